Background: an optimization exercise with open tools, aiming at small area. Do not read the settings as production practice.
At most, simulation tests tie the RTL to the original design; equivalence was not proved.
The runs stand in the order in which they began. Some may have run side by side, so a run need not build on the results above it, and the first need not be the original design.
The series may have gaps, and a smaller design here may also do less where the tests do not look.
The RTL of runs 13, 15, 16 and 22 was laid out without a check of its function.

<file path="flow/config.mk">
export PLATFORM = sky130hd
export DESIGN_NAME = pulsing_led_level_controller_unit
export DESIGN_NICKNAME = pulsing_led_level_controller_unit
export VERILOG_FILES = /design/flow/design.v
export SDC_FILE = /design/flow/constraint.sdc
export NUM_CORES = 4
export LEC_CHECK = 0
export CAP_MARGIN = 20
export CORE_MARGIN = 2
export CORE_UTILIZATION = 40
export SLEW_MARGIN = 20
</file>
<file path="flow/constraint.sdc">
create_clock -name core_clock -period 11.0 [get_ports {clk_i}]
set_input_delay 2.2000 -clock core_clock [delete_from_list [all_inputs] [get_ports {clk_i}]]
set_output_delay 2.2000 -clock core_clock [all_outputs]
set_load 0.01 [all_outputs]
</file>
<file path="flow/design.v">
package plld_pkg;
  localparam int unsigned CmdW      = 2;
  localparam int unsigned TimeW     = 32;
  localparam int unsigned ColorW    = 8;
  localparam int unsigned PeriodW   = 13;
  localparam int unsigned LimitW    = 17;
  localparam int unsigned LevelW    = 18;
  localparam int          LevelMax  = 131071;
  localparam int          LevelMin  = -131072;
  localparam int unsigned IdleMs    = 500;
  localparam int unsigned NumColors = 3;
  localparam int unsigned ColIdxW   = 2;
  localparam int unsigned DivW      = 32;
  localparam int unsigned DivisorW  = PeriodW + 1;
  localparam int unsigned AddrW     = 4;
  localparam int unsigned DataW     = 32;
  localparam logic [PeriodW-1:0] PeriodReset = 13'd2000;
  localparam logic [LimitW-1:0]  LowerReset  = 17'd3277;
  localparam logic [LimitW-1:0]  UpperReset  = 17'd39322;
  localparam logic [LimitW-1:0]  GainReset   = 17'd65536;
  typedef enum logic [CmdW-1:0] {
    CMD_TICK  = 2'd0,
    CMD_START = 2'd1,
    CMD_STOP  = 2'd2,
    CMD_COLOR = 2'd3
  } cmd_e;
  typedef enum logic [1:0] {
    REG_PERIOD = 2'd0,
    REG_LOWER  = 2'd1,
    REG_UPPER  = 2'd2,
    REG_GAIN   = 2'd3
  } reg_idx_e;
  typedef struct packed {
    logic [PeriodW-1:0] period;
    logic [LimitW-1:0]  lower;
    logic [LimitW-1:0]  upper;
    logic [LimitW-1:0]  gain;
  } cfg_t;
  typedef struct packed {
    logic               load;
    logic               div_start;
    logic               div_map;
    logic               t_cap;
    logic               wave_cap;
    logic               upd;
    logic               lg_cap;
    logic               col_cap;
    logic [ColIdxW-1:0] col_idx;
    logic               out_load;
  } ctrl_cmd_t;
  typedef struct packed {
    cmd_e cmd;
    logic period_zero;
    logic div_done;
    logic out_busy;
  } dp_sts_t;
endpackage
module plld_div (
  input  logic                          clk_i,
  input  logic                          rst_ni,
  input  logic                          start_i,
  input  logic [plld_pkg::DivW-1:0]     dividend_i,
  input  logic [plld_pkg::DivisorW-1:0] divisor_i,
  output logic                          done_o,
  output logic [plld_pkg::DivW-1:0]     quo_o,
  output logic [plld_pkg::DivisorW-1:0] rem_o
);
  localparam int unsigned DivW = plld_pkg::DivW;
  localparam int unsigned DivisorW = plld_pkg::DivisorW;
  localparam int unsigned CntW = $clog2(DivW);
  logic                busy_q, busy_d;
  logic                done_q, done_d;
  logic [CntW-1:0]     cnt_q, cnt_d;
  logic [DivW-1:0]     quo_q, quo_d;
  logic [DivisorW-1:0] rem_q, rem_d;
  logic [DivisorW-1:0] dsr_q, dsr_d;
  logic [DivisorW:0]   rem_sh;
  logic [DivisorW:0]   rem_sub;
  logic                ge;
  assign rem_sh  = {rem_q, quo_q[DivW-1]};
  assign rem_sub = rem_sh - {1'b0, dsr_q};
  assign ge      = rem_sh >= {1'b0, dsr_q};
  always_comb begin
    busy_d = busy_q;
    done_d = 1'b0;
    cnt_d  = cnt_q;
    quo_d  = quo_q;
    rem_d  = rem_q;
    dsr_d  = dsr_q;
    if (start_i) begin
      busy_d = 1'b1;
      cnt_d  = '0;
      quo_d  = dividend_i;
      rem_d  = '0;
      dsr_d  = divisor_i;
    end else if (busy_q) begin
      rem_d = ge ? rem_sub[DivisorW-1:0] : rem_sh[DivisorW-1:0];
      quo_d = {quo_q[DivW-2:0], ge};
      cnt_d = cnt_q + 1'b1;
      if (cnt_q == CntW'(DivW - 1)) begin
        busy_d = 1'b0;
        done_d = 1'b1;
      end
    end
  end
  always_ff @(posedge clk_i or negedge rst_ni) begin
    if (!rst_ni) begin
      busy_q <= 1'b0;
      done_q <= 1'b0;
      cnt_q  <= '0;
    end else begin
      busy_q <= busy_d;
      done_q <= done_d;
      cnt_q  <= cnt_d;
    end
  end
  always_ff @(posedge clk_i) begin
    quo_q <= quo_d;
    rem_q <= rem_d;
    dsr_q <= dsr_d;
  end
  assign done_o = done_q;
  assign quo_o  = quo_q;
  assign rem_o  = rem_q;
endmodule
module plld_regs (
  input  logic                       clk_i,
  input  logic                       rst_ni,
  input  logic                       psel,
  input  logic                       penable,
  input  logic                       pwrite,
  input  logic [plld_pkg::AddrW-1:0] paddr,
  input  logic [plld_pkg::DataW-1:0] pwdata,
  output logic [plld_pkg::DataW-1:0] prdata,
  output logic                       pready,
  output plld_pkg::cfg_t             cfg_o
);
  localparam int unsigned PeriodW = plld_pkg::PeriodW;
  localparam int unsigned LimitW = plld_pkg::LimitW;
  localparam int unsigned AddrW = plld_pkg::AddrW;
  localparam int unsigned DataW = plld_pkg::DataW;
  localparam logic [PeriodW-1:0] PeriodReset = plld_pkg::PeriodReset;
  localparam logic [LimitW-1:0] LowerReset = plld_pkg::LowerReset;
  localparam logic [LimitW-1:0] UpperReset = plld_pkg::UpperReset;
  localparam logic [LimitW-1:0] GainReset = plld_pkg::GainReset;
  plld_pkg::cfg_t     cfg_q, cfg_d;
  plld_pkg::reg_idx_e idx;
  logic     wr_en;
  assign idx    = plld_pkg::reg_idx_e'(paddr[AddrW-1:2]);
  assign wr_en  = psel && penable && pwrite;
  assign pready = 1'b1;
  assign cfg_o  = cfg_q;
  always_comb begin
    cfg_d = cfg_q;
    if (wr_en) begin
      unique case (idx)
        plld_pkg::REG_PERIOD: cfg_d.period = pwdata[PeriodW-1:0];
        plld_pkg::REG_LOWER:  cfg_d.lower  = pwdata[LimitW-1:0];
        plld_pkg::REG_UPPER:  cfg_d.upper  = pwdata[LimitW-1:0];
        plld_pkg::REG_GAIN:   cfg_d.gain   = pwdata[LimitW-1:0];
        default:    cfg_d = cfg_q;
      endcase
    end
  end
  always_comb begin
    unique case (idx)
      plld_pkg::REG_PERIOD: prdata = DataW'(cfg_q.period);
      plld_pkg::REG_LOWER:  prdata = DataW'(cfg_q.lower);
      plld_pkg::REG_UPPER:  prdata = DataW'(cfg_q.upper);
      plld_pkg::REG_GAIN:   prdata = DataW'(cfg_q.gain);
      default:    prdata = '0;
    endcase
  end
  always_ff @(posedge clk_i or negedge rst_ni) begin
    if (!rst_ni) begin
      cfg_q.period <= PeriodReset;
      cfg_q.lower  <= LowerReset;
      cfg_q.upper  <= UpperReset;
      cfg_q.gain   <= GainReset;
    end else begin
      cfg_q <= cfg_d;
    end
  end
endmodule
module plld_ctrl (
  input  logic                clk_i,
  input  logic                rst_ni,
  input  logic                in_valid_i,
  output logic                in_ready_o,
  input  plld_pkg::dp_sts_t   sts_i,
  output plld_pkg::ctrl_cmd_t ctrl_o
);
  localparam int unsigned NumColors = plld_pkg::NumColors;
  localparam int unsigned ColIdxW = plld_pkg::ColIdxW;
  typedef enum logic [11:0] {
    S_IDLE = 12'b0000_0000_0001,
    S_DISP = 12'b0000_0000_0010,
    S_MOD  = 12'b0000_0000_0100,
    S_MODW = 12'b0000_0000_1000,
    S_TCAP = 12'b0000_0001_0000,
    S_MAP  = 12'b0000_0010_0000,
    S_MAPW = 12'b0000_0100_0000,
    S_WAVE = 12'b0000_1000_0000,
    S_UPD  = 12'b0001_0000_0000,
    S_LG   = 12'b0010_0000_0000,
    S_COL  = 12'b0100_0000_0000,
    S_OUT  = 12'b1000_0000_0000
  } state_e;
  state_e             state_q, state_d;
  logic [ColIdxW-1:0] chan_q, chan_d;
  always_comb begin
    state_d    = state_q;
    chan_d     = chan_q;
    in_ready_o = 1'b0;
    ctrl_o     = '0;
    ctrl_o.col_idx = chan_q;
    unique case (state_q)
      S_IDLE: begin
        in_ready_o = 1'b1;
        if (in_valid_i) begin
          ctrl_o.load = 1'b1;
          state_d     = S_DISP;
        end
      end
      S_DISP: begin
        unique case (sts_i.cmd)
          plld_pkg::CMD_TICK:  state_d = sts_i.period_zero ? S_UPD : S_MOD;
          plld_pkg::CMD_START: state_d = S_UPD;
          plld_pkg::CMD_STOP:  state_d = S_UPD;
          plld_pkg::CMD_COLOR: state_d = S_LG;
          default:   state_d = S_UPD;
        endcase
      end
      S_MOD: begin
        ctrl_o.div_start = 1'b1;
        state_d          = S_MODW;
      end
      S_MODW: begin
        if (sts_i.div_done) state_d = S_TCAP;
      end
      S_TCAP: begin
        ctrl_o.t_cap = 1'b1;
        state_d      = S_MAP;
      end
      S_MAP: begin
        ctrl_o.div_start = 1'b1;
        ctrl_o.div_map   = 1'b1;
        state_d          = S_MAPW;
      end
      S_MAPW: begin
        if (sts_i.div_done) state_d = S_WAVE;
      end
      S_WAVE: begin
        ctrl_o.wave_cap = 1'b1;
        state_d         = S_UPD;
      end
      S_UPD: begin
        ctrl_o.upd = 1'b1;
        state_d    = S_OUT;
      end
      S_LG: begin
        ctrl_o.lg_cap = 1'b1;
        chan_d        = '0;
        state_d       = S_COL;
      end
      S_COL: begin
        ctrl_o.col_cap = 1'b1;
        if (chan_q == ColIdxW'(NumColors - 1)) begin
          chan_d  = '0;
          state_d = S_OUT;
        end else begin
          chan_d = chan_q + 1'b1;
        end
      end
      S_OUT: begin
        if (!sts_i.out_busy) begin
          ctrl_o.out_load = 1'b1;
          state_d         = S_IDLE;
        end
      end
      default: state_d = S_IDLE;
    endcase
  end
  always_ff @(posedge clk_i or negedge rst_ni) begin
    if (!rst_ni) begin
      state_q <= S_IDLE;
      chan_q  <= '0;
    end else begin
      state_q <= state_d;
      chan_q  <= chan_d;
    end
  end
endmodule
module plld_dp #(
  parameter int unsigned TIME_BITS       = 32,
  parameter int unsigned LEVEL_FRAC_BITS = 16
) (
  input  logic                               clk_i,
  input  logic                               rst_ni,
  input  plld_pkg::cfg_t                     cfg_i,
  input  plld_pkg::ctrl_cmd_t                ctrl_i,
  output plld_pkg::dp_sts_t                  sts_o,
  input  logic [plld_pkg::CmdW-1:0]          command_i,
  input  logic [plld_pkg::TimeW-1:0]         now_ms_i,
  input  logic [plld_pkg::TimeW-1:0]         last_point_ms_i,
  input  logic [plld_pkg::ColorW-1:0]        red_i,
  input  logic [plld_pkg::ColorW-1:0]        green_i,
  input  logic [plld_pkg::ColorW-1:0]        blue_i,
  input  logic                               out_ready_i,
  output logic                               out_valid_o,
  output logic signed [plld_pkg::LevelW-1:0] level_o,
  output logic                               pulsing_o,
  output logic [plld_pkg::ColorW-1:0]        red_o,
  output logic [plld_pkg::ColorW-1:0]        green_o,
  output logic [plld_pkg::ColorW-1:0]        blue_o
);
  localparam int unsigned TimeW = plld_pkg::TimeW;
  localparam int unsigned ColorW = plld_pkg::ColorW;
  localparam int unsigned PeriodW = plld_pkg::PeriodW;
  localparam int unsigned LimitW = plld_pkg::LimitW;
  localparam int unsigned LevelW = plld_pkg::LevelW;
  localparam int LevelMax = plld_pkg::LevelMax;
  localparam int LevelMin = plld_pkg::LevelMin;
  localparam int unsigned IdleMs = plld_pkg::IdleMs;
  localparam int unsigned ColIdxW = plld_pkg::ColIdxW;
  localparam int unsigned DivW = plld_pkg::DivW;
  localparam int unsigned DivisorW = plld_pkg::DivisorW;
  localparam int unsigned WideW     = LevelW + 2;
  localparam int unsigned TW        = PeriodW;
  localparam int unsigned ProdW     = LimitW + PeriodW;
  localparam int unsigned LgW       = 2 * LimitW;
  localparam int unsigned ColProdW  = ColorW + LgW;
  localparam int unsigned ColShift  = 2 * LEVEL_FRAC_BITS;
  localparam int unsigned DecayStep = ((1 << LEVEL_FRAC_BITS) + 50) / 100;
  localparam logic signed [WideW-1:0]  WideMax  = WideW'(LevelMax);
  localparam logic signed [WideW-1:0]  WideMin  = WideW'(LevelMin);
  localparam logic signed [LevelW-1:0] LevelOne = (LEVEL_FRAC_BITS >= LevelW - 1) ?
                                                  LevelW'(LevelMax) :
                                                  LevelW'(1 << LEVEL_FRAC_BITS);
  function automatic logic signed [LevelW-1:0] sat_lvl(input logic signed [WideW-1:0] v);
    logic signed [LevelW-1:0] r;
    if (v > WideMax) begin
      r = LevelW'(LevelMax);
    end else if (v < WideMin) begin
      r = LevelW'(LevelMin);
    end else begin
      r = v[LevelW-1:0];
    end
    sat_lvl = r;
  endfunction
  plld_pkg::cmd_e                cmd_q;
  logic [TimeW-1:0]    now_q;
  logic [TimeW-1:0]    last_q;
  logic [ColorW-1:0]   rin_q, gin_q, bin_q;
  logic signed [LevelW-1:0] level_q, level_d;
  logic                     pulsing_q, pulsing_d;
  logic signed [LevelW-1:0] wave_q;
  logic [ProdW-1:0]         prod_mag_q;
  logic                     prod_neg_q;
  logic [LgW-1:0]           lg_q;
  logic [ColorW-1:0]        colr_q, colg_q, colb_q;
  logic                     out_valid_q, out_valid_d;
  logic signed [LevelW-1:0] out_level_q;
  logic                     out_pulsing_q;
  logic [ColorW-1:0]        out_r_q, out_g_q, out_b_q;
  logic [DivW-1:0]     div_dividend;
  logic [DivisorW-1:0] div_divisor;
  logic                div_done;
  logic [DivW-1:0]     div_quo;
  logic [DivisorW-1:0] div_rem;
  assign div_dividend = ctrl_i.div_map ? DivW'(prod_mag_q) : now_q;
  assign div_divisor  = ctrl_i.div_map ? {1'b0, cfg_i.period} : {cfg_i.period, 1'b0};
  plld_div u_div (
    .clk_i      (clk_i),
    .rst_ni     (rst_ni),
    .start_i    (ctrl_i.div_start),
    .dividend_i (div_dividend),
    .divisor_i  (div_divisor),
    .done_o     (div_done),
    .quo_o      (div_quo),
    .rem_o      (div_rem)
  );
  logic [DivisorW-1:0]      per_ext;
  logic [DivisorW-1:0]      t_full;
  logic [TW-1:0]            t_val;
  logic signed [LevelW-1:0] diff;
  logic [LevelW-1:0]        diff_abs;
  logic [ProdW-1:0]         prod;
  assign per_ext  = {1'b0, cfg_i.period};
  assign t_full   = (div_rem >= per_ext) ? (div_rem - per_ext) : (per_ext - div_rem);
  assign t_val    = t_full[TW-1:0];
  assign diff     = $signed({1'b0, cfg_i.upper}) - $signed({1'b0, cfg_i.lower});
  assign diff_abs = diff[LevelW-1] ? LevelW'(-diff) : LevelW'(diff);
  assign prod     = diff_abs[LimitW-1:0] * t_val;
  logic signed [WideW-1:0] lo_w;
  logic signed [WideW-1:0] q_w;
  logic signed [WideW-1:0] wave_sum;
  assign lo_w     = $signed(WideW'(cfg_i.lower));
  assign q_w      = $signed(WideW'(div_quo[LimitW-1:0]));
  assign wave_sum = prod_neg_q ? (lo_w - q_w) : (lo_w + q_w);
  logic [TIME_BITS-1:0]     elapsed;
  logic signed [WideW-1:0]  lvl_w;
  logic signed [WideW-1:0]  dec_w;
  logic signed [LevelW-1:0] dec_lvl;
  assign elapsed = TIME_BITS'(now_q) - TIME_BITS'(last_q);
  assign lvl_w   = {{(WideW - LevelW){level_q[LevelW-1]}}, level_q};
  assign dec_w   = lvl_w - $signed(WideW'(DecayStep));
  assign dec_lvl = sat_lvl(dec_w);
  always_comb begin
    level_d   = level_q;
    pulsing_d = pulsing_q;
    unique case (cmd_q)
      plld_pkg::CMD_TICK: begin
        if (!pulsing_q && (elapsed > TIME_BITS'(IdleMs))) begin
          level_d = dec_lvl;
          if (dec_lvl < wave_q) pulsing_d = 1'b1;
        end
        if (pulsing_d) level_d = wave_q;
      end
      plld_pkg::CMD_START: pulsing_d = 1'b1;
      plld_pkg::CMD_STOP: begin
        pulsing_d = 1'b0;
        level_d   = LevelOne;
      end
      plld_pkg::CMD_COLOR: level_d = level_q;
      default:   level_d = level_q;
    endcase
  end
  logic [ColorW-1:0]   col_in;
  logic [ColProdW-1:0] col_prod;
  logic [ColProdW-1:0] col_shift;
  logic [ColorW-1:0]   col_val;
  logic                level_pos;
  always_comb begin
    unique case (ctrl_i.col_idx)
      ColIdxW'(0): col_in = rin_q;
      ColIdxW'(1): col_in = gin_q;
      ColIdxW'(2): col_in = bin_q;
      default:     col_in = '0;
    endcase
  end
  assign level_pos = !level_q[LevelW-1] && (level_q != '0);
  assign col_prod  = col_in * lg_q;
  assign col_shift = col_prod >> ColShift;
  assign col_val   = !level_pos ? '0 :
                     (col_shift > ColProdW'({ColorW{1'b1}})) ? {ColorW{1'b1}} :
                     col_shift[ColorW-1:0];
  always_ff @(posedge clk_i) begin
    if (ctrl_i.load) begin
      cmd_q  <= plld_pkg::cmd_e'(command_i);
      now_q  <= now_ms_i;
      last_q <= last_point_ms_i;
      rin_q  <= red_i;
      gin_q  <= green_i;
      bin_q  <= blue_i;
      wave_q <= $signed({1'b0, cfg_i.lower});
      colr_q <= '0;
      colg_q <= '0;
      colb_q <= '0;
    end
    if (ctrl_i.t_cap) begin
      prod_mag_q <= prod;
      prod_neg_q <= diff[LevelW-1];
    end
    if (ctrl_i.wave_cap) wave_q <= sat_lvl(wave_sum);
    if (ctrl_i.lg_cap) lg_q <= level_q[LimitW-1:0] * cfg_i.gain;
    if (ctrl_i.col_cap) begin
      unique case (ctrl_i.col_idx)
        ColIdxW'(0): colr_q <= col_val;
        ColIdxW'(1): colg_q <= col_val;
        default:     colb_q <= col_val;
      endcase
    end
    if (ctrl_i.out_load) begin
      out_level_q   <= level_q;
      out_pulsing_q <= pulsing_q;
      out_r_q       <= colr_q;
      out_g_q       <= colg_q;
      out_b_q       <= colb_q;
    end
  end
  always_comb begin
    out_valid_d = out_valid_q;
    if (ctrl_i.out_load) begin
      out_valid_d = 1'b1;
    end else if (out_ready_i) begin
      out_valid_d = 1'b0;
    end
  end
  always_ff @(posedge clk_i or negedge rst_ni) begin
    if (!rst_ni) begin
      level_q     <= '0;
      pulsing_q   <= 1'b1;
      out_valid_q <= 1'b0;
    end else begin
      if (ctrl_i.upd) begin
        level_q   <= level_d;
        pulsing_q <= pulsing_d;
      end
      out_valid_q <= out_valid_d;
    end
  end
  assign sts_o.cmd         = cmd_q;
  assign sts_o.period_zero = (cfg_i.period == '0);
  assign sts_o.div_done    = div_done;
  assign sts_o.out_busy    = out_valid_q && !out_ready_i;
  assign out_valid_o = out_valid_q;
  assign level_o     = out_level_q;
  assign pulsing_o   = out_pulsing_q;
  assign red_o       = out_r_q;
  assign green_o     = out_g_q;
  assign blue_o      = out_b_q;
endmodule
module pulsing_led_level_controller_unit (
  input  logic                       clk_i,
  input  logic                       rst_ni,
  input  logic                       in_valid,
  output logic                       in_ready,
  input  logic [1:0]                 in_command,
  input  logic [31:0]                in_now_ms,
  input  logic [31:0]                in_last_point_ms,
  input  logic [7:0]                 in_red,
  input  logic [7:0]                 in_green,
  input  logic [7:0]                 in_blue,
  output logic                       out_valid,
  input  logic                       out_ready,
  output logic [17:0]                out_level,
  output logic                       out_pulsing,
  output logic [7:0]                 out_red,
  output logic [7:0]                 out_green,
  output logic [7:0]                 out_blue,
  input  logic                       psel,
  input  logic                       penable,
  input  logic                       pwrite,
  input  logic [3:0]                 paddr,
  input  logic [31:0]                pwdata,
  output logic [31:0]                prdata,
  output logic                       pready
);
  localparam int unsigned TIME_BITS       = 32;
  localparam int unsigned LEVEL_FRAC_BITS = 16;
  plld_pkg::cfg_t      cfg;
  plld_pkg::ctrl_cmd_t ctrl;
  plld_pkg::dp_sts_t   sts;
  plld_regs u_regs (
    .clk_i   (clk_i),
    .rst_ni  (rst_ni),
    .psel    (psel),
    .penable (penable),
    .pwrite  (pwrite),
    .paddr   (paddr),
    .pwdata  (pwdata),
    .prdata  (prdata),
    .pready  (pready),
    .cfg_o   (cfg)
  );
  plld_ctrl u_ctrl (
    .clk_i      (clk_i),
    .rst_ni     (rst_ni),
    .in_valid_i (in_valid),
    .in_ready_o (in_ready),
    .sts_i      (sts),
    .ctrl_o     (ctrl)
  );
  plld_dp #(
    .TIME_BITS       (TIME_BITS),
    .LEVEL_FRAC_BITS (LEVEL_FRAC_BITS)
  ) u_dp (
    .clk_i           (clk_i),
    .rst_ni          (rst_ni),
    .cfg_i           (cfg),
    .ctrl_i          (ctrl),
    .sts_o           (sts),
    .command_i       (in_command),
    .now_ms_i        (in_now_ms),
    .last_point_ms_i (in_last_point_ms),
    .red_i           (in_red),
    .green_i         (in_green),
    .blue_i          (in_blue),
    .out_ready_i     (out_ready),
    .out_valid_o     (out_valid),
    .level_o         (out_level),
    .pulsing_o       (out_pulsing),
    .red_o           (out_red),
    .green_o         (out_green),
    .blue_o          (out_blue)
  );
endmodule
</file>
<file path="flow/run.sh">
#!/bin/bash
# synth_recipe.tcl (not shown) runs the flow's synth.tcl, then flattens the netlist and writes it again
# the make line also repeats each setting of config.mk as NAME=value (left out here)
make -C /OpenROAD-flow-scripts/flow DESIGN_CONFIG=/design/flow/config.mk WORK_HOME=/design/flow/orfs CLKGATE_MAP_FILE= SYNTH_SCRIPT=/design/flow/synth_recipe.tcl finish
</file>
==> results of run 1 <==
==> worst max-delay path, delay by kind of cell, from the launching register on <==
family,cells,cell delay (ns)
muxes,1,0.42
and+or+nand+nor,3,0.32
buffers and inverters,3,0.18
DFF,1,0.58
adders and majority gates,7,3.28
xor gates and xnor gates,2,0.68
AOI/OAI and AO/OA,16,4.00
==> area by class of cell <==
type                    count  area share (%)
repair buffers            252            4.49
clock buffers              67            2.73
multi-input cells        3464            60.9
inverters                 811            5.86
flip-flops and latches    405            21.7
diodes                      2         0.00963
well taps                1524            3.67
clock inverters            29           0.585
==> state kept, by name (all words and copies together), names as in the netlist, 18 cells and up <==
signal,cells
u_regs.cfg_q,64
u_dp.level_q,18
u_dp.last_q,32
u_dp.prod_mag_q,30
u_dp.lg_q,34
u_dp.out_level_q,18
u_dp.wave_q,18
u_dp.u_div.quo_q,32
u_dp.now_q,32
==> cell usage in the layout (no fill, tap or decap), types with 10 or more instances in the layout <==
cell,instances
mux4_2,13
nor3_1,49
a31oi_1,25
conb_1,16
dfstp_2,24
dfxtp_1,38
o211ai_1,16
nand2b_1,61
and2_1,357
fa_1,587
nand4_1,24
mux2i_1,88
clkdlybuf4s50_1,176
nor2_1,275
o21ai_2,11
dfrtp_1,81
nand3_1,45
and3_1,20
a211o_1,10
inv_1,811
or3_1,26
o21bai_1,14
or2_2,28
a21oi_1,194
o21a_1,33
a21o_1,56
xnor2_1,94
nor4_1,20
a211oi_1,24
clkbuf_16,52
xor2_1,60
buf_4,76
ha_1,389
nor2b_1,23
o22ai_1,10
edfxtp_1,262
mux2_2,47
nand2_1,469
o21ai_0,201
==> cells in the mapped netlist, types with 47 or more instances <==
| master | number |
|---|---|
| inv_1 | 811 |
| clkbuf_1 | 156 |
| and2_1 | 358 |
| xnor2_1 | 96 |
| a21oi_1 | 195 |
| mux2_2 | 47 |
| a21o_1 | 56 |
| xor2_1 | 60 |
| nand2_1 | 469 |
| dfrtp_1 | 81 |
| o21ai_0 | 208 |
| edfxtp_1 | 262 |
| mux2i_1 | 88 |
| ha_1 | 389 |
| nor2_1 | 275 |
| nand2b_1 | 61 |
| fa_1 | 587 |
| nor3_1 | 50 |
==> worst max path at each step <==
stage                                 from             endpoint  slack [ns]  cells past startpoint
after floorplan           u_regs.cfg_q[60]  u_dp.prod_mag_q[28]        2.54                     34
final                     u_regs.cfg_q[60]  u_dp.prod_mag_q[28]        1.28                     32
after CTS                 u_regs.cfg_q[60]  u_dp.prod_mag_q[28]        1.27                     32
after global placement    u_regs.cfg_q[60]  u_dp.prod_mag_q[28]        1.33                     32
after detailed placement  u_regs.cfg_q[60]  u_dp.prod_mag_q[28]        1.31                     32
after global routing      u_regs.cfg_q[35]  u_dp.prod_mag_q[28]        0.56                     33
==> routing by layer <==
layer  track usage (%)  vias to the layer above  wire (um)
li1                  -                    16000          -
met1              25.8                    17200      51100
met2              37.6                      686      62400
met3              2.00                      194       4040
met4              8.34                        0       5720
met5                 0                        -          0
==> kinds of logic (layout without fill, tap and decap cells) <==
logic type | Yosys count | in the layout | synth area share (%)
AOI/OAI and AO/OA | 719 | 719 | 9.76
xor gates and xnor gates | 157 | 157 | 2.96
adders and majority gates | 976 | 976 | 35.6
buffers and inverters | 1011 | 1159 | 8.39
DFF | 405 | 405 | 24.2
muxes | 150 | 150 | 3.70
other | 2 | 18 | 0.0161
and+or+nand+nor | 1446 | 1446 | 15.4
==> through the flow <==
step,area [um^2],setup slack (ns)
global route,52000,0.563
finish,52000,1.28
floorplan,46700,2.54
global placement,50200,1.33
detailed placement,50200,1.31
CTS,52000,1.27
==> results by group, run 1 <==
Status
  • Status: no timing/DRC/antenna violations

Synth
  • Synth warnings: 4
  • Post-synthesis area per instance: 9.59 um^2
  • Sequential element share of the synthesized area: 24.2%
  • Area share of the largest cell type after synthesis: 25.2%
  • Cell Area, Synth: 46700 um^2
  • Top FF cell, synth: edfxtp_1
  • Post-synthesis instance total: 4866
  • Area contributors post-synth: fa_1, edfxtp_1, ha_1
  • Async set-reset flop share out of synthesis: 25.9%
  • Area leader, netlist: fa_1
  • Post-synth cell types: 98
  • Synthesized flop and latch total: 405
  • Number of flops mapped to enable cells by yosys: 262

STA
  • Max transition margin: 22.0%
  • Worst hold slack: 0.428 ns
  • Worst-margin pin slew: 1.15 ns
  • Setup violators final: 0
  • Total Negative Setup Slacks: 0 ns
  • Fin Clk Skew: 0.0371 ns
  • Fin. Hold Viols: 0
  • Period utilisation layout: 88.3%
  • Number of max-slew violations in the final report: 0
  • Maximum clock frequency: 0.103 GHz
  • Unrepaired setup endpoints after global routing: false
  • Shortest period the worst path allows: 9.72 ns

Finish
  • Final core area utilization: 44.8%
  • Number of nets in the final layout: 6094
  • Area growth from synthesis to final layout: 11.4%
  • Multi-input combinational cell area: 31700 um^2
  • Area occupied by registers: 11300 um^2
  • Number of filler instances in the final layout: 11100
  • Cell Count, Final, Fillers Out: 6554
  • Share of final-layout standard cells stronger than drive strength 1: 6.50%

Global routing
  • Congestion Overflow GR: 0
  • Global-route wire length before repair: 198 mm
  • Vias in the first global route: 35300
  • Largest net degree at the start of global routing: 82
  • Global-route total usage across every layer: 20.9%
  • Number of antenna violations at the first check in global routing: 4

CTS
  • Number of setup buffers added after CTS: 0
  • CTS tree: built
  • Buffers from clock root to sink, at most: 3
  • Clock Tree Root: clkbuf_16
  • CTS Sinks: 405
  • Count of H-tree levels built during CTS: 2
  • Hold Buf Count CTS: 0
  • Clock transition at the registers of the reported paths: 0.06 ns
  • TritonCTS Buffers: 51
  • Resized cells post-CTS: 0
  • Clock insertion delay at the later pin of the skew report: 0.63 ns

Detailed routing
  • Antenna-violating nets left: 0
  • DRC violation count after routing: 0
  • Detailed Route WL: 123 mm
  • Via count: 34100
  • Detailed-router iteration count before antenna repair: 5
  • DR vias/cell: 5.20
  • Detail-routed net length per standard cell: 18.8 um
  • Starting DRC count in detailed routing: 2239

Floorplanning
  • Boundary Pins: 211
  • Area of the placeable core: 116000 um^2
  • X dimension of the die: 346 um
  • Die area: 119000 um^2
  • Effective utilization at floorplan: 40.3%
  • Die height: 346 um
  • Num rows: 125

Critical path
  • Largest stage delay, worst path: 0.62 ns
  • Most frequent CP cell: fa_1
  • Setup crit end kind: register
  • Worst setup path class: reg -> reg
  • Data required, critical path: 11.36 ns
  • Worst Path Max Fanout: 9
  • FF-to-FF path depth: 32
  • Crit path launch type: register
  • R2R setup slack: 1.28 ns
  • Worst reg2reg startpoint: u_regs.cfg_q[60]
  • WP data arrival: 10.07 ns
  • End of the worst register-to-register path: u_dp.prod_mag_q[28]
  • Crit-path slowest cell: a2111oi_0

Placed design
  • Routability congestion estimate: 0.911
  • Port bufs: 177
  • HPWL reported at the end of detailed placement: 96.4 mm
  • Total instance count after detailed placement: 6456

Job
  • MaxCap Viol Count: 0

Worst hold path
  • Worst hold start: u_dp.colg_q[7]
  • Worst hold-check path type: reg -> reg
  • Min-Delay Endpoint: u_dp.out_g_q[7]
  • Number of instances on the worst hold path: 0
Power of run 1 is not shown: default switching activity piles up to over one toggle a cycle in this logic, so the estimate is an artifact.
==> run 2, diff against run 1 <==
==> flow/design.v (replaced) <==
module pulsing_led_level_controller_unit (
  input  logic                       clk_i,
  input  logic                       rst_ni,
  input  logic                       in_valid,
  output logic                       in_ready,
  input  logic [1:0]                 in_command,
  input  logic [31:0]                in_now_ms,
  input  logic [31:0]                in_last_point_ms,
  input  logic [7:0]                 in_red,
  input  logic [7:0]                 in_green,
  input  logic [7:0]                 in_blue,
  output logic                       out_valid,
  input  logic                       out_ready,
  output logic [17:0]                out_level,
  output logic                       out_pulsing,
  output logic [7:0]                 out_red,
  output logic [7:0]                 out_green,
  output logic [7:0]                 out_blue,
  input  logic                       psel,
  input  logic                       penable,
  input  logic                       pwrite,
  input  logic [3:0]                 paddr,
  input  logic [31:0]                pwdata,
  output logic [31:0]                prdata,
  output logic                       pready
);
  logic [12:0] per_q;
  logic [16:0] low_q, upp_q, gain_q;
  always_ff @(posedge clk_i or negedge rst_ni) begin
    if (!rst_ni) begin
      per_q  <= 13'd2000;
      low_q  <= 17'd3277;
      upp_q  <= 17'd39322;
      gain_q <= 17'd65536;
    end else if (psel && penable && pwrite) begin
      case (paddr[3:2])
        2'd0: per_q  <= pwdata[12:0];
        2'd1: low_q  <= pwdata[16:0];
        2'd2: upp_q  <= pwdata[16:0];
        default: gain_q <= pwdata[16:0];
      endcase
    end
  end
  always_comb begin
    case (paddr[3:2])
      2'd0: prdata = {19'd0, per_q};
      2'd1: prdata = {15'd0, low_q};
      2'd2: prdata = {15'd0, upp_q};
      default: prdata = {15'd0, gain_q};
    endcase
  end
  assign pready = 1'b1;
  typedef enum logic [3:0] {
    S_IDLE = 4'd0,
    S_EL   = 4'd1,
    S_MOD  = 4'd2,
    S_TABS = 4'd3,
    S_MDA  = 4'd4,
    S_MDB  = 4'd5,
    S_W1   = 4'd6,
    S_W2   = 4'd7,
    S_STOP = 4'd8,
    S_COL  = 4'd9,
    S_ACC  = 4'd10,
    S_OUT  = 4'd11
  } state_e;
  state_e      st;
  logic [4:0]  k;       
  logic [4:0]  step;    
  logic [1:0]  ch;      
  logic        k0, k16;
  assign k0  = (k == 5'd0);
  assign k16 = (k == 5'd16);
  logic [16:0] lv;      
  logic        pul;
  logic [23:0] col;     
  logic        ov;
  logic [16:0] rr, tr, qr;
  logic        bw, gt, lt, seen, dbit, sR, neg, bq, ca, cb, cq, rd, qd, ybit, sat;
  logic [31:0] per_z, low_z, upp_z, gain_z;
  assign per_z  = {19'd0, per_q};
  assign low_z  = {15'd0, low_q};
  assign upp_z  = {15'd0, upp_q};
  assign gain_z = {15'd0, gain_q};
  logic [4:0] tidx;
  logic       now_b, last_b;
  assign tidx   = (st == S_EL) ? ~step : step;
  assign now_b  = in_now_ms[tidx];
  assign last_b = in_last_point_ms[tidx];
  logic p_b, l_b, u_b, g_b;
  assign p_b = per_z[k];
  assign l_b = low_z[k];
  assign u_b = upp_z[k];
  assign g_b = gain_z[k];
  logic [31:0] c500, c655;
  assign c500 = 32'd500;
  assign c655 = 32'd655;
  logic shr;             
  logic r_h, t_h, q_h, lv_h;
  assign r_h  = (shr && k16) ? rr[16] : rr[0];
  assign t_h  = (shr && k16) ? tr[16] : tr[0];
  assign q_h  = qr[0];
  assign lv_h = lv[0];
  logic [7:0] cin_sel;
  logic [2:0] cj_idx;
  logic       cj;
  always_comb begin
    case (ch)
      2'd0: cin_sel = in_red;
      2'd1: cin_sel = in_green;
      default: cin_sel = in_blue;
    endcase
  end
  assign cj_idx = ~step[2:0];
  assign cj     = cin_sel[cj_idx] & (step[4:3] == 2'b11);
  logic bw_e, e_b, gt_n;
  assign bw_e = bw;
  assign e_b  = now_b ^ last_b ^ bw_e;
  assign gt_n = (e_b ^ c500[tidx]) ? e_b : gt;
  logic bw0, d_b, bw_ul;
  assign bw0   = k0 ? 1'b0 : bw;
  assign d_b   = u_b ^ l_b ^ bw0;
  assign bw_ul = (~u_b & (l_b | bw0)) | (l_b & bw0);
  logic seen0;
  assign seen0 = k0 ? 1'b0 : seen;
  logic fa_x, fa_y, fa_c, fa_s, fa_co;
  always_comb begin
    case (st)
      S_MDB:   begin fa_x = rr[0]; fa_y = dbit & tr[0]; fa_c = k0 ? 1'b0 : ca; end
      S_COL:   begin fa_x = t_h;   fa_y = cj & lv_h;    fa_c = k0 ? 1'b0 : ca; end
      default: begin fa_x = l_b;   fa_y = q_h ^ neg;    fa_c = k0 ? (neg ^ bq) : ca; end
    endcase
  end
  assign fa_s  = fa_x ^ fa_y ^ fa_c;
  assign fa_co = (fa_x & fa_y) | (fa_x & fa_c) | (fa_y & fa_c);
  logic fb_x, fb_y, fb_c, fb_s, fb_co, ybit_n;
  assign ybit_n = k0 ? fa_s : ybit;
  always_comb begin
    case (st)
      S_MOD:   begin fb_x = k0 ? now_b : rd; fb_y = p_b ^ ~sR;  fb_c = k0 ? ~sR : cb; end
      S_MDA:   begin fb_x = k0 ? 1'b0 : rd;  fb_y = p_b ^ ~sR;  fb_c = k0 ? ~sR : cb; end
      S_MDB:   begin fb_x = fa_s;            fb_y = ~sR & ~p_b; fb_c = k0 ? ~sR : cb; end
      default: begin fb_x = r_h;             fb_y = ybit_n & g_b; fb_c = k0 ? 1'b0 : cb; end
    endcase
  end
  assign fb_s  = fb_x ^ fb_y ^ fb_c;
  assign fb_co = (fb_x & fb_y) | (fb_x & fb_c) | (fb_y & fb_c);
  logic dec_b, bw_d, lt_n;
  assign dec_b = lv_h ^ c655[k] ^ bw0;
  assign bw_d  = (~lv_h & (c655[k] | bw0)) | (c655[k] & bw0);
  assign lt_n  = (dec_b ^ fa_s) ? fa_s : (k0 ? 1'b0 : lt);
  logic cq0, hs;
  assign cq0 = k0 ? bq : cq;
  assign hs  = q_h ^ cq0;
  logic        xfer;      
  assign xfer = (st == S_COL) && (step == 5'd6);
  assign shr  = (st == S_COL) && !xfer;
  logic r_in, t_in, q_in, lv_in, lv_en, col_en, col_in;
  always_comb begin
    r_in   = r_h;
    t_in   = t_h;
    q_in   = q_h;
    lv_in  = lv_h;
    lv_en  = 1'b0;
    col_en = 1'b0;
    col_in = 1'b0;
    case (st)
      S_EL: begin
        r_in = 1'b0; t_in = 1'b0; q_in = 1'b0;
        col_en = 1'b1;
      end
      S_MOD, S_MDA: r_in = fb_s;
      S_MDB: begin
        r_in = fb_s;
        q_in = k0 ? ~sR : qd;
      end
      S_TABS: begin
        r_in = 1'b0;
        t_in = rr[0] ^ (sR & seen0);
      end
      S_W1: lv_en = 1'b1;
      S_W2: begin
        lv_en = 1'b1;
        lv_in = pul ? fa_s : dec_b;
      end
      S_STOP: begin
        lv_en = 1'b1;
        lv_in = k16;
      end
      S_COL: begin
        lv_en = 1'b1;
        if (xfer) begin
          r_in = 1'b0; t_in = 1'b0;
          col_en = (k >= 5'd7) && (k <= 5'd14);
          col_in = sat | rr[0];
        end else begin
          r_in = fb_s; t_in = fa_s;
        end
      end
      default: ;
    endcase
  end
  always_ff @(posedge clk_i) begin
    rr[14:0] <= rr[15:1];
    tr[14:0] <= tr[15:1];
    if (shr) begin
      rr[15] <= r_in;
      tr[15] <= t_in;
      if (k16) begin
        rr[16] <= fb_co;
        tr[16] <= fa_co;
      end
    end else begin
      rr[15] <= rr[16];
      tr[15] <= tr[16];
      rr[16] <= r_in;
      tr[16] <= t_in;
    end
    qr <= {q_in, qr[16:1]};
    rd <= rr[0];
    qd <= hs;
    if (col_en) col <= {col_in, col[23:1]};
  end
  always_ff @(posedge clk_i or negedge rst_ni) begin
    if (!rst_ni) begin
      lv <= '0;
    end else if (lv_en) begin
      lv <= {lv_in, lv[16:1]};
    end
  end
  always_ff @(posedge clk_i) begin
    case (st)
      S_IDLE: begin
        bw <= 1'b0; gt <= 1'b0;
      end
      S_EL: begin
        bw <= (~now_b & (last_b | bw_e)) | (last_b & bw_e);
        gt <= gt_n;
        sR <= 1'b0; neg <= 1'b0; bq <= 1'b0;
      end
      S_MOD: begin
        cb <= fb_co;
        if (k16) sR <= fb_s;
      end
      S_TABS: begin
        seen <= seen0 | rr[0];
        bw   <= bw_ul;
        if (k16) begin
          neg <= bw_ul;
          sR  <= 1'b0;
        end
      end
      S_MDA: begin
        cb   <= fb_co;
        bw   <= bw_ul;
        seen <= seen0 | d_b;
        if (k == step) dbit <= d_b ^ (neg & seen0);
        if (k16) sR <= fb_s;
      end
      S_MDB: begin
        ca <= fa_co;
        cb <= fb_co;
        cq <= q_h & cq0;
        if (k16) begin
          sR <= fb_s;
          bq <= ~fb_s;
        end
      end
      S_W1, S_W2: begin
        ca <= fa_co;
        bw <= bw_d;
        lt <= lt_n;
      end
      S_COL: begin
        ca   <= fa_co;
        cb   <= fb_co;
        ybit <= ybit_n;
        if (k16 && !xfer) sat <= fb_s | fb_co;
      end
      default: ;
    endcase
  end
  always_ff @(posedge clk_i or negedge rst_ni) begin
    if (!rst_ni) begin
      st   <= S_IDLE;
      pul  <= 1'b1;
      ov   <= 1'b0;
      k    <= '0;
      step <= '0;
      ch   <= '0;
    end else begin
      if (st == S_IDLE || st == S_EL || k16) k <= '0;
      else k <= k + 5'd1;
      case (st)
        S_IDLE: begin
          if (in_valid) begin
            st   <= S_EL;
            step <= 5'd31;
          end
        end
        S_EL: begin
          step <= step - 5'd1;
          if (step == 5'd0) begin
            step <= 5'd31;
            ch   <= 2'd0;
            case (in_command)
              2'd0: begin
                if (pul || gt_n) st <= (per_q == '0) ? S_W1 : S_MOD;
                else st <= S_ACC;
              end
              2'd1: begin
                pul <= 1'b1;
                st  <= S_ACC;
              end
              2'd2: st <= S_STOP;
              default: st <= S_COL;
            endcase
          end
        end
        S_MOD: begin
          if (k16) begin
            step <= step - 5'd1;
            if (step == 5'd0) st <= S_TABS;
          end
        end
        S_TABS: begin
          if (k16) begin
            step <= 5'd16;
            st   <= S_MDA;
          end
        end
        S_MDA: begin
          if (k16) st <= S_MDB;
        end
        S_MDB: begin
          if (k16) begin
            step <= step - 5'd1;
            st   <= (step == 5'd0) ? S_W1 : S_MDA;
          end
        end
        S_W1: begin
          if (k16) begin
            pul <= pul | bw_d | lt_n;
            st  <= S_W2;
          end
        end
        S_W2: begin
          if (k16) st <= S_ACC;
        end
        S_STOP: begin
          if (k16) begin
            pul <= 1'b0;
            st  <= S_ACC;
          end
        end
        S_COL: begin
          if (k16) begin
            step <= step - 5'd1;
            if (xfer) begin
              step <= 5'd31;
              ch   <= ch + 2'd1;
              if (ch == 2'd2) st <= S_ACC;
            end
          end
        end
        S_ACC: begin
          ov <= 1'b1;
          st <= S_OUT;
        end
        S_OUT: begin
          if (out_ready) begin
            ov <= 1'b0;
            st <= S_IDLE;
          end
        end
        default: st <= S_IDLE;
      endcase
    end
  end
  assign in_ready    = (st == S_ACC);
  assign out_valid   = ov;
  assign out_level   = {1'b0, lv};
  assign out_pulsing = pul;
  assign out_red     = col[7:0];
  assign out_green   = col[15:8];
  assign out_blue    = col[23:16];
endmodule
==> run 2 against run 1 <==
  * Sequential share of layout area is 16 points higher
  * Critical path depth is 26 lower
  * Register-to-register slack improved by 4.7 ns
  * Global-route usage down 0.74 points
  * Area after synthesis is 79% lower
  * Sequential cell count shrank 216
  * Synthesized cell count is 83% lower
  * Critical endpoint is now prdata[16]
==> results by group, run 2 <==
STA
  • Worst-margin pin slew: 1.05 ns (-0.109 ns)
  • Total Negative Setup Slacks: 0 ns (unchanged)
  • Unrepaired setup endpoints after global routing: false
  • Shortest period the worst path allows: 6.47 ns (-3.25 ns)
  • Number of max-slew violations in the final report: 0 (unchanged)
  • Final critical-path setup slack: 4.53 ns (+3.25 ns)
  • Maximum clock frequency: 0.155 GHz (+50%)
  • Setup violators final: 0 (unchanged)
  • Fin. Hold Viols: 0 (unchanged)
  • Period utilisation layout: 58.8% (-30 points)
  • Fin Clk Skew: 0.00967 ns (-0.0274 ns)
  • Max transition margin: 30.1% (+8.0 points)

Floorplanning
  • Area of the placeable core: 24400 um^2 (-79%)
  • Die area: 26200 um^2 (-78%)
  • Boundary Pins: 211 (unchanged)
  • Num rows: 57 (-54%)
  • Die height: 162 um (-53%)
  • Effective utilization at floorplan: 40.9% (+0.60 points)
  • X dimension of the die: 162 um (-53%)

Finish
  • Reg with most FFs: col
  • Most common cell after layout, fill and taps aside: clkdlybuf4s50_1
  • Most frequent cells in the layout: clkdlybuf4s50_1, mux2_2, dfrtp_1, dfxtp_1, nor2_1
  • Number of filler instances in the final layout: 2200 (-80%)
  • Area growth from synthesis to final layout: 26.1%
  • Number of nets in the final layout: 1138 (-81%)
  • Final core area utilization: 51.5% (+6.7 points)
  • Share of final-layout standard cells stronger than drive strength 1: 22.0% (+16 points)
  • Cell Count, Final, Fillers Out: 1322 (-80%)
  • Ant diodes: 0 (-2)
  • Flip-flop count of the largest register after layout: 24 (-63%)

Global routing
  • Number of antenna violations at the first check in global routing: 0 (-4)
  • Largest net degree at the start of global routing: 70 (-15%)
  • Congestion Overflow GR: 0 (unchanged)
  • Global-route total usage across every layer: 20.2% (-0.74 points)
  • Vias in the first global route: 7379 (-79%)
  • Global-route wire length before repair: 41.7 mm (-79%)

CTS
  • Clock insertion delay at the later pin of the skew report: 0.43 ns (-0.20 ns)
  • Clock transition at the registers of the reported paths: 0.07 ns (about the same)
  • CTS tree: built
  • CTS Sinks: 189 (-53%)
  • Count of H-tree levels built during CTS: 4 (+2)
  • Clock Tree Root: clkbuf_16
  • Resized cells post-CTS: 0 (unchanged)
  • TritonCTS Buffers: 17 (-67%)
  • Hold Buf Count CTS: 0 (unchanged)
  • Number of setup buffers added after CTS: 0 (unchanged)
  • Buffers from clock root to sink, at most: 2 (-1)

Synth
  • Synth warnings: 1 (-3)
  • Top FF cell, synth: dfrtp_1
  • Sequential element share of the synthesized area: 47.1% (+23 points)
  • Area contributors post-synth: dfrtp_1, edfxtp_1, mux4_2
  • Post-synthesis area per instance: 12.0 um^2 (+26%)
  • Synthesized flop and latch total: 189 (-53%)
  • Post-synthesis instance total: 828 (-83%)
  • Async set-reset flop share out of synthesis: 52.4% (+26 points)
  • Most instantiated cells after synthesis: mux2_2, dfrtp_1, dfxtp_1
  • Post-synth cell types: 68 (-31%)
  • Area leader, netlist: dfrtp_1
  • Number of flops mapped to enable cells by yosys: 39 (-85%)
  • Cell Area, Synth: 9970 um^2 (-79%)
  • Area share of the largest cell type after synthesis: 19.1% (-6.1 points)
  • Most used standard cell by instance count after synthesis: mux2_2

Worst hold path
  • Worst hold-check path type: reg -> reg

Job
  • MaxCap Viol Count: 0 (unchanged)

Placed design
  • Total instance count after detailed placement: 1290 (-80%)
  • HPWL reported at the end of detailed placement: 18.6 mm (-81%)
  • Routability congestion estimate: 0.909 (-0.23%)
  • Port bufs: 176 (-0.56%)
  • Placement-stage worst setup slack: 4.47 ns (+3.16 ns)

Critical path
  • Worst setup path class: in -> out
  • End of the worst register-to-register path: rr[16]
  • Worst Path Max Fanout: 20 (+11)
  • Crit-path cells: clkdlybuf4s50_1, buf_4, inv_1, nor2_1, a22o_1, clkdlybuf4s50_1
  • Worst reg2reg startpoint: st[0]
  • Crit path launch type: input pin
  • Worst Setup EP: prdata[16]
  • Data required, critical path: 8.80 ns (-2.56 ns)
  • Start point of the critical path: paddr[2]
  • WP data arrival: 4.27 ns (-5.80 ns)
  • FF-to-FF path depth: 13 (-59%)
  • Most frequent CP cell: clkdlybuf4s50_1
  • Largest stage delay, worst path: 0.55 ns (-0.07 ns)
  • Crit-path slowest cell: clkdlybuf4s50_1
  • Setup crit end kind: output port
  • R2R setup slack: 5.98 ns (+4.70 ns)

Detailed routing
  • Via count: 7357 (-78%)
  • Starting DRC count in detailed routing: 494 (-78%)
  • Detail-routed net length per standard cell: 19.5 um (+3.7%)
  • DRC violation count after routing: 0 (unchanged)
  • Antenna-violating nets left: 0 (unchanged)
  • Detailed Route WL: 25.8 mm (-79%)
  • DR vias/cell: 5.57 (+7.0%)
  • Detailed-router iteration count before antenna repair: 5 (unchanged)

Status
  • Status: no timing/DRC/antenna violations
run 2: cell count changes after synthesis, moves of 93 or more:
cell	delta
edfxtp_1	-223
ha_1	-374
fa_1	-582
o21ai_0	-182
nor2_1	-225
and2_1	-355
xnor2_1	-93
a21oi_1	-168
clkbuf_1	-124
nand2_1	-421
inv_1	-789
run 2: kinds of logic after synthesis:
family          after synthesis  share of synthesized area [%]
compound gates              158                           11.1
xor+xnor                     12                           1.05
fa+ha+maj                    20                           2.89
buf+inv                      93                           4.57
flops                       189                           47.1
mux                         166                           23.8
other cells                   2                         0.0754
simple gates                188                           9.40
run 2: worst max-delay path, delay by kind of cell:
family	cells	cell delay [ns]
buffers and inverters	4	1.48
AND/OR/NAND/NOR	1	0.34
AO/OA/AOI/OAI	1	0.25
run 2: how the worst min path moves through the flow:
stage,start,endpoint,slack [ns],cells past startpoint
finish,rr[2],rr[1],0.32,0
CTS,qr[1],qr[0],0.33,0
global placement,tr[15],tr[14],0.31,0
floorplan,qr[1],qr[0],0.31,0
global route,tr[7],tr[6],0.33,0
detailed placement,tr[1],tr[0],0.31,0
run 2: routing by layer:
layer / part of all wire [%] / global-route usage [%] / vias up
met1: 45 / 27.6 / 3676
met4: 1.5 / 5.19 / 0
met5: 0 / 0 / -
met3: 4.6 / 3.73 / 32
met2: 49 / 33.4 / 222
li1: - / - / 3427
run 2: cell type report:
type	instances	area, um^2	share of cell area (%)
clock buffer	17	425	3.39
sequential	189	4700	37.4
timing repair buffer	194	1890	15.1
multi-input combinational	561	4900	39.0
tap	324	405	3.23
inverter	22	82.6	0.657
clock inverter	15	159	1.26
run 2: metrics by stage:
stage	instance area (um^2)	hold WS (ns)
final	12600	0.321
after global routing	12600	0.331
after CTS	12600	0.327
after detailed placement	12000	0.312
after global placement	12000	0.312
after floorplan	10000	0.310
Power of run 2 is not shown: the default activity estimate is doubtful for this run.
==> run 3, diff against run 2 <==
--- a/flow/design.v
+++ b/flow/design.v
@@ -77,4 +77,4 @@
   logic        ov;
-  logic [16:0] rr, tr, qr;
-  logic        bw, gt, lt, seen, dbit, sR, neg, bq, ca, cb, cq, rd, qd, ybit, sat;
+  logic [16:0] rr, tr;
+  logic        bw, gt, lt, seen, seen2, dbit, sR, neg, bq, ca, cb, cq, rd, qd, ybit, sat;
   logic [31:0] per_z, low_z, upp_z, gain_z;
@@ -101,3 +101,3 @@
   assign t_h  = (shr && k16) ? tr[16] : tr[0];
-  assign q_h  = qr[0];
+  assign q_h  = col[0];
   assign lv_h = lv[0];
@@ -123,4 +123,5 @@
   assign bw_ul = (~u_b & (l_b | bw0)) | (l_b & bw0);
-  logic seen0;
-  assign seen0 = k0 ? 1'b0 : seen;
+  logic seen0, seen20;
+  assign seen0  = k0 ? 1'b0 : seen;
+  assign seen20 = k0 ? 1'b0 : seen2;
   logic fa_x, fa_y, fa_c, fa_s, fa_co;
@@ -157,3 +158,3 @@
   assign shr  = (st == S_COL) && !xfer;
-  logic r_in, t_in, q_in, lv_in, lv_en, col_en, col_in;
+  logic r_in, t_in, q_in, lv_in, lv_en, col_en, col_in, qmode;
   always_comb begin
@@ -166,8 +167,12 @@
     col_in = 1'b0;
+    qmode  = 1'b0;
     case (st)
       S_EL: begin
-        r_in = 1'b0; t_in = 1'b0; q_in = 1'b0;
+        r_in = 1'b0; t_in = 1'b0;
         col_en = 1'b1;
       end
-      S_MOD, S_MDA: r_in = fb_s;
+      S_MOD, S_MDA: begin
+        r_in = fb_s;
+        col_en = 1'b1; qmode = 1'b1;
+      end
       S_MDB: begin
@@ -175,2 +180,3 @@
         q_in = k0 ? ~sR : qd;
+        col_en = 1'b1; qmode = 1'b1;
       end
@@ -179,4 +185,9 @@
         t_in = rr[0] ^ (sR & seen0);
+        q_in = d_b ^ (neg & seen20);
+        col_en = 1'b1; qmode = 1'b1;
+      end
+      S_W1: begin
+        lv_en = 1'b1;
+        col_en = 1'b1; qmode = 1'b1;
       end
-      S_W1: lv_en = 1'b1;
       S_W2: begin
@@ -184,2 +195,4 @@
         lv_in = pul ? fa_s : dec_b;
+        q_in = 1'b0;
+        col_en = 1'b1; qmode = 1'b1;
       end
@@ -218,6 +231,5 @@
     end
-    qr <= {q_in, qr[16:1]};
     rd <= rr[0];
     qd <= hs;
-    if (col_en) col <= {col_in, col[23:1]};
+    if (col_en) col <= {col_in, col[23:18], qmode ? q_in : col[17], col[16:1]};
   end
@@ -231,9 +243,18 @@
   always_ff @(posedge clk_i) begin
+    ca    <= fa_co;
+    cb    <= fb_co;
+    cq    <= q_h & cq0;
+    ybit  <= ybit_n;
+    lt    <= lt_n;
+    seen  <= seen0 | rr[0];
+    seen2 <= seen20 | d_b;
+    gt    <= (st == S_EL) & gt_n;
+    case (st)
+      S_IDLE:     bw <= 1'b0;
+      S_EL:       bw <= (~now_b & (last_b | bw_e)) | (last_b & bw_e);
+      S_W1, S_W2: bw <= bw_d;
+      default:    bw <= bw_ul;
+    endcase
     case (st)
-      S_IDLE: begin
-        bw <= 1'b0; gt <= 1'b0;
-      end
       S_EL: begin
-        bw <= (~now_b & (last_b | bw_e)) | (last_b & bw_e);
-        gt <= gt_n;
         sR <= 1'b0; neg <= 1'b0; bq <= 1'b0;
@@ -241,24 +262,17 @@
       S_MOD: begin
-        cb <= fb_co;
-        if (k16) sR <= fb_s;
-      end
-      S_TABS: begin
-        seen <= seen0 | rr[0];
-        bw   <= bw_ul;
         if (k16) begin
+          sR  <= fb_s;
           neg <= bw_ul;
-          sR  <= 1'b0;
         end
       end
+      S_TABS: begin
+        if (k16) sR <= 1'b0;
+      end
       S_MDA: begin
-        cb   <= fb_co;
-        bw   <= bw_ul;
-        seen <= seen0 | d_b;
-        if (k == step) dbit <= d_b ^ (neg & seen0);
-        if (k16) sR <= fb_s;
+        if (k16) begin
+          sR   <= fb_s;
+          dbit <= q_h;
+        end
       end
       S_MDB: begin
-        ca <= fa_co;
-        cb <= fb_co;
-        cq <= q_h & cq0;
         if (k16) begin
@@ -268,11 +282,3 @@
       end
-      S_W1, S_W2: begin
-        ca <= fa_co;
-        bw <= bw_d;
-        lt <= lt_n;
-      end
       S_COL: begin
-        ca   <= fa_co;
-        cb   <= fb_co;
-        ybit <= ybit_n;
         if (k16 && !xfer) sat <= fb_s | fb_co;
@@ -282,2 +288,21 @@
   end
+  always_ff @(posedge clk_i) begin
+    if (st == S_IDLE || st == S_EL || k16) k <= '0;
+    else k <= k + 5'd1;
+    case (st)
+      S_IDLE: step <= 5'd31;
+      S_EL: begin
+        step <= step - 5'd1;
+        ch   <= 2'd0;
+      end
+      S_MOD, S_MDB: if (k16) step <= (st == S_MOD && step == 5'd0) ? 5'd16 : step - 5'd1;
+      S_COL: begin
+        if (k16) begin
+          step <= xfer ? 5'd31 : step - 5'd1;
+          if (xfer) ch <= ch + 2'd1;
+        end
+      end
+      default: ;
+    endcase
+  end
   always_ff @(posedge clk_i or negedge rst_ni) begin
@@ -287,20 +312,9 @@
       ov   <= 1'b0;
-      k    <= '0;
-      step <= '0;
-      ch   <= '0;
     end else begin
-      if (st == S_IDLE || st == S_EL || k16) k <= '0;
-      else k <= k + 5'd1;
       case (st)
         S_IDLE: begin
-          if (in_valid) begin
-            st   <= S_EL;
-            step <= 5'd31;
-          end
+          if (in_valid) st <= S_EL;
         end
         S_EL: begin
-          step <= step - 5'd1;
           if (step == 5'd0) begin
-            step <= 5'd31;
-            ch   <= 2'd0;
             case (in_command)
@@ -320,12 +334,6 @@
         S_MOD: begin
-          if (k16) begin
-            step <= step - 5'd1;
-            if (step == 5'd0) st <= S_TABS;
-          end
+          if (k16 && step == 5'd0) st <= S_TABS;
         end
         S_TABS: begin
-          if (k16) begin
-            step <= 5'd16;
-            st   <= S_MDA;
-          end
+          if (k16) st <= S_MDA;
         end
@@ -335,6 +343,3 @@
         S_MDB: begin
-          if (k16) begin
-            step <= step - 5'd1;
-            st   <= (step == 5'd0) ? S_W1 : S_MDA;
-          end
+          if (k16) st <= (step == 5'd0) ? S_W1 : S_MDA;
         end
@@ -356,10 +361,3 @@
         S_COL: begin
-          if (k16) begin
-            step <= step - 5'd1;
-            if (xfer) begin
-              step <= 5'd31;
-              ch   <= ch + 2'd1;
-              if (ch == 2'd2) st <= S_ACC;
-            end
-          end
+          if (k16 && xfer && ch == 2'd2) st <= S_ACC;
         end
--- a/flow/config.mk
+++ b/flow/config.mk
@@ -7,2 +7,3 @@
 export LEC_CHECK = 0
+export ABC_AREA = 1
 export CAP_MARGIN = 20
==> run 3 against run 2 <==
  * Core utilization up 0.79 points
  * Die area down 9.5%
  * Sequential cell count down 16
  * Clock-buffer cell count unchanged
  * Global-route usage up 0.70 points
  * Area after synthesis down 9.7%
  * Hold slack better by 0.0039 ns
  * Critical path depth up 1
  * First-iteration DRC count up 18%
  * Largest cell class is now registers
==> results by group, run 3 <==
Status
  • Status: no timing/DRC/antenna violations

Detailed routing
  • Detail-routed net length per standard cell: 15.8 um (-19%)
  • DRC violation count after routing: 0 (unchanged)
  • Via count: 7969 (+8.3%)
  • DR vias/cell: 5.10 (-8.4%)
  • Detailed-router iteration count before antenna repair: 5 (unchanged)
  • Starting DRC count in detailed routing: 584 (+18%)
  • Antenna-violating nets left: 0 (unchanged)
  • Detailed Route WL: 24.7 mm (-4.0%)

STA
  • Total Negative Setup Slacks: 0 ns (unchanged)
  • Number of max-slew violations in the final report: 0 (unchanged)
  • Maximum clock frequency: 0.150 GHz (-2.7%)
  • Fin Clk Skew: 0.0158 ns (+0.00611 ns)
  • Unrepaired setup endpoints after global routing: false
  • Shortest period the worst path allows: 6.65 ns (+0.177 ns)
  • Worst-margin pin slew: 1.05 ns (+0.00789 ns)
  • Period utilisation layout: 60.4% (+1.6 points)
  • Max transition margin: 29.6% (-0.47 points)
  • Fin. Hold Viols: 0 (unchanged)
  • Setup violators final: 0 (unchanged)

Floorplanning
  • Effective utilization at floorplan: 41.0% (+0.12 points)
  • Boundary Pins: 211 (unchanged)
  • Num rows: 54 (-5.3%)
  • X dimension of the die: 154 um (-4.9%)
  • Die height: 154 um (-4.9%)
  • Area of the placeable core: 22000 um^2 (-10%)
  • Die area: 23700 um^2 (-9.5%)

Critical path
  • Crit-path cells: clkdlybuf4s50_1, nand2_1, inv_1, a22o_1, a21oi_1, o21ai_0, clkdlybuf4s50_1
  • FF-to-FF path depth: 19 (+6)
  • Crit-path slowest cell: clkdlybuf4s50_1
  • Kind of cell with the highest combined delay on the critical path: buffers and inverters
  • Crit path launch type: input pin
  • Worst reg2reg startpoint: k[1]
  • Largest stage delay, worst path: 0.59 ns (+0.04 ns)
  • Most frequent CP cell: clkdlybuf4s50_1
  • Data required, critical path: 8.80 ns (about the same)
  • Depth of the critical timing path with buffers and inverters included: 7 (+1)
  • WP data arrival: 4.45 ns (+0.18 ns)
  • Worst setup path class: in -> out
  • Buffers & Inverters on Critical Path: 3 (-1)
  • Setup crit end kind: output port
  • Worst Path Max Fanout: 14 (-30%)
  • Start point of the critical path: paddr[3]

Synth
  • Top FF cell, synth: dfrtp_1
  • Cell Area, Synth: 9000 um^2 (-9.7%)
  • Synthesized flop and latch total: 173 (-8.5%)
  • Post-synthesis instance total: 1116 (+35%)
  • Number of flops mapped to enable cells by yosys: 38 (-2.6%)
  • Post-synthesis area per instance: 8.06 um^2 (-33%)
  • Synth warnings: 1 (unchanged)
  • Post-synth cell types: 53 (-22%)
  • Sequential element share of the synthesized area: 47.9% (+0.74 points)
  • Most used standard cell by instance count after synthesis: nand2_1
  • Area share of the largest cell type after synthesis: 17.8% (-1.3 points)
  • Async set-reset flop share out of synthesis: 50.3% (-2.1 points)
  • Area contributors post-synth: dfrtp_1, nand2_1, edfxtp_1
  • Area leader, netlist: dfrtp_1
  • Most instantiated cells after synthesis: nand2_1, o21ai_0, inv_1

CTS
  • TritonCTS Buffers: 17 (unchanged)
  • Buffers from clock root to sink, at most: 2 (unchanged)
  • Resized cells post-CTS: 0 (unchanged)
  • CTS Sinks: 173 (-8.5%)
  • Count of H-tree levels built during CTS: 4 (unchanged)
  • CTS tree: built
  • Number of setup buffers added after CTS: 0 (unchanged)
  • Clock transition at the registers of the reported paths: 0.07 ns (about the same)
  • Clock Tree Root: clkbuf_16
  • Clock insertion delay at the later pin of the skew report: 0.44 ns (about the same)
  • Hold Buf Count CTS: 0 (unchanged)

Finish
  • Area growth from synthesis to final layout: 27.6%
  • Number of nets in the final layout: 1425 (+25%)
  • Reg with most FFs: col
  • Area of all placed cells without fillers: 11500 um^2 (-8.6%)
  • Most frequent cells in the layout: nand2_1, clkdlybuf4s50_1, o21ai_0, inv_1, nand3_1
  • Area occupied by registers: 4310 um^2 (-8.3%)
  • Ant diodes: 0 (unchanged)
  • Multi-input combinational cell area: 4020 um^2 (-18%)
  • Number of filler instances in the final layout: 2106 (-4.3%)
  • Flip-flop count of the largest register after layout: 24 (unchanged)
  • Share of final-layout standard cells stronger than drive strength 1: 8.10% (-14 points)
  • Most common cell after layout, fill and taps aside: nand2_1

Global routing
  • Congestion Overflow GR: 0 (unchanged)
  • Largest net degree at the start of global routing: 47 (-33%)
  • Global-route wire length before repair: 39.5 mm (-5.3%)
  • Vias in the first global route: 7577 (+2.7%)
  • Number of antenna violations at the first check in global routing: 0 (unchanged)
  • Global-route total usage across every layer: 20.9% (+0.70 points)

Worst hold path
  • Worst hold-check path type: reg -> reg
  • Worst hold start: tr[11]
  • Number of instances on the worst hold path: 0 (unchanged)

Job
  • MaxCap Viol Count: 0 (unchanged)

Placed design
  • Port bufs: 176 (unchanged)
  • Placed cell areas: 10900 um^2 (-9.3%)
  • HPWL reported at the end of detailed placement: 17.6 mm (-5.3%)
  • Routability congestion estimate: 0.925 (+1.7%)
==> run 3: cell count changes after synthesis, sizes merged, moves of 20 or more <==
| cell | delta |
|---|---|
| nand2 | +277 |
| o21ai | +117 |
| mux2 | -88 |
| inv | +79 |
| nand3 | +62 |
| mux4 | -48 |
| nor2 | +39 |
| mux2i | -20 |
==> run 3: layout make-up <==
cell class	count	share of cell area (%)
sequential	173	37.5
tap	280	3.05
multi-input combinational	792	35.0
clock buffer	17	3.70
timing repair buffer	182	15.7
inverter	105	3.44
clock inverter	15	1.61
==> run 3: stage by stage <==
| stage | hold slack (ns) | setup slack (ns) | instances | utilization, % |
|---|---|---|---|---|
| after floorplan | 0.310 | 5.84 | 1131 | - |
| after global placement | 0.311 | 4.37 | 1532 | 49.5 |
| after detailed placement | 0.312 | 4.32 | 1532 | 49.5 |
| after CTS | 0.329 | 4.33 | 1564 | 52.3 |
| after global routing | 0.332 | 4.30 | 1564 | 52.3 |
| final | 0.324 | 4.35 | 1564 | 52.3 |
==> run 3: final timing paths <==
path	slack (ns)	end
max	4.35	prdata[2]
min	0.32	tr[10]
max reg2reg	6.01	rr[16]
min reg2reg	0.32	tr[10]
max in group asynchronous	8.21	lv[0]
min in group asynchronous	1.74	gain_q[13]
==> run 3: layer usage <==
metal	share of wire [%]	track usage, %	vias to the layer above
met3	6.2	4.88	26
met2	45	33.3	285
met1	47	28.4	3685
li1	-	-	3973
met4	1.4	6.14	0
met5	0	0	-
==> run 3: cells by family after synthesis <==
| kind of cell | share of synthesized area (%) |
|---|---|
| AO/OA/AOI/OAI | 13.9 |
| buffers and inverters | 8.23 |
| AND/OR/NAND/NOR | 24.7 |
| flip-flops | 47.9 |
| XOR/XNOR | 0.779 |
| multiplexers | 1.11 |
| adder cells (fa/ha/maj) | 3.34 |
| other | 0.0835 |
Power of run 3 is not shown: the default activity estimate is doubtful for this run.
==> run 4, diff against run 3 <==
==> flow/flow/run.sh (new file) <==
#!/bin/bash
# Standard ORFS layout (standard.sh, unchanged synthesis) with smaller cells where the
# flow has a choice: buf_1 as the port buffer, no CTS dummy loads, and power recovery (cell
# downsizing on paths with slack) after global routing. Each tool's output goes to the ORFS
# logs under orfs/logs; make's own output goes to flow.log here.
set -euo pipefail
export BUFFER_PORTS_ARGS="-buffer_cell sky130_fd_sc_hd__buf_1"
export CTS_ARGS="-sink_clustering_enable -repair_clock_nets -dont_use_dummy_load"
export RECOVER_POWER=100
bash standard.sh > flow.log 2>&1
==> flow/standard.sh (new file) <==
#!/bin/bash
# synth_recipe.tcl (not shown) runs the flow's synth.tcl, then flattens the netlist and writes it again
# the make line also repeats each setting of config.mk as NAME=value (left out here)
make -C /OpenROAD-flow-scripts/flow DESIGN_CONFIG=/design/flow/config.mk WORK_HOME=/design/flow/orfs CLKGATE_MAP_FILE= SYNTH_SCRIPT=/design/flow/synth_recipe.tcl "${@:-finish}"
removed: flow/run.sh
==> run 4 against run 3 <==
  * Now fails the layout checks on capacitance limit, slew limit
  * Cell count shrank 0.77%
  * Hold slack lost 0.014 ns
  * Setup slack gained 0.46 ns
  * Clock skew grew 0.020 ns
  * Sequential share of layout area grew 5.0 points
  * Die area is the same
  * Final area shrank 12%
  * Clock-buffer cell count is the same
  * Largest cell class unchanged
  * Highest routed layer unchanged
==> results by group, run 4 <==
Status
  • Status: finished with violations
  • Layout check faults: capacitance limit, slew limit

CTS
  • CTS tree: built
  • Buffers from clock root to sink, at most: 2 (unchanged)
  • Count of H-tree levels built during CTS: 4 (unchanged)
  • Clock Tree Root: clkbuf_16
  • TritonCTS Buffers: 17 (unchanged)
  • CTS Sinks: 173 (unchanged)
  • Hold Buf Count CTS: 0 (unchanged)
  • Number of setup buffers added after CTS: 0 (unchanged)
  • Resized cells post-CTS: 0 (unchanged)
  • Clock transition at the registers of the reported paths: 0.08 ns (about the same)
  • Clock insertion delay at the later pin of the skew report: 0.43 ns (about the same)

STA
  • Total Negative Setup Slacks: 0 ns (unchanged)
  • Max transition margin: -64.7% (-94 points)
  • Number of max-slew violations in the final report: 125 (+125)
  • Worst-margin pin slew: 2.47 ns (+1.42 ns)
  • Setup violators final: 0 (unchanged)
  • Fin Clk Skew: 0.0357 ns (+0.0199 ns)
  • Final critical-path setup slack: 4.81 ns (+0.462 ns)
  • Period utilisation layout: 56.2% (-4.2 points)
  • Fin. Hold Viols: 0 (unchanged)
  • Unrepaired setup endpoints after global routing: false
  • Maximum clock frequency: 0.162 GHz (+7.5%)
  • Shortest period the worst path allows: 6.19 ns (-0.462 ns)

Critical path
  • FF-to-FF path depth: 19 (unchanged)
  • Crit path launch type: input pin
  • Data required, critical path: 8.80 ns (about the same)
  • End of the worst register-to-register path: rr[16]
  • Largest stage delay, worst path: 0.68 ns (+0.09 ns)
  • Kind of cell with the highest combined delay on the critical path: buffers and inverters
  • Buffers & Inverters on Critical Path: 5 (+2)
  • WP data arrival: 3.99 ns (-0.46 ns)
  • Worst reg2reg startpoint: k[1]
  • Crit-path slowest cell: clkbuf_1
  • Crit-path cells: buf_1, inv_1, nor2_1, clkbuf_1, inv_1, o22ai_1, a21oi_1, nand2_1, buf_1
  • Worst setup path class: in -> out
  • Worst Path Max Fanout: 15 (+1)
  • R2R setup slack: 5.06 ns (-0.95 ns)
  • Setup crit end kind: output port

Worst hold path
  • Worst hold-check path type: reg -> reg
  • Worst hold start: tr[4]
  • Min-Delay Endpoint: tr[3]
  • Number of instances on the worst hold path: 0 (unchanged)

Finish
  • Most frequent cells in the layout: nand2_1, buf_1, o21ai_0, inv_1, nor2_1
  • Ant diodes: 0 (unchanged)
  • Flip-flop count of the largest register after layout: 24 (unchanged)
  • Cell Count, Final, Fillers Out: 1552 (-0.77%)
  • Share of final-layout standard cells stronger than drive strength 1: 5.42% (-2.7 points)
  • Area growth from synthesis to final layout: 12.6%
  • Reg with most FFs: col
  • Number of filler instances in the final layout: 2220 (+5.4%)
  • Most common cell after layout, fill and taps aside: nand2_1
  • Number of nets in the final layout: 1428 (+0.21%)

Synth
  • Post-synthesis area per instance: 8.06 um^2 (unchanged)
  • Synth warnings: 1 (unchanged)
  • Most instantiated cells after synthesis: nand2_1, o21ai_0, inv_1
  • Area share of the largest cell type after synthesis: 17.8% (unchanged)
  • Cell Area, Synth: 9000 um^2 (unchanged)
  • Most used standard cell by instance count after synthesis: nand2_1
  • Async set-reset flop share out of synthesis: 50.3% (unchanged)
  • Top FF cell, synth: dfrtp_1
  • Post-synth cell types: 53 (unchanged)
  • Post-synthesis instance total: 1116 (unchanged)
  • Synthesized flop and latch total: 173 (unchanged)
  • Area contributors post-synth: dfrtp_1, nand2_1, edfxtp_1
  • Sequential element share of the synthesized area: 47.9% (unchanged)
  • Number of flops mapped to enable cells by yosys: 38 (unchanged)
  • Area leader, netlist: dfrtp_1

Placed design
  • Total instance count after detailed placement: 1532 (unchanged)
  • Routability congestion estimate: 0.912 (-1.4%)
  • Placement-stage worst setup slack: 5.08 ns (+0.756 ns)
  • Port bufs: 176 (unchanged)
  • HPWL reported at the end of detailed placement: 17.2 mm (-2.5%)

Detailed routing
  • Antenna-violating nets left: 0 (unchanged)
  • DR vias/cell: 5.12 (+0.55%)
  • Starting DRC count in detailed routing: 671 (+15%)
  • Via count: 7951 (-0.23%)
  • Detailed Route WL: 24.0 mm (-3.1%)
  • Detailed-router iteration count before antenna repair: 7 (+2)
  • Detail-routed net length per standard cell: 15.5 um (-2.3%)
  • DRC violation count after routing: 0 (unchanged)

Floorplanning
  • Effective utilization at floorplan: 41.0% (unchanged)
  • Area of the placeable core: 22000 um^2 (unchanged)
  • Die height: 154 um (unchanged)
  • Die area: 23700 um^2 (unchanged)
  • X dimension of the die: 154 um (unchanged)
  • Num rows: 54 (unchanged)
  • Boundary Pins: 211 (unchanged)

Global routing
  • Vias in the first global route: 7561 (-0.21%)
  • Number of antenna violations at the first check in global routing: 0 (unchanged)
  • Global-route wire length before repair: 38.9 mm (-1.5%)
  • Largest net degree at the start of global routing: 45 (-4.3%)
  • Global-route total usage across every layer: 20.3% (-0.55 points)
  • Congestion Overflow GR: 0 (unchanged)

Job
  • MaxCap Viol Count: 3 (+3)
-- run 4: changes by cell type in the layout (fill, tap and decap cells not counted), sizes merged --
cell	before	now
buf	7	177
bufinv	1	0
clkbuf	17	25
clkdlybuf4s50	175	0
clkinv	14	3
inv	104	101
-- run 4: cell type report --
cell class | count | area, um^2 | area share (%)
Clock buffer | 17 | 425 | 4.20
Inverter | 105 | 395 | 3.90
Sequential cell | 173 | 4310 | 42.5
Multi-Input combinational cell | 792 | 3950 | 39.0
Timing Repair Buffer | 185 | 702 | 6.93
Tap cell | 280 | 350 | 3.46
-- run 4: worst max path at each step --
stage               startpoint    endpoint  slack [ns]  cells past startpoint
floorplan             paddr[2]  prdata[14]        5.84                      5
global route            rst_ni      lv[13]        4.44                      2
finish                paddr[2]   prdata[1]        4.81                      9
detailed placement    paddr[3]   prdata[6]        5.08                      6
global placement      paddr[3]   prdata[6]        5.10                      6
CTS                   paddr[3]   prdata[6]        5.08                      6
-- run 4: stage by stage --
stage                     area (um^2)  hold WS, ns  util, %
final                           10100        0.310     46.2
after global routing            10100        0.317     46.2
after CTS                       10200        0.302     46.4
after detailed placement         9770        0.312     44.5
after global placement           9770        0.311     44.5
after floorplan                  9050        0.310        -
-- run 4: cell families after synthesis --
logic type,count (synthesis),synth area share [%]
mux,10,1.11
other cells,2,0.0835
fa+ha+maj,21,3.34
compound gates,223,13.9
buf+inv,166,8.23
simple gates,513,24.7
flops,173,47.9
xor+xnor,8,0.779
-- run 4: worst reg2reg max path, delay by kind of cell, from the launching register on --
kind | cells | cell delay, ns
flip-flops | 1 | 0.30
buffers and inverters | 5 | 1.85
AND/OR/NAND/NOR | 4 | 0.97
AO/OA/AOI/OAI | 7 | 0.98
adder cells (fa/ha/maj) | 3 | 1.62
-- run 4: routing by layer --
layer  vias up  GRT usage [%]  part of all wire [%]
li1       3958              -                     -
met1      3676           27.8                    47
met2       290           33.2                    46
met3        27           3.66                   5.6
met4         0           5.79                   1.3
met5         -              0                     0
Power of run 4 is not shown: the default activity estimate is doubtful for this run.
==> run 5, diff against run 4 <==
==> flow/flow/run.sh (replaced) <==
#!/bin/bash
# Standard ORFS layout (standard.sh, unchanged synthesis) with smaller cells where the
# flow has a choice: buf_1 as the port buffer and no CTS dummy loads. Each tool's output goes
# to the ORFS logs under orfs/logs; make's own output goes to flow.log here.
set -euo pipefail
export BUFFER_PORTS_ARGS="-buffer_cell sky130_fd_sc_hd__buf_1"
export CTS_ARGS="-sink_clustering_enable -repair_clock_nets -dont_use_dummy_load"
bash standard.sh > flow.log 2>&1
==> run 5 against run 4 <==
  * Now clean on timing, DRC and antenna
  * Area after synthesis unchanged
  * Setup slack better by 0.28 ns
  * Clock skew rose by 0.0028 ns
  * Critical path depth fell by 3
  * Hold slack lost 0.0026 ns
  * Sequential share of layout area down 0.47 points
  * Die area is the same
  * Cell count unchanged
  * First-iteration DRC count shrank 6.3%
  * Wire length shrank 0.13%
  * Maximum frequency up 4.8%
  * Sequential cell count unchanged
  * Critical endpoint is now prdata[6]
  * Highest routed layer unchanged
==> results by group, run 5 <==
Floorplanning
  • Num rows: 54 (unchanged)
  • Area of the placeable core: 22000 um^2 (unchanged)
  • Die height: 154 um (unchanged)
  • Boundary Pins: 211 (unchanged)
  • Effective utilization at floorplan: 41.0% (unchanged)
  • X dimension of the die: 154 um (unchanged)
  • Die area: 23700 um^2 (unchanged)

STA
  • Period utilisation layout: 53.7% (-2.6 points)
  • Maximum clock frequency: 0.169 GHz (+4.8%)
  • Fin Clk Skew: 0.0385 ns (+0.00283 ns)
  • Fin. Hold Viols: 0 (unchanged)
  • Unrepaired setup endpoints after global routing: false
  • Number of max-slew violations in the final report: 0 (-100%)
  • Max transition margin: 44.9% (+110 points)
  • Setup violators final: 0 (unchanged)
  • Shortest period the worst path allows: 5.90 ns (-0.281 ns)
  • Total Negative Setup Slacks: 0 ns (unchanged)
  • Worst-margin pin slew: 0.824 ns (-1.65 ns)

Critical path
  • Crit path launch type: input pin
  • Data required, critical path: 8.80 ns (about the same)
  • Worst Path Max Fanout: 10 (-5)
  • Setup crit end kind: output port
  • Worst setup path class: in -> out
  • WP data arrival: 3.70 ns (-0.29 ns)

CTS
  • CTS tree: built
  • Buffers from clock root to sink, at most: 2 (unchanged)
  • Clock transition at the registers of the reported paths: 0.08 ns (about the same)
  • Count of H-tree levels built during CTS: 4 (unchanged)
  • Clock insertion delay at the later pin of the skew report: 0.43 ns (about the same)
  • Hold Buf Count CTS: 0 (unchanged)
  • TritonCTS Buffers: 17 (unchanged)
  • Resized cells post-CTS: 0 (unchanged)
  • Clock Tree Root: clkbuf_16
  • CTS Sinks: 173 (unchanged)
  • Number of setup buffers added after CTS: 0 (unchanged)

Detailed routing
  • Starting DRC count in detailed routing: 629 (-6.3%)
  • Detailed-router iteration count before antenna repair: 7 (unchanged)
  • DR vias/cell: 5.09 (-0.68%)
  • Antenna-violating nets left: 0 (unchanged)
  • Via count: 7897 (-0.68%)
  • DRC violation count after routing: 0 (unchanged)
  • Detail-routed net length per standard cell: 15.4 um (-0.13%)
  • Detailed Route WL: 24.0 mm (-0.13%)

Global routing
  • Largest net degree at the start of global routing: 45 (unchanged)
  • Congestion Overflow GR: 0 (unchanged)
  • Global-route total usage across every layer: 20.3% (unchanged)
  • Global-route wire length before repair: 38.9 mm (unchanged)
  • Vias in the first global route: 7561 (unchanged)
  • Number of antenna violations at the first check in global routing: 0 (unchanged)

Synth
  • Post-synthesis instance total: 1116 (unchanged)
  • Synthesized flop and latch total: 173 (unchanged)
  • Synth warnings: 1 (unchanged)
  • Post-synthesis area per instance: 8.06 um^2 (unchanged)
  • Top FF cell, synth: dfrtp_1
  • Area leader, netlist: dfrtp_1
  • Number of flops mapped to enable cells by yosys: 38 (unchanged)
  • Area share of the largest cell type after synthesis: 17.8% (unchanged)
  • Sequential element share of the synthesized area: 47.9% (unchanged)
  • Async set-reset flop share out of synthesis: 50.3% (unchanged)
  • Post-synth cell types: 53 (unchanged)
  • Most instantiated cells after synthesis: nand2_1, o21ai_0, inv_1
  • Area contributors post-synth: dfrtp_1, nand2_1, edfxtp_1
  • Most used standard cell by instance count after synthesis: nand2_1
  • Cell Area, Synth: 9000 um^2 (unchanged)

Finish
  • Ant diodes: 0 (unchanged)
  • Reg with most FFs: col
  • Final core area utilization: 46.7% (+0.52 points)
  • Flip-flop count of the largest register after layout: 24 (unchanged)
  • Number of filler instances in the final layout: 2203 (-0.77%)
  • Most frequent cells in the layout: nand2_1, buf_1, o21ai_0, inv_1
  • Multi-input combinational cell area: 4010 um^2 (+1.4%)
  • Area growth from synthesis to final layout: 13.9%
  • Number of nets in the final layout: 1428 (unchanged)
  • Share of final-layout standard cells stronger than drive strength 1: 7.08% (+1.7 points)
  • Area occupied by registers: 4310 um^2 (unchanged)
  • Most common cell after layout, fill and taps aside: nand2_1

Placed design
  • Routability congestion estimate: 0.912 (unchanged)
  • HPWL reported at the end of detailed placement: 17.2 mm (unchanged)
  • Port bufs: 176 (unchanged)

Worst hold path
  • Worst hold-check path type: reg -> reg

Status
  • Status: no timing/DRC/antenna violations

Job
  • MaxCap Viol Count: 0 (-3)
[run 5: metal layers]
metal | up-vias | GRT usage (%) | routed length (um)
li1 | 3959 | - | -
met1 | 3634 | 27.8 | 11400
met2 | 279 | 33.2 | 11000
met3 | 25 | 3.66 | 1280
met4 | 0 | 5.79 | 318
met5 | - | 0 | 0
[run 5: final cells by class]
class / instances / share of cell area (%)
Sequential cell: 173 / 42.0
Multi-Input combinational cell: 792 / 39.1
Timing Repair Buffer: 185 / 7.41
Clock buffer: 17 / 4.15
Inverter: 105 / 3.86
Tap cell: 280 / 3.42
[run 5: path summary, 6_finish.rpt]
check,startpoint,end,slack (ns),cells after the start
worst max-delay path,paddr[3],prdata[6],5.10,6
worst min-delay path,tr[4],tr[3],0.31,0
worst max register to register,k[1],rr[16],6.09,19
worst min register to register,tr[4],tr[3],0.31,0
max in group asynchronous,rst_ni,low_q[0],8.16,2
min in group asynchronous,rst_ni,low_q[13],1.81,1
[run 5: metrics by stage]
step / worst slack (ns) / hold slack, ns / std cells / area (um^2)
finish: 5.10 / 0.308 / 1552 / 10200
global route: 4.98 / 0.317 / 1552 / 10200
CTS: 5.08 / 0.302 / 1549 / 10200
detailed placement: 5.08 / 0.312 / 1532 / 9770
global placement: 5.10 / 0.311 / 1532 / 9770
floorplan: 5.84 / 0.310 / 1131 / 9050
[run 5: cell families after synthesis]
| family | after synthesis | share of synthesized area, % |
|---|---|---|
| multiplexers | 10 | 1.11 |
| buffers and inverters | 166 | 8.23 |
| AO/OA/AOI/OAI | 223 | 13.9 |
| flip-flops | 173 | 47.9 |
| other | 2 | 0.0835 |
| XOR/XNOR | 8 | 0.779 |
| AND/OR/NAND/NOR | 513 | 24.7 |
| adder cells (fa/ha/maj) | 21 | 3.34 |
[run 5: critical path: stages]
cell and delay, ns:
buf_1 0.10, nand2_1 0.40, clkinv_1 0.54, nand2_1 0.17, nand4_1 0.13, buf_1 0.15
Power of run 5 is not shown: the default activity estimate is doubtful for this run.
==> run 6, diff against run 5 <==
--- a/flow/flow/run.sh
+++ b/flow/flow/run.sh
@@ -6,3 +6,3 @@
 export BUFFER_PORTS_ARGS="-buffer_cell sky130_fd_sc_hd__buf_1"
-export CTS_ARGS="-sink_clustering_enable -repair_clock_nets -dont_use_dummy_load"
+export CTS_ARGS="-sink_clustering_enable -repair_clock_nets -dont_use_dummy_load -buf_list sky130_fd_sc_hd__clkbuf_8 -sink_clustering_size 30 -sink_clustering_max_diameter 100"
 bash standard.sh > flow.log 2>&1
==> run 6 against run 5 <==
  * Still clean
  * Via count is 0.20% higher
  * Sequential share of layout area rose by 0.80 points
  * Register-to-register slack improved by 0.03 ns
  * Final area shrank 1.9%
  * Synthesized cell count did not move
  * Non-clock buffer count stayed put
  * Sequential cell count unchanged
  * Core utilization decreased by 0.87 points
  * Setup slack worse by 0.036 ns
  * Largest cell class unchanged
==> results by group, run 6 <==
Synth
  • Area share of the largest cell type after synthesis: 17.8% (unchanged)
  • Top FF cell, synth: dfrtp_1
  • Most used standard cell by instance count after synthesis: nand2_1
  • Post-synth cell types: 53 (unchanged)
  • Post-synthesis area per instance: 8.06 um^2 (unchanged)
  • Synth warnings: 1 (unchanged)
  • Post-synthesis instance total: 1116 (unchanged)
  • Number of flops mapped to enable cells by yosys: 38 (unchanged)
  • Most instantiated cells after synthesis: nand2_1, o21ai_0, inv_1
  • Async set-reset flop share out of synthesis: 50.3% (unchanged)
  • Area contributors post-synth: dfrtp_1, nand2_1, edfxtp_1
  • Synthesized flop and latch total: 173 (unchanged)
  • Sequential element share of the synthesized area: 47.9% (unchanged)
  • Area leader, netlist: dfrtp_1
  • Cell Area, Synth: 9000 um^2 (unchanged)

CTS
  • Count of H-tree levels built during CTS: 4 (unchanged)
  • Clock transition at the registers of the reported paths: 0.12 ns (+0.04 ns)
  • Hold Buf Count CTS: 0 (unchanged)
  • CTS tree: built
  • Clock insertion delay at the later pin of the skew report: 0.48 ns (+0.05 ns)
  • Buffers from clock root to sink, at most: 2 (unchanged)
  • CTS Sinks: 173 (unchanged)
  • Clock Tree Root: clkbuf_8
  • TritonCTS Buffers: 17 (unchanged)
  • Number of setup buffers added after CTS: 0 (unchanged)
  • Resized cells post-CTS: 0 (unchanged)

Finish
  • Number of filler instances in the final layout: 2227 (+1.1%)
  • Area growth from synthesis to final layout: 11.8%
  • Reg with most FFs: col
  • Number of nets in the final layout: 1428 (unchanged)
  • Share of final-layout standard cells stronger than drive strength 1: 7.08% (unchanged)
  • Flip-flop count of the largest register after layout: 24 (unchanged)
  • Most common cell after layout, fill and taps aside: nand2_1
  • Ant diodes: 0 (unchanged)
  • Most frequent cells in the layout: nand2_1, buf_1, o21ai_0, inv_1

Global routing
  • Global-route total usage across every layer: 20.4% (+0.047 points)
  • Number of antenna violations at the first check in global routing: 0 (unchanged)
  • Congestion Overflow GR: 0 (unchanged)
  • Vias in the first global route: 7518 (-0.57%)
  • Global-route wire length before repair: 38.9 mm (-0.20%)
  • Largest net degree at the start of global routing: 45 (unchanged)

Critical path
  • Crit-path cells: buf_1, nand2_1, clkinv_1, nand2_1, nand4_1, buf_1
  • Kind of cell with the highest combined delay on the critical path: buffers and inverters
  • R2R setup slack: 6.12 ns (+0.03 ns)
  • Crit path launch type: input pin
  • Data required, critical path: 8.80 ns (about the same)
  • Setup crit end kind: output port
  • Worst setup path class: in -> out
  • WP data arrival: 3.74 ns (+0.04 ns)
  • Buffers & Inverters on Critical Path: 3 (unchanged)
  • Largest stage delay, worst path: 0.56 ns (+0.02 ns)
  • Worst Path Max Fanout: 10 (unchanged)
  • Crit-path slowest cell: clkinv_1

STA
  • Max transition margin: 43.1% (-1.8 points)
  • Number of max-slew violations in the final report: 0 (unchanged)
  • Shortest period the worst path allows: 5.94 ns (+0.0359 ns)
  • Fin Clk Skew: 0.0621 ns (+0.0236 ns)
  • Period utilisation layout: 54.0% (+0.33 points)
  • Unrepaired setup endpoints after global routing: false
  • Fin. Hold Viols: 0 (unchanged)
  • Setup violators final: 0 (unchanged)
  • Maximum clock frequency: 0.168 GHz (-0.60%)
  • Total Negative Setup Slacks: 0 ns (unchanged)
  • Worst-margin pin slew: 0.851 ns (+0.0276 ns)

Detailed routing
  • Antenna-violating nets left: 0 (unchanged)
  • Detail-routed net length per standard cell: 15.3 um (-0.74%)
  • Detailed Route WL: 23.8 mm (-0.74%)
  • DRC violation count after routing: 0 (unchanged)
  • Starting DRC count in detailed routing: 604 (-4.0%)
  • Via count: 7913 (+0.20%)
  • DR vias/cell: 5.10 (+0.20%)
  • Detailed-router iteration count before antenna repair: 7 (unchanged)

Floorplanning
  • Die height: 154 um (unchanged)
  • Boundary Pins: 211 (unchanged)
  • Effective utilization at floorplan: 41.0% (unchanged)
  • X dimension of the die: 154 um (unchanged)
  • Die area: 23700 um^2 (unchanged)
  • Area of the placeable core: 22000 um^2 (unchanged)
  • Num rows: 54 (unchanged)

Status
  • Status: no timing/DRC/antenna violations

Placed design
  • Routability congestion estimate: 0.912 (unchanged)
  • Port bufs: 176 (unchanged)
  • HPWL reported at the end of detailed placement: 17.2 mm (unchanged)

Worst hold path
  • Worst hold-check path type: reg -> reg

Job
  • MaxCap Viol Count: 0 (unchanged)
run 6: cell count changes in the layout (fill, tap and decap cells not counted):
cell,delta
clkbuf_16,-17
clkbuf_8,+17
run 6: cell type report:
type	instances	area, um^2	share of cell area, %
tap	280	350	3.48
multi-input combinational	792	4010	39.9
inverter	105	395	3.93
timing repair buffer	185	759	7.55
clock buffer	17	234	2.33
sequential	173	4310	42.8
run 6: per-stage QoR:
step	std cells	instance area, um^2	utilization (%)	hold WS, ns	worst slack [ns]
2_1_floorplan	1131	9050	-	0.310	5.84
3_3_place_gp	1532	9770	44.5	0.311	5.10
3_5_place_dp	1532	9770	44.5	0.312	5.08
4_1_cts	1549	10000	45.5	0.283	5.08
5_1_grt	1552	10100	45.8	0.297	4.99
6_report	1552	10100	45.8	0.295	5.06
run 6: worst paths after layout:
| kind | startpoint | cells after the start | to |
|---|---|---|---|
| max | paddr[3] | 6 | prdata[6] |
| min | tr[4] | 0 | tr[3] |
| max reg2reg | k[1] | 19 | rr[16] |
| min reg2reg | tr[4] | 0 | tr[3] |
| max in group asynchronous | rst_ni | 2 | low_q[0] |
| min in group asynchronous | rst_ni | 1 | low_q[13] |
run 6: per-layer routing:
layer	vias to the layer above	wire [um]	track usage [%]
met2	292	10900	33.1
li1	3950	-	-
met3	27	1380	3.86
met4	0	331	5.92
met1	3644	11200	27.8
met5	-	0	0
run 6: kinds of logic after synthesis:
logic type               after synthesis  synth area share (%)
adder cells (fa/ha/maj)               21                  3.34
AND/OR/NAND/NOR                      513                  24.7
AO/OA/AOI/OAI                        223                  13.9
XOR/XNOR                               8                 0.779
buffers and inverters                166                  8.23
other                                  2                0.0835
flip-flops                           173                  47.9
multiplexers                          10                  1.11
Power of run 6 is not shown: the default activity estimate is doubtful for this run.
==> run 7, diff against run 6 <==
==> flow/flow/run.sh (replaced) <==
#!/bin/bash
# Standard ORFS layout (standard.sh) with area-oriented choices:
#  - ABC maps with an area-oriented script (flow/abc_area.script, used through a copy of the
#    ORFS scripts folder); registers are mapped by the unchanged yosys flow as in the standard
#    synthesis.
#  - buf_1 as the port buffer on every input and output port.
#  - CTS with clkbuf_8 buffers, larger sink clusters and no dummy loads.
# Each tool's output goes to the ORFS logs under orfs/logs; make's output goes to flow.log.
set -euo pipefail
rm -rf orfs_scripts
cp -r "$FLOW_HOME/scripts" orfs_scripts
cp flow/abc_area.script orfs_scripts/abc_area.script
export SCRIPTS_DIR="$PWD/orfs_scripts"
export BUFFER_PORTS_ARGS="-buffer_cell sky130_fd_sc_hd__buf_1"
export CTS_ARGS="-sink_clustering_enable -repair_clock_nets -dont_use_dummy_load -buf_list sky130_fd_sc_hd__clkbuf_8 -sink_clustering_size 20 -sink_clustering_max_diameter 80"
bash standard.sh > flow.log 2>&1
==> flow/flow/abc_area.script (new file) <==
strash
&get -n
&st
&synch2
&dch -f
&put
amap
topo
stime -c
==> run 7 against run 6 <==
  * Maximum frequency fell by 14%
  * Critical path depth rose by 2
  * Final area shrank 6.3%
  * Setup slack worse by 0.97 ns
  * Synthesized cell count fell by 28%
  * Sequential cell count unchanged
  * Clock skew is 0.031 ns lower
  * Non-clock buffer count rose by 2
  * Clock-buffer cell count unchanged
  * Area after synthesis decreased by 9.1%
  * Critical path type unchanged
  * Largest cell class unchanged
==> results by group, run 7 <==
Detailed routing
  • Detail-routed net length per standard cell: 17.9 um (+17%)
  • DRC violation count after routing: 0 (unchanged)
  • Antenna-violating nets left: 0 (unchanged)
  • Starting DRC count in detailed routing: 568 (-6.0%)
  • Detailed Route WL: 22.8 mm (-4.0%)
  • Detailed-router iteration count before antenna repair: 5 (-2)
  • DR vias/cell: 5.67 (+11%)
  • Via count: 7244 (-8.5%)

STA
  • Unrepaired setup endpoints after global routing: false
  • Worst-margin pin slew: 0.958 ns (+0.107 ns)
  • Number of max-slew violations in the final report: 0 (unchanged)
  • Max transition margin: 35.9% (-7.2 points)
  • Fin Clk Skew: 0.0309 ns (-0.0312 ns)
  • Fin. Hold Viols: 0 (unchanged)
  • Maximum clock frequency: 0.145 GHz (-14%)
  • Setup violators final: 0 (unchanged)
  • Period utilisation layout: 62.8% (+8.8 points)
  • Shortest period the worst path allows: 6.91 ns (+0.966 ns)
  • Total Negative Setup Slacks: 0 ns (unchanged)

Finish
  • Number of nets in the final layout: 1163 (-19%)
  • Reg with most FFs: col
  • Share of final-layout standard cells stronger than drive strength 1: 5.46% (-1.6 points)
  • Most frequent cells in the layout: buf_1, nor2_1, clkinv_1, o22a_1, o22ai_1
  • Ant diodes: 0 (unchanged)
  • Number of filler instances in the final layout: 2041 (-8.4%)
  • Area growth from synthesis to final layout: 15.2%
  • Most common cell after layout, fill and taps aside: buf_1
  • Flip-flop count of the largest register after layout: 24 (unchanged)

Critical path
  • FF-to-FF path depth: 18 (-1)
  • Crit path launch type: input pin
  • Setup crit end kind: output port
  • Data required, critical path: 8.80 ns (about the same)
  • Start point of the critical path: paddr[2]
  • Worst Path Max Fanout: 20 (+10)
  • Worst reg2reg startpoint: st[0]
  • WP data arrival: 4.71 ns (+0.97 ns)
  • Worst setup path class: in -> out

Synth
  • Area contributors post-synth: dfrtp_1, edfxtp_1, dfxtp_1
  • Synth warnings: 1 (unchanged)
  • Most used standard cell by instance count after synthesis: nor2_1
  • Post-synth cell types: 45 (-15%)
  • Post-synthesis instance total: 807 (-28%)
  • Sequential element share of the synthesized area: 52.7% (+4.8 points)
  • Top FF cell, synth: dfrtp_1
  • Area share of the largest cell type after synthesis: 19.6% (+1.8 points)
  • Async set-reset flop share out of synthesis: 50.3% (unchanged)
  • Post-synthesis area per instance: 10.1 um^2 (+26%)
  • Most instantiated cells after synthesis: nor2_1, clkinv_1, o22a_1
  • Synthesized flop and latch total: 173 (unchanged)
  • Cell Area, Synth: 8180 um^2 (-9.1%)
  • Number of flops mapped to enable cells by yosys: 38 (unchanged)
  • Area leader, netlist: dfrtp_1

Placed design
  • Port bufs: 176 (unchanged)
  • Routability congestion estimate: 0.916 (+0.48%)
  • HPWL reported at the end of detailed placement: 16.2 mm (-5.6%)

CTS
  • Clock Tree Root: clkbuf_8
  • Buffers from clock root to sink, at most: 2 (unchanged)
  • Hold Buf Count CTS: 0 (unchanged)
  • Resized cells post-CTS: 0 (unchanged)
  • TritonCTS Buffers: 17 (unchanged)
  • CTS tree: built
  • Clock insertion delay at the later pin of the skew report: 0.47 ns (about the same)
  • Count of H-tree levels built during CTS: 4 (unchanged)
  • Number of setup buffers added after CTS: 0 (unchanged)
  • CTS Sinks: 173 (unchanged)
  • Clock transition at the registers of the reported paths: 0.10 ns (-0.02 ns)

Global routing
  • Number of antenna violations at the first check in global routing: 0 (unchanged)
  • Global-route wire length before repair: 36.3 mm (-6.6%)
  • Vias in the first global route: 6943 (-7.6%)
  • Congestion Overflow GR: 0 (unchanged)
  • Largest net degree at the start of global routing: 55 (+22%)
  • Global-route total usage across every layer: 21.1% (+0.67 points)

Floorplanning
  • Die height: 147 um (-4.5%)
  • Boundary Pins: 211 (unchanged)
  • Effective utilization at floorplan: 40.6% (-0.42 points)
  • Area of the placeable core: 20200 um^2 (-8.1%)
  • Num rows: 52 (-3.7%)
  • Die area: 21600 um^2 (-8.9%)
  • X dimension of the die: 147 um (-4.5%)

Worst hold path
  • Worst hold start: rr[10]
  • Worst hold-check path type: reg -> reg
  • Number of instances on the worst hold path: 0 (unchanged)

Job
  • MaxCap Viol Count: 0 (unchanged)

Status
  • Status: no timing/DRC/antenna violations
==> run 7: changes by cell type after synthesis, moves of 60 or more <==
cell,previous run,this run
clkinv_1,3,84
inv_1,94,0
nand2_1,314,43
nand3_1,77,9
o21ai_0,138,29
o22a_1,0,71
o22ai_1,10,70
==> run 7: cell families (layout without fill, tap and decap cells) <==
| group | after synthesis | after routing | share of synthesized area, % |
|---|---|---|---|
| DFF | 173 | 173 | 52.7 |
| AOI/OAI and AO/OA | 325 | 325 | 28.5 |
| buffers and inverters | 103 | 288 | 5.60 |
| and+or+nand+nor | 183 | 183 | 9.47 |
| adders and majority gates | 21 | 21 | 3.67 |
| other | 2 | 17 | 0.0918 |
==> run 7: worst max-delay path: stages <==
cell,delay [ns]
buf_1,0.06
buf_4,0.27
clkinv_1,0.60
nor2_1,0.33
clkinv_1,0.54
o22ai_1,0.36
a21oi_1,0.11
buf_1,0.19
==> run 7: stage by stage <==
stage | setup slack (ns) | hold WS, ns | util (%) | instances | instance area [um^2]
after CTS | 4.10 | 0.314 | 46.7 | 1277 | 9420
after floorplan | 5.48 | 0.310 | - | 822 | 8240
final | 4.09 | 0.315 | 46.7 | 1277 | 9420
after global routing | 3.87 | 0.305 | 46.7 | 1277 | 9420
after detailed placement | 4.11 | 0.312 | 45.5 | 1260 | 9190
after global placement | 4.12 | 0.312 | 45.5 | 1260 | 9190
==> run 7: worst paths after layout <==
kind,to,slack [ns]
setup reg to reg,rr[16],4.55
min in group asynchronous,gain_q[11],1.72
hold / removal,rr[9],0.31
max in group asynchronous,st[1],8.21
setup / recovery,prdata[1],4.09
hold reg to reg,rr[9],0.31
==> run 7: area by class of cell <==
cell class	count	area, um^2	share of cell area (%)
Clock buffer	17	234	2.48
Sequential cell	173	4310	45.7
Inverter	84	315	3.35
Multi-Input combinational cell	546	3480	36.9
Tap cell	270	338	3.59
Timing Repair Buffer	187	747	7.93
==> run 7: per-layer routing <==
layer  vias up  track usage, %  share of wire, %  routed length [um]
met5         -               0                 0                   0
met4         0            7.21               2.0                 457
met3        36            3.94               6.4                1460
met2       277            34.6                47               10800
met1      3429            28.2                44               10100
li1       3502               -                 -                   -
Power of run 7 is not shown: the default activity estimate is doubtful for this run.
==> run 8, diff against run 7 <==
--- a/flow/flow/run.sh
+++ b/flow/flow/run.sh
@@ -14,3 +14,3 @@
 export BUFFER_PORTS_ARGS="-buffer_cell sky130_fd_sc_hd__buf_1"
-export CTS_ARGS="-sink_clustering_enable -repair_clock_nets -dont_use_dummy_load -buf_list sky130_fd_sc_hd__clkbuf_8 -sink_clustering_size 20 -sink_clustering_max_diameter 80"
+export CTS_ARGS="-sink_clustering_enable -repair_clock_nets -dont_use_dummy_load -buf_list sky130_fd_sc_hd__clkbuf_16 -sink_clustering_size 40 -sink_clustering_max_diameter 150"
 bash standard.sh > flow.log 2>&1
==> run 8 against run 7 <==
  * First-iteration DRC count shrank 0.70%
  * Maximum frequency grew 0.49%
  * Via count grew 0.58%
  * Area after synthesis is the same
  * Hold slack gained 0.0029 ns
  * Clock skew shrank 0.011 ns
  * Register-to-register slack lost 0.03 ns
  * Final area grew 2.0%
  * Cell count is the same
  * Sequential cell count is the same
  * Highest routed layer unchanged
==> results by group, run 8 <==
Status
  • Status: no timing/DRC/antenna violations

Critical path
  • Data required, critical path: 8.80 ns (about the same)
  • Worst setup path class: in -> out
  • Crit-path cells: buf_1, buf_4, clkinv_1, nor2_1, clkinv_1, o22ai_1, a21oi_1, buf_1
  • Largest stage delay, worst path: 0.59 ns (about the same)
  • Worst Path Max Fanout: 20 (unchanged)
  • Crit path launch type: input pin
  • WP data arrival: 4.67 ns (-0.04 ns)
  • Setup crit end kind: output port
  • Crit-path slowest cell: clkinv_1

Finish
  • Number of nets in the final layout: 1163 (unchanged)
  • Area of all placed cells without fillers: 9610 um^2 (+2.0%)
  • Most frequent cells in the layout: buf_1, nor2_1, clkinv_1, o22a_1, o22ai_1
  • Flip-flop count of the largest register after layout: 24 (unchanged)
  • Share of final-layout standard cells stronger than drive strength 1: 5.46% (unchanged)
  • Reg with most FFs: col
  • Area growth from synthesis to final layout: 17.5%
  • Most common cell after layout, fill and taps aside: buf_1
  • Cell Count, Final, Fillers Out: 1277 (unchanged)
  • Ant diodes: 0 (unchanged)

Detailed routing
  • Detailed-router iteration count before antenna repair: 4 (-1)
  • DR vias/cell: 5.71 (+0.58%)
  • Detailed Route WL: 22.9 mm (+0.25%)
  • DRC violation count after routing: 0 (unchanged)
  • Starting DRC count in detailed routing: 564 (-0.70%)
  • Detail-routed net length per standard cell: 17.9 um (+0.25%)
  • Antenna-violating nets left: 0 (unchanged)
  • Via count: 7286 (+0.58%)

Synth
  • Cell Area, Synth: 8180 um^2 (unchanged)
  • Async set-reset flop share out of synthesis: 50.3% (unchanged)
  • Synthesized flop and latch total: 173 (unchanged)
  • Post-synthesis instance total: 807 (unchanged)
  • Post-synthesis area per instance: 10.1 um^2 (unchanged)
  • Most instantiated cells after synthesis: nor2_1, clkinv_1, o22a_1
  • Area leader, netlist: dfrtp_1
  • Top FF cell, synth: dfrtp_1
  • Area share of the largest cell type after synthesis: 19.6% (unchanged)
  • Synth warnings: 1 (unchanged)
  • Area contributors post-synth: dfrtp_1, edfxtp_1, dfxtp_1
  • Sequential element share of the synthesized area: 52.7% (unchanged)
  • Number of flops mapped to enable cells by yosys: 38 (unchanged)
  • Most used standard cell by instance count after synthesis: nor2_1
  • Post-synth cell types: 45 (unchanged)

STA
  • Max transition margin: 38.5% (+2.6 points)
  • Setup violators final: 0 (unchanged)
  • Unrepaired setup endpoints after global routing: false
  • Worst-margin pin slew: 0.919 ns (-0.0394 ns)
  • Fin. Hold Viols: 0 (unchanged)
  • Number of max-slew violations in the final report: 0 (unchanged)
  • Shortest period the worst path allows: 6.87 ns (-0.0338 ns)
  • Period utilisation layout: 62.5% (-0.31 points)
  • Maximum clock frequency: 0.146 GHz (+0.49%)
  • Total Negative Setup Slacks: 0 ns (unchanged)
  • Fin Clk Skew: 0.0203 ns (-0.0106 ns)

Global routing
  • Congestion Overflow GR: 0 (unchanged)
  • Met1 demand-to-capacity share in global routing: 28.4% (+0.20 points)
  • Busiest metal layer after global routing: met2
  • Global-route wire length before repair: 36.4 mm (+0.21%)
  • Vias in the first global route: 6972 (+0.42%)
  • Fraction of met3 tracks used by global routing: 3.88% (-0.062 points)
  • Met2 track demand over resource: 34.3% (-0.28 points)
  • Global-route total usage across every layer: 21.1% (+0.060 points)
  • Number of antenna violations at the first check in global routing: 0 (unchanged)
  • Largest net degree at the start of global routing: 55 (unchanged)

Floorplanning
  • Effective utilization at floorplan: 40.6% (unchanged)
  • Boundary Pins: 211 (unchanged)
  • X dimension of the die: 147 um (unchanged)
  • Num rows: 52 (unchanged)
  • Die height: 147 um (unchanged)
  • Area of the placeable core: 20200 um^2 (unchanged)
  • Die area: 21600 um^2 (unchanged)

Placed design
  • Routability congestion estimate: 0.916 (unchanged)
  • Placed cell areas: 9190 um^2 (unchanged)
  • HPWL reported at the end of detailed placement: 16.2 mm (unchanged)
  • Port bufs: 176 (unchanged)
  • Total instance count after detailed placement: 1260 (unchanged)

Worst hold path
  • Worst hold-check path type: reg -> reg

Job
  • MaxCap Viol Count: 0 (unchanged)

CTS
  • CTS tree: built
  • Hold Buf Count CTS: 0 (unchanged)
  • Resized cells post-CTS: 0 (unchanged)
  • TritonCTS Buffers: 17 (unchanged)
  • Clock Tree Root: clkbuf_16
  • Count of H-tree levels built during CTS: 4 (unchanged)
  • Clock transition at the registers of the reported paths: 0.07 ns (-0.03 ns)
  • Number of setup buffers added after CTS: 0 (unchanged)
  • CTS Sinks: 173 (unchanged)
  • Clock insertion delay at the later pin of the skew report: 0.44 ns (-0.03 ns)
  • Buffers from clock root to sink, at most: 2 (unchanged)
## run 8: path summary, 6_finish.rpt
kind	startpoint	to	slack (ns)	depth (start not counted)
worst max-delay path	paddr[2]	prdata[1]	4.13	8
worst min-delay path	rr[10]	rr[9]	0.32	0
worst min register to register	rr[10]	rr[9]	0.32	0
worst max register to register	st[0]	rr[16]	4.52	18
max in group asynchronous	rst_ni	st[3]	8.16	2
min in group asynchronous	rst_ni	gain_q[11]	1.75	1
## run 8: per-stage QoR
stage               utilization (%)  hold slack, ns  setup WS [ns]
floorplan                         -           0.310           5.48
global placement               45.5           0.312           4.12
detailed placement             45.5           0.312           4.11
CTS                            47.7           0.317           4.10
global route                   47.7           0.312           3.87
finish                         47.7           0.318           4.13
## run 8: per-layer routing
layer | part of all wire [%] | wire length [um]
met3 | 6.3 | 1440
met2 | 47 | 10800
met5 | 0 | 0
met1 | 44 | 10200
met4 | 1.9 | 440
## run 8: kinds of logic after synthesis
logic type                 after synthesis  share of synthesized area (%)
AOI/OAI and AO/OA                      325                           28.5
and+or+nand+nor                        183                           9.47
DFF                                    173                           52.7
buffers and inverters                  103                           5.60
adders and majority gates               21                           3.67
other                                    2                         0.0918
## run 8: critical path, delay by kind of cell
kind,cells,cell delay (ns)
compound gates,2,0.46
buf+inv,5,1.64
simple gates,1,0.33
## run 8: area by class of cell
| type | instances | area [um^2] |
|---|---|---|
| clock buffers | 17 | 425 |
| repair buffers | 187 | 747 |
| flip-flops and latches | 173 | 4310 |
| inverters | 84 | 315 |
| fillers | 2012 | 10600 |
| well taps | 270 | 338 |
| multi-input cells | 546 | 3480 |
Power of run 8 is not shown: the default activity estimate is doubtful for this run.
==> run 9, diff against run 8 <==
--- a/flow/flow/run.sh
+++ b/flow/flow/run.sh
@@ -14,3 +14,3 @@
 export BUFFER_PORTS_ARGS="-buffer_cell sky130_fd_sc_hd__buf_1"
-export CTS_ARGS="-sink_clustering_enable -repair_clock_nets -dont_use_dummy_load -buf_list sky130_fd_sc_hd__clkbuf_16 -sink_clustering_size 40 -sink_clustering_max_diameter 150"
+export CTS_ARGS="-sink_clustering_enable -repair_clock_nets -dont_use_dummy_load -buf_list sky130_fd_sc_hd__clkbuf_8 -sink_clustering_size 20 -sink_clustering_max_diameter 80"
 bash standard.sh > flow.log 2>&1
--- a/flow/config.mk
+++ b/flow/config.mk
@@ -8,5 +8,6 @@
 export ABC_AREA = 1
-export CAP_MARGIN = 20
+export CAP_MARGIN = 5
 export CORE_MARGIN = 2
 export CORE_UTILIZATION = 40
-export SLEW_MARGIN = 20
+export GPL_TIMING_DRIVEN = 0
+export SLEW_MARGIN = 5
==> run 9 against run 8 <==
  * Still clean
  * Cell count is 1.1% higher
  * Wire length is 1.3% higher
  * Global-route usage is 0.24 points higher
  * First-iteration DRC count is 18% higher
  * Non-clock buffer count is 14 higher
  * Sequential share of layout area is 0.16 points higher
==> results by group, run 9 <==
Synth
  • Sequential element share of the synthesized area: 52.7% (unchanged)
  • Area contributors post-synth: dfrtp_1, edfxtp_1, dfxtp_1
  • Cell Area, Synth: 8180 um^2 (unchanged)
  • Area leader, netlist: dfrtp_1
  • Top FF cell, synth: dfrtp_1
  • Synth warnings: 1 (unchanged)
  • Number of flops mapped to enable cells by yosys: 38 (unchanged)
  • Most used standard cell by instance count after synthesis: nor2_1
  • Most instantiated cells after synthesis: nor2_1, clkinv_1, o22a_1
  • Area share of the largest cell type after synthesis: 19.6% (unchanged)
  • Async set-reset flop share out of synthesis: 50.3% (unchanged)
  • Post-synth cell types: 45 (unchanged)
  • Synthesized flop and latch total: 173 (unchanged)
  • Post-synthesis area per instance: 10.1 um^2 (unchanged)
  • Post-synthesis instance total: 807 (unchanged)

Floorplanning
  • Die height: 147 um (unchanged)
  • Num rows: 52 (unchanged)
  • Effective utilization at floorplan: 40.6% (unchanged)
  • Area of the placeable core: 20200 um^2 (unchanged)
  • Die area: 21600 um^2 (unchanged)
  • X dimension of the die: 147 um (unchanged)
  • Boundary Pins: 211 (unchanged)

Critical path
  • Setup crit end kind: output port
  • Worst Path Max Fanout: 20 (unchanged)
  • Start point of the critical path: paddr[2]
  • Data required, critical path: 8.80 ns (about the same)
  • FF-to-FF path depth: 18 (unchanged)
  • WP data arrival: 5.47 ns (+0.80 ns)
  • Crit path launch type: input pin
  • Worst reg2reg startpoint: st[0]
  • Worst setup path class: in -> out

CTS
  • Hold Buf Count CTS: 0 (unchanged)
  • CTS tree: built
  • Clock Tree Root: clkbuf_8
  • Clock insertion delay at the later pin of the skew report: 0.48 ns (+0.04 ns)
  • Number of setup buffers added after CTS: 0 (unchanged)
  • Buffers from clock root to sink, at most: 2 (unchanged)
  • Clock transition at the registers of the reported paths: 0.11 ns (+0.04 ns)
  • TritonCTS Buffers: 17 (unchanged)
  • CTS Sinks: 173 (unchanged)
  • Count of H-tree levels built during CTS: 4 (unchanged)
  • Resized cells post-CTS: 0 (unchanged)

STA
  • Setup violators final: 0 (unchanged)
  • Number of max-slew violations in the final report: 0 (unchanged)
  • Unrepaired setup endpoints after global routing: false
  • Period utilisation layout: 69.7% (+7.2 points)
  • Fin. Hold Viols: 0 (unchanged)
  • Shortest period the worst path allows: 7.67 ns (+0.796 ns)
  • Worst hold slack: 0.312 ns (-0.00627 ns)
  • Maximum clock frequency: 0.130 GHz (-10%)
  • Fin Clk Skew: 0.0389 ns (+0.0185 ns)
  • Total Negative Setup Slacks: 0 ns (unchanged)
  • Worst-margin pin slew: 1.28 ns (+0.360 ns)
  • Max transition margin: 14.6% (-24 points)

Status
  • Status: no timing/DRC/antenna violations

Global routing
  • Vias in the first global route: 7086 (+1.6%)
  • Largest net degree at the start of global routing: 35 (-36%)
  • Number of antenna violations at the first check in global routing: 0 (unchanged)
  • Congestion Overflow GR: 0 (unchanged)
  • Global-route wire length before repair: 37.0 mm (+1.7%)
  • Global-route total usage across every layer: 21.3% (+0.24 points)

Finish
  • Ant diodes: 0 (unchanged)
  • Flip-flop count of the largest register after layout: 24 (unchanged)
  • Reg with most FFs: col
  • Most common cell after layout, fill and taps aside: buf_1
  • Cell Count, Final, Fillers Out: 1291 (+1.1%)
  • Number of nets in the final layout: 1177 (+1.2%)
  • Area growth from synthesis to final layout: 17.1%
  • Share of final-layout standard cells stronger than drive strength 1: 6.95% (+1.5 points)
  • Final core area utilization: 47.5% (-0.17 points)
  • Most frequent cells in the layout: buf_1, nor2_1, clkinv_1, o22a_1, o22ai_1

Detailed routing
  • DRC violation count after routing: 0 (unchanged)
  • Post-route met1 wirelength: 10.4 mm (+1.8%)
  • Antenna-violating nets left: 0 (unchanged)
  • Detail-routed net length per standard cell: 18.0 um (+0.23%)
  • Uppermost metal layer occupied by signal nets: met4
  • Detailed Route WL: 23.2 mm (+1.3%)
  • Detailed-router iteration count before antenna repair: 6 (+2)
  • Starting DRC count in detailed routing: 664 (+18%)
  • Detailed route wirelength on metal3: 1.46 mm (+1.9%)
  • Wire length on met2: 11.0 mm (+1.2%)
  • Via count: 7390 (+1.4%)
  • DR vias/cell: 5.72 (+0.33%)

Worst hold path
  • Worst hold start: rr[10]
  • Worst hold-check path type: reg -> reg
  • Number of instances on the worst hold path: 0 (unchanged)

Placed design
  • Routability congestion estimate: 0.898 (-1.9%)
  • HPWL reported at the end of detailed placement: 16.5 mm (+2.0%)
  • Port bufs: 176 (unchanged)
  • Total instance count after detailed placement: 1274 (+1.1%)

Job
  • MaxCap Viol Count: 0 (unchanged)
run 9: final cells by class:
| cell class | instances | area (um^2) |
|---|---|---|
| Inverter | 84 | 315 |
| Timing Repair Buffer | 182 | 747 |
| Tap cell | 270 | 338 |
| Buffer | 19 | 143 |
| Sequential cell | 173 | 4310 |
| Fill cell | 2001 | 10600 |
| Clock buffer | 17 | 234 |
| Multi-Input combinational cell | 546 | 3490 |
run 9: kinds of logic after synthesis:
kind of cell,synth area share (%)
adder cells (fa/ha/maj),3.67
flip-flops,52.7
AND/OR/NAND/NOR,9.47
buffers and inverters,5.60
AO/OA/AOI/OAI,28.5
other,0.0918
run 9: metal layers:
metal | GRT usage, % | vias up
li1 | - | 3518
met1 | 28.5 | 3552
met2 | 35.8 | 281
met3 | 4.29 | 39
met4 | 5.53 | 0
met5 | 0 | -
run 9: worst paths after layout:
kind	to	slack (ns)
worst max-delay path	prdata[3]	3.33
worst max register to register	rr[16]	4.37
min in group asynchronous	gain_q[10]	1.76
worst min-delay path	rr[9]	0.31
max in group asynchronous	low_q[0]	8.30
worst min register to register	rr[9]	0.31
run 9: critical path, cell delays in order:
cell and delay [ns]:
buf_1 0.78, clkinv_1 0.91, nor2_1 0.34, clkinv_1 0.53, o22ai_1 0.40, a21oi_1 0.10, buf_1 0.18
run 9: per-stage QoR:
stage	setup slack [ns]	cell area, um^2
floorplan	5.48	8240
global placement	3.13	9230
detailed placement	3.47	9330
CTS	3.46	9570
global route	3.12	9580
finish	3.33	9580
Power of run 9 is not shown: the default activity estimate is doubtful for this run.
==> run 10, diff against run 9 <==
--- a/flow/flow/run.sh
+++ b/flow/flow/run.sh
@@ -14,3 +14,3 @@
 export BUFFER_PORTS_ARGS="-buffer_cell sky130_fd_sc_hd__buf_1"
-export CTS_ARGS="-sink_clustering_enable -repair_clock_nets -dont_use_dummy_load -buf_list sky130_fd_sc_hd__clkbuf_8 -sink_clustering_size 20 -sink_clustering_max_diameter 80"
+export CTS_ARGS="-sink_clustering_enable -repair_clock_nets -dont_use_dummy_load -buf_list sky130_fd_sc_hd__clkbuf_4 sky130_fd_sc_hd__clkbuf_8"
 bash standard.sh > flow.log 2>&1
--- a/flow/config.mk
+++ b/flow/config.mk
@@ -8,6 +8,5 @@
 export ABC_AREA = 1
-export CAP_MARGIN = 5
+export CAP_MARGIN = 20
 export CORE_MARGIN = 2
-export CORE_UTILIZATION = 40
-export GPL_TIMING_DRIVEN = 0
-export SLEW_MARGIN = 5
+export CORE_UTILIZATION = 65
+export SLEW_MARGIN = 20
==> run 10 against run 9 <==
  * The flow now stops in clock tree synthesis (4_1_cts)
  * Synthesized cell count is the same
  * Area after synthesis is the same
==> results by group, run 10 <==
Status
  • Status: did not finish
  • Terminating stage of the flow: clock tree synthesis (4_1_cts)
  • Tool error message: [ERROR STA-0564] clock_tree_synthesis positional arguments not supported.

Synth
  • Cell Area, Synth: 8180 um^2 (unchanged)
  • Post-synth cell types: 45 (unchanged)
  • Async set-reset flop share out of synthesis: 50.3% (unchanged)
  • Post-synthesis instance total: 807 (unchanged)
  • Number of flops mapped to enable cells by yosys: 38 (unchanged)
  • Most used standard cell by instance count after synthesis: nor2_1
  • Synth warnings: 1 (unchanged)
  • Top FF cell, synth: dfrtp_1
  • Area leader, netlist: dfrtp_1
  • Sequential element share of the synthesized area: 52.7% (unchanged)
  • Post-synthesis area per instance: 10.1 um^2 (unchanged)
  • Area share of the largest cell type after synthesis: 19.6% (unchanged)
  • Most instantiated cells after synthesis: nor2_1, clkinv_1, o22a_1
  • Synthesized flop and latch total: 173 (unchanged)
  • Area contributors post-synth: dfrtp_1, edfxtp_1, dfxtp_1

Floorplanning
  • Boundary Pins: 211 (unchanged)
  • Die height: 116 um (-21%)
  • Num rows: 40 (-23%)
  • X dimension of the die: 116 um (-21%)
  • Effective utilization at floorplan: 67.3% (+27 points)

Placed design
  • Placed cell areas: 9060 um^2 (-2.9%)
  • Routability congestion estimate: 0.942 (+4.8%)
  • Placement-stage worst setup slack: 4.69 ns (+1.22 ns)
  • HPWL reported at the end of detailed placement: 15.9 mm (-3.7%)
  • Port bufs: 176 (unchanged)
-- run 10: worst max-delay path by stage --
stage	startpoint	endpoint	slack (ns)	cells after the start
after detailed placement	st[0]	rr[16]	4.69	18
after global placement	st[0]	rr[16]	4.82	18
after floorplan	paddr[2]	prdata[13]	5.48	4
-- run 10: per-stage QoR --
stage	hold WS [ns]	std cells	util, %
detailed placement	0.312	1158	74.5
global placement	0.313	1158	74.5
floorplan	0.310	822	-
-- run 10: kinds of logic after synthesis --
logic type / share of synthesized area, %
flops: 52.7
simple gates: 9.47
fa+ha+maj: 3.67
buf+inv: 5.60
compound gates: 28.5
other cells: 0.0918
==> run 11, diff against run 10 <==
--- a/flow/flow/run.sh
+++ b/flow/flow/run.sh
@@ -14,3 +14,3 @@
 export BUFFER_PORTS_ARGS="-buffer_cell sky130_fd_sc_hd__buf_1"
-export CTS_ARGS="-sink_clustering_enable -repair_clock_nets -dont_use_dummy_load -buf_list sky130_fd_sc_hd__clkbuf_4 sky130_fd_sc_hd__clkbuf_8"
+export CTS_ARGS="-sink_clustering_enable -repair_clock_nets -dont_use_dummy_load -buf_list sky130_fd_sc_hd__clkbuf_8 -sink_clustering_size 20 -sink_clustering_max_diameter 80"
 bash standard.sh > flow.log 2>&1
==> run 11 against run 10 <==
  * Now clean on timing, DRC and antenna
  * Area after synthesis stayed put
  * Synthesized cell count stayed put
==> results by group, run 11 <==
Placed design
  • Placed cell areas: 9060 um^2 (unchanged)
  • HPWL reported at the end of detailed placement: 15.9 mm (unchanged)
  • Routability congestion estimate: 0.942 (unchanged)
  • Port bufs: 176 (unchanged)

Synth
  • Post-synthesis instance total: 807 (unchanged)
  • Most used standard cell by instance count after synthesis: nor2_1
  • Synth warnings: 1 (unchanged)
  • Area share of the largest cell type after synthesis: 19.6% (unchanged)
  • Post-synth cell types: 45 (unchanged)
  • Cell Area, Synth: 8180 um^2 (unchanged)
  • Sequential element share of the synthesized area: 52.7% (unchanged)
  • Area leader, netlist: dfrtp_1
  • Async set-reset flop share out of synthesis: 50.3% (unchanged)
  • Synthesized flop and latch total: 173 (unchanged)
  • Most instantiated cells after synthesis: nor2_1, clkinv_1, o22a_1
  • Area contributors post-synth: dfrtp_1, edfxtp_1, dfxtp_1
  • Number of flops mapped to enable cells by yosys: 38 (unchanged)
  • Post-synthesis area per instance: 10.1 um^2 (unchanged)
  • Top FF cell, synth: dfrtp_1

Detailed routing
  • DRC violation count after routing: 0
  • Detailed-router iteration count before antenna repair: 7
  • Detailed Route WL: 22.1 mm
  • Detail-routed net length per standard cell: 18.8 um
  • Starting DRC count in detailed routing: 755
  • Antenna-violating nets left: 0
  • DR vias/cell: 6.54
  • Via count: 7683

STA
  • Max transition margin: 29.5%
  • Setup violators final: 0
  • Fin Clk Skew: 0.0198 ns
  • Total Negative Setup Slacks: 0 ns
  • Number of max-slew violations in the final report: 0
  • Maximum clock frequency: 0.156 GHz
  • Shortest period the worst path allows: 6.39 ns
  • Fin. Hold Viols: 0
  • Unrepaired setup endpoints after global routing: false
  • Period utilisation layout: 58.1%
  • Worst-margin pin slew: 1.05 ns

CTS
  • CTS Sinks: 173
  • Clock Tree Root: clkbuf_8
  • Clock transition at the registers of the reported paths: 0.09 ns
  • TritonCTS Buffers: 17
  • Clock insertion delay at the later pin of the skew report: 0.45 ns
  • CTS tree: built
  • Number of setup buffers added after CTS: 0
  • Buffers from clock root to sink, at most: 2
  • Count of H-tree levels built during CTS: 4
  • Resized cells post-CTS: 0
  • Hold Buf Count CTS: 0

Floorplanning
  • Effective utilization at floorplan: 67.3% (unchanged)
  • Num rows: 40 (unchanged)
  • Area of the placeable core: 12200 um^2
  • X dimension of the die: 116 um (unchanged)
  • Die area: 13500 um^2
  • Die height: 116 um (unchanged)
  • Boundary Pins: 211 (unchanged)

Global routing
  • Number of antenna violations at the first check in global routing: 0
  • Global-route wire length before repair: 35.1 mm
  • Largest net degree at the start of global routing: 88
  • Congestion Overflow GR: 0
  • Global-route total usage across every layer: 33.6%
  • Vias in the first global route: 7268

Finish
  • Share of final-layout standard cells stronger than drive strength 1: 5.36%
  • Most frequent cells in the layout: buf_1, nor2_1, clkinv_1, o22a_1, o22ai_1
  • Reg with most FFs: col
  • Most common cell after layout, fill and taps aside: buf_1
  • Flip-flop count of the largest register after layout: 24
  • Ant diodes: 0
  • Number of filler instances in the final layout: 868
  • Number of nets in the final layout: 1163
  • Area growth from synthesis to final layout: 13.8%
  • Area of all placed cells without fillers: 9300 um^2

Critical path
  • FF-to-FF path depth: 18
  • Data required, critical path: 11.19 ns
  • R2R setup slack: 4.61 ns
  • Worst setup path class: reg -> reg
  • Worst Path Max Fanout: 11
  • Setup crit end kind: register
  • Crit path launch type: register
  • WP data arrival: 6.58 ns

Worst hold path
  • Worst hold-check path type: reg -> reg
  • Number of instances on the worst hold path: 0

Status
  • Status: no timing/DRC/antenna violations

Job
  • MaxCap Viol Count: 0
-- run 11: cell counts after synthesis --
Identical to the previous run, type by type.
-- run 11: final cells by class --
type | count | area (um^2) | area share, %
clock buffers | 17 | 234 | 2.51
inverters | 84 | 315 | 3.39
well taps | 168 | 210 | 2.26
flip-flops and latches | 173 | 4310 | 46.3
multi-input cells | 546 | 3490 | 37.5
repair buffers | 187 | 751 | 8.07
-- run 11: layer usage --
layer | vias up | GRT usage, % | wire length [um]
met2 | 458 | 58.8 | 11100
met3 | 80 | 7.68 | 1880
met4 | 0 | 13.8 | 687
met1 | 3656 | 40.3 | 8470
li1 | 3489 | - | -
met5 | - | 0 | 0
-- run 11: critical path: stages (launching register included) --
cell and delay [ns]:
dfrtp_1 0.38, clkinv_1 0.26, nor2_1 0.34, clkinv_1 0.14, nor2_1 0.57, clkinv_1 0.50, o22ai_1 0.78, clkinv_1 0.48
a221oi_1 0.36, nor3_1 0.08, or4_1 0.53, o22ai_1 0.35, nor3_1 0.11, o22a_1 0.25, fa_1 0.53, clkinv_1 0.09
nor2_1 0.05, a221oi_1 0.23, o22ai_1 0.11
-- run 11: worst paths after layout --
path | from | end
max in group asynchronous | rst_ni | gain_q[14]
min reg2reg | tr[14] | tr[13]
max reg2reg | st[0] | rr[16]
max | st[0] | rr[16]
min | tr[14] | tr[13]
min in group asynchronous | rst_ni | upp_q[2]
-- run 11: through the flow --
| stage | setup WS [ns] | cells | util, % | hold WS (ns) |
|---|---|---|---|---|
| floorplan | 5.48 | 822 | - | 0.310 |
| global placement | 4.82 | 1158 | 74.5 | 0.313 |
| detailed placement | 4.69 | 1158 | 74.5 | 0.312 |
| CTS | 4.70 | 1175 | 76.4 | 0.328 |
| global route | 4.06 | 1175 | 76.5 | 0.336 |
| finish | 4.61 | 1175 | 76.5 | 0.320 |
-- run 11: kinds of logic (layout without fill, tap and decap cells) --
group | count (synthesis) | count (layout) | synth area share, %
other | 2 | 17 | 0.0918
adders and majority gates | 21 | 21 | 3.67
DFF | 173 | 173 | 52.7
buffers and inverters | 103 | 288 | 5.60
and+or+nand+nor | 183 | 183 | 9.47
AOI/OAI and AO/OA | 325 | 325 | 28.5
Power of run 11 is not shown: the default activity estimate is doubtful for this run.
==> run 12, diff against run 11 <==
--- a/flow/flow/run.sh
+++ b/flow/flow/run.sh
@@ -14,3 +14,3 @@
 export BUFFER_PORTS_ARGS="-buffer_cell sky130_fd_sc_hd__buf_1"
-export CTS_ARGS="-sink_clustering_enable -repair_clock_nets -dont_use_dummy_load -buf_list sky130_fd_sc_hd__clkbuf_8 -sink_clustering_size 20 -sink_clustering_max_diameter 80"
+export CTS_ARGS="-sink_clustering_enable -repair_clock_nets -dont_use_dummy_load -buf_list {sky130_fd_sc_hd__clkbuf_4 sky130_fd_sc_hd__clkbuf_8}"
 bash standard.sh > flow.log 2>&1
==> run 12 against run 11 <==
  * Still clean
  * Sequential cell count unchanged
  * Synthesized cell count is the same
  * Clock skew did not move
  * Sequential share of layout area unchanged
  * Register-to-register slack about the same
  * Via count unchanged
  * Maximum frequency unchanged
  * Cell count is the same
  * Setup slack unchanged
  * Critical path depth is the same
  * Core utilization did not move
  * Critical path type unchanged
  * Critical endpoint unchanged
==> results by group, run 12 <==
Global routing
  • Vias in the first global route: 7268 (unchanged)
  • Global-route wire length before repair: 35.1 mm (unchanged)
  • Number of antenna violations at the first check in global routing: 0 (unchanged)
  • Congestion Overflow GR: 0 (unchanged)
  • Largest net degree at the start of global routing: 88 (unchanged)
  • Global-route total usage across every layer: 33.6% (unchanged)

Finish
  • Flip-flop count of the largest register after layout: 24 (unchanged)
  • Number of nets in the final layout: 1163 (unchanged)
  • Final core area utilization: 76.5% (unchanged)
  • Reg with most FFs: col
  • Number of filler instances in the final layout: 868 (unchanged)
  • Most frequent cells in the layout: buf_1, nor2_1, clkinv_1, o22a_1, o22ai_1
  • Ant diodes: 0 (unchanged)
  • Area occupied by registers: 4310 um^2 (unchanged)
  • Multi-input combinational cell area: 3490 um^2 (unchanged)
  • Area growth from synthesis to final layout: 13.8% (unchanged)
  • Share of final-layout standard cells stronger than drive strength 1: 5.36% (unchanged)
  • Most common cell after layout, fill and taps aside: buf_1

Synth
  • Top FF cell, synth: dfrtp_1
  • Synth warnings: 1 (unchanged)
  • Number of flops mapped to enable cells by yosys: 38 (unchanged)
  • Most instantiated cells after synthesis: nor2_1, clkinv_1, o22a_1
  • Post-synth cell types: 45 (unchanged)
  • Post-synthesis area per instance: 10.1 um^2 (unchanged)
  • Area leader, netlist: dfrtp_1
  • Cell Area, Synth: 8180 um^2 (unchanged)
  • Most used standard cell by instance count after synthesis: nor2_1
  • Post-synthesis instance total: 807 (unchanged)
  • Area contributors post-synth: dfrtp_1, edfxtp_1, dfxtp_1
  • Async set-reset flop share out of synthesis: 50.3% (unchanged)
  • Sequential element share of the synthesized area: 52.7% (unchanged)
  • Synthesized flop and latch total: 173 (unchanged)
  • Area share of the largest cell type after synthesis: 19.6% (unchanged)

Placed design
  • HPWL reported at the end of detailed placement: 15.9 mm (unchanged)
  • Port bufs: 176 (unchanged)
  • Routability congestion estimate: 0.942 (unchanged)

CTS
  • Clock insertion delay at the later pin of the skew report: 0.45 ns (about the same)
  • Number of setup buffers added after CTS: 0 (unchanged)
  • Count of H-tree levels built during CTS: 4 (unchanged)
  • Buffers from clock root to sink, at most: 2 (unchanged)
  • Resized cells post-CTS: 0 (unchanged)
  • Clock transition at the registers of the reported paths: 0.09 ns (about the same)
  • CTS Sinks: 173 (unchanged)
  • Hold Buf Count CTS: 0 (unchanged)
  • CTS tree: built
  • Clock Tree Root: clkbuf_8
  • TritonCTS Buffers: 17 (unchanged)

STA
  • Maximum clock frequency: 0.156 GHz (unchanged)
  • Worst-margin pin slew: 1.05 ns (unchanged)
  • Setup violators final: 0 (unchanged)
  • Unrepaired setup endpoints after global routing: false
  • Max transition margin: 29.5% (unchanged)
  • Shortest period the worst path allows: 6.39 ns (unchanged)
  • Number of max-slew violations in the final report: 0 (unchanged)
  • Fin. Hold Viols: 0 (unchanged)
  • Period utilisation layout: 58.1% (unchanged)
  • Total Negative Setup Slacks: 0 ns (unchanged)
  • Fin Clk Skew: 0.0198 ns (unchanged)

Critical path
  • Worst Path Max Fanout: 11 (unchanged)
  • Crit path launch type: register
  • Largest stage delay, worst path: 0.78 ns (about the same)
  • Buffers & Inverters on Critical Path: 5 (unchanged)
  • Most frequent CP cell: clkinv_1
  • Crit-path cells: clkinv_1, nor2_1, clkinv_1, nor2_1, clkinv_1, o22ai_1, clkinv_1, a221oi_1, nor3_1, or4_1, o22ai_1, nor3_1, o22a_1, fa_1, clkinv_1, nor2_1, a221oi_1, o22ai_1
  • Data required, critical path: 11.19 ns (about the same)
  • Setup crit end kind: register
  • Kind of cell with the highest combined delay on the critical path: compound AO/OA/AOI/OAI gates
  • WP data arrival: 6.58 ns (about the same)
  • Crit-path slowest cell: o22ai_1
  • Worst setup path class: reg -> reg

Detailed routing
  • Starting DRC count in detailed routing: 755 (unchanged)
  • DR vias/cell: 6.54 (unchanged)
  • DRC violation count after routing: 0 (unchanged)
  • Antenna-violating nets left: 0 (unchanged)
  • Detailed Route WL: 22.1 mm (unchanged)
  • Via count: 7683 (unchanged)
  • Detail-routed net length per standard cell: 18.8 um (unchanged)
  • Detailed-router iteration count before antenna repair: 7 (unchanged)

Status
  • Status: no timing/DRC/antenna violations

Floorplanning
  • Area of the placeable core: 12200 um^2 (unchanged)
  • X dimension of the die: 116 um (unchanged)
  • Boundary Pins: 211 (unchanged)
  • Effective utilization at floorplan: 67.3% (unchanged)
  • Die area: 13500 um^2 (unchanged)
  • Num rows: 40 (unchanged)
  • Die height: 116 um (unchanged)

Worst hold path
  • Worst hold-check path type: reg -> reg

Job
  • MaxCap Viol Count: 0 (unchanged)
[run 12: cell type report]
cell class / count / area share (%)
inverters: 84 / 3.39
repair buffers: 187 / 8.07
flip-flops and latches: 173 / 46.3
well taps: 168 / 2.26
multi-input cells: 546 / 37.5
clock buffers: 17 / 2.51
[run 12: worst paths after layout]
path / cells after the start / slack, ns / endpoint / from
min: 0 / 0.32 / tr[13] / tr[14]
max: 18 / 4.61 / rr[16] / st[0]
max reg2reg: 18 / 4.61 / rr[16] / st[0]
min in group asynchronous: 2 / 1.92 / upp_q[2] / rst_ni
max in group asynchronous: 2 / 8.55 / gain_q[14] / rst_ni
min reg2reg: 0 / 0.32 / tr[13] / tr[14]
[run 12: logic make-up after synthesis]
kind of cell | count (synthesis) | synth area share [%]
buffers and inverters | 103 | 5.60
AO/OA/AOI/OAI | 325 | 28.5
AND/OR/NAND/NOR | 183 | 9.47
other | 2 | 0.0918
adder cells (fa/ha/maj) | 21 | 3.67
flip-flops | 173 | 52.7
[run 12: metal layers]
layer	part of all wire, %	track usage (%)	up-vias
met3	8.5	7.68	80
met1	38	40.3	3656
met2	50	58.8	458
met4	3.1	13.8	0
met5	0	0	-
li1	-	-	3489
[run 12: metrics by stage]
stage	cells	instance area (um^2)	worst slack (ns)	hold WS [ns]
finish	1175	9300	4.61	0.320
global route	1175	9300	4.06	0.336
CTS	1175	9290	4.70	0.328
detailed placement	1158	9060	4.69	0.312
global placement	1158	9060	4.82	0.313
floorplan	822	8240	5.48	0.310
Power of run 12 is not shown: the default activity estimate is doubtful for this run.
==> run 13, diff against run 12 <==
--- a/flow/design.v
+++ b/flow/design.v
@@ -61,6 +61,6 @@
     S_W2   = 4'd7,
-    S_STOP = 4'd8,
-    S_COL  = 4'd9,
-    S_ACC  = 4'd10,
-    S_OUT  = 4'd11
+    S_STOP = 4'd9,
+    S_COL  = 4'd10,
+    S_ACC  = 4'd8,
+    S_OUT  = 4'd12
   } state_e;
@@ -76,5 +76,4 @@
   logic [23:0] col;     
-  logic        ov;
   logic [16:0] rr, tr;
-  logic        bw, gt, lt, seen, seen2, dbit, sR, neg, bq, ca, cb, cq, rd, qd, ybit, sat;
+  logic        gt, lt, seen, seen2, dbit, sR, neg, bq, ca, cb, cq, rd, qd, ybit;
   logic [31:0] per_z, low_z, upp_z, gain_z;
@@ -115,10 +114,2 @@
   assign cj     = cin_sel[cj_idx] & (step[4:3] == 2'b11);
-  logic bw_e, e_b, gt_n;
-  assign bw_e = bw;
-  assign e_b  = now_b ^ last_b ^ bw_e;
-  assign gt_n = (e_b ^ c500[tidx]) ? e_b : gt;
-  logic bw0, d_b, bw_ul;
-  assign bw0   = k0 ? 1'b0 : bw;
-  assign d_b   = u_b ^ l_b ^ bw0;
-  assign bw_ul = (~u_b & (l_b | bw0)) | (l_b & bw0);
   logic seen0, seen20;
@@ -129,2 +120,3 @@
     case (st)
+      S_MOD, S_TABS: begin fa_x = u_b; fa_y = ~l_b; fa_c = k0 ? 1'b1 : ca; end
       S_MDB:   begin fa_x = rr[0]; fa_y = dbit & tr[0]; fa_c = k0 ? 1'b0 : ca; end
@@ -140,2 +132,4 @@
     case (st)
+      S_EL:    begin fb_x = now_b;           fb_y = ~last_b;      fb_c = cb; end
+      S_W1, S_W2: begin fb_x = lv_h;         fb_y = ~c655[k];     fb_c = k0 ? 1'b1 : cb; end
       S_MOD:   begin fb_x = k0 ? now_b : rd; fb_y = p_b ^ ~sR;  fb_c = k0 ? ~sR : cb; end
@@ -148,6 +142,6 @@
   assign fb_co = (fb_x & fb_y) | (fb_x & fb_c) | (fb_y & fb_c);
-  logic dec_b, bw_d, lt_n;
-  assign dec_b = lv_h ^ c655[k] ^ bw0;
-  assign bw_d  = (~lv_h & (c655[k] | bw0)) | (c655[k] & bw0);
-  assign lt_n  = (dec_b ^ fa_s) ? fa_s : (k0 ? 1'b0 : lt);
+  logic gt_n;
+  assign gt_n = (fb_s ^ c500[tidx]) ? fb_s : gt;
+  logic lt_n;
+  assign lt_n  = (fb_s ^ fa_s) ? fa_s : (k0 ? 1'b0 : lt);
   logic cq0, hs;
@@ -185,3 +179,3 @@
         t_in = rr[0] ^ (sR & seen0);
-        q_in = d_b ^ (neg & seen20);
+        q_in = fa_s ^ (neg & seen20);
         col_en = 1'b1; qmode = 1'b1;
@@ -194,3 +188,3 @@
         lv_en = 1'b1;
-        lv_in = pul ? fa_s : dec_b;
+        lv_in = pul ? fa_s : fb_s;
         q_in = 1'b0;
@@ -207,3 +201,3 @@
           col_en = (k >= 5'd7) && (k <= 5'd14);
-          col_in = sat | rr[0];
+          col_in = sR | rr[0];
         end else begin
@@ -244,3 +238,3 @@
     ca    <= fa_co;
-    cb    <= fb_co;
+    cb    <= (st == S_IDLE) | fb_co;
     cq    <= q_h & cq0;
@@ -249,11 +243,5 @@
     seen  <= seen0 | rr[0];
-    seen2 <= seen20 | d_b;
+    seen2 <= seen20 | fa_s;
     gt    <= (st == S_EL) & gt_n;
     case (st)
-      S_IDLE:     bw <= 1'b0;
-      S_EL:       bw <= (~now_b & (last_b | bw_e)) | (last_b & bw_e);
-      S_W1, S_W2: bw <= bw_d;
-      default:    bw <= bw_ul;
-    endcase
-    case (st)
       S_EL: begin
@@ -264,3 +252,3 @@
           sR  <= fb_s;
-          neg <= bw_ul;
+          neg <= ~fa_co;
         end
@@ -283,3 +271,3 @@
       S_COL: begin
-        if (k16 && !xfer) sat <= fb_s | fb_co;
+        if (k16 && !xfer) sR <= fb_s | fb_co;   
       end
@@ -311,3 +299,2 @@
       pul  <= 1'b1;
-      ov   <= 1'b0;
     end else begin
@@ -347,3 +334,3 @@
           if (k16) begin
-            pul <= pul | bw_d | lt_n;
+            pul <= pul | ~fb_co | lt_n;
             st  <= S_W2;
@@ -363,11 +350,5 @@
         end
-        S_ACC: begin
-          ov <= 1'b1;
-          st <= S_OUT;
-        end
+        S_ACC: st <= S_OUT;
         S_OUT: begin
-          if (out_ready) begin
-            ov <= 1'b0;
-            st <= S_IDLE;
-          end
+          if (out_ready) st <= S_IDLE;
         end
@@ -378,3 +359,3 @@
   assign in_ready    = (st == S_ACC);
-  assign out_valid   = ov;
+  assign out_valid   = (st == S_OUT);
   assign out_level   = {1'b0, lv};
--- a/flow/flow/run.sh
+++ b/flow/flow/run.sh
@@ -14,3 +14,3 @@
 export BUFFER_PORTS_ARGS="-buffer_cell sky130_fd_sc_hd__buf_1"
-export CTS_ARGS="-sink_clustering_enable -repair_clock_nets -dont_use_dummy_load -buf_list {sky130_fd_sc_hd__clkbuf_4 sky130_fd_sc_hd__clkbuf_8}"
+export CTS_ARGS="-sink_clustering_enable -repair_clock_nets -dont_use_dummy_load -buf_list sky130_fd_sc_hd__clkbuf_8 -sink_clustering_size 20 -sink_clustering_max_diameter 80"
 bash standard.sh > flow.log 2>&1
--- a/flow/config.mk
+++ b/flow/config.mk
@@ -10,3 +10,3 @@
 export CORE_MARGIN = 2
-export CORE_UTILIZATION = 65
+export CORE_UTILIZATION = 40
 export SLEW_MARGIN = 20
==> run 13 against run 12 <==
  * Register-to-register slack worse by 0.02 ns
  * Highest routed layer unchanged
  * Die area up 60%
  * Critical path depth down 13
  * Critical endpoint is now prdata[16]
  * Clock-buffer cell count unchanged
  * Synthesized cell count up 0.62%
  * Hold slack about the same
  * Final area up 1.3%
  * Maximum frequency down 5.8%
==> results by group, run 13 <==
Global routing
  • Largest net degree at the start of global routing: 73 (-17%)
  • Number of antenna violations at the first check in global routing: 0 (unchanged)
  • Global-route total usage across every layer: 21.3% (-12 points)
  • Vias in the first global route: 7119 (-2.1%)
  • Global-route wire length before repair: 36.9 mm (+4.9%)
  • Congestion Overflow GR: 0 (unchanged)

Detailed routing
  • Post-route met1 wirelength: 10.3 mm (+21%)
  • Wire length on met2: 11.0 mm (-1.0%)
  • Antenna-violating nets left: 0 (unchanged)
  • Detailed Route WL: 23.3 mm (+5.2%)
  • Starting DRC count in detailed routing: 575 (-24%)
  • Uppermost metal layer occupied by signal nets: met4
  • Detail-routed net length per standard cell: 18.1 um (-3.6%)
  • Detailed route wirelength on metal3: 1.60 mm (-15%)
  • DRC violation count after routing: 0 (unchanged)
  • Via count: 7422 (-3.4%)
  • Detailed-router iteration count before antenna repair: 5 (-2)
  • DR vias/cell: 5.78 (-12%)

Finish
  • Area growth from synthesis to final layout: 15.5%
  • Number of nets in the final layout: 1167 (+0.34%)
  • Most frequent cells in the layout: buf_1, nor2_1, clkinv_1, o22ai_1, o22a_1
  • Share of final-layout standard cells stronger than drive strength 1: 5.63% (+0.26 points)
  • Flip-flop count of the largest register after layout: 24 (unchanged)
  • Ant diodes: 0 (unchanged)
  • Most common cell after layout, fill and taps aside: buf_1
  • Reg with most FFs: col

Critical path
  • Worst Setup EP: prdata[16]
  • Largest stage delay, worst path: 0.90 ns (+0.12 ns)
  • Crit-path cells: buf_1, clkinv_1, nand2_1, o22ai_1, buf_1
  • R2R setup slack: 4.59 ns (-0.02 ns)
  • WP data arrival: 4.59 ns (-1.99 ns)
  • Worst Path Max Fanout: 20 (+9)
  • Crit path launch type: input pin
  • Data required, critical path: 8.80 ns (-2.39 ns)
  • End of the worst register-to-register path: pul
  • FF-to-FF path depth: 25 (+7)
  • Setup crit end kind: output port
  • Worst reg2reg startpoint: k[1]
  • Start point of the critical path: paddr[3]
  • Crit-path slowest cell: clkinv_1
  • Most frequent CP cell: buf_1
  • Worst setup path class: in -> out

STA
  • Worst-margin pin slew: 1.02 ns (-0.0342 ns)
  • Maximum clock frequency: 0.147 GHz (-5.8%)
  • Shortest period the worst path allows: 6.79 ns (+0.394 ns)
  • Setup violators final: 0 (unchanged)
  • Fin. Hold Viols: 0 (unchanged)
  • Total Negative Setup Slacks: 0 ns (unchanged)
  • Unrepaired setup endpoints after global routing: false
  • Fin Clk Skew: 0.0225 ns (+0.00274 ns)
  • Number of max-slew violations in the final report: 0 (unchanged)
  • Period utilisation layout: 61.7% (+3.6 points)
  • Max transition margin: 31.6% (+2.1 points)

Synth
  • Area leader, netlist: dfrtp_1
  • Most used standard cell by instance count after synthesis: nor2_1
  • Synthesized flop and latch total: 170 (-1.7%)
  • Post-synth cell types: 43 (-4.4%)
  • Synth warnings: 1 (unchanged)
  • Area share of the largest cell type after synthesis: 19.3% (-0.25 points)
  • Sequential element share of the synthesized area: 51.9% (-0.77 points)
  • Number of flops mapped to enable cells by yosys: 37 (-2.6%)
  • Area contributors post-synth: dfrtp_1, edfxtp_1, dfxtp_1
  • Post-synthesis instance total: 812 (+0.62%)
  • Post-synthesis area per instance: 10.0 um^2 (-0.89%)
  • Async set-reset flop share out of synthesis: 50.6% (+0.30 points)
  • Top FF cell, synth: dfrtp_1
  • Cell Area, Synth: 8160 um^2 (-0.28%)
  • Most instantiated cells after synthesis: nor2_1, clkinv_1, o22ai_1

CTS
  • TritonCTS Buffers: 17 (unchanged)
  • Buffers from clock root to sink, at most: 2 (unchanged)
  • Clock insertion delay at the later pin of the skew report: 0.46 ns (about the same)
  • Resized cells post-CTS: 0 (unchanged)
  • CTS tree: built
  • Clock Tree Root: clkbuf_8
  • Hold Buf Count CTS: 0 (unchanged)
  • Clock transition at the registers of the reported paths: 0.08 ns (about the same)
  • Number of setup buffers added after CTS: 0 (unchanged)
  • Count of H-tree levels built during CTS: 4 (unchanged)
  • CTS Sinks: 170 (-1.7%)

Floorplanning
  • Die area: 21600 um^2 (+60%)
  • Effective utilization at floorplan: 40.6% (-27 points)
  • Boundary Pins: 211 (unchanged)
  • Die height: 147 um (+26%)
  • Area of the placeable core: 20100 um^2 (+65%)
  • X dimension of the die: 147 um (+26%)
  • Num rows: 52 (+30%)

Placed design
  • HPWL reported at the end of detailed placement: 16.2 mm (+1.6%)
  • Port bufs: 176 (unchanged)
  • Routability congestion estimate: 0.895 (-5.0%)

Job
  • MaxCap Viol Count: 0 (unchanged)

Status
  • Status: no timing/DRC/antenna violations

Worst hold path
  • Worst hold-check path type: reg -> reg
[run 13: cell types whose count changed after synthesis, sizes merged, moves of 4 or more]
cell	delta
a22oi	+14
nand2	-12
o221ai	+6
nor2	+9
o32ai	+7
a222oi	-10
a2111oi	+6
o21ai	-6
nor4	+4
nor3	-10
[run 13: kinds of logic after synthesis]
logic type | synth area share [%]
adders and majority gates | 3.10
and+or+nand+nor | 9.10
buffers and inverters | 5.71
DFF | 51.9
other | 0.0921
AOI/OAI and AO/OA | 30.1
[run 13: final cells by class]
cell class                 count  area (um^2)
timing repair buffer         188          754
sequential                   170         4230
fill                        2015        10700
inverter                      86          323
multi-input combinational    552         3540
clock buffer                  17          234
tap                          270          338
[run 13: layer usage]
metal | GRT usage [%] | vias up
met4 | 6.99 | 0
met2 | 35.3 | 300
met1 | 28.2 | 3552
li1 | - | 3538
met5 | 0 | -
met3 | 4.16 | 32
[run 13: how the worst min path moves through the flow]
stage	from	endpoint	cells past startpoint
after global placement	tr[8]	tr[7]	0
after detailed placement	tr[15]	tr[14]	0
after floorplan	rr[1]	rr[0]	0
after global routing	rr[9]	rr[8]	0
final	rr[1]	rr[0]	0
after CTS	rr[1]	rr[0]	0
[run 13: worst max-delay path: cells and delay by family]
kind	cells	cell delay [ns]
buf+inv	3	1.70
compound gates	1	0.17
simple gates	1	0.51
[run 13: metrics by stage]
| stage | util (%) | cell area [um^2] | instances | hold WS, ns | setup slack, ns |
|---|---|---|---|---|---|
| 4_1_cts | 46.8 | 9410 | 1283 | 0.323 | 4.31 |
| 3_5_place_dp | 45.7 | 9180 | 1266 | 0.313 | 4.31 |
| 2_1_floorplan | - | 8210 | 827 | 0.310 | 5.25 |
| 5_1_grt | 46.9 | 9420 | 1283 | 0.330 | 4.01 |
| 3_3_place_gp | 45.7 | 9180 | 1266 | 0.312 | 4.34 |
| 6_report | 46.9 | 9420 | 1283 | 0.320 | 4.21 |
Power of run 13 is not shown: the default activity estimate is doubtful for this run.
==> run 14, diff against run 13 <==
--- a/flow/design.v
+++ b/flow/design.v
@@ -61,6 +61,6 @@
     S_W2   = 4'd7,
-    S_STOP = 4'd9,
-    S_COL  = 4'd10,
-    S_ACC  = 4'd8,
-    S_OUT  = 4'd12
+    S_STOP = 4'd8,
+    S_COL  = 4'd9,
+    S_ACC  = 4'd10,
+    S_OUT  = 4'd11
   } state_e;
@@ -76,2 +76,3 @@
   logic [23:0] col;     
+  logic        ov;
   logic [16:0] rr, tr;
@@ -299,2 +300,3 @@
       pul  <= 1'b1;
+      ov   <= 1'b0;
     end else begin
@@ -350,5 +352,11 @@
         end
-        S_ACC: st <= S_OUT;
+        S_ACC: begin
+          ov <= 1'b1;
+          st <= S_OUT;
+        end
         S_OUT: begin
-          if (out_ready) st <= S_IDLE;
+          if (out_ready) begin
+            ov <= 1'b0;
+            st <= S_IDLE;
+          end
         end
@@ -359,3 +367,3 @@
   assign in_ready    = (st == S_ACC);
-  assign out_valid   = (st == S_OUT);
+  assign out_valid   = ov;
   assign out_level   = {1'b0, lv};
==> run 14 against run 13 <==
  * Final area is 0.40% lower
  * Die area is 0.35% lower
  * Still clean on timing, DRC and antenna
  * Non-clock buffer count is 1 higher
  * Maximum frequency is 2.5% lower
  * Sequential share of layout area is 0.45 points higher
  * First-iteration DRC count is 19% higher
  * Critical path depth is 19 higher
  * Cell count is 0.47% lower
==> results by group, run 14 <==
Global routing
  • Global-route wire length before repair: 37.3 mm (+1.2%)
  • Vias in the first global route: 7005 (-1.6%)
  • Number of antenna violations at the first check in global routing: 0 (unchanged)
  • Largest net degree at the start of global routing: 56 (-23%)
  • Congestion Overflow GR: 0 (unchanged)
  • Global-route total usage across every layer: 22.0% (+0.74 points)

Synth
  • Synthesized flop and latch total: 171 (+0.59%)
  • Cell Area, Synth: 8130 um^2 (-0.35%)
  • Post-synthesis area per instance: 10.1 um^2 (+0.51%)
  • Async set-reset flop share out of synthesis: 50.9% (+0.29 points)
  • Top FF cell, synth: dfrtp_1
  • Post-synthesis instance total: 805 (-0.86%)
  • Post-synth cell types: 44 (+2.3%)
  • Area contributors post-synth: dfrtp_1, edfxtp_1, dfxtp_1
  • Area share of the largest cell type after synthesis: 19.7% (+0.38 points)
  • Most used standard cell by instance count after synthesis: nor2_1
  • Most instantiated cells after synthesis: nor2_1, clkinv_1, o22a_1
  • Sequential element share of the synthesized area: 52.4% (+0.49 points)
  • Number of flops mapped to enable cells by yosys: 37 (unchanged)
  • Area leader, netlist: dfrtp_1
  • Synth warnings: 1 (unchanged)

Worst hold path
  • Worst hold start: tr[15]
  • Worst hold-check path type: reg -> reg

Critical path
  • Crit path launch type: register
  • Start point of the critical path: k[1]
  • Worst reg2reg startpoint: k[1]
  • Setup crit end kind: register
  • Worst setup path class: reg -> reg
  • Worst Path Max Fanout: 36 (+80%)
  • WP data arrival: 7.34 ns (+2.75 ns)
  • Data required, critical path: 11.37 ns (+2.57 ns)

Placed design
  • Placement-stage worst setup slack: 4.01 ns (-0.303 ns)
  • Routability congestion estimate: 0.891 (-0.42%)
  • HPWL reported at the end of detailed placement: 16.9 mm (+4.5%)
  • Port bufs: 176 (unchanged)

Finish
  • Number of nets in the final layout: 1160 (-0.60%)
  • Flip-flop count of the largest register after layout: 24 (unchanged)
  • Most common cell after layout, fill and taps aside: buf_1
  • Number of filler instances in the final layout: 1972 (-2.1%)
  • Reg with most FFs: col
  • Ant diodes: 0 (unchanged)
  • Most frequent cells in the layout: buf_1, nor2_1, clkinv_1, o22a_1, o22ai_1
  • Area growth from synthesis to final layout: 15.4% (about the same)
  • Final core area utilization: 46.7% (-0.19 points)
  • Share of final-layout standard cells stronger than drive strength 1: 5.46% (-0.17 points)

Floorplanning
  • Die height: 147 um (-0.17%)
  • Num rows: 52 (unchanged)
  • X dimension of the die: 147 um (-0.17%)
  • Effective utilization at floorplan: 40.4% (-0.14 points)
  • Boundary Pins: 211 (unchanged)
  • Area of the placeable core: 20100 um^2 (unchanged)
  • Die area: 21500 um^2 (-0.35%)

STA
  • Unrepaired setup endpoints after global routing: false
  • Fin Clk Skew: 0.0518 ns (+0.0293 ns)
  • Max transition margin: 40.5% (+8.8 points)
  • Maximum clock frequency: 0.144 GHz (-2.5%)
  • Worst-margin pin slew: 0.890 ns (-0.129 ns)
  • Shortest period the worst path allows: 6.96 ns (+0.175 ns)
  • Period utilisation layout: 63.3% (+1.6 points)
  • Setup violators final: 0 (unchanged)
  • Fin. Hold Viols: 0 (unchanged)
  • Total Negative Setup Slacks: 0 ns (unchanged)
  • Worst hold slack: 0.297 ns (-0.0222 ns)
  • Number of max-slew violations in the final report: 0 (unchanged)
  • Final critical-path setup slack: 4.04 ns (-0.175 ns)

CTS
  • Buffers from clock root to sink, at most: 2 (unchanged)
  • TritonCTS Buffers: 17 (unchanged)
  • Resized cells post-CTS: 0 (unchanged)
  • Count of H-tree levels built during CTS: 4 (unchanged)
  • Clock Tree Root: clkbuf_8
  • Hold Buf Count CTS: 0 (unchanged)
  • CTS Sinks: 171 (+0.59%)
  • Clock insertion delay at the later pin of the skew report: 0.47 ns (about the same)
  • CTS tree: built
  • Clock transition at the registers of the reported paths: 0.08 ns (about the same)
  • Number of setup buffers added after CTS: 0 (unchanged)

Detailed routing
  • Detailed Route WL: 23.7 mm (+1.8%)
  • DR vias/cell: 5.78 (-0.17%)
  • DRC violation count after routing: 0 (unchanged)
  • Detail-routed net length per standard cell: 18.6 um (+2.3%)
  • Detailed-router iteration count before antenna repair: 8 (+3)
  • Via count: 7375 (-0.63%)
  • Starting DRC count in detailed routing: 685 (+19%)
  • Antenna-violating nets left: 0 (unchanged)

Job
  • MaxCap Viol Count: 0 (unchanged)

Status
  • Status: no timing/DRC/antenna violations
==> run 14: cell count changes in the layout (fill, tap and decap cells not counted), moves of 4 or more <==
cell,delta
a21oi_1,+10
a32oi_1,+5
a221o_1,+7
a221oi_1,-15
a222oi_1,+8
o221ai_1,+4
a2111oi_0,-7
nor2_1,+7
a22o_1,-7
==> run 14: cell families (layout without fill, tap and decap cells) <==
| family | Yosys count | count (layout) | synth area share (%) |
|---|---|---|---|
| compound gates | 338 | 338 | 30.1 |
| flops | 171 | 171 | 52.4 |
| simple gates | 171 | 171 | 8.73 |
| buf+inv | 105 | 292 | 5.73 |
| fa+ha+maj | 18 | 18 | 2.96 |
| other cells | 2 | 17 | 0.0924 |
==> run 14: layer usage <==
metal / track usage [%] / wire (um)
met1: 30.4 / 10800
met2: 34.6 / 10900
met3: 5.66 / 1740
met5: 0 / 0
met4: 6.07 / 289
==> run 14: stage by stage <==
step	instance area, um^2	cells
2_1_floorplan	8180	820
3_3_place_gp	9150	1260
3_5_place_dp	9150	1260
4_1_cts	9380	1277
5_1_grt	9380	1277
6_report	9380	1277
==> run 14: worst paths after layout <==
kind | slack [ns] | cells after the start | to
min in group asynchronous | 1.68 | 1 | gain_q[5]
min reg2reg | 0.30 | 0 | tr[14]
max reg2reg | 4.04 | 24 | st[2]
max in group asynchronous | 8.15 | 2 | lv[16]
min | 0.30 | 0 | tr[14]
max | 4.04 | 24 | st[2]
==> run 14: area by class of cell <==
type | count | area (um^2) | area share (%)
Multi-Input combinational cell | 544 | 3470 | 37.0
Sequential cell | 171 | 4260 | 45.4
Tap cell | 270 | 338 | 3.60
Timing Repair Buffer | 189 | 762 | 8.12
Clock buffer | 17 | 234 | 2.49
Inverter | 86 | 323 | 3.44
==> run 14: worst max-delay path, stage by stage (launching register included) <==
cell      delay [ns]
dfxtp_1         0.30
buf_4           0.25
clkinv_1        0.08
buf_4           0.36
ha_1            0.23
nand3_1         0.10
nor2_1          0.62
clkinv_1        0.48
nor2_1          0.28
clkinv_1        0.11
o22ai_1         0.21
o22ai_1         0.12
o32ai_1         0.37
fa_1            0.37
clkinv_1        0.24
o22ai_1         0.26
nor2_1          0.09
a221oi_1        0.29
o41ai_1         0.21
fa_1            0.74
a221o_1         0.21
o21ai_0         0.19
nor2b_1         0.22
o41ai_1         0.31
o221a_1         0.23
Power of run 14 is not shown: the default activity estimate is doubtful for this run.
==> run 15, diff against run 14 <==
--- a/flow/design.v
+++ b/flow/design.v
@@ -26,6 +26,23 @@
 );
+  typedef enum logic [3:0] {
+    S_IDLE = 4'd0,
+    S_EL   = 4'd1,
+    S_MOD  = 4'd2,
+    S_TABS = 4'd3,
+    S_MDA  = 4'd4,
+    S_MDB  = 4'd5,
+    S_W1   = 4'd6,
+    S_W2   = 4'd7,
+    S_STOP = 4'd8,
+    S_COL  = 4'd9,
+    S_ACC  = 4'd10,
+    S_OUT  = 4'd11,
+    S_RST  = 4'd12,
+    S_INIT = 4'd13
+  } state_e;
+  state_e      st;
   logic [12:0] per_q;
   logic [16:0] low_q, upp_q, gain_q;
-  always_ff @(posedge clk_i or negedge rst_ni) begin
-    if (!rst_ni) begin
+  always_ff @(posedge clk_i) begin
+    if (st == S_RST) begin
       per_q  <= 13'd2000;
@@ -52,17 +69,2 @@
   assign pready = 1'b1;
-  typedef enum logic [3:0] {
-    S_IDLE = 4'd0,
-    S_EL   = 4'd1,
-    S_MOD  = 4'd2,
-    S_TABS = 4'd3,
-    S_MDA  = 4'd4,
-    S_MDB  = 4'd5,
-    S_W1   = 4'd6,
-    S_W2   = 4'd7,
-    S_STOP = 4'd8,
-    S_COL  = 4'd9,
-    S_ACC  = 4'd10,
-    S_OUT  = 4'd11
-  } state_e;
-  state_e      st;
   logic [4:0]  k;       
@@ -197,2 +199,6 @@
       end
+      S_RST, S_INIT: begin
+        lv_en = 1'b1;
+        lv_in = 1'b0;
+      end
       S_COL: begin
@@ -230,8 +236,4 @@
   end
-  always_ff @(posedge clk_i or negedge rst_ni) begin
-    if (!rst_ni) begin
-      lv <= '0;
-    end else if (lv_en) begin
-      lv <= {lv_in, lv[16:1]};
-    end
+  always_ff @(posedge clk_i) begin
+    if (lv_en) lv <= {lv_in, lv[16:1]};
   end
@@ -278,3 +280,3 @@
   always_ff @(posedge clk_i) begin
-    if (st == S_IDLE || st == S_EL || k16) k <= '0;
+    if (st == S_IDLE || st == S_EL || st == S_RST || k16) k <= '0;
     else k <= k + 5'd1;
@@ -298,3 +300,3 @@
     if (!rst_ni) begin
-      st   <= S_IDLE;
+      st   <= S_RST;
       pul  <= 1'b1;
@@ -362,2 +364,6 @@
         end
+        S_RST: st <= S_INIT;
+        S_INIT: begin
+          if (k16) st <= S_IDLE;
+        end
         default: st <= S_IDLE;
==> run 15 against run 14 <==
  * Still clean on timing, DRC and antenna
  * Synthesized cell count rose by 7.0%
  * Area after synthesis is 1.5% lower
  * Sequential share of layout area down 2.3 points
  * First-iteration DRC count grew 5.3%
  * Wire length is 3.3% higher
  * Final area decreased by 1.1%
  * Highest routed layer is now met5
==> results by group, run 15 <==
Synth
  • Top FF cell, synth: dfxtp_1
  • Dominant combinational cell family by area after synthesis: compound AO/OA/AOI/OAI gates
  • Post-synth cell types: 48 (+9.1%)
  • Post-synthesis instance total: 861 (+7.0%)
  • Area contributors post-synth: dfxtp_1, edfxtp_1, nor2_1
  • Complex-gate fraction of the synthesized area: 28.1% (-2.1 points)
  • Most used standard cell by instance count after synthesis: nor2_1
  • Synthesized-area fraction occupied by and/or/nand/nor cells: 13.3% (+4.6 points)
  • Most instantiated cells after synthesis: nor2_1, dfxtp_1, clkinv_1
  • Async set-reset flop share out of synthesis: 3.51% (-47 points)
  • Synth warnings: 1 (unchanged)
  • Area share of fa/ha/maj cells after synthesis: 3.00% (+0.044 points)
  • Cell Area, Synth: 8010 um^2 (-1.5%)
  • Area leader, netlist: dfxtp_1
  • Post-synthesis area per instance: 9.30 um^2 (-7.9%)
  • Number of flops mapped to enable cells by yosys: 54 (+46%)
  • Sequential element share of the synthesized area: 49.9% (-2.5 points)
  • Fraction of synthesized area in multiplexers: 0% (unchanged)
  • Post-synthesis xor/xnor area fraction: 0% (unchanged)
  • Area share of the largest cell type after synthesis: 27.7% (+8.0 points)
  • Synthesized flop and latch total: 171 (unchanged)

Status
  • Status: no timing/DRC/antenna violations

CTS
  • Clock insertion delay at the later pin of the skew report: 0.46 ns (about the same)
  • CTS Sinks: 171 (unchanged)
  • Number of setup buffers added after CTS: 0 (unchanged)
  • CTS tree: built
  • Resized cells post-CTS: 0 (unchanged)
  • Count of H-tree levels built during CTS: 4 (unchanged)
  • Clock Tree Root: clkbuf_8
  • TritonCTS Buffers: 17 (unchanged)
  • Buffers from clock root to sink, at most: 2 (unchanged)
  • Clock transition at the registers of the reported paths: 0.10 ns (+0.02 ns)
  • Hold Buf Count CTS: 0 (unchanged)

Finish
  • Area growth from synthesis to final layout: 15.8%
  • Flip-flop count of the largest register after layout: 24 (unchanged)
  • Most frequent cells in the layout: buf_1, nor2_1, dfxtp_1, clkinv_1, o22ai_1
  • Share of final-layout standard cells stronger than drive strength 1: 3.47% (-2.0 points)
  • Number of nets in the final layout: 1218 (+5.0%)
  • Reg with most FFs: col
  • Most common cell after layout, fill and taps aside: buf_1

Floorplanning
  • X dimension of the die: 146 um (-0.71%)
  • Die height: 146 um (-0.71%)
  • Boundary Pins: 211 (unchanged)
  • Area of the placeable core: 19500 um^2 (-2.9%)
  • Effective utilization at floorplan: 41.0% (+0.59 points)
  • Die area: 21200 um^2 (-1.4%)
  • Num rows: 51 (-1.9%)

Critical path
  • Crit path launch type: register
  • End of the worst register-to-register path: k[4]
  • Data required, critical path: 11.34 ns (-0.03 ns)
  • Setup crit end kind: register
  • WP data arrival: 7.68 ns (+0.34 ns)
  • R2R setup slack: 3.66 ns (-0.38 ns)
  • Worst Path Max Fanout: 65 (+81%)
  • Crit-path slowest cell: dfxtp_1
  • Worst reg2reg startpoint: k[0]
  • Largest stage delay, worst path: 0.82 ns (+0.08 ns)
  • FF-to-FF path depth: 19 (-21%)
  • Worst setup path class: reg -> reg
  • Crit-path cells: clkinv_1, a22oi_1, a221oi_1, o41ai_1, a221oi_1, fa_1, o221ai_1, a41oi_1, o21ai_0, o22a_1, fa_1, clkinv_1, o21ai_0, a31o_1, or2_0, nor3_2, buf_4, or3_1, a211oi_1

Detailed routing
  • Via count: 7722 (+4.7%)
  • Antenna-violating nets left: 0 (unchanged)
  • Starting DRC count in detailed routing: 721 (+5.3%)
  • DR vias/cell: 5.80 (+0.46%)
  • Detail-routed net length per standard cell: 18.4 um (-0.90%)
  • Detailed-router iteration count before antenna repair: 7 (-1)
  • DRC violation count after routing: 0 (unchanged)
  • Detailed Route WL: 24.5 mm (+3.3%)

Global routing
  • Global-route total usage across every layer: 22.6% (+0.54 points)
  • Global-route wire length before repair: 38.6 mm (+3.4%)
  • Met2 track demand over resource: 37.0% (+2.3 points)
  • Congestion Overflow GR: 0 (unchanged)
  • Largest net degree at the start of global routing: 66 (+18%)
  • Number of antenna violations at the first check in global routing: 2 (+2)
  • Met1 demand-to-capacity share in global routing: 30.1% (-0.27 points)
  • Busiest metal layer after global routing: met2
  • Vias in the first global route: 7229 (+3.2%)
  • Fraction of met3 tracks used by global routing: 4.92% (-0.73 points)

STA
  • Unrepaired setup endpoints after global routing: false
  • Setup violators final: 0 (unchanged)
  • Worst-margin pin slew: 0.879 ns (-0.0113 ns)
  • Maximum clock frequency: 0.136 GHz (-5.1%)
  • Period utilisation layout: 66.7% (+3.4 points)
  • Shortest period the worst path allows: 7.34 ns (+0.378 ns)
  • Fin Clk Skew: 0.0399 ns (-0.0119 ns)
  • Total Negative Setup Slacks: 0 ns (unchanged)
  • Worst hold slack: 0.314 ns (+0.0166 ns)
  • Max transition margin: 41.2% (+0.76 points)
  • Fin. Hold Viols: 0 (unchanged)
  • Number of max-slew violations in the final report: 0 (unchanged)

Placed design
  • Routability congestion estimate: 0.956 (+7.3%)
  • HPWL reported at the end of detailed placement: 17.5 mm (+3.2%)
  • Port bufs: 176 (unchanged)

Worst hold path
  • Worst hold start: rr[5]
  • Min-Delay Endpoint: rr[4]
  • Number of instances on the worst hold path: 0 (unchanged)
  • Worst hold-check path type: reg -> reg

Job
  • MaxCap Viol Count: 0 (unchanged)
## run 15: kinds of logic after synthesis
logic type	after synthesis
other	2
DFF	171
AOI/OAI and AO/OA	318
and+or+nand+nor	251
buffers and inverters	101
adders and majority gates	18
## run 15: worst max-delay path: cells and delay by family, from the launching register on
kind / cells / cell delay, ns
AOI/OAI and AO/OA: 11 / 2.87
adders and majority gates: 2 / 1.42
buffers and inverters: 3 / 1.32
and+or+nand+nor: 3 / 0.82
DFF: 1 / 0.82
## run 15: routing by layer
layer / vias to the layer above / wire [um]
li1: 3667 / -
met1: 3619 / 10800
met2: 385 / 11400
met3: 49 / 1890
met4: 2 / 448
met5: - / 13
## run 15: stage by stage
| stage | instances | utilization, % | instance area, um^2 | setup WS, ns |
|---|---|---|---|---|
| detailed placement | 1313 | 46.3 | 9040 | 3.49 |
| global placement | 1313 | 46.3 | 9040 | 3.53 |
| floorplan | 876 | - | 8070 | 2.08 |
| CTS | 1330 | 47.5 | 9270 | 3.68 |
| finish | 1331 | 47.5 | 9280 | 3.66 |
| global route | 1330 | 47.5 | 9270 | 3.16 |
## run 15: final cells by class
cell class / instances / area, um^2
fill: 1950 / 10300
inverter: 82 / 308
timing repair buffer: 191 / 773
multi-input combinational: 604 / 3630
tap: 265 / 332
clock buffer: 17 / 234
sequential: 171 / 4000
antenna: 1 / 2.50
## run 15: worst max-delay path by stage
stage	cells past startpoint	from	endpoint	slack, ns
5_1_grt	24	k[0]	k[4]	3.16
3_5_place_dp	21	in_red[0]	k[4]	3.49
4_1_cts	19	k[0]	k[4]	3.68
6_report	19	k[0]	k[4]	3.66
2_1_floorplan	19	in_red[2]	k[0]	2.08
3_3_place_gp	21	in_red[0]	k[4]	3.53
Power of run 15 is not shown: the default activity estimate is doubtful for this run.
==> run 16, diff against run 15 <==
--- a/flow/design.v
+++ b/flow/design.v
@@ -38,3 +38,3 @@
     S_ACC  = 4'd10,
-    S_OUT  = 4'd11,
+    S_OUT  = 4'd14,
     S_RST  = 4'd12,
@@ -78,3 +78,2 @@
   logic [23:0] col;     
-  logic        ov;
   logic [16:0] rr, tr;
@@ -302,3 +301,2 @@
       pul  <= 1'b1;
-      ov   <= 1'b0;
     end else begin
@@ -354,11 +352,5 @@
         end
-        S_ACC: begin
-          ov <= 1'b1;
-          st <= S_OUT;
-        end
+        S_ACC: st <= S_OUT;
         S_OUT: begin
-          if (out_ready) begin
-            ov <= 1'b0;
-            st <= S_IDLE;
-          end
+          if (out_ready) st <= S_IDLE;
         end
@@ -373,3 +365,3 @@
   assign in_ready    = (st == S_ACC);
-  assign out_valid   = ov;
+  assign out_valid   = (st == S_OUT);
   assign out_level   = {1'b0, lv};
==> run 16 against run 15 <==
  * Still clean on timing, DRC and antenna
  * Core utilization decreased by 0.082 points
  * Cell count rose by 0.30%
  * Clock-buffer cell count unchanged
  * Final area decreased by 0.50%
  * Via count down 2.3%
  * Die area shrank 0.62%
  * Hold slack about the same
  * Critical path type is now in -> out
  * Critical endpoint is now prdata[10]
  * Highest routed layer is now met4
==> results by group, run 16 <==
Synth
  • Synthesized flop and latch total: 170 (-0.58%)
  • Post-synthesis instance total: 864 (+0.35%)
  • Top FF cell, synth: dfxtp_1
  • Most used standard cell by instance count after synthesis: clkinv_1
  • Fraction of synthesized area in multiplexers: 0% (unchanged)
  • Cell Area, Synth: 7960 um^2 (-0.64%)
  • Area share of the largest cell type after synthesis: 27.9% (+0.18 points)
  • Most instantiated cells after synthesis: clkinv_1, dfxtp_1, nor2_1
  • Post-synth cell types: 42 (-13%)
  • Area contributors post-synth: dfxtp_1, edfxtp_1, o22ai_1
  • Synth warnings: 1 (unchanged)
  • Async set-reset flop share out of synthesis: 2.94% (-0.57 points)
  • Number of flops mapped to enable cells by yosys: 54 (unchanged)
  • Area share of fa/ha/maj cells after synthesis: 3.02% (+0.019 points)
  • Post-synthesis area per instance: 9.21 um^2 (-0.99%)
  • Sequential element share of the synthesized area: 49.9% (about the same)
  • Post-synthesis xor/xnor area fraction: 0% (unchanged)
  • Synthesized-area fraction occupied by and/or/nand/nor cells: 10.7% (-2.6 points)
  • Complex-gate fraction of the synthesized area: 29.1% (+1.0 points)
  • Dominant combinational cell family by area after synthesis: compound AO/OA/AOI/OAI gates
  • Area leader, netlist: dfxtp_1

Finish
  • Area of all placed cells without fillers: 9230 um^2 (-0.50%)
  • Share of final-layout standard cells stronger than drive strength 1: 3.55% (+0.077 points)
  • Most frequent cells in the layout: buf_1, clkinv_1, dfxtp_1, nor2_1, o22ai_1
  • Flip-flop count of the largest register after layout: 24 (unchanged)
  • Most common cell after layout, fill and taps aside: buf_1
  • Reg with most FFs: col
  • Number of nets in the final layout: 1223 (+0.41%)
  • Area growth from synthesis to final layout: 16.0%
  • Ant diodes: 0 (-1)
  • Final core area utilization: 47.4% (-0.082 points)

STA
  • Shortest period the worst path allows: 7.33 ns (-0.00614 ns)
  • Fin. Hold Viols: 0 (unchanged)
  • Max transition margin: 43.5% (+2.3 points)
  • Setup violators final: 0 (unchanged)
  • Unrepaired setup endpoints after global routing: false
  • Period utilisation layout: 66.7% (about the same)
  • Final critical-path setup slack: 3.67 ns (+0.00614 ns)
  • Total Negative Setup Slacks: 0 ns (unchanged)
  • Worst-margin pin slew: 0.839 ns (-0.0399 ns)
  • Maximum clock frequency: 0.136 GHz (about the same)
  • Fin Clk Skew: 0.0275 ns (-0.0124 ns)
  • Number of max-slew violations in the final report: 0 (unchanged)

Floorplanning
  • Effective utilization at floorplan: 40.9% (-0.13 points)
  • X dimension of the die: 145 um (-0.31%)
  • Boundary Pins: 211 (unchanged)
  • Area of the placeable core: 19500 um^2 (-0.33%)
  • Die area: 21000 um^2 (-0.62%)
  • Num rows: 51 (unchanged)
  • Die height: 145 um (-0.31%)

CTS
  • Count of H-tree levels built during CTS: 4 (unchanged)
  • Clock insertion delay at the later pin of the skew report: 0.46 ns (about the same)
  • Clock Tree Root: clkbuf_8
  • CTS Sinks: 170 (-0.58%)
  • Hold Buf Count CTS: 0 (unchanged)
  • Clock transition at the registers of the reported paths: 0.09 ns (about the same)
  • Resized cells post-CTS: 0 (unchanged)
  • Number of setup buffers added after CTS: 0 (unchanged)
  • TritonCTS Buffers: 17 (unchanged)
  • Buffers from clock root to sink, at most: 2 (unchanged)
  • CTS tree: built

Placed design
  • Placed cell areas: 8990 um^2 (-0.48%)
  • Placement-stage worst setup slack: 3.79 ns (+0.305 ns)
  • Port bufs: 176 (unchanged)
  • Routability congestion estimate: 0.926 (-3.2%)
  • HPWL reported at the end of detailed placement: 17.4 mm (-0.64%)

Status
  • Status: no timing/DRC/antenna violations

Critical path
  • Crit path launch type: input pin
  • FF-to-FF path depth: 21 (+2)
  • Setup crit end kind: output port
  • Largest stage delay, worst path: 0.79 ns (-0.03 ns)
  • Depth of the critical timing path with buffers and inverters included: 8 (-11)
  • WP data arrival: 5.13 ns (-2.55 ns)
  • Crit-path slowest cell: nor2_1
  • Buffers & Inverters on Critical Path: 5 (+2)
  • R2R setup slack: 4.39 ns (+0.73 ns)
  • Start point of the critical path: paddr[3]
  • Kind of cell with the highest combined delay on the critical path: buffers and inverters
  • Worst Setup EP: prdata[10]
  • Worst setup path class: in -> out
  • Worst Path Max Fanout: 20 (-69%)
  • Data required, critical path: 8.80 ns (-2.54 ns)
  • End of the worst register-to-register path: lv[16]
  • Worst reg2reg startpoint: st[0]
  • Crit-path cells: buf_1, buf_4, clkinv_1, nor2_1, clkinv_1, o22ai_1, a21oi_1, buf_1

Detailed routing
  • Detailed Route WL: 24.1 mm (-1.4%)
  • Uppermost metal layer occupied by signal nets: met4
  • DRC violation count after routing: 0 (unchanged)
  • Starting DRC count in detailed routing: 675 (-6.4%)
  • Detail-routed net length per standard cell: 18.1 um (-1.7%)
  • Via count: 7546 (-2.3%)
  • Wire length on met2: 11.0 mm (-2.8%)
  • Antenna-violating nets left: 0 (unchanged)
  • Post-route met1 wirelength: 10.8 mm (+0.55%)
  • DR vias/cell: 5.65 (-2.6%)
  • Detailed-router iteration count before antenna repair: 5 (-2)
  • Detailed route wirelength on metal3: 1.81 mm (-4.3%)

Global routing
  • Number of antenna violations at the first check in global routing: 0 (-2)
  • Vias in the first global route: 7373 (+2.0%)
  • Global-route total usage across every layer: 22.7% (+0.077 points)
  • Largest net degree at the start of global routing: 34 (-48%)
  • Congestion Overflow GR: 0 (unchanged)
  • Global-route wire length before repair: 38.4 mm (-0.50%)

Worst hold path
  • Worst hold-check path type: reg -> reg

Job
  • MaxCap Viol Count: 0 (unchanged)
==> run 16: area by class of cell <==
class / instances / area, um^2
Timing Repair Buffer: 193 / 788
Sequential cell: 170 / 3970
Clock buffer: 17 / 234
Multi-Input combinational cell: 577 / 3480
Tap cell: 265 / 332
Fill cell: 1947 / 10200
Inverter: 113 / 424
==> run 16: worst register-to-register path, delay by kind of cell, from the launching register on <==
kind / cells / cell delay (ns)
adders and majority gates: 1 / 0.53
AOI/OAI and AO/OA: 10 / 2.43
DFF: 1 / 0.70
buffers and inverters: 7 / 2.11
and+or+nand+nor: 3 / 0.56
==> run 16: kinds of logic after synthesis <==
| kind of cell | count (synthesis) |
|---|---|
| AO/OA/AOI/OAI | 338 |
| adder cells (fa/ha/maj) | 18 |
| buffers and inverters | 132 |
| flip-flops | 170 |
| other | 2 |
| AND/OR/NAND/NOR | 204 |
==> run 16: layer usage <==
layer	track usage (%)	vias up
met4	7.52	0
li1	-	3671
met5	0	-
met2	36.1	346
met1	30.6	3489
met3	5.03	40
==> run 16: worst min-delay path by stage <==
stage	startpoint	end	slack (ns)	depth (start not counted)
after floorplan	rr[1]	rr[0]	0.31	0
after global placement	rr[1]	rr[0]	0.31	0
after detailed placement	rr[13]	rr[12]	0.31	0
after CTS	tr[11]	tr[10]	0.32	0
after global routing	tr[11]	tr[10]	0.32	0
final	tr[11]	tr[10]	0.31	0
==> run 16: stage by stage <==
step	instances	hold WS, ns
floorplan	879	0.310
global placement	1318	0.310
detailed placement	1318	0.312
CTS	1335	0.320
global route	1335	0.318
finish	1335	0.314
Power of run 16 is not shown: the default activity estimate is doubtful for this run.
==> run 17, diff against run 16 <==
--- a/flow/design.v
+++ b/flow/design.v
@@ -45,16 +45,23 @@
   logic [16:0] low_q, upp_q, gain_q;
+  logic        rst_st, wr;
+  logic [16:0] pw_lo, pw_hi;
+  logic [3:0]  we;
+  assign rst_st = (st == S_RST);
+  assign wr     = psel && penable && pwrite;
+  assign pw_lo  = pwdata[16:0] & {17{~rst_st}};
+  assign pw_hi  = pwdata[16:0] | {17{rst_st}};
+  assign we[0]  = rst_st | (wr && paddr[3:2] == 2'd0);
+  assign we[1]  = rst_st | (wr && paddr[3:2] == 2'd1);
+  assign we[2]  = rst_st | (wr && paddr[3:2] == 2'd2);
+  assign we[3]  = rst_st | (wr && paddr[3:2] == 2'd3);
+  function automatic logic [16:0] wdata(input logic [16:0] rv);
+    wdata = (pw_hi & rv) | (pw_lo & ~rv);
+  endfunction
+  logic [16:0] wd_per;
+  assign wd_per = wdata(17'd2000);
   always_ff @(posedge clk_i) begin
-    if (st == S_RST) begin
-      per_q  <= 13'd2000;
-      low_q  <= 17'd3277;
-      upp_q  <= 17'd39322;
-      gain_q <= 17'd65536;
-    end else if (psel && penable && pwrite) begin
-      case (paddr[3:2])
-        2'd0: per_q  <= pwdata[12:0];
-        2'd1: low_q  <= pwdata[16:0];
-        2'd2: upp_q  <= pwdata[16:0];
-        default: gain_q <= pwdata[16:0];
-      endcase
-    end
+    if (we[0]) per_q  <= wd_per[12:0];
+    if (we[1]) low_q  <= wdata(17'd3277);
+    if (we[2]) upp_q  <= wdata(17'd39322);
+    if (we[3]) gain_q <= wdata(17'd65536);
   end
==> run 17 against run 16 <==
  * Still clean on timing, DRC and antenna
  * Area after synthesis decreased by 0.39%
  * Sequential share of layout area increased by 7.2 points
  * Register-to-register slack improved by 0.20 ns
==> results by group, run 17 <==
Critical path
  • WP data arrival: 4.64 ns (-0.49 ns)
  • Crit-path slowest cell: clkinv_1
  • FF-to-FF path depth: 20 (-4.8%)
  • Setup crit end kind: output port
  • Worst reg2reg startpoint: k[0]
  • Data required, critical path: 8.80 ns (about the same)
  • Worst setup path class: in -> out
  • Worst Path Max Fanout: 20 (unchanged)
  • Crit path launch type: input pin
  • Largest stage delay, worst path: 0.57 ns (-0.22 ns)
  • R2R setup slack: 4.59 ns (+0.20 ns)
  • Buffers & Inverters on Critical Path: 5 (unchanged)
  • Kind of cell with the highest combined delay on the critical path: buffers and inverters
  • Crit-path cells: buf_1, buf_4, clkinv_1, nor2_1, clkinv_1, o22ai_1, a21oi_1, buf_1
  • End of the worst register-to-register path: st[2]

Finish
  • Flip-flop count of the largest register after layout: 24 (unchanged)
  • Number of nets in the final layout: 1101 (-10%)
  • Number of filler instances in the final layout: 1881 (-3.4%)
  • Area growth from synthesis to final layout: 15.9% (about the same)
  • Share of final-layout standard cells stronger than drive strength 1: 3.90% (+0.35 points)
  • Most frequent cells in the layout: buf_1, edfxtp_1, nor2_1, clkinv_1, o22ai_1
  • Ant diodes: 0 (unchanged)
  • Multi-input combinational cell area: 2920 um^2 (-16%)
  • Most common cell after layout, fill and taps aside: buf_1
  • Reg with most FFs: col
  • Area occupied by registers: 4610 um^2 (+16%)

Synth
  • Area share of the largest cell type after synthesis: 44.7% (+17 points)
  • Cell Area, Synth: 7930 um^2 (-0.39%)
  • Post-synth cell types: 42 (unchanged)
  • Area contributors post-synth: edfxtp_1, dfxtp_1, o22ai_1
  • Dominant combinational cell family by area after synthesis: compound AO/OA/AOI/OAI gates
  • Most instantiated cells after synthesis: edfxtp_1, nor2_1, clkinv_1
  • Most used standard cell by instance count after synthesis: edfxtp_1
  • Top FF cell, synth: edfxtp_1
  • Post-synthesis xor/xnor area fraction: 0% (unchanged)
  • Area leader, netlist: edfxtp_1
  • Synth warnings: 1 (unchanged)
  • Async set-reset flop share out of synthesis: 2.94% (unchanged)
  • Synthesized flop and latch total: 170 (unchanged)
  • Sequential element share of the synthesized area: 58.2% (+8.3 points)
  • Area share of fa/ha/maj cells after synthesis: 3.03% (+0.012 points)
  • Synthesized-area fraction occupied by and/or/nand/nor cells: 9.94% (-0.79 points)
  • Post-synthesis area per instance: 10.6 um^2 (+16%)
  • Post-synthesis instance total: 745 (-14%)
  • Number of flops mapped to enable cells by yosys: 118 (+120%)
  • Fraction of synthesized area in multiplexers: 0% (unchanged)
  • Complex-gate fraction of the synthesized area: 22.9% (-6.2 points)

CTS
  • Resized cells post-CTS: 0 (unchanged)
  • Clock insertion delay at the later pin of the skew report: 0.47 ns (about the same)
  • Buffers from clock root to sink, at most: 2 (unchanged)
  • Clock Tree Root: clkbuf_8
  • CTS Sinks: 170 (unchanged)
  • TritonCTS Buffers: 17 (unchanged)
  • Hold Buf Count CTS: 0 (unchanged)
  • Number of setup buffers added after CTS: 0 (unchanged)
  • CTS tree: built
  • Clock transition at the registers of the reported paths: 0.07 ns (-0.02 ns)
  • Count of H-tree levels built during CTS: 4 (unchanged)

Floorplanning
  • Die area: 21000 um^2 (-0.38%)
  • Die height: 145 um (-0.19%)
  • X dimension of the die: 145 um (-0.19%)
  • Effective utilization at floorplan: 40.7% (-0.16 points)
  • Boundary Pins: 211 (unchanged)
  • Num rows: 51 (unchanged)
  • Area of the placeable core: 19500 um^2 (unchanged)

Global routing
  • Vias in the first global route: 6301 (-15%)
  • Global-route total usage across every layer: 21.1% (-1.5 points)
  • Number of antenna violations at the first check in global routing: 0 (unchanged)
  • Largest net degree at the start of global routing: 36 (+5.9%)
  • Global-route wire length before repair: 33.7 mm (-12%)
  • Congestion Overflow GR: 0 (unchanged)

Job
  • MaxCap Viol Count: 0 (unchanged)

STA
  • Fin Clk Skew: 0.0330 ns (+0.00550 ns)
  • Period utilisation layout: 62.2% (-4.5 points)
  • Unrepaired setup endpoints after global routing: false
  • Fin. Hold Viols: 0 (unchanged)
  • Maximum clock frequency: 0.146 GHz (+7.2%)
  • Number of max-slew violations in the final report: 0 (unchanged)
  • Setup violators final: 0 (unchanged)
  • Total Negative Setup Slacks: 0 ns (unchanged)
  • Shortest period the worst path allows: 6.84 ns (-0.491 ns)
  • Max transition margin: 31.3% (-12 points)
  • Worst-margin pin slew: 1.00 ns (+0.166 ns)

Worst hold path
  • Worst hold start: tr[1]
  • Number of instances on the worst hold path: 0 (unchanged)
  • Min-Delay Endpoint: tr[0]
  • Worst hold-check path type: reg -> reg

Detailed routing
  • Detailed-router iteration count before antenna repair: 5 (unchanged)
  • Detail-routed net length per standard cell: 18.6 um (+3.1%)
  • Via count: 6921 (-8.3%)
  • DR vias/cell: 5.71 (+0.94%)
  • DRC violation count after routing: 0 (unchanged)
  • Detailed Route WL: 22.6 mm (-6.3%)
  • Antenna-violating nets left: 0 (unchanged)
  • Starting DRC count in detailed routing: 641 (-5.0%)

Placed design
  • HPWL reported at the end of detailed placement: 16.4 mm (-5.7%)
  • Port bufs: 176 (unchanged)
  • Routability congestion estimate: 0.922 (-0.41%)

Status
  • Status: no timing/DRC/antenna violations
==> run 17: changes by cell type in the layout (fill, tap and decap cells not counted), moves of 12 or more <==
cell / delta
a21oi_1: -12
a22oi_1: -32
clkinv_1: -27
dfxtp_1: -65
edfxtp_1: +64
nor2_1: -16
o21ai_0: -17
==> run 17: through the flow <==
| stage | utilization, % | setup WS [ns] | std cells | hold slack (ns) | area, um^2 |
|---|---|---|---|---|---|
| 2_1_floorplan | - | 5.24 | 760 | 0.310 | 7980 |
| 3_3_place_gp | 46.0 | 4.09 | 1196 | 0.311 | 8950 |
| 3_5_place_dp | 46.0 | 4.17 | 1196 | 0.312 | 8950 |
| 4_1_cts | 47.2 | 4.16 | 1213 | 0.316 | 9180 |
| 5_1_grt | 47.2 | 3.98 | 1213 | 0.324 | 9190 |
| 6_report | 47.2 | 4.16 | 1213 | 0.317 | 9190 |
==> run 17: worst max path at each step <==
stage / slack [ns] / cells past startpoint / end / start
after CTS: 4.16 / 8 / prdata[10] / paddr[2]
after detailed placement: 4.17 / 8 / prdata[10] / paddr[2]
after floorplan: 5.24 / 20 / pul / st[0]
after global placement: 4.09 / 8 / prdata[6] / paddr[2]
final: 4.16 / 8 / prdata[6] / paddr[2]
after global routing: 3.98 / 8 / prdata[10] / paddr[2]
==> run 17: layout make-up <==
class,instances,area share (%)
Clock buffer,17,2.55
Multi-Input combinational cell,485,31.8
Timing Repair Buffer,190,8.34
Tap cell,265,3.61
Sequential cell,170,50.2
Inverter,86,3.51
==> run 17: per-layer routing <==
metal | up-vias | share of wire (%) | GRT usage (%)
met5 | - | 0 | 0
met4 | 0 | 2.3 | 8.07
met3 | 39 | 8.3 | 4.54
met2 | 361 | 48 | 35.8
met1 | 3259 | 41 | 26.6
li1 | 3262 | - | -
==> run 17: cell families (layout without fill, tap and decap cells) <==
group | after synthesis | count (layout)
AOI/OAI and AO/OA | 262 | 262
DFF | 170 | 170
buffers and inverters | 105 | 293
other | 2 | 17
adders and majority gates | 18 | 18
and+or+nand+nor | 188 | 188
Power of run 17 is not shown: the default activity estimate is doubtful for this run.
==> run 18, diff against run 17 <==
--- a/flow/config.mk
+++ b/flow/config.mk
@@ -11,2 +11,3 @@
 export CORE_UTILIZATION = 40
+export PLACE_DENSITY = 0.8
 export SLEW_MARGIN = 20
==> run 18 against run 17 <==
  * Still clean on timing, DRC and antenna
  * Cell count shrank 0.58%
  * Register-to-register slack lost 0.42 ns
  * Clock skew shrank 0.0016 ns
  * Clock-buffer cell count is the same
  * Hold slack lost 0.020 ns
  * Largest cell class unchanged
==> results by group, run 18 <==
CTS
  • CTS Sinks: 170 (unchanged)
  • Clock insertion delay at the later pin of the skew report: 0.45 ns (-0.02 ns)
  • Number of setup buffers added after CTS: 0 (unchanged)
  • Resized cells post-CTS: 0 (unchanged)
  • CTS tree: built
  • TritonCTS Buffers: 17 (unchanged)
  • Clock transition at the registers of the reported paths: 0.09 ns (+0.02 ns)
  • Buffers from clock root to sink, at most: 2 (unchanged)
  • Clock Tree Root: clkbuf_8
  • Count of H-tree levels built during CTS: 4 (unchanged)
  • Hold Buf Count CTS: 0 (unchanged)

Global routing
  • Global-route wire length before repair: 32.4 mm (-3.8%)
  • Number of antenna violations at the first check in global routing: 0 (unchanged)
  • Congestion Overflow GR: 0 (unchanged)
  • Global-route total usage across every layer: 20.0% (-1.1 points)
  • Vias in the first global route: 6267 (-0.54%)
  • Largest net degree at the start of global routing: 36 (unchanged)

Finish
  • Most frequent cells in the layout: buf_1, edfxtp_1, nor2_1, clkinv_1, o22ai_1
  • Area growth from synthesis to final layout: 15.4%
  • Multi-input combinational cell area: 2930 um^2 (+0.47%)
  • Cell Count, Final, Fillers Out: 1206 (-0.58%)
  • Number of filler instances in the final layout: 1845 (-1.9%)
  • Share of final-layout standard cells stronger than drive strength 1: 3.61% (-0.29 points)
  • Ant diodes: 0 (unchanged)
  • Area occupied by registers: 4610 um^2 (unchanged)
  • Final core area utilization: 47.0% (-0.21 points)
  • Most common cell after layout, fill and taps aside: buf_1
  • Reg with most FFs: col
  • Number of nets in the final layout: 1094 (-0.64%)
  • Flip-flop count of the largest register after layout: 24 (unchanged)

Status
  • Status: no timing/DRC/antenna violations

Synth
  • Sequential element share of the synthesized area: 58.2% (unchanged)
  • Most instantiated cells after synthesis: edfxtp_1, nor2_1, clkinv_1
  • Post-synthesis xor/xnor area fraction: 0% (unchanged)
  • Post-synthesis instance total: 745 (unchanged)
  • Dominant combinational cell family by area after synthesis: compound AO/OA/AOI/OAI gates
  • Number of flops mapped to enable cells by yosys: 118 (unchanged)
  • Async set-reset flop share out of synthesis: 2.94% (unchanged)
  • Synthesized flop and latch total: 170 (unchanged)
  • Area share of fa/ha/maj cells after synthesis: 3.03% (unchanged)
  • Top FF cell, synth: edfxtp_1
  • Post-synth cell types: 42 (unchanged)
  • Area leader, netlist: edfxtp_1
  • Area share of the largest cell type after synthesis: 44.7% (unchanged)
  • Cell Area, Synth: 7930 um^2 (unchanged)
  • Synth warnings: 1 (unchanged)
  • Post-synthesis area per instance: 10.6 um^2 (unchanged)
  • Area contributors post-synth: edfxtp_1, dfxtp_1, o22ai_1
  • Most used standard cell by instance count after synthesis: edfxtp_1
  • Fraction of synthesized area in multiplexers: 0% (unchanged)
  • Synthesized-area fraction occupied by and/or/nand/nor cells: 9.94% (unchanged)
  • Complex-gate fraction of the synthesized area: 22.9% (unchanged)

Placed design
  • Port bufs: 176 (unchanged)
  • Total instance count after detailed placement: 1188 (-0.67%)
  • Routability congestion estimate: 0.944 (+2.3%)
  • HPWL reported at the end of detailed placement: 15.5 mm (-5.1%)

STA
  • Unrepaired setup endpoints after global routing: false
  • Total Negative Setup Slacks: 0 ns (unchanged)
  • Fin. Hold Viols: 0 (unchanged)
  • Period utilisation layout: 62.3% (+0.14 points)
  • Shortest period the worst path allows: 6.86 ns (+0.0158 ns)
  • Worst-margin pin slew: 1.15 ns (+0.142 ns)
  • Max transition margin: 23.6% (-7.7 points)
  • Maximum clock frequency: 0.146 GHz (-0.23%)
  • Setup violators final: 0 (unchanged)
  • Number of max-slew violations in the final report: 0 (unchanged)
  • Fin Clk Skew: 0.0314 ns (-0.00155 ns)

Detailed routing
  • Detail-routed net length per standard cell: 17.8 um (-4.5%)
  • DR vias/cell: 5.69 (-0.29%)
  • Detailed Route WL: 21.5 mm (-5.1%)
  • Post-route met1 wirelength: 8.69 mm (-7.3%)
  • Wire length on met2: 10.3 mm (-5.3%)
  • Starting DRC count in detailed routing: 720 (+12%)
  • Antenna-violating nets left: 0 (unchanged)
  • Uppermost metal layer occupied by signal nets: met4
  • Detailed-router iteration count before antenna repair: 6 (+1)
  • Via count: 6861 (-0.87%)
  • Detailed route wirelength on metal3: 2.11 mm (+12%)
  • DRC violation count after routing: 0 (unchanged)

Floorplanning
  • X dimension of the die: 145 um (unchanged)
  • Effective utilization at floorplan: 40.7% (unchanged)
  • Area of the placeable core: 19500 um^2 (unchanged)
  • Die area: 21000 um^2 (unchanged)
  • Num rows: 51 (unchanged)
  • Die height: 145 um (unchanged)
  • Boundary Pins: 211 (unchanged)

Job
  • MaxCap Viol Count: 0 (unchanged)

Critical path
  • Crit-path cells: buf_1, buf_4, clkinv_1, nor2_1, clkinv_1, o22ai_1, a21oi_1, buf_1
  • WP data arrival: 4.66 ns (+0.02 ns)
  • Largest stage delay, worst path: 0.58 ns (about the same)
  • Setup crit end kind: output port
  • Worst Path Max Fanout: 20 (unchanged)
  • Worst setup path class: in -> out
  • Crit-path slowest cell: clkinv_1
  • Data required, critical path: 8.80 ns (about the same)
  • Crit path launch type: input pin

Worst hold path
  • Worst hold-check path type: reg -> reg
## run 18: worst max-delay path, delay by kind of cell
family	cells	cell delay, ns
buf+inv	5	1.59
compound gates	2	0.46
simple gates	1	0.38
## run 18: kinds of logic (layout without fill, tap and decap cells)
family / Yosys count / in the layout
other cells: 2 / 17
simple gates: 188 / 188
flops: 170 / 170
compound gates: 262 / 262
fa+ha+maj: 18 / 18
buf+inv: 105 / 286
## run 18: routing by layer
metal / vias up / track usage [%]
met4: 0 / 5.57
li1: 3251 / -
met2: 433 / 34.3
met5: - / 0
met3: 49 / 4.84
met1: 3128 / 25.4
## run 18: cell type report
class | count | area share [%]
timing repair buffer | 183 | 7.77
inverter | 86 | 3.53
multi-input combinational | 485 | 32.0
tap | 265 | 3.63
clock buffer | 17 | 2.56
sequential | 170 | 50.5
## run 18: through the flow
stage	area (um^2)	setup slack [ns]	hold slack, ns
2_1_floorplan	7980	5.24	0.310
3_3_place_gp	8900	3.87	0.313
3_5_place_dp	8900	3.95	0.312
4_1_cts	9140	3.90	0.297
5_1_grt	9140	3.52	0.300
6_report	9140	4.14	0.297
## run 18: final timing paths
path	startpoint	end	slack [ns]	depth (start not counted)
setup / recovery	paddr[2]	prdata[10]	4.14	8
hold / removal	rr[12]	rr[11]	0.30	0
setup reg to reg	st[0]	st[2]	4.17	20
hold reg to reg	rr[12]	rr[11]	0.30	0
max in group asynchronous	rst_ni	st[3]	9.15	1
min in group asynchronous	rst_ni	st[1]	1.60	1
Power of run 18 is not shown: the default activity estimate is doubtful for this run.
==> run 19, diff against run 18 <==
--- a/flow/config.mk
+++ b/flow/config.mk
@@ -11,3 +11,3 @@
 export CORE_UTILIZATION = 40
-export PLACE_DENSITY = 0.8
+export GPL_ROUTABILITY_DRIVEN = 0
 export SLEW_MARGIN = 20
==> run 19 against run 18 <==
  * Still clean on timing, DRC and antenna
  * Die area is the same
  * Via count down 1.1%
  * First-iteration DRC count shrank 4.3%
  * Final area is 0.47% higher
  * Global-route usage grew 0.88 points
  * Wire length is 3.5% higher
  * Sequential share of layout area is 0.23 points lower
  * Cell count up 0.58%
  * Register-to-register slack better by 0.56 ns
  * Clock skew is 0.0036 ns higher
  * Synthesized cell count stayed put
  * Maximum frequency shrank 0.68%
  * Largest cell class unchanged
==> results by group, run 19 <==
Synth
  • Area share of fa/ha/maj cells after synthesis: 3.03% (unchanged)
  • Post-synth cell types: 42 (unchanged)
  • Cell Area, Synth: 7930 um^2 (unchanged)
  • Area contributors post-synth: edfxtp_1, dfxtp_1, o22ai_1
  • Area leader, netlist: edfxtp_1
  • Synthesized flop and latch total: 170 (unchanged)
  • Async set-reset flop share out of synthesis: 2.94% (unchanged)
  • Synthesized-area fraction occupied by and/or/nand/nor cells: 9.94% (unchanged)
  • Post-synthesis instance total: 745 (unchanged)
  • Post-synthesis area per instance: 10.6 um^2 (unchanged)
  • Complex-gate fraction of the synthesized area: 22.9% (unchanged)
  • Fraction of synthesized area in multiplexers: 0% (unchanged)
  • Top FF cell, synth: edfxtp_1
  • Synth warnings: 1 (unchanged)
  • Sequential element share of the synthesized area: 58.2% (unchanged)
  • Number of flops mapped to enable cells by yosys: 118 (unchanged)
  • Area share of the largest cell type after synthesis: 44.7% (unchanged)
  • Most used standard cell by instance count after synthesis: edfxtp_1
  • Dominant combinational cell family by area after synthesis: compound AO/OA/AOI/OAI gates
  • Most instantiated cells after synthesis: edfxtp_1, nor2_1, clkinv_1
  • Post-synthesis xor/xnor area fraction: 0% (unchanged)

Finish
  • Ant diodes: 0 (unchanged)
  • Number of nets in the final layout: 1101 (+0.64%)
  • Number of filler instances in the final layout: 1883 (+2.1%)
  • Most common cell after layout, fill and taps aside: buf_1
  • Area growth from synthesis to final layout: 15.9%
  • Most frequent cells in the layout: buf_1, edfxtp_1, nor2_1, clkinv_1, o22ai_1
  • Multi-input combinational cell area: 2920 um^2 (-0.43%)
  • Share of final-layout standard cells stronger than drive strength 1: 3.90% (+0.29 points)
  • Reg with most FFs: col
  • Area occupied by registers: 4610 um^2 (unchanged)
  • Flip-flop count of the largest register after layout: 24 (unchanged)

CTS
  • Buffers from clock root to sink, at most: 2 (unchanged)
  • Resized cells post-CTS: 0 (unchanged)
  • TritonCTS Buffers: 17 (unchanged)
  • Hold Buf Count CTS: 0 (unchanged)
  • Clock transition at the registers of the reported paths: 0.09 ns (about the same)
  • CTS Sinks: 170 (unchanged)
  • Clock insertion delay at the later pin of the skew report: 0.46 ns (about the same)
  • Count of H-tree levels built during CTS: 4 (unchanged)
  • CTS tree: built
  • Clock Tree Root: clkbuf_8
  • Number of setup buffers added after CTS: 0 (unchanged)

STA
  • Number of max-slew violations in the final report: 0 (unchanged)
  • Shortest period the worst path allows: 6.91 ns (+0.0472 ns)
  • Setup violators final: 0 (unchanged)
  • Fin. Hold Viols: 0 (unchanged)
  • Period utilisation layout: 62.8% (+0.43 points)
  • Unrepaired setup endpoints after global routing: false
  • Total Negative Setup Slacks: 0 ns (unchanged)
  • Worst-margin pin slew: 0.842 ns (-0.304 ns)
  • Fin Clk Skew: 0.0350 ns (+0.00356 ns)
  • Worst hold slack: 0.293 ns (-0.00422 ns)
  • Max transition margin: 43.9% (+20 points)
  • Maximum clock frequency: 0.145 GHz (-0.68%)

Status
  • Status: no timing/DRC/antenna violations

Detailed routing
  • Detailed-router iteration count before antenna repair: 8 (+2)
  • Starting DRC count in detailed routing: 689 (-4.3%)
  • DR vias/cell: 5.59 (-1.7%)
  • Detailed Route WL: 22.2 mm (+3.5%)
  • Antenna-violating nets left: 0 (unchanged)
  • Via count: 6786 (-1.1%)
  • DRC violation count after routing: 0 (unchanged)
  • Detail-routed net length per standard cell: 18.3 um (+2.9%)

Global routing
  • Vias in the first global route: 6167 (-1.6%)
  • Global-route wire length before repair: 33.4 mm (+3.0%)
  • Number of antenna violations at the first check in global routing: 0 (unchanged)
  • Global-route total usage across every layer: 20.9% (+0.88 points)
  • Largest net degree at the start of global routing: 34 (-5.6%)
  • Congestion Overflow GR: 0 (unchanged)

Critical path
  • FF-to-FF path depth: 21 (+5.0%)
  • Worst reg2reg startpoint: k[1]
  • Setup crit end kind: output port
  • Kind of cell with the highest combined delay on the critical path: buffers and inverters
  • R2R setup slack: 4.73 ns (+0.56 ns)
  • Worst setup path class: in -> out
  • Crit path launch type: input pin
  • End of the worst register-to-register path: st[2]
  • Start point of the critical path: paddr[2]
  • Crit-path cells: buf_1, buf_4, clkinv_1, nor2_1, clkinv_1, o22ai_1, a21oi_1, buf_1
  • WP data arrival: 4.71 ns (+0.05 ns)
  • Data required, critical path: 8.80 ns (about the same)
  • Crit-path slowest cell: clkinv_1
  • Largest stage delay, worst path: 0.60 ns (+0.02 ns)
  • Worst Path Max Fanout: 20 (unchanged)
  • Buffers & Inverters on Critical Path: 5 (unchanged)

Floorplanning
  • Boundary Pins: 211 (unchanged)
  • Effective utilization at floorplan: 40.7% (unchanged)
  • Die height: 145 um (unchanged)
  • X dimension of the die: 145 um (unchanged)
  • Num rows: 51 (unchanged)
  • Area of the placeable core: 19500 um^2 (unchanged)
  • Die area: 21000 um^2 (unchanged)

Worst hold path
  • Worst hold start: tr[14]
  • Min-Delay Endpoint: tr[13]
  • Number of instances on the worst hold path: 0 (unchanged)
  • Worst hold-check path type: reg -> reg

Job
  • MaxCap Viol Count: 0 (unchanged)

Placed design
  • Port bufs: 176 (unchanged)
  • HPWL reported at the end of detailed placement: 16.1 mm (+3.8%)
-- run 19: logic make-up (layout without fill, tap and decap cells) --
logic type / Yosys count / count (layout)
compound gates: 262 / 262
fa+ha+maj: 18 / 18
buf+inv: 105 / 293
flops: 170 / 170
other cells: 2 / 17
simple gates: 188 / 188
-- run 19: worst max path at each step --
stage                            to  cells past startpoint
after global placement    prdata[6]                      8
final                     prdata[8]                      8
after detailed placement  prdata[8]                      8
after floorplan                 pul                     20
after global routing      prdata[8]                      8
after CTS                 prdata[8]                      8
-- run 19: final cells by class --
type | count | share of cell area [%]
Clock buffer | 17 | 2.55
Tap cell | 265 | 3.61
Inverter | 86 | 3.51
Multi-Input combinational cell | 485 | 31.8
Timing Repair Buffer | 190 | 8.34
Sequential cell | 170 | 50.2
-- run 19: stage by stage --
stage          std cells  worst slack, ns  instance area, um^2  util, %
2_1_floorplan        760             5.24                 7980        -
3_3_place_gp        1196             4.12                 8950     46.0
3_5_place_dp        1196             4.10                 8950     46.0
4_1_cts             1213             4.15                 9180     47.2
5_1_grt             1213             3.97                 9190     47.2
6_report            1213             4.09                 9190     47.2
-- run 19: routing by layer --
metal  up-vias  wire length [um]  track usage, %
met2       310             10700            35.8
met5         -                 0               0
met1      3175              9590            27.3
li1       3274                 -               -
met3        27              1590            3.75
met4         0               347            5.83
Power of run 19 is not shown: the default activity estimate is doubtful for this run.
==> run 20, diff against run 19 <==
--- a/flow/config.mk
+++ b/flow/config.mk
@@ -11,3 +11,3 @@
 export CORE_UTILIZATION = 40
-export GPL_ROUTABILITY_DRIVEN = 0
+export PLACE_DENSITY = 0.95
 export SLEW_MARGIN = 20
==> run 20 against run 19 <==
  * Cell count shrank 0.66%
  * Synthesized cell count stayed put
  * Clock skew down 0.0051 ns
  * Register-to-register slack got worse by 0.61 ns
  * Hold slack gained 0.015 ns
  * Global-route usage fell by 0.21 points
  * First-iteration DRC count grew 21%
  * Wire length fell by 0.50%
  * Area after synthesis unchanged
  * Critical path depth grew 12
==> results by group, run 20 <==
Finish
  • Cell Count, Final, Fillers Out: 1205 (-0.66%)
  • Area of all placed cells without fillers: 9140 um^2 (-0.53%)
  • Flip-flop count of the largest register after layout: 24 (unchanged)
  • Number of nets in the final layout: 1093 (-0.73%)
  • Most frequent cells in the layout: buf_1, edfxtp_1, nor2_1, clkinv_1, o22ai_1
  • Share of final-layout standard cells stronger than drive strength 1: 3.40% (-0.50 points)
  • Reg with most FFs: col
  • Most common cell after layout, fill and taps aside: buf_1
  • Ant diodes: 0 (unchanged)
  • Area growth from synthesis to final layout: 15.3%

STA
  • Maximum clock frequency: 0.145 GHz (+0.42%)
  • Number of max-slew violations in the final report: 0 (unchanged)
  • Fin. Hold Viols: 0 (unchanged)
  • Setup violators final: 0 (unchanged)
  • Max transition margin: 28.3% (-16 points)
  • Total Negative Setup Slacks: 0 ns (unchanged)
  • Period utilisation layout: 62.5% (-0.26 points)
  • Fin Clk Skew: 0.0299 ns (-0.00511 ns)
  • Unrepaired setup endpoints after global routing: false
  • Worst-margin pin slew: 1.08 ns (+0.234 ns)
  • Shortest period the worst path allows: 6.88 ns (-0.0287 ns)

Detailed routing
  • DR vias/cell: 5.80 (+3.7%)
  • Starting DRC count in detailed routing: 836 (+21%)
  • Via count: 6994 (+3.1%)
  • DRC violation count after routing: 0 (unchanged)
  • Detailed-router iteration count before antenna repair: 7 (-1)
  • Antenna-violating nets left: 0 (unchanged)
  • Detailed Route WL: 22.1 mm (-0.50%)
  • Detail-routed net length per standard cell: 18.3 um (+0.16%)

Critical path
  • Most frequent CP cell: a21oi_1
  • Crit-path slowest cell: clkinv_1
  • Depth of the critical timing path with buffers and inverters included: 20 (+12)
  • Setup crit end kind: register
  • Worst setup path class: reg -> reg
  • Kind of cell with the highest combined delay on the critical path: compound AO/OA/AOI/OAI gates
  • Data required, critical path: 11.36 ns (+2.56 ns)
  • Crit-path cells: clkinv_1, a221oi_1, a21oi_1, a221oi_1, o21ai_0, o21ai_0, o21bai_1, fa_1, clkinv_1, o22ai_1, nor2_1, a21oi_1, o21ai_0, fa_1, clkinv_1, a21oi_1, nor2_1, nor4_1, a21oi_1, a211oi_1
  • WP data arrival: 7.24 ns (+2.53 ns)
  • Largest stage delay, worst path: 0.97 ns (+0.37 ns)
  • FF-to-FF path depth: 20 (-4.8%)
  • Crit path launch type: register
  • Worst Path Max Fanout: 35 (+75%)
  • Buffers & Inverters on Critical Path: 3 (-2)

CTS
  • Clock transition at the registers of the reported paths: 0.09 ns (about the same)
  • Hold Buf Count CTS: 0 (unchanged)
  • Number of setup buffers added after CTS: 0 (unchanged)
  • CTS Sinks: 170 (unchanged)
  • Buffers from clock root to sink, at most: 2 (unchanged)
  • Clock insertion delay at the later pin of the skew report: 0.47 ns (about the same)
  • Resized cells post-CTS: 0 (unchanged)
  • Count of H-tree levels built during CTS: 4 (unchanged)
  • TritonCTS Buffers: 17 (unchanged)
  • CTS tree: built
  • Clock Tree Root: clkbuf_8

Global routing
  • Largest net degree at the start of global routing: 36 (+5.9%)
  • Number of antenna violations at the first check in global routing: 0 (unchanged)
  • Global-route wire length before repair: 33.0 mm (-1.1%)
  • Congestion Overflow GR: 0 (unchanged)
  • Vias in the first global route: 6448 (+4.6%)
  • Global-route total usage across every layer: 20.7% (-0.21 points)

Synth
  • Cell Area, Synth: 7930 um^2 (unchanged)
  • Post-synth cell types: 42 (unchanged)
  • Synthesized flop and latch total: 170 (unchanged)
  • Post-synthesis area per instance: 10.6 um^2 (unchanged)
  • Area leader, netlist: edfxtp_1
  • Top FF cell, synth: edfxtp_1
  • Post-synthesis instance total: 745 (unchanged)
  • Area contributors post-synth: edfxtp_1, dfxtp_1, o22ai_1
  • Area share of the largest cell type after synthesis: 44.7% (unchanged)
  • Synth warnings: 1 (unchanged)
  • Most instantiated cells after synthesis: edfxtp_1, nor2_1, clkinv_1
  • Sequential element share of the synthesized area: 58.2% (unchanged)
  • Number of flops mapped to enable cells by yosys: 118 (unchanged)
  • Most used standard cell by instance count after synthesis: edfxtp_1
  • Async set-reset flop share out of synthesis: 2.94% (unchanged)

Floorplanning
  • Effective utilization at floorplan: 40.7% (unchanged)
  • Area of the placeable core: 19500 um^2 (unchanged)
  • Die height: 145 um (unchanged)
  • Die area: 21000 um^2 (unchanged)
  • Num rows: 51 (unchanged)
  • Boundary Pins: 211 (unchanged)
  • X dimension of the die: 145 um (unchanged)

Placed design
  • Port bufs: 176 (unchanged)
  • Placed cell areas: 8900 um^2 (-0.55%)
  • Total instance count after detailed placement: 1188 (-0.67%)
  • HPWL reported at the end of detailed placement: 16.1 mm (about the same)
  • Routability congestion estimate: 0.996

Job
  • MaxCap Viol Count: 0 (unchanged)

Worst hold path
  • Number of instances on the worst hold path: 0 (unchanged)
  • Worst hold-check path type: reg -> reg

Status
  • Status: no timing/DRC/antenna violations
run 20: changes by cell type in the layout (fill, tap and decap cells not counted), sizes merged:
cell | previous run | this run
buf | 190 | 182
run 20: kinds of logic (layout without fill, tap and decap cells):
kind of cell	Yosys count	after routing	share of synthesized area, %
AO/OA/AOI/OAI	262	262	22.9
AND/OR/NAND/NOR	188	188	9.94
flip-flops	170	170	58.2
buffers and inverters	105	285	5.87
adder cells (fa/ha/maj)	18	18	3.03
other	2	17	0.0947
run 20: area by class of cell:
| cell class | count | area, um^2 |
|---|---|---|
| fill | 1814 | 10300 |
| sequential | 170 | 4610 |
| multi-input combinational | 485 | 2930 |
| timing repair buffer | 182 | 706 |
| tap | 265 | 332 |
| inverter | 86 | 323 |
| clock buffer | 17 | 234 |
run 20: metrics by stage:
stage | hold slack (ns) | setup WS [ns] | utilization [%]
2_1_floorplan | 0.310 | 5.24 | -
3_3_place_gp | 0.312 | 4.06 | 45.7
3_5_place_dp | 0.314 | 3.87 | 45.7
4_1_cts | 0.303 | 3.84 | 46.9
5_1_grt | 0.300 | 3.71 | 46.9
6_report | 0.307 | 4.12 | 46.9
run 20: per-layer routing:
metal / vias up / wire length (um) / global-route usage, %
met5: - / 0 / 0
met4: 0 / 381 / 5.47
met3: 39 / 2210 / 5.50
met2: 456 / 10800 / 36.6
met1: 3251 / 8710 / 25.1
li1: 3248 / - / -
run 20: worst paths after layout:
| kind | from | end | slack (ns) |
|---|---|---|---|
| worst max-delay path | k[1] | st[2] | 4.12 |
| worst min-delay path | rr[12] | rr[11] | 0.31 |
| worst max register to register | k[1] | st[2] | 4.12 |
| worst min register to register | rr[12] | rr[11] | 0.31 |
| max in group asynchronous | rst_ni | pul | 9.15 |
| min in group asynchronous | rst_ni | st[1] | 1.59 |
run 20: worst reg2reg max path, stage by stage, from the launching register on:
cell and delay, ns:
dfxtp_2 0.72, clkinv_1 0.98, a221oi_1 0.61, a21oi_1 0.09, a221oi_1 0.35, o21ai_0 0.25, o21ai_0 0.23, o21bai_1 0.11
fa_1 0.68, clkinv_1 0.19, o22ai_1 0.25, nor2_1 0.09, a21oi_1 0.24, o21ai_0 0.17, fa_1 0.61, clkinv_1 0.23
a21oi_1 0.32, nor2_1 0.11, nor4_1 0.23, a21oi_1 0.07, a211oi_1 0.25
Power of run 20 is not shown: the default activity estimate is doubtful for this run.
==> run 21, diff against run 20 <==
--- a/flow/flow/run.sh
+++ b/flow/flow/run.sh
@@ -14,2 +14,3 @@
 export BUFFER_PORTS_ARGS="-buffer_cell sky130_fd_sc_hd__buf_1"
+export SKIP_REPAIR_TIE_FANOUT=1
 export CTS_ARGS="-sink_clustering_enable -repair_clock_nets -dont_use_dummy_load -buf_list sky130_fd_sc_hd__clkbuf_8 -sink_clustering_size 20 -sink_clustering_max_diameter 80"
--- a/flow/config.mk
+++ b/flow/config.mk
@@ -11,3 +11,3 @@
 export CORE_UTILIZATION = 40
-export PLACE_DENSITY = 0.95
+export PLACE_DENSITY = 0.8
 export SLEW_MARGIN = 20
==> run 21 against run 20 <==
  * Cell count decreased by 1.1%
  * Area after synthesis unchanged
  * Largest cell class unchanged
  * Critical path depth decreased by 12
  * Via count decreased by 0.39%
  * First-iteration DRC count decreased by 2.0%
  * Die area unchanged
  * Clock skew increased by 0.0074 ns
  * Register-to-register slack improved by 0.15 ns
  * Synthesized cell count unchanged
==> results by group, run 21 <==
CTS
  • Clock transition at the registers of the reported paths: 0.09 ns (about the same)
  • TritonCTS Buffers: 17 (unchanged)
  • Resized cells post-CTS: 0 (unchanged)
  • Hold Buf Count CTS: 0 (unchanged)
  • Number of setup buffers added after CTS: 0 (unchanged)
  • Count of H-tree levels built during CTS: 4 (unchanged)
  • Buffers from clock root to sink, at most: 2 (unchanged)
  • CTS Sinks: 170 (unchanged)
  • Clock insertion delay at the later pin of the skew report: 0.46 ns (about the same)
  • Clock Tree Root: clkbuf_8
  • CTS tree: built

Floorplanning
  • Die area: 21000 um^2 (unchanged)
  • Effective utilization at floorplan: 40.7% (unchanged)
  • X dimension of the die: 145 um (unchanged)
  • Area of the placeable core: 19500 um^2 (unchanged)
  • Boundary Pins: 211 (unchanged)
  • Die height: 145 um (unchanged)
  • Num rows: 51 (unchanged)

Detailed routing
  • Detailed Route WL: 22.5 mm (+1.8%)
  • Detail-routed net length per standard cell: 18.9 um (+2.9%)
  • Via count: 6967 (-0.39%)
  • Starting DRC count in detailed routing: 819 (-2.0%)
  • Detailed-router iteration count before antenna repair: 5 (-2)
  • Antenna-violating nets left: 0 (unchanged)
  • DRC violation count after routing: 0 (unchanged)
  • DR vias/cell: 5.84 (+0.70%)

STA
  • Fin. Hold Viols: 0 (unchanged)
  • Worst-margin pin slew: 1.10 ns (+0.0248 ns)
  • Setup violators final: 0 (unchanged)
  • Max transition margin: 26.6% (-1.7 points)
  • Maximum clock frequency: 0.144 GHz (-0.83%)
  • Number of max-slew violations in the final report: 0 (unchanged)
  • Unrepaired setup endpoints after global routing: false
  • Fin Clk Skew: 0.0373 ns (+0.00740 ns)
  • Total Negative Setup Slacks: 0 ns (unchanged)
  • Period utilisation layout: 63.0% (+0.53 points)
  • Shortest period the worst path allows: 6.93 ns (+0.0578 ns)

Job
  • MaxCap Viol Count: 0 (unchanged)

Finish
  • Reg with most FFs: col
  • Ant diodes: 0 (unchanged)
  • Flip-flop count of the largest register after layout: 24 (unchanged)
  • Number of nets in the final layout: 1080 (-1.2%)
  • Share of final-layout standard cells stronger than drive strength 1: 3.67% (+0.26 points)
  • Most frequent cells in the layout: buf_1, edfxtp_1, nor2_1, clkinv_1, o22ai_1
  • Area growth from synthesis to final layout: 14.8%
  • Final core area utilization: 46.8% (-0.18 points)
  • Most common cell after layout, fill and taps aside: buf_1

Critical path
  • Setup crit end kind: output port
  • Data required, critical path: 8.80 ns (-2.56 ns)
  • Worst Path Max Fanout: 20 (-43%)
  • Worst reg2reg startpoint: st[0]
  • Crit path launch type: input pin
  • Start point of the critical path: paddr[2]
  • WP data arrival: 4.73 ns (-2.51 ns)
  • Worst setup path class: in -> out

Synth
  • Post-synth cell types: 42 (unchanged)
  • Cell Area, Synth: 7930 um^2 (unchanged)
  • Post-synthesis area per instance: 10.6 um^2 (unchanged)
  • Most instantiated cells after synthesis: edfxtp_1, nor2_1, clkinv_1
  • Area leader, netlist: edfxtp_1
  • Area share of the largest cell type after synthesis: 44.7% (unchanged)
  • Post-synthesis instance total: 745 (unchanged)
  • Synth warnings: 1 (unchanged)
  • Top FF cell, synth: edfxtp_1
  • Most used standard cell by instance count after synthesis: edfxtp_1
  • Async set-reset flop share out of synthesis: 2.94% (unchanged)
  • Synthesized flop and latch total: 170 (unchanged)
  • Sequential element share of the synthesized area: 58.2% (unchanged)
  • Number of flops mapped to enable cells by yosys: 118 (unchanged)
  • Area contributors post-synth: edfxtp_1, dfxtp_1, o22ai_1

Placed design
  • Routability congestion estimate: 0.902 (-9.5%)
  • Port bufs: 176 (unchanged)
  • HPWL reported at the end of detailed placement: 16.2 mm (+0.62%)

Global routing
  • Vias in the first global route: 6416 (-0.50%)
  • Global-route wire length before repair: 33.1 mm (+0.23%)
  • Congestion Overflow GR: 0 (unchanged)
  • Global-route total usage across every layer: 20.9% (+0.20 points)
  • Number of antenna violations at the first check in global routing: 0 (unchanged)
  • Largest net degree at the start of global routing: 36 (unchanged)

Worst hold path
  • Worst hold-check path type: reg -> reg
  • Worst hold start: rr[13]

Status
  • Status: no timing/DRC/antenna violations
## run 21: changes by cell type in the layout (fill, tap and decap cells not counted), sizes merged
cell	change
buf	+2
conb	-15
## run 21: cell type report
class	count	area [um^2]
multi-input cells	470	2870
repair buffers	184	728
inverters	86	323
well taps	265	332
flip-flops and latches	170	4610
clock buffers	17	234
fillers	1898	10400
## run 21: layer usage
metal | vias up | wire, um | track usage, % | part of all wire [%]
li1 | 3232 | - | - | -
met1 | 3276 | 9020 | 25.6 | 40
met2 | 415 | 11000 | 37.0 | 49
met3 | 44 | 2030 | 4.28 | 9.0
met4 | 0 | 414 | 6.64 | 1.8
met5 | - | 0 | 0 | 0
## run 21: final timing paths
kind                         endpoint  cells past startpoint  slack, ns
min                            rr[12]                      0       0.30
min in group asynchronous       st[1]                      1       1.59
max                        prdata[10]                      8       4.07
max reg2reg                     st[2]                     20       4.27
min reg2reg                    rr[12]                      0       0.30
max in group asynchronous       st[2]                      1       9.15
## run 21: kinds of logic (layout without fill, tap and decap cells)
kind of cell | count (synthesis) | after routing | synth area share, %
adders and majority gates | 18 | 18 | 3.03
and+or+nand+nor | 188 | 188 | 9.94
other | 2 | 2 | 0.0947
buffers and inverters | 105 | 287 | 5.87
DFF | 170 | 170 | 58.2
AOI/OAI and AO/OA | 262 | 262 | 22.9
## run 21: through the flow
step	area [um^2]	hold WS [ns]	instances	setup WS [ns]
floorplan	7930	0.310	745	5.24
global placement	8850	0.310	1174	4.11
detailed placement	8850	0.313	1174	3.99
CTS	9090	0.302	1191	3.93
global route	9100	0.302	1192	3.82
finish	9100	0.299	1192	4.07
## run 21: critical path, cell delays in order
cell	delay, ns
buf_1	0.07
buf_4	0.27
clkinv_1	0.58
nor2_1	0.40
clkinv_1	0.54
o22ai_1	0.37
a21oi_1	0.10
buf_1	0.18
Power of run 21 is not shown: the default activity estimate is doubtful for this run.
==> run 22, diff against run 21 <==
--- a/flow/design.v
+++ b/flow/design.v
@@ -86,3 +86,3 @@
   logic [16:0] rr, tr;
-  logic        gt, lt, seen, seen2, dbit, sR, neg, bq, ca, cb, cq, rd, qd, ybit;
+  logic        gt, lt, dbit, sR, neg, bq, ca, cb, cq, rd, qd, ybit;
   logic [31:0] per_z, low_z, upp_z, gain_z;
@@ -123,5 +123,2 @@
   assign cj     = cin_sel[cj_idx] & (step[4:3] == 2'b11);
-  logic seen0, seen20;
-  assign seen0  = k0 ? 1'b0 : seen;
-  assign seen20 = k0 ? 1'b0 : seen2;
   logic fa_x, fa_y, fa_c, fa_s, fa_co;
@@ -129,3 +126,4 @@
     case (st)
-      S_MOD, S_TABS: begin fa_x = u_b; fa_y = ~l_b; fa_c = k0 ? 1'b1 : ca; end
+      S_MOD:   begin fa_x = u_b; fa_y = ~l_b; fa_c = k0 ? 1'b1 : ca; end
+      S_TABS:  begin fa_x = neg ? l_b : u_b; fa_y = ~(neg ? u_b : l_b); fa_c = k0 ? 1'b1 : ca; end
       S_MDB:   begin fa_x = rr[0]; fa_y = dbit & tr[0]; fa_c = k0 ? 1'b0 : ca; end
@@ -142,2 +140,3 @@
       S_EL:    begin fb_x = now_b;           fb_y = ~last_b;      fb_c = cb; end
+      S_TABS:  begin fb_x = rr[0] ^ sR;      fb_y = 1'b0;         fb_c = k0 ? sR : cb; end
       S_W1, S_W2: begin fb_x = lv_h;         fb_y = ~c655[k];     fb_c = k0 ? 1'b1 : cb; end
@@ -187,4 +186,4 @@
         r_in = 1'b0;
-        t_in = rr[0] ^ (sR & seen0);
-        q_in = fa_s ^ (neg & seen20);
+        t_in = fb_s;
+        q_in = fa_s;
         col_en = 1'b1; qmode = 1'b1;
@@ -251,4 +250,2 @@
     lt    <= lt_n;
-    seen  <= seen0 | rr[0];
-    seen2 <= seen20 | fa_s;
     gt    <= (st == S_EL) & gt_n;
==> run 22 against run 21 <==
  * Global-route usage decreased by 0.70 points
  * Sequential cell count decreased by 2
  * Final area about the same
  * Highest routed layer unchanged
  * Area after synthesis about the same
  * Register-to-register slack improved by 0.27 ns
  * Maximum frequency increased by 6.2%
  * Critical endpoint is now prdata[16]
  * Still clean
  * Synthesized cell count increased by 0.94%
==> results by group, run 22 <==
STA
  • Fin Clk Skew: 0.0430 ns (+0.00574 ns)
  • Maximum clock frequency: 0.153 GHz (+6.2%)
  • Fin. Hold Viols: 0 (unchanged)
  • Worst-margin pin slew: 1.07 ns (-0.0261 ns)
  • Number of max-slew violations in the final report: 0 (unchanged)
  • Total Negative Setup Slacks: 0 ns (unchanged)
  • Period utilisation layout: 59.3% (-3.7 points)
  • Setup violators final: 0 (unchanged)
  • Unrepaired setup endpoints after global routing: false
  • Shortest period the worst path allows: 6.53 ns (-0.406 ns)
  • Max transition margin: 28.4% (+1.7 points)

Floorplanning
  • Die area: 21000 um^2 (about the same)
  • Num rows: 51 (unchanged)
  • Die height: 145 um (about the same)
  • Boundary Pins: 211 (unchanged)
  • Effective utilization at floorplan: 40.7% (about the same)
  • Area of the placeable core: 19500 um^2 (unchanged)
  • X dimension of the die: 145 um (about the same)

Synth
  • Complex-gate fraction of the synthesized area: 22.7% (-0.20 points)
  • Top FF cell, synth: edfxtp_1
  • Most used standard cell by instance count after synthesis: edfxtp_1
  • Area leader, netlist: edfxtp_1
  • Synthesized-area fraction occupied by and/or/nand/nor cells: 10.7% (+0.76 points)
  • Number of flops mapped to enable cells by yosys: 118 (unchanged)
  • Area contributors post-synth: edfxtp_1, dfxtp_1, o22ai_1
  • Async set-reset flop share out of synthesis: 2.98% (+0.035 points)
  • Area share of the largest cell type after synthesis: 44.7% (about the same)
  • Area share of fa/ha/maj cells after synthesis: 3.19% (+0.16 points)
  • Cell Area, Synth: 7920 um^2 (about the same)
  • Post-synthesis xor/xnor area fraction: 0% (unchanged)
  • Most instantiated cells after synthesis: edfxtp_1, nor2_1, clkinv_1
  • Dominant combinational cell family by area after synthesis: compound AO/OA/AOI/OAI gates
  • Post-synthesis area per instance: 10.5 um^2 (-0.96%)
  • Post-synth cell types: 45 (+7.1%)
  • Synthesized flop and latch total: 168 (-1.2%)
  • Post-synthesis instance total: 752 (+0.94%)
  • Fraction of synthesized area in multiplexers: 0% (unchanged)
  • Sequential element share of the synthesized area: 57.7% (-0.49 points)
  • Synth warnings: 1 (unchanged)

CTS
  • Number of setup buffers added after CTS: 0 (unchanged)
  • Clock insertion delay at the later pin of the skew report: 0.46 ns (about the same)
  • Resized cells post-CTS: 0 (unchanged)
  • CTS tree: built
  • TritonCTS Buffers: 17 (unchanged)
  • Clock Tree Root: clkbuf_8
  • Hold Buf Count CTS: 0 (unchanged)
  • Count of H-tree levels built during CTS: 4 (unchanged)
  • Clock transition at the registers of the reported paths: 0.09 ns (about the same)
  • CTS Sinks: 168 (-1.2%)
  • Buffers from clock root to sink, at most: 2 (unchanged)

Detailed routing
  • Detail-routed net length per standard cell: 17.9 um (-5.0%)
  • Detailed Route WL: 21.6 mm (-4.2%)
  • DRC violation count after routing: 0 (unchanged)
  • Antenna-violating nets left: 0 (unchanged)
  • Starting DRC count in detailed routing: 714 (-13%)
  • Detailed-router iteration count before antenna repair: 5 (unchanged)
  • Via count: 6904 (-0.90%)
  • DR vias/cell: 5.74 (-1.7%)

Critical path
  • Worst reg2reg startpoint: k[0]
  • WP data arrival: 4.33 ns (-0.40 ns)
  • Worst Path Max Fanout: 19 (-5.0%)
  • FF-to-FF path depth: 24 (+20%)
  • Data required, critical path: 8.80 ns (about the same)
  • Setup crit end kind: output port
  • End of the worst register-to-register path: st[2]
  • Worst setup path class: in -> out
  • R2R setup slack: 4.54 ns (+0.27 ns)
  • Crit path launch type: input pin

Job
  • MaxCap Viol Count: 0 (unchanged)

Global routing
  • Vias in the first global route: 6291 (-1.9%)
  • Global-route total usage across every layer: 20.2% (-0.70 points)
  • Congestion Overflow GR: 0 (unchanged)
  • Largest net degree at the start of global routing: 36 (unchanged)
  • Global-route wire length before repair: 32.4 mm (-2.1%)
  • Number of antenna violations at the first check in global routing: 0 (unchanged)

Status
  • Status: no timing/DRC/antenna violations

Finish
  • Most frequent cells in the layout: buf_1, edfxtp_1, nor2_1, clkinv_1, o22ai_1
  • Number of nets in the final layout: 1091 (+1.0%)
  • Number of filler instances in the final layout: 1852 (-2.4%)
  • Most common cell after layout, fill and taps aside: buf_1
  • Flip-flop count of the largest register after layout: 24 (unchanged)
  • Ant diodes: 0 (unchanged)
  • Reg with most FFs: col
  • Share of final-layout standard cells stronger than drive strength 1: 3.84% (+0.17 points)
  • Area growth from synthesis to final layout: 15.0%
  • Final core area utilization: 46.8% (about the same)

Worst hold path
  • Worst hold-check path type: reg -> reg
  • Min-Delay Endpoint: tr[7]
  • Worst hold start: tr[8]
  • Number of instances on the worst hold path: 0 (unchanged)

Placed design
  • HPWL reported at the end of detailed placement: 15.7 mm (-3.3%)
  • Routability congestion estimate: 0.955 (+6.0%)
  • Port bufs: 176 (unchanged)
==> run 22: through the flow <==
stage	std cells	instance area, um^2	hold WS [ns]	setup WS (ns)
floorplan	752	7920	0.310	4.92
global placement	1185	8880	0.312	4.31
detailed placement	1185	8880	0.313	4.35
CTS	1202	9110	0.321	4.56
global route	1202	9110	0.323	4.15
finish	1202	9110	0.319	4.47
==> run 22: how the worst max path moves through the flow <==
stage / slack, ns / endpoint / from / depth (start not counted)
floorplan: 4.92 / lv[16] / in_green[5] / 21
global placement: 4.31 / st[2] / in_green[5] / 25
detailed placement: 4.35 / pul / in_green[5] / 24
CTS: 4.56 / prdata[16] / paddr[3] / 5
global route: 4.15 / st[2] / k[0] / 24
finish: 4.47 / prdata[16] / paddr[3] / 5
==> run 22: layout make-up <==
| class | instances | area [um^2] | area share, % |
|---|---|---|---|
| sequential | 168 | 4570 | 50.2 |
| clock buffer | 17 | 234 | 2.57 |
| tap | 265 | 332 | 3.64 |
| inverter | 81 | 304 | 3.34 |
| timing repair buffer | 187 | 743 | 8.16 |
| multi-input combinational | 484 | 2930 | 32.1 |
==> run 22: logic make-up after synthesis <==
family / Yosys count
other cells: 2
flops: 168
fa+ha+maj: 19
buf+inv: 100
simple gates: 202
compound gates: 261
==> run 22: per-layer routing <==
| metal | GRT usage (%) | wire (um) | vias to the layer above |
|---|---|---|---|
| met4 | 7.97 | 622 | 0 |
| met1 | 25.8 | 9150 | 3230 |
| met3 | 4.44 | 1820 | 39 |
| met2 | 33.5 | 9980 | 377 |
| met5 | 0 | 0 | - |
| li1 | - | - | 3258 |
==> run 22: critical path, stage by stage <==
cell,delay (ns)
buf_1,0.62
clkinv_1,0.80
nand2_1,0.38
o22ai_1,0.14
buf_1,0.17
Power of run 22 is not shown: the default activity estimate is doubtful for this run.

[port drivers added, routing unchanged]
How much do the figures lean on ideal ports? The routed layouts below were timed once more, with nothing changed but the port constraints. Step 1, drivers: a clkbuf_16 drives clk_i and a buf_2 each remaining input, both assumed. Step 2 times the ports against the registers' clock, not the clock port: input delays grow and output delays shrink by t, the midpoint of the rising clock arrivals with the driver on. Three values: ideal, step 1, step 2; two values: the first two.
run | shift t [ns] | setup WS [ns] | cell pins on the clock port's net
run 1 | 0.677 | 1.283 / 1.283 / 1.283 | 1
run 2 | 0.465 | 4.530 / 4.504 / 4.504 | 1
run 3 | 0.474 | 4.353 / 4.331 / 4.331 | 1
run 4 | 0.456 | 4.815 / 4.793 / 4.793 | 1
run 5 | 0.456 | 5.096 / 5.076 / 5.076 | 1
run 6 | 0.494 | 5.060 / 5.040 / 5.040 | 1
run 7 | 0.494 | 4.095 / 4.071 / 4.071 | 1
run 8 | 0.469 | 4.128 / 4.105 / 4.105 | 1
run 9 | 0.502 | 3.333 / 3.299 / 3.299 | 1
run 11 | 0.480 | 4.607 / 4.607 / 4.607 | 1
run 12 | 0.480 | 4.607 / 4.607 / 4.607 | 1
run 13 | 0.488 | 4.213 / 4.184 / 4.184 | 1
run 14 | 0.486 | 4.038 / 4.038 / 3.893 | 1
run 15 | 0.484 | 3.661 / 3.661 / 3.401 | 1
run 16 | 0.481 | 3.667 / 3.643 / 3.643 | 1
run 17 | 0.490 | 4.158 / 4.129 / 4.129 | 1
run 18 | 0.471 | 4.142 / 4.114 / 4.066 | 1
run 19 | 0.483 | 4.095 / 4.073 / 4.073 | 1
run 20 | 0.485 | 4.123 / 4.120 / 3.970 | 1
run 21 | 0.482 | 4.066 / 4.038 / 4.038 | 1
run 22 | 0.474 | 4.472 / 4.445 / 4.200 | 1
For run 22, which loses most, drivers alone change the setup slack by -0.027 ns; drivers and shift together by -0.272 ns.
